This design comes from an exercise in tuning for small area on the open sky130 flow, not from production work. RTL that was checked went through simulation tests only; none was proved equivalent to the original. Order is by start time. A run may have started before the one above it ended, and the first run may already hold edits. Some runs may be left out. An edit can pass the tests and still lose a function that they never use. No functional check of the RTL was part of runs 2 and 3. Power is estimated from default activity; no workload was simulated.

==> design.v <==
package shooter_pkg;
    typedef logic [8:0] coord_t;
    typedef logic [2:0] lane_t;
    typedef logic [9:0] score_t;
    localparam int NUM_SLOTS = 5;
    localparam coord_t FIELD_W = 9'd150;
    localparam coord_t FIELD_H = 9'd200;
    localparam coord_t LANE_W  = coord_t'(FIELD_W / NUM_SLOTS);
    localparam coord_t BULLET_START_Y = 9'd40;
    localparam coord_t BULLET_X_OFS   = 9'd7;
    localparam coord_t BULLET_SIZE = 9'd15;
    localparam coord_t ENEMY_SIZE  = 9'd30;
    localparam coord_t PLAYER_W    = 9'd26;
    typedef struct packed {
        logic   alive;
        coord_t x;
        coord_t y;
    } sprite_t;
    localparam int SPRITE_W = 19;
    localparam int BTN_UP    = 3;
    localparam int BTN_DOWN  = 2;
    localparam int BTN_FIRE  = 1;
    localparam int BTN_START = 0;
    typedef struct packed {
        logic up;
        logic down;
        logic fire;
        logic start;
    } buttons_t;
    typedef enum logic [1:0] {
        IDLE,
        CHECK,
        SPAWN
    } phase_t;
endpackage
`timescale 1ns/1ps
module game_tick #(
    parameter int TICK_CYCLES = 3000000,
    parameter int SPAWN_TICKS = 32
) (
    input  logic                clk,
    input  logic                rstn,
    input  logic                spawn_taken,
    input  shooter_pkg::coord_t seed_mix,
    output logic                tick,
    output logic                spawn_due,
    output shooter_pkg::lane_t  spawn_lane
);
    localparam int CW = $clog2(TICK_CYCLES + 1);
    localparam int SW = $clog2(SPAWN_TICKS + 1);
    logic [CW-1:0] cycle_cnt;
    logic [SW-1:0] tick_cnt;
    logic [9:0]    seed;
    always_ff @(posedge clk) begin
        if (!rstn) begin
            cycle_cnt <= '0;
            tick      <= 1'b0;
        end else if (cycle_cnt == CW'(TICK_CYCLES - 1)) begin
            cycle_cnt <= '0;
            tick      <= 1'b1;
        end else begin
            cycle_cnt <= cycle_cnt + 1'b1;
            tick      <= 1'b0;
        end
    end
    always_ff @(posedge clk) begin
        if (!rstn) begin
            tick_cnt  <= '0;
            spawn_due <= 1'b0;
            seed      <= '0;
        end else begin
            if (spawn_taken) begin
                spawn_due <= 1'b0;
            end
            if (tick) begin
                seed <= 10'((seed + 10'd13) * 10'd7 * (10'(seed_mix) + 10'd1));
                if (tick_cnt == SW'(SPAWN_TICKS - 1)) begin
                    tick_cnt  <= '0;
                    spawn_due <= 1'b1;
                end else begin
                    tick_cnt <= tick_cnt + 1'b1;
                end
            end
        end
    end
    assign spawn_lane = shooter_pkg::lane_t'(seed % 10'd5);
endmodule
`timescale 1ns/1ps
module player_ctrl (
    input  logic                  clk,
    input  logic                  rstn,
    input  logic [3:0]            btn,
    input  logic                  player_hit,
    output logic                  restart,
    output logic                  active,
    output logic                  fire_req,
    output logic                  playing,
    output logic                  player_alive,
    output shooter_pkg::coord_t   player_x
);
    localparam shooter_pkg::lane_t LAST_LANE = shooter_pkg::lane_t'(shooter_pkg::NUM_SLOTS - 1);
    shooter_pkg::lane_t lane;
    assign restart  = btn[shooter_pkg::BTN_START] && (!playing || !player_alive);
    assign active   = playing && player_alive;
    assign fire_req = btn[shooter_pkg::BTN_FIRE] && active;
    assign player_x = lane * shooter_pkg::LANE_W;
    always_ff @(posedge clk) begin
        if (!rstn) begin
            playing      <= 1'b0;
            player_alive <= 1'b1;
            lane         <= '0;
        end else if (restart) begin
            playing      <= 1'b1;
            player_alive <= 1'b1;
            lane         <= '0;
        end else if (active) begin
            if (player_hit) begin
                player_alive <= 1'b0;
            end
            if (btn[shooter_pkg::BTN_UP]) begin
                lane <= (lane == '0) ? LAST_LANE : lane - 1'b1;
            end else if (btn[shooter_pkg::BTN_DOWN]) begin
                lane <= (lane == LAST_LANE) ? '0 : lane + 1'b1;
            end
        end
    end
endmodule
`timescale 1ns/1ps
module bullet_bank (
    input  logic                                             clk,
    input  logic                                             rstn,
    input  logic                                             restart,
    input  logic                                             fire_req,
    input  logic                                             tick,
    input  logic                                             active,
    input  shooter_pkg::coord_t                              player_x,
    input  logic [shooter_pkg::NUM_SLOTS-1:0]                bullet_kill,
    output logic [shooter_pkg::NUM_SLOTS*shooter_pkg::SPRITE_W-1:0] bullets
);
    localparam int N  = shooter_pkg::NUM_SLOTS;
    localparam int IW = $clog2(N);
    logic [N-1:0]        alive;
    shooter_pkg::coord_t pos_x [N];
    shooter_pkg::coord_t pos_y [N];
    logic [N-1:0]        leaving;
    logic [IW-1:0]       free_idx;
    logic                has_free;
    always_comb begin
        has_free = 1'b0;
        free_idx = '0;
        for (int i = N - 1; i >= 0; i--) begin
            if (!alive[i]) begin
                has_free = 1'b1;
                free_idx = IW'(i);
            end
        end
    end
    always_comb begin
        for (int i = 0; i < N; i++) begin
            leaving[i] = (pos_y[i] >= shooter_pkg::FIELD_H);
        end
    end
    always_ff @(posedge clk) begin
        if (!rstn) begin
            alive <= '0;
        end else if (restart) begin
            alive <= '0;
        end else begin
            for (int i = 0; i < N; i++) begin
                if (bullet_kill[i] || (tick && active && alive[i] && leaving[i])) begin
                    alive[i] <= 1'b0;
                end
            end
            if (fire_req && has_free) begin
                alive[free_idx] <= 1'b1;
            end
        end
    end
    always_ff @(posedge clk) begin
        for (int i = 0; i < N; i++) begin
            if (tick && active && alive[i] && !leaving[i]) begin
                pos_y[i] <= pos_y[i] + 1'b1;
            end
        end
        if (fire_req && has_free) begin
            pos_x[free_idx] <= player_x + shooter_pkg::BULLET_X_OFS;
            pos_y[free_idx] <= shooter_pkg::BULLET_START_Y;
        end
    end
    always_comb begin
        for (int i = 0; i < N; i++) begin
            bullets[i*shooter_pkg::SPRITE_W +: shooter_pkg::SPRITE_W] = {alive[i], pos_x[i], pos_y[i]};
        end
    end
endmodule
`timescale 1ns/1ps
module enemy_bank (
    input  logic                                             clk,
    input  logic                                             rstn,
    input  logic                                             restart,
    input  logic                                             tick,
    input  logic                                             active,
    input  logic                                             spawn_en,
    input  shooter_pkg::lane_t                               spawn_lane,
    input  logic [shooter_pkg::NUM_SLOTS-1:0]                enemy_kill,
    output logic [shooter_pkg::NUM_SLOTS*shooter_pkg::SPRITE_W-1:0] enemies,
    output logic                                             spawn_taken
);
    localparam int N  = shooter_pkg::NUM_SLOTS;
    localparam int IW = $clog2(N);
    logic [N-1:0]        alive;
    shooter_pkg::coord_t pos_x [N];
    shooter_pkg::coord_t pos_y [N];
    logic [IW-1:0]       free_idx;
    logic                has_free;
    always_comb begin
        has_free = 1'b0;
        free_idx = '0;
        for (int i = N - 1; i >= 0; i--) begin
            if (!alive[i]) begin
                has_free = 1'b1;
                free_idx = IW'(i);
            end
        end
    end
    assign spawn_taken = spawn_en && has_free;
    always_ff @(posedge clk) begin
        if (!rstn) begin
            alive <= '0;
        end else if (restart) begin
            alive <= '0;
        end else begin
            for (int i = 0; i < N; i++) begin
                if (enemy_kill[i]) begin
                    alive[i] <= 1'b0;
                end
            end
            if (spawn_taken) begin
                alive[free_idx] <= 1'b1;
            end
        end
    end
    always_ff @(posedge clk) begin
        for (int i = 0; i < N; i++) begin
            if (tick && active && alive[i] && pos_y[i] != '0) begin
                pos_y[i] <= pos_y[i] - 1'b1;
            end
        end
        if (spawn_taken) begin
            pos_x[free_idx] <= spawn_lane * shooter_pkg::LANE_W;
            pos_y[free_idx] <= shooter_pkg::FIELD_H;
        end
    end
    always_comb begin
        for (int i = 0; i < N; i++) begin
            enemies[i*shooter_pkg::SPRITE_W +: shooter_pkg::SPRITE_W] = {alive[i], pos_x[i], pos_y[i]};
        end
    end
endmodule
`timescale 1ns/1ps
module collision_unit (
    input  logic                                             clk,
    input  logic                                             rstn,
    input  logic                                             restart,
    input  logic                                             tick,
    input  logic                                             active,
    input  logic                                             spawn_due,
    input  shooter_pkg::coord_t                              player_x,
    input  logic [shooter_pkg::NUM_SLOTS*shooter_pkg::SPRITE_W-1:0] bullets,
    input  logic [shooter_pkg::NUM_SLOTS*shooter_pkg::SPRITE_W-1:0] enemies,
    output logic [shooter_pkg::NUM_SLOTS-1:0]                bullet_kill,
    output logic [shooter_pkg::NUM_SLOTS-1:0]                enemy_kill,
    output logic                                             spawn_en,
    output logic                                             player_hit,
    output shooter_pkg::score_t                              score
);
    localparam int N = shooter_pkg::NUM_SLOTS;
    shooter_pkg::phase_t phase;
    logic [N-1:0]        hit_bullet;
    logic [N-1:0]        hit_enemy;
    logic [N-1:0]        crash_enemy;
    shooter_pkg::score_t hit_cnt;
    logic                checking;
    logic [N-1:0]        b_alive;
    shooter_pkg::coord_t b_x [N];
    shooter_pkg::coord_t b_y [N];
    logic [N-1:0]        e_alive;
    shooter_pkg::coord_t e_x [N];
    shooter_pkg::coord_t e_y [N];
    always_comb begin
        for (int i = 0; i < N; i++) begin
            b_alive[i] = bullets[i*shooter_pkg::SPRITE_W + 18];
            b_x[i]     = bullets[i*shooter_pkg::SPRITE_W + 9 +: 9];
            b_y[i]     = bullets[i*shooter_pkg::SPRITE_W +: 9];
            e_alive[i] = enemies[i*shooter_pkg::SPRITE_W + 18];
            e_x[i]     = enemies[i*shooter_pkg::SPRITE_W + 9 +: 9];
            e_y[i]     = enemies[i*shooter_pkg::SPRITE_W +: 9];
        end
    end
    function automatic logic boxes_overlap(
        input shooter_pkg::coord_t ax, ay, aw, ah,
        input shooter_pkg::coord_t bx, by, bw, bh
    );
        boxes_overlap = ({1'b0, ax} < {1'b0, bx} + {1'b0, bw}) && ({1'b0, bx} < {1'b0, ax} + {1'b0, aw}) &&
               ({1'b0, ay} < {1'b0, by} + {1'b0, bh}) && ({1'b0, by} < {1'b0, ay} + {1'b0, ah});
    endfunction
    always_ff @(posedge clk) begin
        if (!rstn) begin
            phase <= shooter_pkg::IDLE;
        end else begin
            case (phase)
                shooter_pkg::IDLE:  phase <= (tick && active) ? shooter_pkg::CHECK
                                                              : shooter_pkg::IDLE;
                shooter_pkg::CHECK: phase <= shooter_pkg::SPAWN;
                default:            phase <= shooter_pkg::IDLE;
            endcase
        end
    end
    always_comb begin
        logic found;
        hit_bullet  = '0;
        hit_enemy   = '0;
        crash_enemy = '0;
        hit_cnt     = '0;
        for (int b = 0; b < N; b++) begin
            found = 1'b0;
            for (int e = 0; e < N; e++) begin
                if (!found && b_alive[b] && e_alive[e] && !hit_enemy[e] &&
                    boxes_overlap(b_x[b], b_y[b],
                                  shooter_pkg::BULLET_SIZE, shooter_pkg::BULLET_SIZE,
                                  e_x[e], e_y[e],
                                  shooter_pkg::ENEMY_SIZE, shooter_pkg::ENEMY_SIZE)) begin
                    found         = 1'b1;
                    hit_bullet[b] = 1'b1;
                    hit_enemy[e]  = 1'b1;
                    hit_cnt       = hit_cnt + 1'b1;
                end
            end
        end
        for (int e = 0; e < N; e++) begin
            crash_enemy[e] = e_alive[e] && (e_y[e] == '0 ||
                boxes_overlap(player_x, '0, shooter_pkg::PLAYER_W, shooter_pkg::ENEMY_SIZE,
                              e_x[e], e_y[e],
                              shooter_pkg::ENEMY_SIZE, shooter_pkg::ENEMY_SIZE));
        end
    end
    assign checking    = (phase == shooter_pkg::CHECK) && active;
    assign bullet_kill = checking ? hit_bullet : '0;
    assign enemy_kill  = checking ? (hit_enemy | crash_enemy) : '0;
    assign player_hit  = checking && (|crash_enemy);
    assign spawn_en    = (phase == shooter_pkg::SPAWN) && active && spawn_due;
    always_ff @(posedge clk) begin
        if (!rstn) begin
            score <= '0;
        end else if (restart) begin
            score <= '0;
        end else if (checking) begin
            score <= score + hit_cnt;
        end
    end
endmodule
`timescale 1ns/1ps
module shooter_top #(
    parameter int TICK_CYCLES = 4,
    parameter int SPAWN_TICKS = 8
) (
    input  logic                                             clk,
    input  logic                                             rstn,
    input  logic [3:0]                                       btn,
    output logic                                             playing,
    output logic                                             player_alive,
    output shooter_pkg::coord_t                              player_x,
    output shooter_pkg::score_t                              score,
    output logic [shooter_pkg::NUM_SLOTS*shooter_pkg::SPRITE_W-1:0] bullets,
    output logic [shooter_pkg::NUM_SLOTS*shooter_pkg::SPRITE_W-1:0] enemies
);
    logic                                tick;
    logic                                spawn_due;
    logic                                spawn_taken;
    shooter_pkg::lane_t                  spawn_lane;
    logic                                restart;
    logic                                active;
    logic                                fire_req;
    logic [shooter_pkg::NUM_SLOTS-1:0]   bullet_kill;
    logic [shooter_pkg::NUM_SLOTS-1:0]   enemy_kill;
    logic                                spawn_en;
    logic                                player_hit;
    game_tick #(
        .TICK_CYCLES (TICK_CYCLES),
        .SPAWN_TICKS (SPAWN_TICKS)
    ) u_game_tick (
        .clk         (clk),
        .rstn        (rstn),
        .spawn_taken (spawn_taken),
        .seed_mix    (player_x),
        .tick        (tick),
        .spawn_due   (spawn_due),
        .spawn_lane  (spawn_lane)
    );
    player_ctrl u_player_ctrl (
        .clk          (clk),
        .rstn         (rstn),
        .btn          (btn),
        .player_hit   (player_hit),
        .restart      (restart),
        .active       (active),
        .fire_req     (fire_req),
        .playing      (playing),
        .player_alive (player_alive),
        .player_x     (player_x)
    );
    bullet_bank u_bullet_bank (
        .clk         (clk),
        .rstn        (rstn),
        .restart     (restart),
        .fire_req    (fire_req),
        .tick        (tick),
        .active      (active),
        .player_x    (player_x),
        .bullet_kill (bullet_kill),
        .bullets     (bullets)
    );
    enemy_bank u_enemy_bank (
        .clk         (clk),
        .rstn        (rstn),
        .restart     (restart),
        .tick        (tick),
        .active      (active),
        .spawn_en    (spawn_en),
        .spawn_lane  (spawn_lane),
        .enemy_kill  (enemy_kill),
        .enemies     (enemies),
        .spawn_taken (spawn_taken)
    );
    collision_unit u_collision_unit (
        .clk         (clk),
        .rstn        (rstn),
        .restart     (restart),
        .tick        (tick),
        .active      (active),
        .spawn_due   (spawn_due),
        .player_x    (player_x),
        .bullets     (bullets),
        .enemies     (enemies),
        .bullet_kill (bullet_kill),
        .enemy_kill  (enemy_kill),
        .spawn_en    (spawn_en),
        .player_hit  (player_hit),
        .score       (score)
    );
endmodule
==> run.sh <==
#!/bin/bash
# synth_recipe.tcl (not shown) runs the flow's synth.tcl, then flattens the netlist and writes it again
# the make line also repeats each setting of config.mk as NAME=value (left out here)
make -C /OpenROAD-flow-scripts/flow DESIGN_CONFIG=/design/flow/config.mk WORK_HOME=/design/flow/orfs CLKGATE_MAP_FILE= SYNTH_SCRIPT=/design/flow/synth_recipe.tcl finish
==> config.mk <==
export PLATFORM = sky130hd
export DESIGN_NAME = shooter_top
export DESIGN_NICKNAME = shooter_top
export VERILOG_FILES = /design/flow/design.v
export SDC_FILE = /design/flow/constraint.sdc
export NUM_CORES = 4
export LEC_CHECK = 0
export CAP_MARGIN = 20
export CORE_MARGIN = 2
export CORE_UTILIZATION = 40
export SLEW_MARGIN = 20
==> constraint.sdc <==
create_clock -name core_clock -period 25.0 [get_ports {clk}]
set_input_delay 5.0000 -clock core_clock [delete_from_list [all_inputs] [get_ports {clk}]]
set_output_delay 5.0000 -clock core_clock [all_outputs]
set_load 0.01 [all_outputs]
==> results of run 1 <==
## worst max-delay path by stage
stage,start,end,slack (ps),depth (start not counted)
after global placement,u_enemy_bank.pos_x[0][1]$_DFFE_PP_,u_collision_unit.score[9]$_SDFFE_PP0P_,3880,93
final,u_enemy_bank.pos_x[0][1]$_DFFE_PP_,u_collision_unit.score[9]$_SDFFE_PP0P_,3080,93
after CTS,u_enemy_bank.pos_x[0][1]$_DFFE_PP_,u_collision_unit.score[9]$_SDFFE_PP0P_,3370,93
after global routing,u_enemy_bank.pos_x[0][1]$_DFFE_PP_,u_collision_unit.score[9]$_SDFFE_PP0P_,1380,93
after floorplan,u_enemy_bank.pos_y[0][1]$_SDFFE_PP0P_,u_collision_unit.score[9]$_SDFFE_PP0P_,5520,95
after detailed placement,u_enemy_bank.pos_x[0][1]$_DFFE_PP_,u_collision_unit.score[9]$_SDFFE_PP0P_,3510,93
## cells in the final DEF (no fill, tap or decap), types with 32 or more instances in the layout
master	n
nand2b_1	100
a211oi_1	71
edfxtp_1	75
dfxtp_1	136
a31oi_1	32
a21o_1	110
ha_1	912
o21a_1	103
nand4_1	41
nand3_1	76
nand2_1	242
fa_1	36
a21oi_1	237
o21ai_0	264
nor2b_1	82
inv_1	152
o211ai_1	58
nor3_1	66
buf_4	147
nor2_1	236
xnor2_1	158
xor2_1	90
clkdlybuf4s50_1	199
## state kept, by name, indices dropped and copies added (netlist names), 3 cells and up
name / cells
u_collision_unit.score: 10
u_bullet_bank.pos_y: 45
u_enemy_bank.pos_x: 35
u_bullet_bank.alive: 5
u_bullet_bank.pos_x: 40
u_enemy_bank.alive: 5
u_player_ctrl.lane: 3
u_enemy_bank.pos_y: 45
u_game_tick.seed: 10
u_game_tick.cycle_cnt: 3
u_game_tick.tick_cnt: 4
## cell families (layout without fill, tap and decap cells)
kind of cell,Yosys count,count (layout)
AND/OR/NAND/NOR,1038,1038
AO/OA/AOI/OAI,1099,1099
XOR/XNOR,257,257
multiplexers,29,29
other,2,22
adder cells (fa/ha/maj),952,952
buffers and inverters,284,549
flip-flops,211,211
## power groups by stage
stage | clock, mW | combinational (mW) | sequential (mW)
5_1_grt | 0.438 | 0.495 | 0.403
3_5_place_dp | 0 | 0.434 | 0.409
2_1_floorplan | 0 | 0.304 | 0.406
3_3_place_gp | 0 | 0.429 | 0.409
4_1_cts | 0.429 | 0.438 | 0.402
6_report | 0.421 | 0.442 | 0.402
## metal layers
metal	up-vias	global-route usage, %	part of all wire, %
li1	14975	-	-
met1	15281	43.7	43
met2	1387	48.2	42
met3	321	6.90	9.7
met4	6	13.8	5.1
met5	-	0	0.022
## stage by stage
stage	setup WS [ps]	cells
finish	3080	5237
detailed placement	3510	5188
floorplan	5520	3891
CTS	3370	5236
global route	1380	5236
global placement	3880	5188
## worst max-delay path, delay by kind of cell (launching register included)
family	cells	cell delay (ps)
XOR/XNOR	3	870
buffers and inverters	6	580
multiplexers	4	1130
AND/OR/NAND/NOR	21	4070
flip-flops	1	670
adder cells (fa/ha/maj)	25	7320
AO/OA/AOI/OAI	34	7160
## area by class of cell
class	instances	area share, %
flip-flops and latches	211	12.9
diodes	1	0.00649
clock buffers	33	1.89
clock inverters	15	0.536
repair buffers	346	8.03
multi-input cells	3396	71.6
inverters	155	1.51
well taps	1080	3.51
==> metrics.cfg, run 1 <==
[outcome]
status = no timing/DRC/antenna violations

[yosys]
synth_mux_area_share_pct = 0.885
yosys.area_share.simple_pct = 16.0
synth_compound_area_share_pct = 21.6
synth.most_common_cell = ha_1
ys_types = 119
avgSynthCellArea_sq_um = 8.69
ys.flop_type = dfxtp_1
netlist.area_leader.share_pct = 33.9
yosysSeqAreaShare_pct = 14.8
synth_area_sq_um = 33700
ys_top_cells_by_count = 912 x ha_1, 265 x o21ai_0, 242 x nand2_1
syn_inst = 3872
synth_edf_count = 75
synth_area_leader_cell = ha_1
synth_adder_area_share_pct = 36.2
synthXorXnorAreaFrac_pct = 6.98
async_flop_share_pct = 0
synth_area_leaders = ha_1 34%, dfxtp_1 8.1%, edfxtp_1 6.7%, xnor2_1 4.1%, o21ai_0 3.9%
synth_comb_area_leader = adder cells
ys_ff_latch = 211
yosysWarnings = 9

[hold_path]
worstHoldPathCells = 1
min_from = u_game_tick.cycle_cnt[0]$_SDFF_PP0_
hold_path_end = u_game_tick.cycle_cnt[0]$_SDFF_PP0_
min-delay-path-class = reg -> reg

[global_route]
grt_pass1_vias = 30245
antenna_found_initial = 3
grt_pass1_wl_microns = 205000
grt_max_degree = 26
grtUsageTotal_pct = 32.0
gr-total-overflow = 0

[pwr]
p_clk_share_pct = 33.3
vdd_drop_max_mv = 0.0487
power_density_nw_per_um2 = 32.8
p_int_mw = 0.805
swShare_pct = 36.4
seqPwrFrac_pct = 31.8
power_mw = 1.27
power_frac_comb_pct = 35.0
leakage_nw = 17.4
p_sw_mw = 0.460

[routing]
drtIter0Drc = 2778
drc = 0
avgViaCountPerCell = 6.10
dr.pass1.iters = 5
totalWireLength_microns = 141000
vias = 31970
routedWlPerCell_microns = 26.9
drtAntennaViolNets = 0

[sta]
period_needed_ps = 21920
grt_setup_unrepaired = no
max_freq_mhz = 45.6
fin_crit_sh_pct = 87.7
tightest_slew_ps = 1190
finalSetupTns_ps = 0
fin_worst_hold_slack_ps = 430
finalHoldViolations = 0
finClkSkew_ps = 19.2
setup_viol = 0
slew_headroom_pct = 19.8
slew_viol_final = 0

[placed_design]
dp_hpwl_microns = 111000
place_area_sq_um = 37600
gp_congestion = 0.997
io_buffer_count = 199

[setup_path]
cp-start-kind = flip-flop
reg2regPathDepth = 93
cp_max_fo = 16
cpMaxStageDelayCell = edfxtp_1
path_class = reg -> reg
cp.required_ps = 25450
regToRegStartpoint = u_enemy_bank.pos_x[0][1]$_DFFE_PP_
cp_common_cell = ha_1
critPathMaxStageDelay_ps = 670
ff2ff_setup_slack_ps = 3080
worst_ep_arrival_time_ps = 22370
timing.rr.end = u_collision_unit.score[9]$_SDFFE_PP0P_
worstSetupEndpointType = flip-flop

[clocking]
post_cts_buffers = 0
holdBufCountCts = 0
cts.root.buffer_cell = clkbuf_16
htreeDepth = 1
clkTransAtPathRegs_ps = 70
clock-sinks = 211
cts_buffers = 26
cts_tree = done
clock_path_buffers = 3
clk_latency_ps = 580
cts_resized = 0

[layout]
syn_to_final_growth_pct = 14.5
final_area_sq_um = 38500
drive_gt1_share_pct = 6.30
ff_latch_area_sq_um = 4970
fillers = 8110
nets = 5090
post-route-util_pct = 46.2
multi_input_area_sq_um = 27600

[die]
ios = 217
core_sq_um = 83400
die_y_microns = 294
die-area_sq_um = 86500
die_w_microns = 294
start_util_pct = 40.3
fp-row-count = 106

[job]
drv_cap = 0

==> run 2, diff against run 1 <==
==> design.v (replaced) <==
package shooter_pkg;
    typedef logic [8:0] coord_t;
    typedef logic [2:0] lane_t;
    typedef logic [9:0] score_t;
    typedef logic [7:0] row_t;
    localparam int NUM_SLOTS = 5;
    localparam int   SPRITE_W = 19;
    localparam row_t FIELD_H        = 8'd200;
    localparam row_t BULLET_START_Y = 8'd40;
    localparam int BTN_UP    = 3;
    localparam int BTN_DOWN  = 2;
    localparam int BTN_FIRE  = 1;
    localparam int BTN_START = 0;
    function automatic coord_t lane_x(input lane_t l);
        lane_x = {2'b00, l[2] | (l[1] & l[0]), l[2] | (l[1] & ~l[0]),
                  |l, |l, l[1] ^ l[0], l[0], 1'b0};
    endfunction
    function automatic coord_t bullet_x(input lane_t l);
        bullet_x = {2'b00, l[2] | l[1], l[2] | l[0], l[2], l[2], ~l[1], ~l[0], 1'b1};
    endfunction
    function automatic logic [9:0] add10(input logic [9:0] a, input logic [9:0] b, input logic cin);
        logic c;
        c = cin;
        for (int i = 0; i < 10; i++) begin
            add10[i] = a[i] ^ b[i] ^ c;
            c        = (a[i] & b[i]) | (c & (a[i] ^ b[i]));
        end
    endfunction
endpackage
`timescale 1ns/1ps
module game_tick (
    input  logic                clk,
    input  logic                rstn,
    input  logic                active,
    input  logic                spawn_taken,
    input  shooter_pkg::lane_t  lane,
    output logic                tick,
    output logic                check_phase,
    output logic                spawn_phase,
    output logic                spawn_due,
    output shooter_pkg::lane_t  spawn_lane
);
    logic [4:0] cnt;
    logic       flag;
    logic [9:0] seed;
    logic [9:0] seed_next;
    logic [4:0] cnt_next;
    logic [5:0] nib_sum;
    assign tick        = (cnt[1:0] == 2'd0) && !flag;
    assign check_phase = (cnt[1:0] == 2'd1) && flag;
    assign spawn_phase = (cnt[1:0] == 2'd2) && flag;
    always_ff @(posedge clk) begin
        if (!rstn) begin
            cnt  <= '0;
            flag <= 1'b1;
        end else begin
            cnt <= cnt_next;
            case (cnt[1:0])
                2'd0:    flag <= tick && active;
                2'd1:    flag <= flag;
                default: flag <= 1'b0;
            endcase
        end
    end
    always_ff @(posedge clk) begin
        if (!rstn) begin
            spawn_due <= 1'b0;
            seed      <= '0;
        end else begin
            if (spawn_taken) begin
                spawn_due <= 1'b0;
            end
            if (tick) begin
                seed <= seed_next;
                if (cnt[4:2] == 3'd0) begin
                    spawn_due <= 1'b1;
                end
            end
        end
    end
    always_comb begin
        logic c;
        c = 1'b1;
        for (int i = 0; i < 5; i++) begin
            cnt_next[i] = cnt[i] ^ c;
            c           = c & cnt[i];
        end
    end
    always_comb begin
        logic [9:0] w, t, u, m1, m2;
        w  = shooter_pkg::add10(seed, 10'd13, 1'b0);
        t  = shooter_pkg::add10(w << 3, ~w, 1'b1);
        u  = shooter_pkg::add10(t << 5, ~(t << 1), 1'b1);
        m1 = lane[0] ? u : 10'd0;
        m2 = lane[2] ? (u << 2) : lane[1] ? (u << 1) : 10'd0;
        seed_next = shooter_pkg::add10(shooter_pkg::add10(t, m1, 1'b0), m2, 1'b0);
    end
    always_comb begin
        nib_sum = 6'(shooter_pkg::add10(shooter_pkg::add10({6'd0, seed[3:0]}, {6'd0, seed[7:4]}, 1'b0),
                                        {8'd0, seed[9:8]}, 1'b0));
        case (nib_sum)
            6'd0, 6'd5, 6'd10, 6'd15, 6'd20, 6'd25, 6'd30: spawn_lane = 3'd0;
            6'd1, 6'd6, 6'd11, 6'd16, 6'd21, 6'd26, 6'd31: spawn_lane = 3'd1;
            6'd2, 6'd7, 6'd12, 6'd17, 6'd22, 6'd27, 6'd32: spawn_lane = 3'd2;
            6'd3, 6'd8, 6'd13, 6'd18, 6'd23, 6'd28, 6'd33: spawn_lane = 3'd3;
            default:                                        spawn_lane = 3'd4;
        endcase
    end
endmodule
`timescale 1ns/1ps
module player_ctrl (
    input  logic                  clk,
    input  logic                  rstn,
    input  logic [3:0]            btn,
    input  logic                  player_hit,
    output logic                  restart,
    output logic                  active,
    output logic                  fire_req,
    output logic                  playing,
    output logic                  player_alive,
    output shooter_pkg::lane_t    lane
);
    assign restart  = btn[shooter_pkg::BTN_START] && !active;
    assign active   = playing && player_alive;
    assign fire_req = btn[shooter_pkg::BTN_FIRE] && active;
    always_ff @(posedge clk) begin
        if (!rstn) begin
            playing      <= 1'b0;
            player_alive <= 1'b1;
            lane         <= '0;
        end else if (restart) begin
            playing      <= 1'b1;
            player_alive <= 1'b1;
            lane         <= '0;
        end else if (active) begin
            if (player_hit) begin
                player_alive <= 1'b0;
            end
            if (btn[shooter_pkg::BTN_UP]) begin
                lane <= (lane == 3'd0) ? 3'd4 : lane - 1'b1;
            end else if (btn[shooter_pkg::BTN_DOWN]) begin
                lane <= (lane == 3'd4) ? 3'd0 : lane + 1'b1;
            end
        end
    end
endmodule
`timescale 1ns/1ps
module bullet_bank (
    input  logic                                   clk,
    input  logic                                   rstn,
    input  logic                                   restart,
    input  logic                                   fire_req,
    input  logic                                   step,
    input  shooter_pkg::lane_t                     lane,
    input  logic [shooter_pkg::NUM_SLOTS-1:0]      bullet_kill,
    output logic [shooter_pkg::NUM_SLOTS-1:0]      alive,
    output logic [shooter_pkg::NUM_SLOTS-1:0][2:0]                     b_lane,
    output logic [shooter_pkg::NUM_SLOTS-1:0][7:0]                      b_y
);
    localparam int N = shooter_pkg::NUM_SLOTS;
    logic [N-1:0] load;
    logic [N-1:0] leaving;
    logic [N-1:0][7:0] y_next;
    always_comb begin
        for (int i = 0; i < N; i++) begin
            logic c;
            c = step;
            for (int k = 0; k < 8; k++) begin
                y_next[i][k] = b_y[i][k] ^ c;
                c            = c & b_y[i][k];
            end
        end
    end
    always_comb begin
        for (int i = 0; i < N; i++) begin
            load[i] = fire_req && !alive[i];
            for (int j = 0; j < i; j++) begin
                if (!alive[j]) load[i] = 1'b0;
            end
        end
    end
    always_comb begin
        for (int i = 0; i < N; i++) begin
            leaving[i] = b_y[i][7] && b_y[i][6] && b_y[i][3];
        end
    end
    always_ff @(posedge clk) begin
        if (!rstn || restart) begin
            alive <= '0;
        end else begin
            alive <= (alive & ~bullet_kill & ~({N{step}} & leaving)) | load;
        end
    end
    always_ff @(posedge clk) begin
        for (int i = 0; i < N; i++) begin
            if (load[i]) begin
                b_y[i]    <= shooter_pkg::BULLET_START_Y;
                b_lane[i] <= lane;
            end else begin
                b_y[i]    <= y_next[i];
            end
        end
    end
endmodule
`timescale 1ns/1ps
module enemy_bank (
    input  logic                                   clk,
    input  logic                                   rstn,
    input  logic                                   restart,
    input  logic                                   step,
    input  logic                                   spawn_en,
    input  shooter_pkg::lane_t                     spawn_lane,
    input  logic [shooter_pkg::NUM_SLOTS-1:0]      enemy_kill,
    output logic [shooter_pkg::NUM_SLOTS-1:0]      alive,
    output logic [shooter_pkg::NUM_SLOTS-1:0][2:0]                     e_lane,
    output logic [shooter_pkg::NUM_SLOTS-1:0][7:0]                      e_y,
    output logic                                   spawn_taken
);
    localparam int N = shooter_pkg::NUM_SLOTS;
    logic [N-1:0] load;
    logic [N-1:0][7:0] y_next;
    always_comb begin
        for (int i = 0; i < N; i++) begin
            logic c;
            c = step;
            for (int k = 0; k < 8; k++) begin
                y_next[i][k] = e_y[i][k] ^ c;
                c            = c & ~e_y[i][k];
            end
        end
    end
    always_comb begin
        for (int i = 0; i < N; i++) begin
            load[i] = spawn_en && !alive[i];
            for (int j = 0; j < i; j++) begin
                if (!alive[j]) load[i] = 1'b0;
            end
        end
    end
    assign spawn_taken = spawn_en && !(&alive);
    always_ff @(posedge clk) begin
        if (!rstn || restart) begin
            alive <= '0;
        end else begin
            alive <= (alive & ~enemy_kill) | load;
        end
    end
    always_ff @(posedge clk) begin
        for (int i = 0; i < N; i++) begin
            if (load[i]) begin
                e_y[i]    <= shooter_pkg::FIELD_H;
                e_lane[i] <= spawn_lane;
            end else begin
                e_y[i]    <= y_next[i];
            end
        end
    end
endmodule
`timescale 1ns/1ps
module collision_unit (
    input  logic                                   clk,
    input  logic                                   rstn,
    input  logic                                   restart,
    input  logic                                   checking,
    input  shooter_pkg::lane_t                     p_lane,
    input  logic [shooter_pkg::NUM_SLOTS-1:0]      b_alive,
    input  logic [shooter_pkg::NUM_SLOTS-1:0][2:0]                     b_lane,
    input  logic [shooter_pkg::NUM_SLOTS-1:0][7:0]                      b_y,
    input  logic [shooter_pkg::NUM_SLOTS-1:0]      e_alive,
    input  logic [shooter_pkg::NUM_SLOTS-1:0][2:0]                     e_lane,
    input  logic [shooter_pkg::NUM_SLOTS-1:0][7:0]                      e_y,
    output logic [shooter_pkg::NUM_SLOTS-1:0]      bullet_kill,
    output logic [shooter_pkg::NUM_SLOTS-1:0]      enemy_kill,
    output logic                                   player_hit,
    output shooter_pkg::score_t                    score
);
    localparam int N = shooter_pkg::NUM_SLOTS;
    logic [N-1:0] hit_bullet;
    logic [N-1:0] hit_enemy;
    logic [N-1:0] crash_enemy;
    logic [2:0]   hit_cnt;
    logic [N-1:0] b_at40;
    logic [N-1:0] e_low;
    logic [N-1:0] e_at11;
    logic [N-1:0][7:0] b_top;
    logic [N-1:0][N-1:0] ov;
    function automatic logic le8(input logic [7:0] a, input logic [7:0] b);
        logic c;
        c = 1'b1;
        for (int i = 0; i < 8; i++) begin
            c = (~a[i] & b[i]) | ((~a[i] | b[i]) & c);
        end
        le8 = c;
    endfunction
    always_comb begin
        for (int b = 0; b < N; b++) begin
            b_at40[b] = (b_y[b] == 8'd40);
            b_top[b]  = 8'(shooter_pkg::add10({2'b00, b_y[b]}, 10'd14, 1'b0));
        end
        for (int e = 0; e < N; e++) begin
            e_low[e]  = (e_y[e][7:4] == 4'd0) && !(e_y[e][3] && e_y[e][2]);
            e_at11[e] = (e_y[e] == 8'd11);
        end
        for (int b = 0; b < N; b++) begin
            for (int e = 0; e < N; e++) begin
                ov[b][e] = b_alive[b] && e_alive[e] && (b_lane[b] == e_lane[e]) &&
                           le8(e_y[e], b_top[b]) && (!e_low[e] || (e_at11[e] && b_at40[b]));
            end
        end
    end
    always_comb begin
        logic found;
        hit_bullet  = '0;
        hit_enemy   = '0;
        for (int b = 0; b < N; b++) begin
            found = 1'b0;
            for (int e = 0; e < N; e++) begin
                if (!found && !hit_enemy[e] && ov[b][e]) begin
                    found         = 1'b1;
                    hit_bullet[b] = 1'b1;
                    hit_enemy[e]  = 1'b1;
                end
            end
        end
        begin
            logic s1, c1, s2, c2;
            s1 = hit_bullet[0] ^ hit_bullet[1] ^ hit_bullet[2];
            c1 = (hit_bullet[0] & hit_bullet[1]) | (hit_bullet[2] & (hit_bullet[0] ^ hit_bullet[1]));
            s2 = s1 ^ hit_bullet[3] ^ hit_bullet[4];
            c2 = (s1 & hit_bullet[3]) | (hit_bullet[4] & (s1 ^ hit_bullet[3]));
            hit_cnt = {c1 & c2, c1 ^ c2, s2};
        end
        for (int e = 0; e < N; e++) begin
            crash_enemy[e] = e_alive[e] && (e_y[e] == 8'd0 ||
                             (e_lane[e] == p_lane && e_y[e][7:5] == 3'd0 && !(&e_y[e][4:1])));
        end
    end
    assign bullet_kill = checking ? hit_bullet : '0;
    assign enemy_kill  = checking ? (hit_enemy | crash_enemy) : '0;
    assign player_hit  = checking && (|crash_enemy);
    always_ff @(posedge clk) begin
        if (!rstn || restart) begin
            score <= '0;
        end else if (checking) begin
            score <= shooter_pkg::add10(score, {7'd0, hit_cnt}, 1'b0);
        end
    end
endmodule
`timescale 1ns/1ps
module shooter_top #(
    parameter int TICK_CYCLES = 4,
    parameter int SPAWN_TICKS = 8
) (
    input  logic                                             clk,
    input  logic                                             rstn,
    input  logic [3:0]                                       btn,
    output logic                                             playing,
    output logic                                             player_alive,
    output shooter_pkg::coord_t                              player_x,
    output shooter_pkg::score_t                              score,
    output logic [shooter_pkg::NUM_SLOTS*shooter_pkg::SPRITE_W-1:0] bullets,
    output logic [shooter_pkg::NUM_SLOTS*shooter_pkg::SPRITE_W-1:0] enemies
);
    localparam int N = shooter_pkg::NUM_SLOTS;
    logic               tick;
    logic               check_phase;
    logic               spawn_phase;
    logic               spawn_due;
    logic               spawn_taken;
    shooter_pkg::lane_t spawn_lane;
    logic               restart;
    logic               active;
    logic               fire_req;
    shooter_pkg::lane_t lane;
    logic               step;
    logic               checking;
    logic               spawn_en;
    logic [N-1:0]       bullet_kill;
    logic [N-1:0]       enemy_kill;
    logic               player_hit;
    logic [N-1:0]       b_alive;
    logic [N-1:0][2:0] b_lane;
    logic [N-1:0][7:0] b_y;
    logic [N-1:0]       e_alive;
    logic [N-1:0][2:0] e_lane;
    logic [N-1:0][7:0] e_y;
    assign step     = tick && active;
    assign checking = check_phase;
    assign spawn_en = spawn_phase && active && spawn_due;
    game_tick u_game_tick (
        .clk         (clk),
        .rstn        (rstn),
        .active      (active),
        .spawn_taken (spawn_taken),
        .lane        (lane),
        .tick        (tick),
        .check_phase (check_phase),
        .spawn_phase (spawn_phase),
        .spawn_due   (spawn_due),
        .spawn_lane  (spawn_lane)
    );
    player_ctrl u_player_ctrl (
        .clk          (clk),
        .rstn         (rstn),
        .btn          (btn),
        .player_hit   (player_hit),
        .restart      (restart),
        .active       (active),
        .fire_req     (fire_req),
        .playing      (playing),
        .player_alive (player_alive),
        .lane         (lane)
    );
    bullet_bank u_bullet_bank (
        .clk         (clk),
        .rstn        (rstn),
        .restart     (restart),
        .fire_req    (fire_req),
        .step        (step),
        .lane        (lane),
        .bullet_kill (bullet_kill),
        .alive       (b_alive),
        .b_lane      (b_lane),
        .b_y         (b_y)
    );
    enemy_bank u_enemy_bank (
        .clk         (clk),
        .rstn        (rstn),
        .restart     (restart),
        .step        (step),
        .spawn_en    (spawn_en),
        .spawn_lane  (spawn_lane),
        .enemy_kill  (enemy_kill),
        .alive       (e_alive),
        .e_lane      (e_lane),
        .e_y         (e_y),
        .spawn_taken (spawn_taken)
    );
    collision_unit u_collision_unit (
        .clk         (clk),
        .rstn        (rstn),
        .restart     (restart),
        .checking    (checking),
        .p_lane      (lane),
        .b_alive     (b_alive),
        .b_lane      (b_lane),
        .b_y         (b_y),
        .e_alive     (e_alive),
        .e_lane      (e_lane),
        .e_y         (e_y),
        .bullet_kill (bullet_kill),
        .enemy_kill  (enemy_kill),
        .player_hit  (player_hit),
        .score       (score)
    );
    assign player_x = shooter_pkg::lane_x(lane);
    always_comb begin
        for (int i = 0; i < N; i++) begin
            bullets[i*shooter_pkg::SPRITE_W +: shooter_pkg::SPRITE_W] =
                {b_alive[i], shooter_pkg::bullet_x(b_lane[i]), 1'b0, b_y[i]};
            enemies[i*shooter_pkg::SPRITE_W +: shooter_pkg::SPRITE_W] =
                {e_alive[i], shooter_pkg::lane_x(e_lane[i]), 1'b0, e_y[i]};
        end
    end
endmodule
==> run 2 against run 1 <==
Against the previous run:
- combinational power rose by about 50%
- power increased by 6.6%
- sequential share of layout area increased by 7.8 points
- sequential power is 2% higher
- die area is 58% lower
- fmax grew to 2.8 times the previous value
- flip-flop and latch count shrank 59
- non-clock buffer count is 162 lower
- global-route usage decreased by 2.3 points
- register-to-register slack improved by 14000 ps
- clock power shrank 35%
- clock-buffer cell count fell by 9
- critical endpoint unchanged
- largest cell class unchanged
- highest routed layer is now met4
==> metrics.cfg, run 2 <==
[setup_path]
cp_max_fo = 8
cp.required_ps = 25320
critical-path-top-delay-family = adder cells
critPathBufInv = 5
cp_common_cell = ha_1
worstSetupEndpointType = flip-flop
cp-start-kind = flip-flop
worst_ep_arrival_time_ps = 8220
critPathMaxStageDelay_ps = 850
path_class = reg -> reg
cpMaxStageDelayCell = a2111oi_0

[global_route]
grtUsageTotal_pct = 29.7
grt_max_degree = 24
gr-total-overflow = 0
grt_pass1_wl_microns = 79800
grt_pass1_vias = 12060
antenna_found_initial = 0

[outcome]
status = no timing/DRC/antenna violations

[layout]
final_common_cell = clkdlybuf4s50_1
final_area_sq_um = 16100
antenna_cells = 0
top_regs = u_bullet_bank.b_y: 40 flops, u_enemy_bank.e_y: 40 flops
drive_gt1_share_pct = 5.16
nets = 1957
final_cell_mix = 173 x clkdlybuf4s50_1, 168 x inv_1, 151 x ha_1, 143 x nand2_1, 122 x dfxtp_1
syn_to_final_growth_pct = 16.0
fillers = 3389

[routing]
dr.pass1.iters = 6
avgViaCountPerCell = 5.77
routedWlPerCell_microns = 24.1
drtIter0Drc = 1266
drc = 0
totalWireLength_microns = 53900
drtAntennaViolNets = 0
vias = 12903

[sta]
fin_crit_sh_pct = 31.6
max_freq_mhz = 127
setup_viol = 0
finalHoldViolations = 0
period_needed_ps = 7900
tightest_slew_ps = 1010
slew_viol_final = 0
grt_setup_unrepaired = no
slew_headroom_pct = 32.1
finClkSkew_ps = 15.0
finalSetupTns_ps = 0

[yosys]
synthXorXnorAreaFrac_pct = 7.49
ys.flop_type = dfxtp_1
synth_area_sq_um = 13900
synth.most_common_cell = inv_1
syn_inst = 1695
synth_adder_area_share_pct = 20.6
synth_area_leader_cell = dfxtp_1
ys_top_cells_by_count = 168 x inv_1, 151 x ha_1, 143 x nand2_1
synth_mux_area_share_pct = 0.225
synth_edf_count = 30
ys_types = 97
synth_comb_area_leader = adder cells
synth_compound_area_share_pct = 17.8
yosysWarnings = 6
yosys.area_share.simple_pct = 18.5
ys_ff_latch = 152
avgSynthCellArea_sq_um = 8.20
netlist.area_leader.share_pct = 17.6
async_flop_share_pct = 0
yosysSeqAreaShare_pct = 24.0
synth_area_leaders = dfxtp_1 18%, ha_1 14%, edfxtp_1 6.5%, xnor2_1 5.2%, inv_1 4.5%

[clocking]
htreeDepth = 4
holdBufCountCts = 0
cts.root.buffer_cell = clkbuf_16
cts_resized = 0
cts_tree = done
post_cts_buffers = 0
clkTransAtPathRegs_ps = 70
clock-sinks = 152
cts_buffers = 17
clock_path_buffers = 2
clk_latency_ps = 450

[placed_design]
io_buffer_count = 173
gp_congestion = 1.02
dp_hpwl_microns = 42200
place_area_sq_um = 15500

[die]
core_sq_um = 34400
die_w_microns = 190
start_util_pct = 40.4
fp-row-count = 68
ios = 217
die-area_sq_um = 36300
die_y_microns = 190

[pwr]
vdd_drop_max_mv = 0.0623
leakage_nw = 6.95
power_density_nw_per_um2 = 83.7

[hold_path]
min-delay-path-class = reg -> reg

[job]
drv_cap = 0

[run 2: cell count changes in the layout (fill, tap and decap cells not counted), moves of 75 or more]
cell	delta
o21ai_0	-199
a21o_1	-105
buf_4	-136
nand2_1	-99
ha_1	-761
xnor2_1	-75
nor2_1	-141
a21oi_1	-164
o21a_1	-99
[run 2: path summary, 6_finish.rpt]
check	slack, ps	from	to	depth (start not counted)
worst max-delay path	17100	u_bullet_bank.b_y[1]$_SDFF_PP0_	u_collision_unit.score[9]$_SDFFE_PP0P_	33
worst min-delay path	470	u_player_ctrl.player_alive$_SDFFE_PP1P_	u_player_ctrl.player_alive$_SDFFE_PP1P_	2
worst max register to register	17100	u_bullet_bank.b_y[1]$_SDFF_PP0_	u_collision_unit.score[9]$_SDFFE_PP0P_	33
worst min register to register	470	u_player_ctrl.player_alive$_SDFFE_PP1P_	u_player_ctrl.player_alive$_SDFFE_PP1P_	2
[run 2: final cells by class]
class                      instances  area, sq um  share of cell area (%)
clock inverter                     8          109                   0.675
multi-input combinational       1241         9150                    56.7
timing repair buffer             184         1810                    11.2
sequential                       152         3340                    20.7
tap                              455          569                    3.53
inverter                         173          649                    4.03
clock buffer                      24          493                    3.06
[run 2: where the power goes]
part / internal, mW / switching (mW) / total (mW)
logic: 0.280 / 0.385 / 0.665
registers: 0.296 / 0.115 / 0.411
clock network: 0.160 / 0.114 / 0.274
[run 2: metal layers]
layer  vias to the layer above  GRT usage (%)  wire [microns]
li1                       5932              -               -
met1                      6174           39.5           23200
met2                       672           47.7           24400
met3                       125           4.95            3980
met4                         0           12.5            2350
met5                         -              0               0
[run 2: per-stage QoR]
stage / setup slack (ps) / util, % / std cells / hold WS, ps / total power [mW]
finish: 17100 / 46.9 / 2237 / 469 / 1.35
detailed placement: 17200 / 45.2 / 2205 / 467 / 1.06
global route: 16560 / 46.9 / 2237 / 492 / 1.43
global placement: 17370 / 45.2 / 2205 / 455 / 1.06
CTS: 17160 / 46.9 / 2237 / 477 / 1.34
floorplan: 18230 / - / 1736 / 440 / 0.818
[run 2: kinds of logic after synthesis]
kind of cell / count (synthesis)
flip-flops: 152
XOR/XNOR: 118
buffers and inverters: 343
AND/OR/NAND/NOR: 506
other: 2
multiplexers: 3
AO/OA/AOI/OAI: 354
adder cells (fa/ha/maj): 217
[run 2: tightest hold or removal path, delay by kind of cell, from the launching register on]
kind	cells	cell delay, ps
flip-flops	1	320
AND/OR/NAND/NOR	2	110
==> run 3, diff against run 2 <==
==> flow/run.sh (new file) <==
#!/bin/bash
# The standard layout, with the port buffers made from the smallest buffer cell
# (every input and output port still gets its own buffer). make's output goes to
# flow_make.log here; each ORFS step keeps its own log under orfs/logs/.
set -euo pipefail
export BUFFER_PORTS_ARGS="-buffer_cell sky130_fd_sc_hd__buf_1"
bash standard.sh > flow_make.log 2>&1
==> standard.sh (new file) <==
#!/bin/bash
# synth_recipe.tcl (not shown) runs the flow's synth.tcl, then flattens the netlist and writes it again
# the make line also repeats each setting of config.mk as NAME=value (left out here)
make -C /OpenROAD-flow-scripts/flow DESIGN_CONFIG=/design/flow/config.mk WORK_HOME=/design/flow/orfs CLKGATE_MAP_FILE= SYNTH_SCRIPT=/design/flow/synth_recipe.tcl "${@:-finish}"
--- a/config.mk
+++ b/config.mk
@@ -7,2 +7,3 @@
 export LEC_CHECK = 0
+export ABC_AREA = 1
 export CAP_MARGIN = 20
@@ -10,2 +11,3 @@
 export CORE_UTILIZATION = 40
+export CTS_BUF_LIST = sky130_fd_sc_hd__clkbuf_4 sky130_fd_sc_hd__clkbuf_8
 export SLEW_MARGIN = 20
removed: run.sh
==> run 3 against run 2 <==
Against the previous run:
- cell count rose by 9.5%
- sequential power is 2% higher
- largest power group unchanged
- clock power decreased by 29%
- synthesized cell count is 10% higher
- via count rose by 7.2%
- fmax rose by 5.5%
- clock-buffer cell count shrank 6
==> metrics.cfg, run 3 <==
[routing]
dr.pass1.iters = 6
drtIter0Drc = 1392
drc = 0
routedWlPerCell_microns = 21.9
highest_layer = met4
vias = 13829
met1_length_microns = 23600
totalWireLength_microns = 53700
met3_length_microns = 5320
wl_met2_microns = 22900
avgViaCountPerCell = 5.65
drtAntennaViolNets = 0

[sta]
grt_setup_unrepaired = no
period_needed_ps = 7480
max_freq_mhz = 134
finClkSkew_ps = 29.7
setup_viol = 0
fin_crit_sh_pct = 29.9
finalSetupTns_ps = 0
finalHoldViolations = 0
slew_headroom_pct = 22.1
slew_viol_final = 0
tightest_slew_ps = 1140

[clocking]
post_cts_buffers = 0
clk_latency_ps = 530
cts_resized = 0
cts.root.buffer_cell = clkbuf_8
clock_path_buffers = 2
htreeDepth = 4
cts_buffers = 17
clkTransAtPathRegs_ps = 90
cts_tree = done
holdBufCountCts = 0
clock-sinks = 152

[layout]
syn_to_final_growth_pct = 7.95
ff_latch_area_sq_um = 3340
fillers = 3558
drive_gt1_share_pct = 6.95
top_regs = u_bullet_bank.b_y: 40 flops, u_enemy_bank.e_y: 40 flops
post-route-util_pct = 43.7
multi_input_area_sq_um = 8380
nets = 2175
final_area_sq_um = 14600
final_common_cell = nand2_1
final_cell_mix = 351 x nand2_1, 292 x inv_1, 173 x buf_1, 151 x ha_1, 122 x dfxtp_1

[setup_path]
worstSetupEndpointType = primary output
cp.required_ps = 20000
path_cells = inv_1, ha_1, or2_2, buf_1
cpMaxStageDelayCell = dfxtp_1
cp-start-kind = flip-flop
critPathBufInv = 2
critical-path-top-delay-family = flip-flops
path_class = reg -> out
worst_ep_arrival_time_ps = 2480
critPathMaxStageDelay_ps = 950
cp_max_fo = 20

[pwr]
power_mw = 1.36
vdd_drop_max_mv = 0.0535
leakage_nw = 6.97
power_density_nw_per_um2 = 93.0

[yosys]
ys_types = 53
synth_area_sq_um = 13500
synth_area_leaders = dfxtp_1 18%, ha_1 14%, nand2_1 9.7%, inv_1 8.1%, edfxtp_1 6.7%
async_flop_share_pct = 0
yosysSeqAreaShare_pct = 24.7
synth_area_leader_cell = dfxtp_1
ys_top_cells_by_count = 351 x nand2_1, 292 x inv_1, 151 x ha_1
synth_edf_count = 30
avgSynthCellArea_sq_um = 7.25
netlist.area_leader.share_pct = 18.0
ys_ff_latch = 152
synth.most_common_cell = nand2_1
yosysWarnings = 6
ys.flop_type = dfxtp_1
syn_inst = 1867

[placed_design]
gp_congestion = 1.01
io_buffer_count = 173
dp_hpwl_microns = 42300
place_area_sq_um = 14200

[die]
die_w_microns = 188
fp-row-count = 67
core_sq_um = 33400
die-area_sq_um = 35300
ios = 217
die_y_microns = 188
start_util_pct = 40.5

[global_route]
gr-total-overflow = 0
antenna_found_initial = 1
grt_max_degree = 22
grtUsageTotal_pct = 30.6
grt_pass1_vias = 13018
grt_pass1_wl_microns = 80800

[hold_path]
min-delay-path-class = reg -> reg

[outcome]
status = no timing/DRC/antenna violations

[job]
drv_cap = 0

==> run 3: cell count changes after synthesis, sizes merged, moves of 30 or more <==
| cell | change |
|---|---|
| nand2 | +216 |
| inv | +142 |
| o22ai | +85 |
| clkbuf | -63 |
| xnor2 | -57 |
| nand3 | +41 |
| maj3 | -35 |
| and2 | -32 |
| nand2b | -30 |
==> run 3: cell type report <==
cell class / instances / share of cell area (%)
clock inverters: 14 / 0.942
inverters: 321 / 8.25
multi-input cells: 1309 / 57.3
repair buffers: 186 / 5.11
clock buffers: 18 / 1.65
well taps: 448 / 3.84
flip-flops and latches: 152 / 22.9
diodes: 1 / 0.0171
==> run 3: cells by family after synthesis <==
logic type | share of synthesized area [%]
other | 0.0555
buffers and inverters | 14.8
adder cells (fa/ha/maj) | 18.5
XOR/XNOR | 2.39
AO/OA/AOI/OAI | 18.1
flip-flops | 24.7
AND/OR/NAND/NOR | 21.5
==> run 3: path summary, 6_finish.rpt <==
kind                                          start                                endpoint  slack, ps  cells after the start
min          u_collision_unit.score[9]$_SDFFE_PP0P_  u_collision_unit.score[9]$_SDFFE_PP0P_        470                      1
min reg2reg  u_collision_unit.score[9]$_SDFFE_PP0P_  u_collision_unit.score[9]$_SDFFE_PP0P_        470                      1
max              u_player_ctrl.lane[0]$_SDFFE_PP0P_                             player_x[5]      17520                      4
max reg2reg         u_bullet_bank.b_y[1]$_SDFF_PP0_  u_collision_unit.score[9]$_SDFFE_PP0P_      18250                     37
==> run 3: stage by stage <==
step                std cells  setup slack [ps]  hold WS (ps)
finish                   2449             17520           468
CTS                      2448             17510           462
global route             2448             17420           492
floorplan                1908             18470           433
global placement         2416             18150           446
detailed placement       2416             18070           445
==> run 3: layer usage <==
metal / global-route usage (%) / up-vias
met3: 6.38 / 94
met5: 0 / -
met4: 12.1 / 0
met1: 42.3 / 6569
met2: 46.3 / 774
li1: - / 6392
==> run 3: power breakdown <==
part	leakage (nW)	internal, mW	switching, mW	total, mW
clock network	0.178	0.0819	0.113	0.195
logic	5.51	0.265	0.478	0.743
registers	1.28	0.302	0.119	0.421
==> run 4, diff against run 3 <==
--- a/design.v
+++ b/design.v
@@ -311,15 +311,15 @@
     always_comb begin
-        logic found;
-        hit_bullet  = '0;
-        hit_enemy   = '0;
+        logic [N-1:0] avail, m, pick, seen;
+        avail = '1;
         for (int b = 0; b < N; b++) begin
-            found = 1'b0;
+            m    = ov[b] & avail;
+            seen = '0;
             for (int e = 0; e < N; e++) begin
-                if (!found && !hit_enemy[e] && ov[b][e]) begin
-                    found         = 1'b1;
-                    hit_bullet[b] = 1'b1;
-                    hit_enemy[e]  = 1'b1;
-                end
+                pick[e] = m[e] & ~|seen;
+                seen[e] = m[e];
             end
+            hit_bullet[b] = |m;
+            avail = avail & ~pick;
         end
+        hit_enemy = ~avail;
         begin
==> flow/run.sh (replaced) <==
#!/bin/bash
# The standard layout with two changes:
#  - synthesis maps the logic with flow/area.abc (an area-oriented ABC script, without the
#    delay-driven buffering and upsizing of ORFS's default script); everything else in
#    synthesis, including the register mapping, is the standard flow's own synth_recipe.tcl
#  - the port buffers are made from the smallest buffer cell (every input and output port
#    still gets its own buffer)
# make's output goes to flow_make.log here; each ORFS step keeps its own log under orfs/logs/.
set -euo pipefail
here=$(pwd)
{
  echo 'proc abc {args} {'
  echo '  set i [lsearch $args -script]'
  echo "  if {\$i >= 0} { lset args [expr {\$i + 1}] {$here/flow/area.abc} }"
  echo '  yosys abc {*}$args'
  echo '}'
  cat synth_recipe.tcl
} > area_synth.tcl
sed "s#SYNTH_SCRIPT=[^ ]*synth_recipe.tcl#SYNTH_SCRIPT=$here/area_synth.tcl#" standard.sh > area_standard.sh
grep -q "SYNTH_SCRIPT=$here/area_synth.tcl" area_standard.sh
export BUFFER_PORTS_ARGS="-buffer_cell sky130_fd_sc_hd__buf_1"
bash area_standard.sh > flow_make.log 2>&1
==> flow/area.abc (new file) <==
strash
dch -f
amap
topo
==> run 4 against run 3 <==
Against the previous run:
- largest power group unchanged
- wire length down 8.7%
- fmax decreased by 2.5%
- critical endpoint is now u_collision_unit.score[8]$_SDFFE_PP0P_
- clock-buffer cell count down 1
- design area decreased by 5.8%
- critical path type is now reg -> reg
==> metrics.cfg, run 4 <==
[outcome]
status = no timing/DRC/antenna violations

[die]
core_sq_um = 30600
die_w_microns = 180
fp-row-count = 64
die-area_sq_um = 32500
ios = 217
start_util_pct = 40.6
die_y_microns = 180

[clocking]
cts_resized = 0
htreeDepth = 4
holdBufCountCts = 0
cts_tree = done
clkTransAtPathRegs_ps = 110
post_cts_buffers = 0
clock-sinks = 152
clk_latency_ps = 510
cts.root.buffer_cell = clkbuf_8
clock_path_buffers = 2
cts_buffers = 17

[global_route]
antenna_found_initial = 1
use_met1_pct = 40.0
grt_pass1_vias = 12483
gr-total-overflow = 0
grtUsageMet2_pct = 44.9
grt_pass1_wl_microns = 74400
grt_max_degree = 24
top_usage_layer = met2
use_met3_pct = 5.56
grtUsageTotal_pct = 29.5

[yosys]
ys_types = 49
synthXorXnorAreaFrac_pct = 0.141
synth_compound_area_share_pct = 26.2
ys_ff_latch = 152
avgSynthCellArea_sq_um = 7.99
synth_edf_count = 30
async_flop_share_pct = 0
synth_area_leaders = dfxtp_1 20%, ha_1 15%, edfxtp_1 7.3%, nor2_1 6.3%, clkinv_1 6.2%
synth_comb_area_leader = compound AO/OA/AOI/OAI gates
syn_inst = 1555
synth_adder_area_share_pct = 20.2
yosysWarnings = 6
netlist.area_leader.share_pct = 19.7
yosysSeqAreaShare_pct = 26.9
synth_mux_area_share_pct = 0
synth_area_sq_um = 12400
yosys.area_share.simple_pct = 16.4
synth_area_leader_cell = dfxtp_1
ys_top_cells_by_count = 209 x nor2_1, 206 x clkinv_1, 151 x ha_1
synth.most_common_cell = nor2_1
ys.flop_type = dfxtp_1

[sta]
finalHoldViolations = 0
fin_crit_sh_pct = 30.7
fin_worst_hold_slack_ps = 462
finalSetupTns_ps = 0
slew_headroom_pct = 25.8
max_freq_mhz = 130
slew_viol_final = 0
period_needed_ps = 7680
finalWorstSetupSlack_ps = 17320
setup_viol = 0
tightest_slew_ps = 1100
finClkSkew_ps = 29.1
grt_setup_unrepaired = no

[placed_design]
dp_cells = 2112
dpl_worst_slack_ps = 17480
dp_hpwl_microns = 37700
io_buffer_count = 173
gp_congestion = 1.00

[pwr]
p_sw_mw = 0.604
vdd_drop_max_mv = 0.0487
power_mw = 1.21
leakage_nw = 5.23
swShare_pct = 50.1
power_density_nw_per_um2 = 87.6
power_frac_comb_pct = 50.0
p_clk_share_pct = 17.9
p_int_mw = 0.602
seqPwrFrac_pct = 32.1

[setup_path]
cp-start-kind = flip-flop
cpMaxStageDelayCell = dfxtp_1
cp_common_cell = ha_1
critPathMaxStageDelay_ps = 520
cp.required_ps = 25390
cp_max_fo = 9
worst_ep_arrival_time_ps = 8070
worstSetupEndpointType = flip-flop
path_class = reg -> reg

[layout]
nets = 1923
syn_to_final_growth_pct = 10.9
multi_input_area_sq_um = 8000
top_regs = u_bullet_bank.b_y: 40 flops, u_enemy_bank.e_y: 40 flops
final_cell_mix = 209 x nor2_1, 207 x clkinv_1, 173 x buf_1, 151 x ha_1, 122 x dfxtp_1
final_common_cell = nor2_1
drive_gt1_share_pct = 2.63
final_cells = 2145
fillers = 3144
ff_latch_area_sq_um = 3340

[hold_path]
min-delay-path-class = reg -> reg

[routing]
vias = 13242
dr.pass1.iters = 8
drtAntennaViolNets = 0
avgViaCountPerCell = 6.17
routedWlPerCell_microns = 22.9
drc = 0
totalWireLength_microns = 49000
drtIter0Drc = 1578

[job]
drv_cap = 0

-- run 4: cell types whose count changed after synthesis, sizes merged, moves of 19 or more --
cell	previous run	this run
inv	312	0
nand2	359	87
clkinv	9	206
nor2	118	209
nand3	79	23
o221ai	21	56
a21oi	77	110
buf	97	65
o211ai	36	4
nor2b	0	31
clkbuf	29	0
xnor2	27	0
or2	42	23
-- run 4: stage by stage --
stage               utilization, %  cell area, sq um
floorplan                        -             12600
global placement              43.6             13300
detailed placement            43.6             13300
CTS                           45.0             13800
global route                  45.0             13800
finish                        45.0             13800
-- run 4: cell type report --
class / count / share of cell area, %
clock buffer: 17 / 1.70
clock inverter: 15 / 1.33
sequential: 152 / 24.3
tap: 396 / 3.60
timing repair buffer: 185 / 5.37
inverter: 206 / 5.62
antenna: 1 / 0.0182
multi-input combinational: 1173 / 58.1
-- run 4: routing by layer --
metal	vias up	wire length [microns]
met4	0	2540
met1	6294	20600
li1	5994	-
met3	171	4710
met5	-	0
met2	783	21200
-- run 4: worst paths after layout --
check | slack, ps | from | depth (start not counted) | endpoint
setup / recovery | 17320 | u_bullet_bank.b_y[1]$_SDFF_PP0_ | 39 | u_collision_unit.score[8]$_SDFFE_PP0P_
hold / removal | 460 | u_game_tick.cnt[0]$_SDFF_PN0_ | 1 | u_game_tick.cnt[0]$_SDFF_PN0_
setup reg to reg | 17320 | u_bullet_bank.b_y[1]$_SDFF_PP0_ | 39 | u_collision_unit.score[8]$_SDFFE_PP0P_
hold reg to reg | 460 | u_game_tick.cnt[0]$_SDFF_PN0_ | 1 | u_game_tick.cnt[0]$_SDFF_PN0_
-- run 4: cells by family after synthesis --
| logic type | count (synthesis) |
|---|---|
| other cells | 2 |
| simple gates | 452 |
| flops | 152 |
| compound gates | 494 |
| buf+inv | 271 |
| fa+ha+maj | 182 |
| xor+xnor | 2 |
-- run 4: worst max-delay path, delay by kind of cell, from the launching register on --
kind	cells	cell delay [ps]
compound gates	8	1290
fa+ha+maj	15	3360
buf+inv	6	740
flops	1	520
simple gates	10	1630
-- run 4: power by group through the flow --
| stage | clock network [mW] | registers (mW) | logic (mW) |
|---|---|---|---|
| after floorplan | 0 | 0.361 | 0.410 |
| after global routing | 0.226 | 0.388 | 0.671 |
| after global placement | 0 | 0.386 | 0.588 |
| final | 0.216 | 0.387 | 0.602 |
| after detailed placement | 0 | 0.387 | 0.587 |
| after CTS | 0.217 | 0.381 | 0.591 |
==> run 5, diff against run 4 <==
==> flow/area.abc (replaced) <==
strash
&get -n
&deepsyn -T 60
&dch -f
&nf -R 1000 -p -a
&put
topo
--- a/config.mk
+++ b/config.mk
@@ -12,2 +12,3 @@
 export CTS_BUF_LIST = sky130_fd_sc_hd__clkbuf_4 sky130_fd_sc_hd__clkbuf_8
+export CTS_CLUSTER_SIZE = 10
 export SLEW_MARGIN = 20
==> run 5 against run 4 <==
Against the previous run:
- still clean on timing, DRC and antenna
- synthesized area down 1.5%
- power rose by 16%
- flip-flop and latch count stayed put
- clock-buffer cell count did not move
- design area decreased by 0.70%
- critical path type unchanged
- largest cell class unchanged
==> metrics.cfg, run 5 <==
[outcome]
status = no timing/DRC/antenna violations

[setup_path]
cp-start-kind = flip-flop
path_depth = 32
cpMaxStageDelayCell = a2111oi_0
worstSetupEndpointType = flip-flop
critical-path-top-delay-family = adder cells
cp_common_cell = ha_1
reg2regPathDepth = 32
path_class = reg -> reg
critPathMaxStageDelay_ps = 620
cp.required_ps = 25360
cp_max_fo = 10
critPathBufInv = 6
worst_ep_arrival_time_ps = 8150

[clocking]
clk_latency_ps = 470
cts_buffers = 17
cts_tree = done
clkTransAtPathRegs_ps = 100
htreeDepth = 4
holdBufCountCts = 0
post_cts_buffers = 0
cts.root.buffer_cell = clkbuf_8
clock_path_buffers = 2
clock-sinks = 152
cts_resized = 0

[routing]
drtIter0Drc = 1481
vias = 12141
routedWlPerCell_microns = 23.5
totalWireLength_microns = 47400
drc = 0
drtAntennaViolNets = 0
dr.pass1.iters = 6
avgViaCountPerCell = 6.00

[layout]
syn_to_final_growth_pct = 11.7
fillers = 3021
nets = 1801
final_common_cell = buf_1
multi_input_area_sq_um = 7940
drive_gt1_share_pct = 3.38
antenna_cells = 0
final_area_sq_um = 13700
ff_latch_area_sq_um = 3340
top_regs = u_bullet_bank.b_y: 40 flops, u_enemy_bank.e_y: 40 flops
final_cell_mix = 173 x buf_1, 166 x clkinv_1, 151 x ha_1, 122 x dfxtp_1, 108 x nand2_1
final_cells = 2022
post-route-util_pct = 45.0

[yosys]
avgSynthCellArea_sq_um = 8.59
yosysWarnings = 6
ys_types = 56
synth_area_sq_um = 12200
async_flop_share_pct = 0
netlist.area_leader.share_pct = 20.0
synth_area_leader_cell = dfxtp_1
synth_area_leaders = dfxtp_1 20%, ha_1 15%, edfxtp_1 7.4%, clkinv_1 5.1%, fa_1 5.1%
synth.most_common_cell = clkinv_1
yosysSeqAreaShare_pct = 27.3
ys_ff_latch = 152
syn_inst = 1424
ys_top_cells_by_count = 166 x clkinv_1, 151 x ha_1, 122 x dfxtp_1
ys.flop_type = dfxtp_1
synth_edf_count = 30

[die]
die_w_microns = 179
die_y_microns = 179
fp-row-count = 64
ios = 217
core_sq_um = 30300
start_util_pct = 40.3
die-area_sq_um = 32000

[global_route]
antenna_found_initial = 0
grt_pass1_wl_microns = 70000
grtUsageTotal_pct = 29.4
grt_max_degree = 22
gr-total-overflow = 0
grt_pass1_vias = 10965

[sta]
slew_headroom_pct = 23.9
max_freq_mhz = 128
finClkSkew_ps = 23.5
fin_crit_sh_pct = 31.2
setup_viol = 0
grt_setup_unrepaired = no
tightest_slew_ps = 1130
finalWorstSetupSlack_ps = 17210
fin_worst_hold_slack_ps = 442
finalSetupTns_ps = 0
period_needed_ps = 7790
slew_viol_final = 0
finalHoldViolations = 0

[pwr]
p_int_mw = 0.723
swShare_pct = 48.3
p_sw_mw = 0.675
power_mw = 1.40
power_frac_comb_pct = 54.3
p_clk_share_pct = 16.3
seqPwrFrac_pct = 29.4
leakage_nw = 5.38
vdd_drop_max_mv = 0.126
power_density_nw_per_um2 = 102

[hold_path]
min-delay-path-class = reg -> reg
worstHoldPathCells = 1

[placed_design]
place_area_sq_um = 13200
dpl_worst_slack_ps = 17370
gp_congestion = 0.967
dp_hpwl_microns = 36000
dp_cells = 1990
io_buffer_count = 173

[job]
drv_cap = 0

## run 5: per-layer routing
| layer | global-route usage (%) | vias up | routed length [microns] |
|---|---|---|---|
| met5 | 0 | - | 0 |
| li1 | - | 5577 | - |
| met4 | 9.35 | 0 | 1350 |
| met2 | 43.6 | 776 | 20300 |
| met3 | 6.36 | 87 | 5200 |
| met1 | 42.1 | 5701 | 20600 |
## run 5: cell families after synthesis
kind of cell	after synthesis	synth area share, %
mux	1	0.0920
fa+ha+maj	186	20.8
compound gates	450	24.9
flops	152	27.3
simple gates	354	14.3
other cells	2	0.0614
buf+inv	231	9.08
xor+xnor	48	3.44
## run 5: worst register-to-register path: cells and delay by family, from the launching register on
family | cells | cell delay, ps
AO/OA/AOI/OAI | 8 | 2340
AND/OR/NAND/NOR | 1 | 150
adder cells (fa/ha/maj) | 16 | 3860
buffers and inverters | 6 | 750
flip-flops | 1 | 510
XOR/XNOR | 1 | 100
## run 5: cell type report
| class | count | share of cell area [%] |
|---|---|---|
| clock buffers | 17 | 1.71 |
| clock inverters | 15 | 1.64 |
| inverters | 166 | 4.56 |
| multi-input cells | 1082 | 58.1 |
| flip-flops and latches | 152 | 24.5 |
| well taps | 396 | 3.62 |
| repair buffers | 194 | 5.90 |
## run 5: path summary, 6_finish.rpt
check / startpoint / end / slack, ps
worst max-delay path: u_bullet_bank.b_y[1]$_SDFF_PP0_ / u_collision_unit.score[8]$_SDFFE_PP0P_ / 17210
worst min-delay path: u_game_tick.cnt[2]$_SDFF_PN0_ / u_game_tick.spawn_due$_SDFF_PN0_ / 440
worst max register to register: u_bullet_bank.b_y[1]$_SDFF_PP0_ / u_collision_unit.score[8]$_SDFFE_PP0P_ / 17210
worst min register to register: u_game_tick.cnt[2]$_SDFF_PN0_ / u_game_tick.spawn_due$_SDFF_PN0_ / 440
## run 5: power groups by stage
stage / sequential, mW / clock, mW / combinational, mW
CTS: 0.406 / 0.232 / 0.752
detailed placement: 0.411 / 0 / 0.747
global route: 0.415 / 0.242 / 0.842
global placement: 0.410 / 0 / 0.735
floorplan: 0.387 / 0 / 0.526
finish: 0.411 / 0.228 / 0.759
==> run 6, diff against run 5 <==
--- a/config.mk
+++ b/config.mk
@@ -11,4 +11,3 @@
 export CORE_UTILIZATION = 40
-export CTS_BUF_LIST = sky130_fd_sc_hd__clkbuf_4 sky130_fd_sc_hd__clkbuf_8
-export CTS_CLUSTER_SIZE = 10
+export CTS_BUF_LIST = sky130_fd_sc_hd__clkbuf_8
 export SLEW_MARGIN = 20
==> run 6 against run 5 <==
Against the previous run:
- die area stayed put
- setup slack unchanged
- global-route usage unchanged
- flip-flop and latch count is the same
- utilization is the same
- sequential power barely moved
- synthesized cell count stayed put
- largest power group unchanged
- highest routed layer unchanged
==> metrics.cfg, run 6 <==
[setup_path]
critPathBufInv = 6
worst_ep_arrival_time_ps = 8150
cp.required_ps = 25360
cpMaxStageDelayCell = a2111oi_0
worstSetupEndpointType = flip-flop
regToRegStartpoint = u_bullet_bank.b_y[1]$_SDFF_PP0_
cp-start-kind = flip-flop
reg2regPathDepth = 32
cp_max_fo = 10
critPathMaxStageDelay_ps = 620
path_class = reg -> reg
cp_common_cell = ha_1
timing.rr.end = u_collision_unit.score[8]$_SDFFE_PP0P_
ff2ff_setup_slack_ps = 17210
critical-path-top-delay-family = adder cells

[die]
ios = 217
fp-row-count = 64
start_util_pct = 40.3
die_w_microns = 179
die-area_sq_um = 32000
die_y_microns = 179
core_sq_um = 30300

[layout]
fillers = 3021
syn_to_final_growth_pct = 11.7
antenna_cells = 0
final_cell_mix = 173 x buf_1, 166 x clkinv_1, 151 x ha_1, 122 x dfxtp_1, 108 x nand2_1
drive_gt1_share_pct = 3.38
nets = 1801
final_common_cell = buf_1
top_regs = u_bullet_bank.b_y: 40 flops, u_enemy_bank.e_y: 40 flops

[yosys]
avgSynthCellArea_sq_um = 8.59
yosysWarnings = 6
synth.most_common_cell = clkinv_1
synth_area_sq_um = 12200
synth_edf_count = 30
async_flop_share_pct = 0
syn_inst = 1424
ys.flop_type = dfxtp_1
synth_area_leaders = dfxtp_1 20%, ha_1 15%, edfxtp_1 7.4%, clkinv_1 5.1%, fa_1 5.1%
ys_top_cells_by_count = 166 x clkinv_1, 151 x ha_1, 122 x dfxtp_1
ys_ff_latch = 152
yosysSeqAreaShare_pct = 27.3
synth_area_leader_cell = dfxtp_1
ys_types = 56
netlist.area_leader.share_pct = 20.0

[routing]
totalWireLength_microns = 47400
drc = 0
dr.pass1.iters = 6
drtAntennaViolNets = 0
drtIter0Drc = 1481
routedWlPerCell_microns = 23.5
avgViaCountPerCell = 6.00
vias = 12141

[global_route]
grt_pass1_wl_microns = 70000
antenna_found_initial = 0
grtUsageTotal_pct = 29.4
gr-total-overflow = 0
grt_max_degree = 22
grt_pass1_vias = 10965

[pwr]
leakage_nw = 5.38
power_density_nw_per_um2 = 102
vdd_drop_max_mv = 0.126
power_mw = 1.40

[placed_design]
dp_hpwl_microns = 36000
io_buffer_count = 173
gp_congestion = 0.967

[clocking]
clkTransAtPathRegs_ps = 100
clk_latency_ps = 470
cts_buffers = 17
holdBufCountCts = 0
cts_resized = 0
post_cts_buffers = 0
cts_tree = done
cts.root.buffer_cell = clkbuf_8
clock-sinks = 152
clock_path_buffers = 2
htreeDepth = 4

[outcome]
status = no timing/DRC/antenna violations

[sta]
max_freq_mhz = 128
finClkSkew_ps = 23.5
slew_headroom_pct = 23.9
fin_crit_sh_pct = 31.2
setup_viol = 0
fin_worst_hold_slack_ps = 442
period_needed_ps = 7790
slew_viol_final = 0
tightest_slew_ps = 1130
grt_setup_unrepaired = no
finalSetupTns_ps = 0
finalHoldViolations = 0

[job]
drv_cap = 0

[hold_path]
worstHoldPathCells = 1
min_from = u_game_tick.cnt[2]$_SDFF_PN0_
hold_path_end = u_game_tick.spawn_due$_SDFF_PN0_
min-delay-path-class = reg -> reg

run 6: cell counts in the layout (fill, tap and decap cells not counted):
Identical to the previous run, type by type.
run 6: cell type report:
cell class	instances	area (sq um)	area share, %
Clock inverter	15	224	1.64
Inverter	166	623	4.56
Timing Repair Buffer	194	807	5.90
Clock buffer	17	234	1.71
Sequential cell	152	3340	24.5
Multi-Input combinational cell	1082	7940	58.1
Tap cell	396	495	3.62
run 6: cells by family (layout without fill, tap and decap cells):
kind of cell    after synthesis  after routing  synth area share (%)
compound gates              450            450                  24.9
simple gates                354            354                  14.3
buf+inv                     231            392                  9.08
fa+ha+maj                   186            186                  20.8
flops                       152            152                  27.3
xor+xnor                     48             48                  3.44
other cells                   2             43                0.0614
mux                           1              1                0.0920
run 6: worst max-delay path by stage:
stage | startpoint | end | slack [ps] | depth (start not counted)
2_1_floorplan | u_bullet_bank.b_y[1]$_SDFF_PP0_ | u_collision_unit.score[8]$_SDFFE_PP0P_ | 17850 | 31
3_3_place_gp | u_bullet_bank.b_y[1]$_SDFF_PP0_ | u_collision_unit.score[8]$_SDFFE_PP0P_ | 17430 | 32
3_5_place_dp | u_bullet_bank.b_y[1]$_SDFF_PP0_ | u_collision_unit.score[8]$_SDFFE_PP0P_ | 17370 | 32
4_1_cts | u_bullet_bank.b_y[1]$_SDFF_PP0_ | u_collision_unit.score[8]$_SDFFE_PP0P_ | 17320 | 32
5_1_grt | u_bullet_bank.b_y[1]$_SDFF_PP0_ | u_collision_unit.score[8]$_SDFFE_PP0P_ | 16620 | 33
6_report | u_bullet_bank.b_y[1]$_SDFF_PP0_ | u_collision_unit.score[8]$_SDFFE_PP0P_ | 17210 | 32
run 6: stage by stage:
step                cell area (sq um)  setup slack (ps)  utilization [%]  std cells
floorplan                       12400             17850                -       1465
global placement                13200             17430             43.5       1990
detailed placement              13200             17370             43.5       1990
CTS                             13700             17320             45.0       2022
global route                    13700             16620             45.0       2022
finish                          13700             17210             45.0       2022
run 6: worst register-to-register path, delay by kind of cell (launching register included):
family / cells / cell delay (ps)
xor gates and xnor gates: 1 / 100
adders and majority gates: 16 / 3860
buffers and inverters: 6 / 750
AOI/OAI and AO/OA: 8 / 2340
DFF: 1 / 510
and+or+nand+nor: 1 / 150
run 6: per-layer routing:
metal / track usage, % / share of wire (%) / vias up
li1: - / - / 5577
met1: 42.1 / 43 / 5701
met3: 6.36 / 11 / 87
met5: 0 / 0 / -
met4: 9.35 / 2.8 / 0
met2: 43.6 / 43 / 776
run 6: report_power, final:
group / leakage [nW] / internal [mW] / total, mW / switching, mW
Combinational: 3.87 / 0.306 / 0.759 / 0.453
Sequential: 1.27 / 0.304 / 0.411 / 0.107
Clock: 0.233 / 0.113 / 0.228 / 0.115
Total: 5.38 / 0.723 / 1.40 / 0.675
==> run 7, diff against run 6 <==
--- a/flow/run.sh
+++ b/flow/run.sh
@@ -1,3 +1,3 @@
 #!/bin/bash
-# The standard layout with two changes:
+# The standard layout with three changes:
 #  - synthesis maps the logic with flow/area.abc (an area-oriented ABC script, without the
@@ -7,2 +7,3 @@
 #    still gets its own buffer)
+#  - clock tree synthesis adds no dummy load cells at the tree's leaves
 # make's output goes to flow_make.log here; each ORFS step keeps its own log under orfs/logs/.
@@ -21,2 +22,3 @@
 export BUFFER_PORTS_ARGS="-buffer_cell sky130_fd_sc_hd__buf_1"
+export CTS_ARGS="-sink_clustering_enable -repair_clock_nets -dont_use_dummy_load -sink_clustering_size 30 -sink_clustering_max_diameter 200 -buf_list "sky130_fd_sc_hd__clkbuf_8 sky130_fd_sc_hd__clkbuf_16""
 bash area_standard.sh > flow_make.log 2>&1
--- a/config.mk
+++ b/config.mk
@@ -11,3 +11,2 @@
 export CORE_UTILIZATION = 40
-export CTS_BUF_LIST = sky130_fd_sc_hd__clkbuf_8
 export SLEW_MARGIN = 20
==> run 7 against run 6 <==
Against the previous run:
- still clean on timing, DRC and antenna
- power down 5.6%
- clock skew increased by 9.5 ps
- fmax decreased by 0.76%
- non-clock buffer count did not move
- register-to-register slack got worse by 60 ps
- synthesized cell count did not move
- die area stayed put
- hold slack worse by 7.6 ps
- setup slack lost 59 ps
- clock power decreased by 34%
- critical path depth unchanged
- global-route usage about the same
- largest cell class unchanged
==> metrics.cfg, run 7 <==
[die]
start_util_pct = 40.3
die_y_microns = 179
fp-row-count = 64
ios = 217
core_sq_um = 30300
die-area_sq_um = 32000
die_w_microns = 179

[clocking]
clk_latency_ps = 460
clock-sinks = 152
cts_tree = done
cts.root.buffer_cell = clkbuf_8
holdBufCountCts = 0
cts_buffers = 17
cts_resized = 0
clock_path_buffers = 2
htreeDepth = 4
post_cts_buffers = 0
clkTransAtPathRegs_ps = 100

[pwr]
p_int_mw = 0.670
leakage_nw = 5.27
power_frac_comb_pct = 57.5
vdd_drop_max_mv = 0.126
p_clk_share_pct = 11.3
power_mw = 1.32
p_sw_mw = 0.650
swShare_pct = 49.3
power_density_nw_per_um2 = 98.2
seqPwrFrac_pct = 31.2

[setup_path]
cp_common_cell = ha_1
ff2ff_setup_slack_ps = 17150
timing.rr.end = u_collision_unit.score[8]$_SDFFE_PP0P_
cp_max_fo = 10
cp.required_ps = 25370
reg2regPathDepth = 32
worst_ep_arrival_time_ps = 8220
critPathMaxStageDelay_ps = 660
regToRegStartpoint = u_bullet_bank.b_y[1]$_SDFF_PP0_
cpMaxStageDelayCell = a2111oi_0
crit_start = u_bullet_bank.b_y[1]$_SDFF_PP0_
worstSetupEndpointType = flip-flop
cp-start-kind = flip-flop
path_class = reg -> reg

[yosys]
yosysWarnings = 6
ys_types = 56
ys_ff_latch = 152
ys.flop_type = dfxtp_1
synth.most_common_cell = clkinv_1
synth_edf_count = 30
synth_area_sq_um = 12200
netlist.area_leader.share_pct = 20.0
synth_area_leaders = dfxtp_1 20%, ha_1 15%, edfxtp_1 7.4%, clkinv_1 5.1%, fa_1 5.1%
syn_inst = 1424
async_flop_share_pct = 0
synth_area_leader_cell = dfxtp_1
ys_top_cells_by_count = 166 x clkinv_1, 151 x ha_1, 122 x dfxtp_1
avgSynthCellArea_sq_um = 8.59
yosysSeqAreaShare_pct = 27.3

[sta]
slew_viol_final = 0
finalHoldViolations = 0
finClkSkew_ps = 33.0
finalSetupTns_ps = 0
max_freq_mhz = 127
fin_crit_sh_pct = 31.4
slew_headroom_pct = 15.8
tightest_slew_ps = 1250
finalWorstSetupSlack_ps = 17150
period_needed_ps = 7850
setup_viol = 0
grt_setup_unrepaired = no

[routing]
drtIter0Drc = 1594
drc = 0
avgViaCountPerCell = 6.07
drtAntennaViolNets = 0
dr.pass1.iters = 6
totalWireLength_microns = 47500
routedWlPerCell_microns = 23.7
vias = 12184

[global_route]
grt_pass1_vias = 10953
antenna_found_initial = 0
grt_max_degree = 22
gr-total-overflow = 0
grt_pass1_wl_microns = 69900
grtUsageTotal_pct = 29.4

[layout]
final_common_cell = buf_1
post-route-util_pct = 44.3
final_cell_mix = 173 x buf_1, 166 x clkinv_1, 151 x ha_1, 122 x dfxtp_1, 108 x nand2_1
syn_to_final_growth_pct = 9.85
top_regs = u_bullet_bank.b_y: 40 flops, u_enemy_bank.e_y: 40 flops
antenna_cells = 0
drive_gt1_share_pct = 2.42
nets = 1801
final_cells = 2007

[hold_path]
min_from = u_game_tick.cnt[2]$_SDFF_PN0_
min-delay-path-class = reg -> reg
worstHoldPathCells = 1
hold_path_end = u_game_tick.spawn_due$_SDFF_PN0_

[placed_design]
gp_congestion = 0.967
dpl_worst_slack_ps = 17370
dp_hpwl_microns = 36000
io_buffer_count = 173
dp_cells = 1990

[job]
drv_cap = 0

[outcome]
status = no timing/DRC/antenna violations

run 7: cell type report:
cell class | instances | area [sq um]
Inverter | 166 | 623
Clock buffer | 17 | 234
Multi-Input combinational cell | 1082 | 7940
Tap cell | 396 | 495
Fill cell | 3048 | 16900
Timing Repair Buffer | 194 | 807
Sequential cell | 152 | 3340
run 7: worst max-delay path: cells and delay by family, from the launching register on:
family / cells / cell delay, ps
compound gates: 8 / 2400
xor+xnor: 1 / 100
fa+ha+maj: 16 / 3880
buf+inv: 6 / 750
flops: 1 / 500
simple gates: 1 / 140
run 7: through the flow:
step | area [sq um] | hold slack, ps
after global routing | 13400 | 443
after CTS | 13400 | 429
after global placement | 13200 | 443
final | 13400 | 434
after floorplan | 12400 | 427
after detailed placement | 13200 | 454
run 7: kinds of logic (layout without fill, tap and decap cells):
| kind of cell | Yosys count | in the layout | synth area share (%) |
|---|---|---|---|
| AOI/OAI and AO/OA | 450 | 450 | 24.9 |
| xor gates and xnor gates | 48 | 48 | 3.44 |
| adders and majority gates | 186 | 186 | 20.8 |
| buffers and inverters | 231 | 377 | 9.08 |
| DFF | 152 | 152 | 27.3 |
| muxes | 1 | 1 | 0.0920 |
| other | 2 | 43 | 0.0614 |
| and+or+nand+nor | 354 | 354 | 14.3 |
run 7: power groups by stage:
stage          Combinational, mW  Sequential, mW  Clock [mW]
2_1_floorplan              0.526           0.387           0
3_3_place_gp               0.735           0.410           0
3_5_place_dp               0.747           0.411           0
4_1_cts                    0.753           0.406       0.153
5_1_grt                    0.841           0.415       0.162
6_report                   0.759           0.411       0.150
run 7: worst max-delay path by stage:
stage / to
2_1_floorplan: u_collision_unit.score[8]$_SDFFE_PP0P_
3_3_place_gp: u_collision_unit.score[8]$_SDFFE_PP0P_
3_5_place_dp: u_collision_unit.score[8]$_SDFFE_PP0P_
4_1_cts: u_collision_unit.score[8]$_SDFFE_PP0P_
5_1_grt: u_collision_unit.score[8]$_SDFFE_PP0P_
6_report: u_collision_unit.score[8]$_SDFFE_PP0P_
run 7: layer usage:
layer	GRT usage (%)	up-vias	wire, microns
li1	-	5564	-
met2	43.5	803	20300
met4	9.18	0	1370
met5	0	-	0
met1	41.9	5721	20500
met3	6.93	96	5290
==> run 8, diff against run 7 <==
--- a/flow/run.sh
+++ b/flow/run.sh
@@ -22,3 +22,3 @@
 export BUFFER_PORTS_ARGS="-buffer_cell sky130_fd_sc_hd__buf_1"
-export CTS_ARGS="-sink_clustering_enable -repair_clock_nets -dont_use_dummy_load -sink_clustering_size 30 -sink_clustering_max_diameter 200 -buf_list "sky130_fd_sc_hd__clkbuf_8 sky130_fd_sc_hd__clkbuf_16""
+export CTS_ARGS="-sink_clustering_enable -repair_clock_nets -dont_use_dummy_load -sink_clustering_size 40 -sink_clustering_max_diameter 300 -buf_list sky130_fd_sc_hd__clkbuf_8"
 bash area_standard.sh > flow_make.log 2>&1
==> run 8 against run 7 <==
Against the previous run:
- design area stayed put
- global-route usage stayed put
- utilization stayed put
- largest cell class unchanged
- fmax stayed put
- critical path type unchanged
- power stayed put
==> metrics.cfg, run 8 <==
[routing]
met3_length_microns = 5290
drc = 0
dr.pass1.iters = 6
highest_layer = met4
drtIter0Drc = 1594
met1_length_microns = 20500
totalWireLength_microns = 47500
drtAntennaViolNets = 0
routedWlPerCell_microns = 23.7
wl_met2_microns = 20300
avgViaCountPerCell = 6.07
vias = 12184

[pwr]
power_frac_comb_pct = 57.5
swShare_pct = 49.3
p_int_mw = 0.670
vdd_drop_max_mv = 0.126
power_density_nw_per_um2 = 98.2
p_clk_share_pct = 11.3
seqPwrFrac_pct = 31.2
p_sw_mw = 0.650
leakage_nw = 5.27

[die]
start_util_pct = 40.3
die_y_microns = 179
fp-row-count = 64
core_sq_um = 30300
die-area_sq_um = 32000
die_w_microns = 179
ios = 217

[setup_path]
path_depth = 32
path_class = reg -> reg
timing.rr.end = u_collision_unit.score[8]$_SDFFE_PP0P_
critPathBufInv = 6
cp-start-kind = flip-flop
ff2ff_setup_slack_ps = 17150
critical-path-top-delay-family = adder cells
cpMaxStageDelayCell = a2111oi_0
reg2regPathDepth = 32
cp_max_fo = 10
worst_ep_arrival_time_ps = 8220
cp_common_cell = ha_1
regToRegStartpoint = u_bullet_bank.b_y[1]$_SDFF_PP0_
critPathMaxStageDelay_ps = 660
worstSetupEndpointType = flip-flop
cp.required_ps = 25370

[clocking]
post_cts_buffers = 0
cts_buffers = 17
clock-sinks = 152
clkTransAtPathRegs_ps = 100
cts_tree = done
htreeDepth = 4
holdBufCountCts = 0
cts_resized = 0
clk_latency_ps = 460
clock_path_buffers = 2
cts.root.buffer_cell = clkbuf_8

[sta]
finalSetupTns_ps = 0
slew_headroom_pct = 15.8
finalHoldViolations = 0
tightest_slew_ps = 1250
slew_viol_final = 0
finalWorstSetupSlack_ps = 17150
finClkSkew_ps = 33.0
setup_viol = 0
max_freq_mhz = 127
grt_setup_unrepaired = no
period_needed_ps = 7850
fin_crit_sh_pct = 31.4

[yosys]
avgSynthCellArea_sq_um = 8.59
synth_area_leader_cell = dfxtp_1
ys_types = 56
synth_edf_count = 30
ys.flop_type = dfxtp_1
netlist.area_leader.share_pct = 20.0
yosysWarnings = 6
synth_area_sq_um = 12200
ys_ff_latch = 152
ys_top_cells_by_count = 166 x clkinv_1, 151 x ha_1, 122 x dfxtp_1
async_flop_share_pct = 0
synth_area_leaders = dfxtp_1 20%, ha_1 15%, edfxtp_1 7.4%, clkinv_1 5.1%, fa_1 5.1%
syn_inst = 1424
yosysSeqAreaShare_pct = 27.3
synth.most_common_cell = clkinv_1

[layout]
final_cells = 2007
fillers = 3048
antenna_cells = 0
nets = 1801
final_common_cell = buf_1
top_regs = u_bullet_bank.b_y: 40 flops, u_enemy_bank.e_y: 40 flops
final_cell_mix = 173 x buf_1, 166 x clkinv_1, 151 x ha_1, 122 x dfxtp_1, 108 x nand2_1
syn_to_final_growth_pct = 9.85
drive_gt1_share_pct = 2.42
post-route-util_pct = 44.3

[global_route]
grt_pass1_vias = 10953
grtUsageTotal_pct = 29.4
gr-total-overflow = 0
grt_max_degree = 22
grt_pass1_wl_microns = 69900
antenna_found_initial = 0

[placed_design]
dpl_worst_slack_ps = 17370
dp_hpwl_microns = 36000
gp_congestion = 0.967
dp_cells = 1990
io_buffer_count = 173

[hold_path]
min_from = u_game_tick.cnt[2]$_SDFF_PN0_
hold_path_end = u_game_tick.spawn_due$_SDFF_PN0_
worstHoldPathCells = 1
min-delay-path-class = reg -> reg

[outcome]
status = no timing/DRC/antenna violations

[job]
drv_cap = 0

## run 8: cell counts in the layout (fill, tap and decap cells not counted)
Identical to the previous run, type by type.
## run 8: layer usage
layer,global-route usage (%),up-vias
li1,-,5564
met1,41.9,5721
met2,43.5,803
met3,6.93,96
met4,9.18,0
met5,0,-
## run 8: worst max-delay path by stage
stage,from,slack [ps],endpoint
2_1_floorplan,u_bullet_bank.b_y[1]$_SDFF_PP0_,17850,u_collision_unit.score[8]$_SDFFE_PP0P_
3_3_place_gp,u_bullet_bank.b_y[1]$_SDFF_PP0_,17430,u_collision_unit.score[8]$_SDFFE_PP0P_
3_5_place_dp,u_bullet_bank.b_y[1]$_SDFF_PP0_,17370,u_collision_unit.score[8]$_SDFFE_PP0P_
4_1_cts,u_bullet_bank.b_y[1]$_SDFF_PP0_,17350,u_collision_unit.score[8]$_SDFFE_PP0P_
5_1_grt,u_bullet_bank.b_y[1]$_SDFF_PP0_,16650,u_collision_unit.score[8]$_SDFFE_PP0P_
6_report,u_bullet_bank.b_y[1]$_SDFF_PP0_,17150,u_collision_unit.score[8]$_SDFFE_PP0P_
## run 8: stage by stage
stage          hold WS (ps)  instance area [sq um]  total power [mW]
2_1_floorplan           427                  12400             0.913
3_3_place_gp            443                  13200              1.15
3_5_place_dp            454                  13200              1.16
4_1_cts                 429                  13400              1.31
5_1_grt                 443                  13400              1.42
6_report                434                  13400              1.32
## run 8: kinds of logic (layout without fill, tap and decap cells)
| group | after synthesis | in the layout | synth area share, % |
|---|---|---|---|
| compound gates | 450 | 450 | 24.9 |
| simple gates | 354 | 354 | 14.3 |
| buf+inv | 231 | 377 | 9.08 |
| fa+ha+maj | 186 | 186 | 20.8 |
| flops | 152 | 152 | 27.3 |
| xor+xnor | 48 | 48 | 3.44 |
| other cells | 2 | 43 | 0.0614 |
| mux | 1 | 1 | 0.0920 |
## run 8: worst register-to-register path, delay by kind of cell (launching register included)
kind / cells / cell delay, ps
AND/OR/NAND/NOR: 1 / 140
buffers and inverters: 6 / 750
flip-flops: 1 / 500
AO/OA/AOI/OAI: 8 / 2410
adder cells (fa/ha/maj): 16 / 3880
XOR/XNOR: 1 / 100
## run 8: power groups by stage
stage | Clock, mW | Sequential, mW | Combinational [mW]
floorplan | 0 | 0.387 | 0.526
global placement | 0 | 0.410 | 0.735
detailed placement | 0 | 0.411 | 0.747
CTS | 0.153 | 0.406 | 0.753
global route | 0.162 | 0.415 | 0.841
finish | 0.150 | 0.411 | 0.759
## run 8: final cells by class
cell class	instances	area [sq um]	share of cell area, %
sequential	152	3340	24.9
inverter	166	623	4.64
timing repair buffer	194	807	6.00
tap	396	495	3.69
multi-input combinational	1082	7940	59.1
clock buffer	17	234	1.74
==> run 9, diff against run 8 <==
--- a/flow/run.sh
+++ b/flow/run.sh
@@ -22,3 +22,3 @@
 export BUFFER_PORTS_ARGS="-buffer_cell sky130_fd_sc_hd__buf_1"
-export CTS_ARGS="-sink_clustering_enable -repair_clock_nets -dont_use_dummy_load -sink_clustering_size 40 -sink_clustering_max_diameter 300 -buf_list sky130_fd_sc_hd__clkbuf_8"
+export CTS_ARGS="-sink_clustering_enable -repair_clock_nets -dont_use_dummy_load -sink_clustering_size 20 -buf_list sky130_fd_sc_hd__clkbuf_8"
 bash area_standard.sh > flow_make.log 2>&1
==> run 9 against run 8 <==
Against the previous run:
- die area is the same
- clock-buffer cell count stayed put
- fmax unchanged
- sequential share of layout area stayed put
- design area did not move
- wire length stayed put
- sequential power about the same
- cell count stayed put
- non-clock buffer count unchanged
- clock power about the same
- critical path type unchanged
==> metrics.cfg, run 9 <==
[yosys]
netlist.area_leader.share_pct = 20.0
synth_edf_count = 30
syn_inst = 1424
synth_area_leaders = dfxtp_1 20%, ha_1 15%, edfxtp_1 7.4%, clkinv_1 5.1%, fa_1 5.1%
ys_ff_latch = 152
ys.flop_type = dfxtp_1
ys_types = 56
yosysWarnings = 6
async_flop_share_pct = 0
synth_area_leader_cell = dfxtp_1
yosysSeqAreaShare_pct = 27.3
synth.most_common_cell = clkinv_1
avgSynthCellArea_sq_um = 8.59
ys_top_cells_by_count = 166 x clkinv_1, 151 x ha_1, 122 x dfxtp_1
synth_area_sq_um = 12200

[routing]
dr.pass1.iters = 6
drtIter0Drc = 1594
totalWireLength_microns = 47500
drtAntennaViolNets = 0
drc = 0
routedWlPerCell_microns = 23.7
vias = 12184
avgViaCountPerCell = 6.07

[setup_path]
worst_ep_arrival_time_ps = 8220
path_class = reg -> reg
cp-start-kind = flip-flop
ff2ff_setup_slack_ps = 17150
cp_common_cell = ha_1
critical-path-top-delay-family = adder cells
cp_max_fo = 10
crit_start = u_bullet_bank.b_y[1]$_SDFF_PP0_
reg2regPathDepth = 32
crit_end = u_collision_unit.score[8]$_SDFFE_PP0P_
timing.rr.end = u_collision_unit.score[8]$_SDFFE_PP0P_
cpMaxStageDelayCell = a2111oi_0
critPathMaxStageDelay_ps = 660
regToRegStartpoint = u_bullet_bank.b_y[1]$_SDFF_PP0_
cp.required_ps = 25370
path_depth = 32
critPathBufInv = 6
worstSetupEndpointType = flip-flop

[clocking]
cts_buffers = 17
clock-sinks = 152
clk_latency_ps = 460
cts.root.buffer_cell = clkbuf_8
cts_tree = done
clock_path_buffers = 2
post_cts_buffers = 0
htreeDepth = 4
cts_resized = 0
holdBufCountCts = 0
clkTransAtPathRegs_ps = 100

[pwr]
swShare_pct = 49.3
p_clk_share_pct = 11.3
power_density_nw_per_um2 = 98.2
power_frac_comb_pct = 57.5
p_sw_mw = 0.650
leakage_nw = 5.27
seqPwrFrac_pct = 31.2
p_int_mw = 0.670
vdd_drop_max_mv = 0.126

[sta]
slew_viol_final = 0
fin_worst_hold_slack_ps = 434
slew_headroom_pct = 15.8
tightest_slew_ps = 1250
finalHoldViolations = 0
setup_viol = 0
grt_setup_unrepaired = no
finClkSkew_ps = 33.0
period_needed_ps = 7850
fin_crit_sh_pct = 31.4
max_freq_mhz = 127
finalSetupTns_ps = 0

[die]
start_util_pct = 40.3
die-area_sq_um = 32000
die_w_microns = 179
die_y_microns = 179
ios = 217
fp-row-count = 64
core_sq_um = 30300

[layout]
syn_to_final_growth_pct = 9.85
final_cell_mix = 173 x buf_1, 166 x clkinv_1, 151 x ha_1, 122 x dfxtp_1, 108 x nand2_1
final_area_sq_um = 13400
antenna_cells = 0
top_regs = u_bullet_bank.b_y: 40 flops, u_enemy_bank.e_y: 40 flops
final_common_cell = buf_1
nets = 1801
post-route-util_pct = 44.3
final_cells = 2007
drive_gt1_share_pct = 2.42

[global_route]
gr-total-overflow = 0
grt_pass1_vias = 10953
grtUsageTotal_pct = 29.4
antenna_found_initial = 0
grt_pass1_wl_microns = 69900
grt_max_degree = 22

[placed_design]
place_area_sq_um = 13200
dp_cells = 1990
io_buffer_count = 173
dp_hpwl_microns = 36000
gp_congestion = 0.967

[hold_path]
min-delay-path-class = reg -> reg

[outcome]
status = no timing/DRC/antenna violations

[job]
drv_cap = 0

run 9: cell counts after synthesis:
No cell type changed its count.
run 9: through the flow:
stage	total power [mW]	setup slack [ps]
floorplan	0.913	17850
global placement	1.15	17430
detailed placement	1.16	17370
CTS	1.31	17350
global route	1.42	16650
finish	1.32	17150
run 9: layout make-up:
type                    count  area (sq um)
clock buffers              17           234
fillers                  3048         16900
inverters                 166           623
multi-input cells        1082          7940
flip-flops and latches    152          3340
well taps                 396           495
repair buffers            194           807
run 9: power by group through the flow:
stage | clock network [mW] | registers, mW | logic, mW
floorplan | 0 | 0.387 | 0.526
global placement | 0 | 0.410 | 0.735
detailed placement | 0 | 0.411 | 0.747
CTS | 0.153 | 0.406 | 0.753
global route | 0.162 | 0.415 | 0.841
finish | 0.150 | 0.411 | 0.759
run 9: cells by family after synthesis:
kind of cell,after synthesis,synth area share [%]
compound gates,450,24.9
flops,152,27.3
other cells,2,0.0614
simple gates,354,14.3
buf+inv,231,9.08
fa+ha+maj,186,20.8
mux,1,0.0920
xor+xnor,48,3.44
run 9: worst register-to-register path: cells and delay by family, from the launching register on:
kind,cells,cell delay [ps]
AOI/OAI and AO/OA,8,2410
xor gates and xnor gates,1,100
adders and majority gates,16,3880
buffers and inverters,6,750
DFF,1,500
and+or+nand+nor,1,140
run 9: worst min path at each step:
stage / endpoint / startpoint / cells after the start
after floorplan: u_game_tick.spawn_due$_SDFF_PN0_ / u_game_tick.cnt[2]$_SDFF_PN0_ / 1
after global placement: u_game_tick.seed[3]$_SDFFE_PN0P_ / u_game_tick.seed[3]$_SDFFE_PN0P_ / 2
after CTS: u_game_tick.spawn_due$_SDFF_PN0_ / u_game_tick.cnt[2]$_SDFF_PN0_ / 1
final: u_game_tick.spawn_due$_SDFF_PN0_ / u_game_tick.cnt[2]$_SDFF_PN0_ / 1
after detailed placement: u_game_tick.spawn_due$_SDFF_PN0_ / u_game_tick.cnt[2]$_SDFF_PN0_ / 1
after global routing: u_game_tick.spawn_due$_SDFF_PN0_ / u_game_tick.cnt[2]$_SDFF_PN0_ / 1
run 9: per-layer routing:
metal  routed length, microns  vias up  track usage, %
li1                         -     5564               -
met3                     5290       96            6.93
met5                        0        -               0
met1                    20500     5721            41.9
met2                    20300      803            43.5
met4                     1370        0            9.18
==> run 10, diff against run 9 <==
--- a/flow/run.sh
+++ b/flow/run.sh
@@ -22,2 +22,3 @@
 export BUFFER_PORTS_ARGS="-buffer_cell sky130_fd_sc_hd__buf_1"
+export SKIP_REPAIR_TIE_FANOUT=1
 export CTS_ARGS="-sink_clustering_enable -repair_clock_nets -dont_use_dummy_load -sink_clustering_size 20 -buf_list sky130_fd_sc_hd__clkbuf_8"
==> run 10 against run 9 <==
Against the previous run:
- synthesized cell count unchanged
- first-iteration DRC count decreased by 15%
- still clean
- clock skew is 13 ps higher
- sequential share of layout area up 0.25 points
- power decreased by 1.3%
- via count down 2.1%
==> metrics.cfg, run 10 <==
[yosys]
netlist.area_leader.share_pct = 20.0
synth_area_leader_cell = dfxtp_1
synth.most_common_cell = clkinv_1
ys_types = 56
ys_ff_latch = 152
synth_area_leaders = dfxtp_1 20%, ha_1 15%, edfxtp_1 7.4%, clkinv_1 5.1%, fa_1 5.1%
syn_inst = 1424
avgSynthCellArea_sq_um = 8.59
yosysSeqAreaShare_pct = 27.3
yosysWarnings = 6
synth_edf_count = 30
synth_area_sq_um = 12200
ys_top_cells_by_count = 166 x clkinv_1, 151 x ha_1, 122 x dfxtp_1
ys.flop_type = dfxtp_1
async_flop_share_pct = 0

[job]
drv_cap = 0

[setup_path]
path_class = reg -> reg
worstSetupEndpointType = flip-flop
cp_common_cell = ha_1
cp.required_ps = 25340
ff2ff_setup_slack_ps = 17230
worst_ep_arrival_time_ps = 8110
critPathMaxStageDelay_ps = 670
cp_max_fo = 10
regToRegStartpoint = u_bullet_bank.b_y[1]$_SDFF_PP0_
cpMaxStageDelayCell = a2111oi_0
timing.rr.end = u_collision_unit.score[8]$_SDFFE_PP0P_
reg2regPathDepth = 32
cp-start-kind = flip-flop

[hold_path]
hold_path_end = u_game_tick.seed[3]$_SDFFE_PN0P_
min_from = u_game_tick.seed[3]$_SDFFE_PN0P_
min-delay-path-class = reg -> reg
worstHoldPathCells = 2

[layout]
final_common_cell = buf_1
final_cell_mix = 173 x buf_1, 166 x clkinv_1, 151 x ha_1, 122 x dfxtp_1, 108 x nand2_1
top_regs = u_bullet_bank.b_y: 40 flops, u_enemy_bank.e_y: 40 flops
fillers = 3097
final_cells = 1968
nets = 1762
syn_to_final_growth_pct = 8.74
drive_gt1_share_pct = 2.61
antenna_cells = 0

[routing]
drc = 0
vias = 11930
drtIter0Drc = 1358
dr.pass1.iters = 6
avgViaCountPerCell = 6.06
totalWireLength_microns = 46400
drtAntennaViolNets = 0
routedWlPerCell_microns = 23.6

[sta]
finalHoldViolations = 0
finalSetupTns_ps = 0
slew_headroom_pct = 22.2
setup_viol = 0
slew_viol_final = 0
finalWorstSetupSlack_ps = 17230
finClkSkew_ps = 45.6
grt_setup_unrepaired = no
period_needed_ps = 7770
fin_crit_sh_pct = 31.1
tightest_slew_ps = 1160
max_freq_mhz = 129

[die]
ios = 217
fp-row-count = 64
die_y_microns = 179
die_w_microns = 179
die-area_sq_um = 32000
core_sq_um = 30300
start_util_pct = 40.3

[clocking]
cts_resized = 0
htreeDepth = 4
clk_latency_ps = 480
clock_path_buffers = 2
cts_tree = done
holdBufCountCts = 0
clkTransAtPathRegs_ps = 80
cts.root.buffer_cell = clkbuf_8
post_cts_buffers = 0
cts_buffers = 17
clock-sinks = 152

[pwr]
power_density_nw_per_um2 = 97.9
seqPwrFrac_pct = 31.6
swShare_pct = 48.8
p_int_mw = 0.667
power_frac_comb_pct = 57.3
p_clk_share_pct = 11.2
vdd_drop_max_mv = 0.125
leakage_nw = 5.14
p_sw_mw = 0.636

[global_route]
top_usage_layer = met2
grt_max_degree = 39
use_met3_pct = 5.89
grtUsageMet2_pct = 44.2
antenna_found_initial = 0
grt_pass1_vias = 10936
grt_pass1_wl_microns = 69300
grtUsageTotal_pct = 29.2
use_met1_pct = 41.1
gr-total-overflow = 0

[placed_design]
dp_hpwl_microns = 35700
dpl_worst_slack_ps = 17330
gp_congestion = 0.994
io_buffer_count = 173
dp_cells = 1951

[outcome]
status = no timing/DRC/antenna violations

[run 10: cell counts after synthesis]
No cell type changed its count.
[run 10: cell type report]
class | count | area (sq um) | share of cell area [%]
Clock buffer | 17 | 234 | 1.76
Inverter | 166 | 623 | 4.68
Multi-Input combinational cell | 1041 | 7790 | 58.5
Sequential cell | 152 | 3340 | 25.1
Tap cell | 396 | 495 | 3.72
Timing Repair Buffer | 196 | 822 | 6.18
[run 10: worst max-delay path by stage]
stage                                          startpoint                                     end  slack, ps  depth (start not counted)
final                     u_bullet_bank.b_y[1]$_SDFF_PP0_  u_collision_unit.score[8]$_SDFFE_PP0P_      17230                         32
after global routing      u_bullet_bank.b_y[1]$_SDFF_PP0_  u_collision_unit.score[9]$_SDFFE_PP0P_      16590                         34
after CTS                 u_bullet_bank.b_y[1]$_SDFF_PP0_  u_collision_unit.score[8]$_SDFFE_PP0P_      17300                         32
after detailed placement  u_bullet_bank.b_y[1]$_SDFF_PP0_  u_collision_unit.score[8]$_SDFFE_PP0P_      17330                         32
after global placement    u_bullet_bank.b_y[1]$_SDFF_PP0_  u_collision_unit.score[8]$_SDFFE_PP0P_      17480                         32
after floorplan           u_bullet_bank.b_y[1]$_SDFF_PP0_  u_collision_unit.score[8]$_SDFFE_PP0P_      17850                         31
[run 10: worst max-delay path, delay by kind of cell, from the launching register on]
family | cells | cell delay [ps]
flops | 1 | 490
buf+inv | 6 | 710
simple gates | 1 | 160
xor+xnor | 1 | 120
fa+ha+maj | 16 | 3770
compound gates | 8 | 2360
[run 10: routing by layer]
| layer | wire length (microns) | share of wire, % | vias up |
|---|---|---|---|
| met5 | 0 | 0 | - |
| met3 | 4570 | 9.9 | 100 |
| li1 | - | - | 5522 |
| met4 | 1600 | 3.4 | 0 |
| met2 | 19800 | 43 | 695 |
| met1 | 20500 | 44 | 5613 |
[run 10: stage by stage]
step | util, % | power [mW] | cell area, sq um | hold slack [ps]
after floorplan | - | 0.913 | 12200 | 427
after global placement | 43.1 | 1.14 | 13100 | 442
after CTS | 43.8 | 1.30 | 13300 | 473
final | 43.8 | 1.30 | 13300 | 465
after detailed placement | 43.1 | 1.15 | 13100 | 454
after global routing | 43.8 | 1.41 | 13300 | 503
[run 10: power groups by stage]
stage	combinational [mW]	clock, mW	sequential [mW]
after floorplan	0.526	0	0.387
after global placement	0.733	0	0.410
after detailed placement	0.739	0	0.412
after CTS	0.745	0.149	0.406
after global routing	0.837	0.158	0.415
final	0.746	0.145	0.412
[run 10: logic make-up (layout without fill, tap and decap cells)]
logic type	count (synthesis)	in the layout	synth area share [%]
compound gates	450	450	24.9
buf+inv	231	379	9.08
other cells	2	2	0.0614
simple gates	354	354	14.3
flops	152	152	27.3
xor+xnor	48	48	3.44
fa+ha+maj	186	186	20.8
mux	1	1	0.0920
==> run 11, diff against run 10 <==
--- a/design.v
+++ b/design.v
@@ -13,8 +13,8 @@
     localparam int BTN_START = 0;
-    function automatic coord_t lane_x(input lane_t l);
-        lane_x = {2'b00, l[2] | (l[1] & l[0]), l[2] | (l[1] & ~l[0]),
-                  |l, |l, l[1] ^ l[0], l[0], 1'b0};
+    function automatic coord_t lane_x(input lane_t c);
+        lane_x = {2'b00, c[2], c[1], c[0], c[0], c[0] & ~c[2], c[0] & ~c[1], 1'b0};
     endfunction
-    function automatic coord_t bullet_x(input lane_t l);
-        bullet_x = {2'b00, l[2] | l[1], l[2] | l[0], l[2], l[2], ~l[1], ~l[0], 1'b1};
+    function automatic coord_t bullet_x(input lane_t c);
+        bullet_x = {2'b00, c[1] | c[2], c[0] & (~c[1] | c[2]), c[1] & c[2], c[1] & c[2],
+                    ~(c[1] ^ c[2]), ~(c[0] & ~c[1]), 1'b1};
     endfunction
@@ -93,4 +93,4 @@
         u  = shooter_pkg::add10(t << 5, ~(t << 1), 1'b1);
-        m1 = lane[0] ? u : 10'd0;
-        m2 = lane[2] ? (u << 2) : lane[1] ? (u << 1) : 10'd0;
+        m1 = (lane[0] & ~lane[1]) ? u : 10'd0;
+        m2 = (lane[1] & lane[2]) ? (u << 2) : (lane[1] ^ lane[2]) ? (u << 1) : 10'd0;
         seed_next = shooter_pkg::add10(shooter_pkg::add10(t, m1, 1'b0), m2, 1'b0);
@@ -101,7 +101,7 @@
         case (nib_sum)
-            6'd0, 6'd5, 6'd10, 6'd15, 6'd20, 6'd25, 6'd30: spawn_lane = 3'd0;
-            6'd1, 6'd6, 6'd11, 6'd16, 6'd21, 6'd26, 6'd31: spawn_lane = 3'd1;
-            6'd2, 6'd7, 6'd12, 6'd17, 6'd22, 6'd27, 6'd32: spawn_lane = 3'd2;
-            6'd3, 6'd8, 6'd13, 6'd18, 6'd23, 6'd28, 6'd33: spawn_lane = 3'd3;
-            default:                                        spawn_lane = 3'd4;
+            6'd0, 6'd5, 6'd10, 6'd15, 6'd20, 6'd25, 6'd30: spawn_lane = 3'b000;
+            6'd1, 6'd6, 6'd11, 6'd16, 6'd21, 6'd26, 6'd31: spawn_lane = 3'b001;
+            6'd2, 6'd7, 6'd12, 6'd17, 6'd22, 6'd27, 6'd32: spawn_lane = 3'b011;
+            6'd3, 6'd8, 6'd13, 6'd18, 6'd23, 6'd28, 6'd33: spawn_lane = 3'b101;
+            default:                                        spawn_lane = 3'b111;
         endcase
@@ -139,5 +139,17 @@
             if (btn[shooter_pkg::BTN_UP]) begin
-                lane <= (lane == 3'd0) ? 3'd4 : lane - 1'b1;
+                case (lane)
+                    3'b000:  lane <= 3'b111;
+                    3'b001:  lane <= 3'b000;
+                    3'b011:  lane <= 3'b001;
+                    3'b101:  lane <= 3'b011;
+                    default: lane <= 3'b101;
+                endcase
             end else if (btn[shooter_pkg::BTN_DOWN]) begin
-                lane <= (lane == 3'd4) ? 3'd0 : lane + 1'b1;
+                case (lane)
+                    3'b000:  lane <= 3'b001;
+                    3'b001:  lane <= 3'b011;
+                    3'b011:  lane <= 3'b101;
+                    3'b101:  lane <= 3'b111;
+                    default: lane <= 3'b000;
+                endcase
             end
--- a/flow/run.sh
+++ b/flow/run.sh
@@ -1,3 +1,3 @@
 #!/bin/bash
-# The standard layout with three changes:
+# The standard layout with four changes:
 #  - synthesis maps the logic with flow/area.abc (an area-oriented ABC script, without the
@@ -8,2 +8,4 @@
 #  - clock tree synthesis adds no dummy load cells at the tree's leaves
+#  - floorplan keeps synthesis's single tie cell per constant value instead of giving each
+#    constant output port a tie cell of its own
 # make's output goes to flow_make.log here; each ORFS step keeps its own log under orfs/logs/.
==> run 11 against run 10 <==
Against the previous run:
- still clean on timing, DRC and antenna
- cell count shrank 2.0%
- synthesized area shrank 1.1%
- hold slack gained 2.7 ps
- critical endpoint unchanged
- largest cell class unchanged
- largest power group unchanged
- highest routed layer unchanged
==> metrics.cfg, run 11 <==
[outcome]
status = no timing/DRC/antenna violations

[die]
ios = 217
die-area_sq_um = 31600
start_util_pct = 40.7
die_y_microns = 178
core_sq_um = 29700
die_w_microns = 178
fp-row-count = 63

[setup_path]
regToRegStartpoint = u_bullet_bank.b_y[1]$_SDFF_PP0_
cp_max_fo = 10
critPathMaxStageDelay_ps = 690
crit_start = u_bullet_bank.b_y[1]$_SDFF_PP0_
cp_common_cell = ha_1
cpMaxStageDelayCell = a2111oi_0
cp-start-kind = flip-flop
worst_ep_arrival_time_ps = 7880
worstSetupEndpointType = flip-flop
cp.required_ps = 25380
path_class = reg -> reg

[global_route]
grt_pass1_vias = 11682
grtUsageTotal_pct = 30.2
grt_max_degree = 39
gr-total-overflow = 0
grt_pass1_wl_microns = 70900
antenna_found_initial = 0

[layout]
antenna_cells = 0
final_cells = 1929
post-route-util_pct = 44.3
top_regs = u_bullet_bank.b_y: 40 flops, u_enemy_bank.e_y: 40 flops
drive_gt1_share_pct = 1.95
final_cell_mix = 173 x clkinv_1, 173 x buf_1, 151 x ha_1, 122 x dfxtp_1, 94 x nor2_1
nets = 1729
syn_to_final_growth_pct = 8.79

[clocking]
holdBufCountCts = 0
cts.root.buffer_cell = clkbuf_8
post_cts_buffers = 0
clock-sinks = 152
cts_resized = 0
clock_path_buffers = 2
cts_buffers = 17
cts_tree = done
clkTransAtPathRegs_ps = 90
clk_latency_ps = 520
htreeDepth = 4

[yosys]
ys_top_cells_by_count = 173 x clkinv_1, 151 x ha_1, 122 x dfxtp_1
synth.most_common_cell = clkinv_1
ys.flop_type = dfxtp_1
async_flop_share_pct = 0
synth_area_sq_um = 12100
synth_area_leader_cell = dfxtp_1
ys_types = 58
netlist.area_leader.share_pct = 20.2
syn_inst = 1390
synth_edf_count = 30
yosysWarnings = 6
avgSynthCellArea_sq_um = 8.70
synth_area_leaders = dfxtp_1 20%, ha_1 16%, edfxtp_1 7.4%, clkinv_1 5.4%, fa_1 5.1%
ys_ff_latch = 152
yosysSeqAreaShare_pct = 27.6

[routing]
met1_length_microns = 19900
highest_layer = met4
avgViaCountPerCell = 6.28
drtAntennaViolNets = 0
totalWireLength_microns = 47700
drtIter0Drc = 1241
dr.pass1.iters = 6
wl_met2_microns = 21300
routedWlPerCell_microns = 24.7
drc = 0
met3_length_microns = 4110
vias = 12119

[placed_design]
gp_congestion = 0.959
dp_hpwl_microns = 36100
io_buffer_count = 173
dp_cells = 1912

[pwr]
vdd_drop_max_mv = 0.0939
power_density_nw_per_um2 = 90.4
leakage_nw = 5.02

[hold_path]
min-delay-path-class = reg -> reg
min_from = u_game_tick.seed[9]$_SDFFE_PN0P_

[sta]
finClkSkew_ps = 51.2
setup_viol = 0
fin_crit_sh_pct = 30.0
finalSetupTns_ps = 0
max_freq_mhz = 133
slew_headroom_pct = 29.5
period_needed_ps = 7490
tightest_slew_ps = 1050
finalHoldViolations = 0
grt_setup_unrepaired = no
slew_viol_final = 0

[job]
drv_cap = 0

[run 11: cell types whose count changed in the layout (fill, tap and decap cells not counted), moves of 6 or more]
cell / change
a211oi_1: +14
a21oi_1: -41
buf_4: -10
clkinv_1: +7
nand2_1: -24
nand3_1: -8
nand4_1: +10
nor2_1: +28
nor2b_1: +11
nor3_1: -9
o221ai_1: +17
o22ai_1: -14
or2_0: -11
xor2_1: -6
[run 11: cell type report]
class	instances	area, sq um
tap	390	488
fill	3036	16600
multi-input combinational	1011	7700
inverter	173	649
sequential	152	3340
clock buffer	17	234
timing repair buffer	186	747
[run 11: through the flow]
step	hold WS [ps]	setup WS, ps	cell area (sq um)	power [mW]
2_1_floorplan	427	18510	12100	0.833
3_3_place_gp	449	17690	12900	1.03
3_5_place_dp	443	17560	12900	1.03
4_1_cts	467	17510	13200	1.18
5_1_grt	489	16990	13200	1.28
6_report	467	17510	13200	1.19
[run 11: where the power goes]
part	switching (mW)	total (mW)	leakage, nW	internal, mW
sequential	0.108	0.413	1.27	0.305
clock	0.0882	0.148	0.122	0.0599
combinational	0.376	0.629	3.62	0.253
[run 11: cells by family after synthesis]
family / synth area share, %
adder cells (fa/ha/maj): 21.4
AND/OR/NAND/NOR: 13.7
buffers and inverters: 8.72
XOR/XNOR: 2.68
AO/OA/AOI/OAI: 25.8
other: 0.0621
flip-flops: 27.6
[run 11: worst max-delay path, delay by kind of cell (launching register included)]
kind | cells | cell delay, ps
AO/OA/AOI/OAI | 6 | 1960
XOR/XNOR | 1 | 260
adder cells (fa/ha/maj) | 16 | 3640
buffers and inverters | 5 | 500
flip-flops | 1 | 540
AND/OR/NAND/NOR | 3 | 480
[run 11: worst paths after layout]
path,cells after the start,slack [ps],to
min,1,470,u_game_tick.seed[9]$_SDFFE_PN0P_
max,31,17510,u_collision_unit.score[8]$_SDFFE_PP0P_
min reg2reg,1,470,u_game_tick.seed[9]$_SDFFE_PN0P_
max reg2reg,31,17510,u_collision_unit.score[8]$_SDFFE_PP0P_
[run 11: layer usage]
| layer | GRT usage [%] | vias up |
|---|---|---|
| met2 | 47.4 | 664 |
| met4 | 15.8 | 0 |
| met3 | 6.28 | 171 |
| li1 | - | 5465 |
| met5 | 0 | - |
| met1 | 39.0 | 5819 |
==> run 12, diff against run 11 <==
--- a/flow/run.sh
+++ b/flow/run.sh
@@ -25,2 +25,3 @@
 export SKIP_REPAIR_TIE_FANOUT=1
+export REMOVE_ABC_BUFFERS=1
 export CTS_ARGS="-sink_clustering_enable -repair_clock_nets -dont_use_dummy_load -sink_clustering_size 20 -buf_list sky130_fd_sc_hd__clkbuf_8"
--- a/config.mk
+++ b/config.mk
@@ -11,2 +11,3 @@
 export CORE_UTILIZATION = 40
+export GPL_TIMING_DRIVEN = 0
 export SLEW_MARGIN = 20
==> run 12 against run 11 <==
Against the previous run:
- still clean on timing, DRC and antenna
- clock skew fell by 18 ps
- critical path depth rose by 1
- register-to-register slack got worse by 680 ps
- die area did not move
- flip-flop and latch count did not move
- setup slack got worse by 680 ps
- power fell by 0.53%
- critical path type unchanged
- critical endpoint unchanged
- largest power group unchanged
==> metrics.cfg, run 12 <==
[pwr]
leakage_nw = 4.98
power_density_nw_per_um2 = 90.3
vdd_drop_max_mv = 0.0880

[sta]
slew_viol_final = 0
finalHoldViolations = 0
tightest_slew_ps = 1120
setup_viol = 0
finalSetupTns_ps = 0
period_needed_ps = 8170
fin_crit_sh_pct = 32.7
max_freq_mhz = 122
slew_headroom_pct = 24.7
grt_setup_unrepaired = no
finClkSkew_ps = 33.1

[yosys]
syn_inst = 1390
synth_edf_count = 30
ys_ff_latch = 152
synth_area_leaders = dfxtp_1 20%, ha_1 16%, edfxtp_1 7.4%, clkinv_1 5.4%, fa_1 5.1%
ys.flop_type = dfxtp_1
async_flop_share_pct = 0
avgSynthCellArea_sq_um = 8.70
synth_area_leader_cell = dfxtp_1
yosysWarnings = 6
yosysSeqAreaShare_pct = 27.6
synth_area_sq_um = 12100
netlist.area_leader.share_pct = 20.2
ys_top_cells_by_count = 173 x clkinv_1, 151 x ha_1, 122 x dfxtp_1
synth.most_common_cell = clkinv_1
ys_types = 58

[routing]
drc = 0
drtIter0Drc = 1165
totalWireLength_microns = 45100
routedWlPerCell_microns = 23.5
avgViaCountPerCell = 6.25
drtAntennaViolNets = 0
dr.pass1.iters = 5
vias = 11990

[global_route]
gr-total-overflow = 0
antenna_found_initial = 0
grtUsageTotal_pct = 28.5
grt_max_degree = 39
grt_pass1_vias = 11278
grt_pass1_wl_microns = 67400

[setup_path]
cp_max_fo = 10
cpMaxStageDelayCell = a2111oi_0
critPathMaxStageDelay_ps = 820
worst_ep_arrival_time_ps = 8520
path_class = reg -> reg
cp.required_ps = 25350
cp-start-kind = flip-flop
cp_common_cell = ha_1
worstSetupEndpointType = flip-flop

[clocking]
cts.root.buffer_cell = clkbuf_8
cts_buffers = 17
cts_tree = done
post_cts_buffers = 0
clock_path_buffers = 2
clock-sinks = 152
clk_latency_ps = 470
clkTransAtPathRegs_ps = 100
cts_resized = 0
holdBufCountCts = 0
htreeDepth = 4

[layout]
nets = 1718
syn_to_final_growth_pct = 8.35
top_regs = u_bullet_bank.b_y: 40 flops, u_enemy_bank.e_y: 40 flops
final_cells = 1918
fillers = 3017
drive_gt1_share_pct = 1.57
final_cell_mix = 173 x clkinv_1, 173 x buf_1, 151 x ha_1, 122 x dfxtp_1, 92 x nor2_1
antenna_cells = 0

[hold_path]
min-delay-path-class = reg -> reg

[die]
ios = 217
start_util_pct = 40.7
core_sq_um = 29700
die-area_sq_um = 31600
die_w_microns = 178
fp-row-count = 63
die_y_microns = 178

[placed_design]
dp_hpwl_microns = 34400
dp_cells = 1901
io_buffer_count = 173
gp_congestion = 0.990

[job]
drv_cap = 0

[outcome]
status = no timing/DRC/antenna violations

[run 12: per-stage QoR]
stage                     hold WS [ps]  power, mW  utilization, %  setup slack (ps)  area, sq um
after detailed placement           450       1.03            43.3             17050        12900
after global placement             445       1.02            43.2             17100        12800
after floorplan                    427      0.828               -             18510        11700
after global routing               499       1.28            44.1             16460        13100
final                              468       1.18            44.1             16830        13100
after CTS                          465       1.18            44.0             17000        13100
[run 12: power by group]
part           total [mW]  switching [mW]  internal [mW]  leakage (nW)
Sequential          0.412           0.107          0.305          1.27
Clock               0.147          0.0871         0.0601         0.122
Combinational       0.624           0.373          0.251          3.59
[run 12: cells by family (layout without fill, tap and decap cells)]
group | count (synthesis) | in the layout | share of synthesized area, %
AND/OR/NAND/NOR | 339 | 339 | 13.7
buffers and inverters | 227 | 365 | 8.72
other | 2 | 2 | 0.0621
XOR/XNOR | 37 | 37 | 2.68
AO/OA/AOI/OAI | 443 | 443 | 25.8
adder cells (fa/ha/maj) | 190 | 190 | 21.4
flip-flops | 152 | 152 | 27.6
[run 12: layer usage]
metal	global-route usage [%]	share of wire (%)	wire length, microns
met2	44.6	45	20300
met5	0	0	0
met4	14.8	5.4	2420
met1	38.0	42	18800
met3	4.18	7.9	3580
[run 12: worst max-delay path, delay by kind of cell, from the launching register on]
family                     cells  cell delay [ps]
and+or+nand+nor                3              540
buffers and inverters          4              460
AOI/OAI and AO/OA              9             2900
DFF                            1              490
xor gates and xnor gates       1              330
adders and majority gates     15             3330
[run 12: cell type report]
class | instances | area [sq um] | area share (%)
multi-input cells | 1011 | 7720 | 58.9
flip-flops and latches | 152 | 3340 | 25.5
repair buffers | 175 | 668 | 5.10
inverters | 173 | 649 | 4.95
well taps | 390 | 488 | 3.72
clock buffers | 17 | 234 | 1.79
[run 12: worst paths after layout]
| check | from | endpoint | slack, ps | cells past startpoint |
|---|---|---|---|---|
| setup / recovery | u_bullet_bank.b_y[9]$_SDFF_PP0_ | u_collision_unit.score[8]$_SDFFE_PP0P_ | 16830 | 32 |
| hold / removal | u_game_tick.cnt[3]$_SDFF_PN0_ | u_game_tick.spawn_due$_SDFF_PN0_ | 470 | 1 |
| setup reg to reg | u_bullet_bank.b_y[9]$_SDFF_PP0_ | u_collision_unit.score[8]$_SDFFE_PP0P_ | 16830 | 32 |
| hold reg to reg | u_game_tick.cnt[3]$_SDFF_PN0_ | u_game_tick.spawn_due$_SDFF_PN0_ | 470 | 1 |
==> run 13, diff against run 12 <==
--- a/flow/run.sh
+++ b/flow/run.sh
@@ -1,3 +1,3 @@
 #!/bin/bash
-# The standard layout with four changes:
+# The standard layout with these changes:
 #  - synthesis maps the logic with flow/area.abc (an area-oriented ABC script, without the
@@ -10,2 +10,4 @@
 #    constant output port a tie cell of its own
+#  - floorplan removes the buffers synthesis left (placement is not timing-driven here, so
+#    global placement does not remove them); the 25 ns clock leaves ample slack
 # make's output goes to flow_make.log here; each ORFS step keeps its own log under orfs/logs/.
==> flow/area.abc (replaced) <==
strash
&get -n
&deepsyn -T 60
&dch -f
&nf -R 1000 -p -a -F 8 -A 8
&put
topo
==> run 13 against run 12 <==
Against the previous run:
- sequential share of layout area grew 0.11 points
- combinational power grew 1%
- fmax grew 2.4%
- still clean
- largest power group unchanged
==> metrics.cfg, run 13 <==
[yosys]
async_flop_share_pct = 0
yosysWarnings = 6
synth_area_leader_cell = dfxtp_1
avgSynthCellArea_sq_um = 8.69
syn_inst = 1387
ys_ff_latch = 152
synth.most_common_cell = clkinv_1
synth_area_sq_um = 12000
synth_edf_count = 30
ys_types = 58
ys_top_cells_by_count = 175 x clkinv_1, 151 x ha_1, 122 x dfxtp_1
synth_area_leaders = dfxtp_1 20%, ha_1 16%, edfxtp_1 7.5%, clkinv_1 5.5%, fa_1 5.2%
netlist.area_leader.share_pct = 20.3
yosysSeqAreaShare_pct = 27.7
ys.flop_type = dfxtp_1

[global_route]
grt_pass1_vias = 11192
grt_max_degree = 39
gr-total-overflow = 0
grtUsageTotal_pct = 29.6
antenna_found_initial = 0
grt_pass1_wl_microns = 69600

[layout]
nets = 1714
final_cell_mix = 175 x clkinv_1, 173 x buf_1, 151 x ha_1, 122 x dfxtp_1, 95 x nor2_1
drive_gt1_share_pct = 1.44
antenna_cells = 0
post-route-util_pct = 44.0
syn_to_final_growth_pct = 8.32
top_regs = u_bullet_bank.b_y: 40 flops, u_enemy_bank.e_y: 40 flops
final_common_cell = clkinv_1

[sta]
setup_viol = 0
finalSetupTns_ps = 0
finalHoldViolations = 0
slew_headroom_pct = 27.7
tightest_slew_ps = 1080
fin_crit_sh_pct = 31.9
period_needed_ps = 7980
grt_setup_unrepaired = no
slew_viol_final = 0
finClkSkew_ps = 24.4
max_freq_mhz = 125

[clocking]
clkTransAtPathRegs_ps = 90
cts_buffers = 17
clk_latency_ps = 460
cts.root.buffer_cell = clkbuf_8
cts_resized = 0
clock_path_buffers = 2
htreeDepth = 4
clock-sinks = 152
post_cts_buffers = 0
holdBufCountCts = 0
cts_tree = done

[placed_design]
dp_hpwl_microns = 35700
gp_congestion = 0.983
io_buffer_count = 173

[setup_path]
critPathMaxStageDelay_ps = 1020
worst_ep_arrival_time_ps = 8340
path_class = reg -> reg
cpMaxStageDelayCell = a2111oi_0
cp_common_cell = ha_1
cp_max_fo = 10
cp-start-kind = flip-flop
cp.required_ps = 25360
worstSetupEndpointType = flip-flop

[die]
die-area_sq_um = 31500
fp-row-count = 63
die_y_microns = 178
die_w_microns = 178
core_sq_um = 29600
start_util_pct = 40.6
ios = 217

[job]
drv_cap = 0

[pwr]
power_density_nw_per_um2 = 91.8
power_mw = 1.20
leakage_nw = 4.99
vdd_drop_max_mv = 0.0825

[routing]
totalWireLength_microns = 46900
routedWlPerCell_microns = 24.5
vias = 12077
drtIter0Drc = 1230
drtAntennaViolNets = 0
dr.pass1.iters = 5
avgViaCountPerCell = 6.31
drc = 0

[outcome]
status = no timing/DRC/antenna violations

[hold_path]
min-delay-path-class = reg -> reg

run 13: cell count changes after synthesis, moves of 4 or more:
cell and change:
maj3_1 -5, o21ai_0 +7, o2111ai_1 +6, a221oi_1 -7, o221ai_1 +15, o211ai_1 -4
a22oi_1 +6, a31oi_1 -5, and2_0 -5, and3_1 +7, nor2b_1 -4, o31ai_1 -6
run 13: critical path: cells and delay by family, from the launching register on:
kind,cells,cell delay (ps)
compound gates,8,2780
flops,1,560
buf+inv,4,430
fa+ha+maj,15,3320
simple gates,3,460
xor+xnor,1,300
run 13: report_power, final:
part / internal [mW] / total [mW] / switching (mW)
clock: 0.0601 / 0.149 / 0.0884
combinational: 0.255 / 0.633 / 0.378
sequential: 0.305 / 0.417 / 0.113
run 13: cell type report:
cell class              instances  area (sq um)
fillers                      3132         16600
multi-input cells            1006          7670
flip-flops and latches        152          3340
repair buffers                174           661
inverters                     175           657
well taps                     390           488
clock buffers                  17           234
run 13: metrics by stage:
stage | setup WS, ps | area (sq um) | hold WS (ps) | cells
final | 17020 | 13100 | 479 | 1914
after global routing | 16660 | 13100 | 507 | 1914
after CTS | 17030 | 13000 | 481 | 1914
after detailed placement | 17050 | 12800 | 448 | 1897
after global placement | 17050 | 12800 | 445 | 1896
after floorplan | 18550 | 11600 | 427 | 1333
run 13: worst paths after layout:
path	to	cells after the start	from	slack, ps
setup / recovery	u_collision_unit.score[8]$_SDFFE_PP0P_	31	u_bullet_bank.b_y[1]$_SDFF_PP0_	17020
hold / removal	u_game_tick.seed[9]$_SDFFE_PN0P_	1	u_game_tick.seed[9]$_SDFFE_PN0P_	480
setup reg to reg	u_collision_unit.score[8]$_SDFFE_PP0P_	31	u_bullet_bank.b_y[1]$_SDFF_PP0_	17020
hold reg to reg	u_game_tick.seed[9]$_SDFFE_PN0P_	1	u_game_tick.seed[9]$_SDFFE_PN0P_	480
run 13: cells by family (layout without fill, tap and decap cells):
family / Yosys count / after routing / synth area share [%]
flip-flops: 152 / 152 / 27.7
buffers and inverters: 229 / 366 / 8.82
AO/OA/AOI/OAI: 455 / 455 / 26.5
XOR/XNOR: 33 / 33 / 2.40
other: 2 / 2 / 0.0623
adder cells (fa/ha/maj): 185 / 185 / 21.1
AND/OR/NAND/NOR: 331 / 331 / 13.4
run 13: metal layers:
metal	vias up	wire length [microns]	global-route usage, %
met3	126	4200	4.26
met4	0	1930	12.6
met1	5820	19800	40.5
met5	-	0	0
li1	5447	-	-
met2	684	20900	46.3
==> run 14, diff against run 13 <==
--- a/config.mk
+++ b/config.mk
@@ -8,3 +8,3 @@
 export ABC_AREA = 1
-export CAP_MARGIN = 20
+export CAP_MARGIN = 10
 export CORE_MARGIN = 2
@@ -12,2 +12,2 @@
 export GPL_TIMING_DRIVEN = 0
-export SLEW_MARGIN = 20
+export SLEW_MARGIN = 10
==> run 14 against run 13 <==
Against the previous run:
- still clean on timing, DRC and antenna
- critical path depth unchanged
- cell count about the same
- design area decreased by 0.12%
- first-iteration DRC count increased by 7.7%
- setup slack got worse by 130 ps
- clock-buffer cell count unchanged
- register-to-register slack got worse by 130 ps
- flip-flop and latch count unchanged
- largest cell class unchanged
==> metrics.cfg, run 14 <==
[placed_design]
io_buffer_count = 173
place_area_sq_um = 12800
dp_hpwl_microns = 35700
dpl_worst_slack_ps = 17050
gp_congestion = 0.983
dp_cells = 1897

[yosys]
ys_top_cells_by_count = 175 x clkinv_1, 151 x ha_1, 122 x dfxtp_1
synth_area_sq_um = 12000
yosysSeqAreaShare_pct = 27.7
avgSynthCellArea_sq_um = 8.69
async_flop_share_pct = 0
syn_inst = 1387
yosysWarnings = 6
ys_ff_latch = 152
ys.flop_type = dfxtp_1
synth_area_leader_cell = dfxtp_1
synth_edf_count = 30
netlist.area_leader.share_pct = 20.3
synth_area_leaders = dfxtp_1 20%, ha_1 16%, edfxtp_1 7.5%, clkinv_1 5.5%, fa_1 5.2%
synth.most_common_cell = clkinv_1
ys_types = 58

[hold_path]
min-delay-path-class = reg -> reg

[die]
die_y_microns = 178
ios = 217
die_w_microns = 178
fp-row-count = 63
core_sq_um = 29600
die-area_sq_um = 31500
start_util_pct = 40.6

[setup_path]
ff2ff_setup_slack_ps = 16890
cp-start-kind = flip-flop
critical-path-top-delay-family = adder cells
cp_max_fo = 10
cpMaxStageDelayCell = a2111oi_0
critPathBufInv = 4
path_class = reg -> reg
cp_common_cell = ha_1
critPathMaxStageDelay_ps = 680
worst_ep_arrival_time_ps = 8490
cp.required_ps = 25380
worstSetupEndpointType = flip-flop

[clocking]
clk_latency_ps = 480
post_cts_buffers = 0
htreeDepth = 4
cts.root.buffer_cell = clkbuf_8
cts_tree = done
cts_buffers = 17
clock-sinks = 152
clock_path_buffers = 2
holdBufCountCts = 0
cts_resized = 0
clkTransAtPathRegs_ps = 90

[global_route]
grt_pass1_vias = 11166
antenna_found_initial = 1
grt_pass1_wl_microns = 69300
grtUsageTotal_pct = 29.5
gr-total-overflow = 0
grt_max_degree = 39

[pwr]
leakage_nw = 4.96
power_mw = 1.20
power_density_nw_per_um2 = 92.0
vdd_drop_max_mv = 0.0824

[job]
drv_cap = 0

[sta]
finalWorstSetupSlack_ps = 16890
grt_setup_unrepaired = no
fin_worst_hold_slack_ps = 472
max_freq_mhz = 123
fin_crit_sh_pct = 32.4
slew_headroom_pct = 20.4
finalSetupTns_ps = 0
finClkSkew_ps = 33.2
finalHoldViolations = 0
slew_viol_final = 0
period_needed_ps = 8110
setup_viol = 0
tightest_slew_ps = 1190

[layout]
multi_input_area_sq_um = 7640
post-route-util_pct = 44.0
drive_gt1_share_pct = 1.25
syn_to_final_growth_pct = 8.18
final_area_sq_um = 13000
final_common_cell = clkinv_1
nets = 1714
final_cell_mix = 175 x clkinv_1, 173 x buf_1, 151 x ha_1, 122 x dfxtp_1, 95 x nor2_1
fillers = 3122
ff_latch_area_sq_um = 3340
top_regs = u_bullet_bank.b_y: 40 flops, u_enemy_bank.e_y: 40 flops
final_cells = 1915

[routing]
drtAntennaViolNets = 0
totalWireLength_microns = 46900
dr.pass1.iters = 5
avgViaCountPerCell = 6.32
vias = 12099
routedWlPerCell_microns = 24.5
drtIter0Drc = 1325
drc = 0

[outcome]
status = no timing/DRC/antenna violations

[run 14: cell counts after synthesis]
No cell type changed its count.
[run 14: cells by family after synthesis]
kind of cell	share of synthesized area (%)
buffers and inverters	8.82
other	0.0623
flip-flops	27.7
AND/OR/NAND/NOR	13.4
XOR/XNOR	2.40
adder cells (fa/ha/maj)	21.1
AO/OA/AOI/OAI	26.5
[run 14: power by group]
| part | switching, mW | internal [mW] | total (mW) |
|---|---|---|---|
| Sequential | 0.113 | 0.305 | 0.418 |
| Combinational | 0.374 | 0.255 | 0.629 |
| Clock | 0.0919 | 0.0601 | 0.152 |
| Total | 0.579 | 0.619 | 1.20 |
[run 14: layer usage]
layer	vias up	part of all wire [%]	wire length, microns	track usage, %
met1	5812	42	19900	40.2
met2	688	44	20800	45.6
li1	5459	-	-	-
met5	-	0	0	0
met4	0	4.5	2100	13.8
met3	140	8.9	4160	4.76
[run 14: area by class of cell]
type	count	area share, %
multi-input cells	1006	58.7
flip-flops and latches	152	25.7
repair buffers	174	5.10
inverters	175	5.04
well taps	390	3.74
clock buffers	17	1.80
diodes	1	0.0192
[run 14: worst paths after layout]
check / startpoint / to / cells past startpoint
max: u_bullet_bank.b_y[9]$_SDFF_PP0_ / u_collision_unit.score[8]$_SDFFE_PP0P_ / 31
min: u_game_tick.cnt[3]$_SDFF_PN0_ / u_game_tick.spawn_due$_SDFF_PN0_ / 1
max reg2reg: u_bullet_bank.b_y[9]$_SDFF_PP0_ / u_collision_unit.score[8]$_SDFFE_PP0P_ / 31
min reg2reg: u_game_tick.cnt[3]$_SDFF_PN0_ / u_game_tick.spawn_due$_SDFF_PN0_ / 1
==> run 15, diff against run 14 <==
--- a/flow/run.sh
+++ b/flow/run.sh
@@ -3,4 +3,5 @@
 #  - synthesis maps the logic with flow/area.abc (an area-oriented ABC script, without the
-#    delay-driven buffering and upsizing of ORFS's default script); everything else in
-#    synthesis, including the register mapping, is the standard flow's own synth_recipe.tcl
+#    delay-driven buffering and upsizing of ORFS's default script), and extracts only full
+#    adders before it (half adders are left to ABC); everything else in synthesis,
+#    including the register mapping, is the standard flow's own synth_recipe.tcl
 #  - the port buffers are made from the smallest buffer cell (every input and output port
@@ -21,2 +22,3 @@
   echo '}'
+  echo 'proc extract_fa {args} { yosys extract_fa -fa {*}$args }'
   cat synth_recipe.tcl
==> flow/area.abc (replaced) <==
strash
&get -n
&deepsyn -T 60
&put
dch
amap
topo
--- a/config.mk
+++ b/config.mk
@@ -8,3 +8,3 @@
 export ABC_AREA = 1
-export CAP_MARGIN = 10
+export CAP_MARGIN = 20
 export CORE_MARGIN = 2
@@ -12,2 +12,2 @@
 export GPL_TIMING_DRIVEN = 0
-export SLEW_MARGIN = 10
+export SLEW_MARGIN = 20
==> run 15 against run 14 <==
Against the previous run:
- setup slack better by 640 ps
- clock skew up 6.7 ps
- first-iteration DRC count up 24%
- die area decreased by 5.7%
- fmax up 8.6%
- global-route usage increased by 3.7 points
- clock-buffer cell count stayed put
- combinational power up 16%
- via count up 8.9%
- clock power about the same
- hold slack gained 3.4 ps
- cell count up 7.5%
- critical path type unchanged
- largest power group unchanged
==> metrics.cfg, run 15 <==
[placed_design]
dp_cells = 2040
io_buffer_count = 173
gp_congestion = 1.04
dp_hpwl_microns = 38000

[setup_path]
worst_ep_arrival_time_ps = 7870
worstSetupEndpointType = flip-flop
timing.rr.end = u_collision_unit.score[9]$_SDFFE_PP0P_
regToRegStartpoint = u_bullet_bank.b_y[9]$_SDFF_PP0_
critPathMaxStageDelay_ps = 750
reg2regPathDepth = 32
cp_max_fo = 10
cpMaxStageDelayCell = o21ai_0
cp_common_cell = o21ai_0
cp-start-kind = flip-flop
ff2ff_setup_slack_ps = 17530
path_class = reg -> reg
cp.required_ps = 25400

[sta]
max_freq_mhz = 134
fin_worst_hold_slack_ps = 476
setup_viol = 0
slew_headroom_pct = 22.0
finClkSkew_ps = 39.9
finalSetupTns_ps = 0
fin_crit_sh_pct = 29.9
tightest_slew_ps = 1160
period_needed_ps = 7470
slew_viol_final = 0
grt_setup_unrepaired = no
finalHoldViolations = 0

[clocking]
cts_buffers = 17
holdBufCountCts = 0
htreeDepth = 4
clock_path_buffers = 2
post_cts_buffers = 0
clk_latency_ps = 500
clkTransAtPathRegs_ps = 100
clock-sinks = 152
cts.root.buffer_cell = clkbuf_8
cts_resized = 0
cts_tree = done

[layout]
post-route-util_pct = 44.4
final_cell_mix = 264 x nor2_1, 263 x clkinv_1, 173 x buf_1, 122 x dfxtp_1, 121 x o21ai_0
syn_to_final_growth_pct = 9.03
fillers = 2932
drive_gt1_share_pct = 1.61
final_cells = 2058
nets = 1719
final_common_cell = nor2_1
top_regs = u_bullet_bank.b_y: 40 flops, u_enemy_bank.e_y: 40 flops
antenna_cells = 0

[die]
start_util_pct = 40.7
die-area_sq_um = 29700
ios = 217
die_w_microns = 172
core_sq_um = 27900
die_y_microns = 172
fp-row-count = 61

[yosys]
avgSynthCellArea_sq_um = 7.36
ys_types = 42
ys_top_cells_by_count = 264 x nor2_1, 263 x clkinv_1, 124 x o21ai_0
synth.most_common_cell = nor2_1
yosysWarnings = 6
ys_ff_latch = 152
syn_inst = 1540
netlist.area_leader.share_pct = 21.5
ys.flop_type = dfxtp_1
synth_edf_count = 30
synth_area_leader_cell = dfxtp_1
synth_area_sq_um = 11300
synth_area_leaders = dfxtp_1 22%, nor2_1 8.7%, clkinv_1 8.7%, edfxtp_1 7.9%, fa_1 5.5%
yosysSeqAreaShare_pct = 29.5
async_flop_share_pct = 0

[routing]
dr.pass1.iters = 8
totalWireLength_microns = 49800
drc = 0
drtIter0Drc = 1644
routedWlPerCell_microns = 24.2
drtAntennaViolNets = 0
avgViaCountPerCell = 6.40
vias = 13179

[job]
drv_cap = 0

[global_route]
grt_pass1_wl_microns = 72800
gr-total-overflow = 0
grt_max_degree = 39
antenna_found_initial = 0
grt_pass1_vias = 11846
grtUsageTotal_pct = 33.2

[hold_path]
min_from = u_collision_unit.score[9]$_SDFFE_PP0P_
worstHoldPathCells = 1
hold_path_end = u_collision_unit.score[9]$_SDFFE_PP0P_
min-delay-path-class = reg -> reg

[pwr]
power_mw = 1.34
leakage_nw = 3.92
power_density_nw_per_um2 = 109
vdd_drop_max_mv = 0.0481

[outcome]
status = no timing/DRC/antenna violations

## run 15: cell count changes after synthesis, moves of 14 or more
cell | previous run | this run
ha_1 | 151 | 0
a211oi_1 | 27 | 48
nor3_1 | 15 | 37
a221oi_1 | 23 | 37
a222oi_1 | 2 | 25
clkinv_1 | 175 | 263
o21a_1 | 9 | 28
o21ai_0 | 70 | 124
a22o_1 | 16 | 0
xnor2_1 | 28 | 0
and2_0 | 17 | 2
nor2b_1 | 26 | 7
nor2_1 | 96 | 264
## run 15: stage by stage
step           worst slack (ps)  cell area [sq um]
2_1_floorplan             18350              10900
5_1_grt                   16870              12400
3_3_place_gp              16670              12100
3_5_place_dp              17270              12100
4_1_cts                   17700              12400
6_report                  17530              12400
## run 15: worst max path at each step
stage / startpoint / endpoint / cells after the start
finish: u_bullet_bank.b_y[9]$_SDFF_PP0_ / u_collision_unit.score[9]$_SDFFE_PP0P_ / 32
CTS: u_player_ctrl.lane[0]$_SDFFE_PP0P_ / player_x[1] / 3
global route: u_bullet_bank.b_y[9]$_SDFF_PP0_ / u_collision_unit.score[9]$_SDFFE_PP0P_ / 32
detailed placement: rstn / u_collision_unit.score[0]$_SDFFE_PP0P_ / 5
global placement: btn[1] / u_bullet_bank.b_lane[12]$_DFFE_PP_ / 4
floorplan: btn[1] / u_bullet_bank.b_lane[12]$_DFFE_PP_ / 3
## run 15: kinds of logic (layout without fill, tap and decap cells)
kind of cell	Yosys count	in the layout	synth area share [%]
flip-flops	152	152	29.5
AO/OA/AOI/OAI	571	571	35.2
AND/OR/NAND/NOR	465	465	17.4
adder cells (fa/ha/maj)	31	31	5.47
buffers and inverters	319	459	12.3
other	2	2	0.0662
## run 15: final cells by class
| cell class | count | area (sq um) | share of cell area (%) |
|---|---|---|---|
| clock buffers | 17 | 234 | 1.89 |
| multi-input cells | 1069 | 6620 | 53.6 |
| well taps | 378 | 473 | 3.83 |
| repair buffers | 179 | 703 | 5.69 |
| inverters | 263 | 987 | 7.98 |
| flip-flops and latches | 152 | 3340 | 27.0 |
## run 15: layer usage
metal / wire length, microns / track usage [%] / part of all wire [%] / vias up
met5: 0 / 0 / 0 / -
li1: - / - / - / 5984
met2: 21600 / 50.5 / 43 / 818
met4: 2150 / 14.2 / 4.3 / 0
met1: 21000 / 45.8 / 42 / 6225
met3: 5030 / 6.41 / 10 / 152
## run 15: power breakdown
group / switching (mW) / internal, mW
Sequential: 0.149 / 0.314
Clock: 0.0905 / 0.0600
Combinational: 0.482 / 0.247
## run 15: critical path: cells and delay by family, from the launching register on
family          cells  cell delay [ps]
fa+ha+maj           3             1010
flops               1              560
compound gates     17             3740
buf+inv             4              810
simple gates        8             1270
==> run 16, diff against run 15 <==
--- a/design.v
+++ b/design.v
@@ -207,7 +207,7 @@
         for (int i = 0; i < N; i++) begin
-            if (load[i]) begin
+            if (alive[i]) begin
+                b_y[i]    <= y_next[i];
+            end else begin
                 b_y[i]    <= shooter_pkg::BULLET_START_Y;
                 b_lane[i] <= lane;
-            end else begin
-                b_y[i]    <= y_next[i];
             end
@@ -261,7 +261,7 @@
         for (int i = 0; i < N; i++) begin
-            if (load[i]) begin
+            if (alive[i]) begin
+                e_y[i]    <= y_next[i];
+            end else begin
                 e_y[i]    <= shooter_pkg::FIELD_H;
                 e_lane[i] <= spawn_lane;
-            end else begin
-                e_y[i]    <= y_next[i];
             end
@@ -338,6 +338,6 @@
             logic s1, c1, s2, c2;
-            s1 = hit_bullet[0] ^ hit_bullet[1] ^ hit_bullet[2];
-            c1 = (hit_bullet[0] & hit_bullet[1]) | (hit_bullet[2] & (hit_bullet[0] ^ hit_bullet[1]));
-            s2 = s1 ^ hit_bullet[3] ^ hit_bullet[4];
-            c2 = (s1 & hit_bullet[3]) | (hit_bullet[4] & (s1 ^ hit_bullet[3]));
+            s1 = bullet_kill[0] ^ bullet_kill[1] ^ bullet_kill[2];
+            c1 = (bullet_kill[0] & bullet_kill[1]) | (bullet_kill[2] & (bullet_kill[0] ^ bullet_kill[1]));
+            s2 = s1 ^ bullet_kill[3] ^ bullet_kill[4];
+            c2 = (s1 & bullet_kill[3]) | (bullet_kill[4] & (s1 ^ bullet_kill[3]));
             hit_cnt = {c1 & c2, c1 ^ c2, s2};
@@ -355,3 +355,3 @@
             score <= '0;
-        end else if (checking) begin
+        end else begin
             score <= shooter_pkg::add10(score, {7'd0, hit_cnt}, 1'b0);
==> run 16 against run 15 <==
Against the previous run:
- clock skew grew 4.6 ps
- critical path depth fell by 2
- first-iteration DRC count rose by 3.4%
- utilization down 0.37 points
- wire length is 3.5% lower
- clock power up 4%
- die area fell by 0.98%
- synthesized cell count decreased by 2.0%
- via count down 1.9%
- hold slack lost 18 ps
- critical path type unchanged
- highest routed layer unchanged
==> metrics.cfg, run 16 <==
[yosys]
avgSynthCellArea_sq_um = 7.44
synth_comb_area_leader = compound AO/OA/AOI/OAI gates
netlist.area_leader.share_pct = 21.8
yosysSeqAreaShare_pct = 29.8
synthXorXnorAreaFrac_pct = 0.234
syn_inst = 1509
synth_compound_area_share_pct = 35.6
synth_mux_area_share_pct = 0
synth.most_common_cell = nor2_1
synth_area_leaders = dfxtp_1 22%, nor2_1 8.2%, edfxtp_1 8.0%, clkinv_1 7.9%, o21ai_0 5.9%
ys_types = 49
async_flop_share_pct = 0
yosys.area_share.simple_pct = 17.2
synth_area_sq_um = 11200
ys_ff_latch = 152
synth_adder_area_share_pct = 5.53
yosysWarnings = 6
ys_top_cells_by_count = 246 x nor2_1, 236 x clkinv_1, 132 x o21ai_0
synth_edf_count = 30
ys.flop_type = dfxtp_1
synth_area_leader_cell = dfxtp_1

[pwr]
p_int_mw = 0.434
swShare_pct = 42.1
power_mw = 0.749
power_density_nw_per_um2 = 61.4
p_clk_share_pct = 20.8
p_sw_mw = 0.315
vdd_drop_max_mv = 0.0518
leakage_nw = 3.66
seqPwrFrac_pct = 43.6
power_frac_comb_pct = 35.5

[sta]
max_freq_mhz = 114
finClkSkew_ps = 44.6
fin_worst_hold_slack_ps = 457
fin_crit_sh_pct = 35.1
grt_setup_unrepaired = no
slew_viol_final = 0
finalSetupTns_ps = 0
finalHoldViolations = 0
period_needed_ps = 8780
finalWorstSetupSlack_ps = 16220
tightest_slew_ps = 1150
slew_headroom_pct = 22.6
setup_viol = 0

[layout]
drive_gt1_share_pct = 1.28
final_area_sq_um = 12200
final_cells = 2022
nets = 1683
final_cell_mix = 246 x nor2_1, 236 x clkinv_1, 173 x buf_1, 128 x o21ai_0, 122 x dfxtp_1
antenna_cells = 0
final_common_cell = nor2_1
fillers = 2934
top_regs = u_bullet_bank.b_y: 40 flops, u_enemy_bank.e_y: 40 flops
syn_to_final_growth_pct = 8.63
post-route-util_pct = 44.0
multi_input_area_sq_um = 6600
ff_latch_area_sq_um = 3340

[setup_path]
ff2ff_setup_slack_ps = 16220
worst_ep_arrival_time_ps = 9140
critPathMaxStageDelay_ps = 950
cp_max_fo = 9
cpMaxStageDelayCell = a2111oi_0
cp-start-kind = flip-flop
worstSetupEndpointType = flip-flop
regToRegStartpoint = u_bullet_bank.b_y[1]$_SDFF_PN0_
cp_common_cell = nor2_1
crit_start = u_bullet_bank.b_y[1]$_SDFF_PN0_
path_class = reg -> reg
cp.required_ps = 25360

[die]
core_sq_um = 27700
die_w_microns = 172
ios = 217
fp-row-count = 61
die_y_microns = 172
die-area_sq_um = 29400
start_util_pct = 40.5

[placed_design]
gp_congestion = 1.00
dp_hpwl_microns = 36800
dpl_worst_slack_ps = 16640
io_buffer_count = 173
place_area_sq_um = 12000
dp_cells = 2005

[routing]
vias = 12924
drtIter0Drc = 1700
dr.pass1.iters = 7
totalWireLength_microns = 48000
avgViaCountPerCell = 6.39
drc = 0
routedWlPerCell_microns = 23.8
drtAntennaViolNets = 0

[clocking]
cts.root.buffer_cell = clkbuf_8
clock-sinks = 152
clock_path_buffers = 2
clk_latency_ps = 490
cts_resized = 0
cts_buffers = 17
clkTransAtPathRegs_ps = 90
cts_tree = done
post_cts_buffers = 0
htreeDepth = 4
holdBufCountCts = 0

[global_route]
antenna_found_initial = 0
grt_pass1_wl_microns = 71800
grt_pass1_vias = 11723
grtUsageTotal_pct = 32.6
gr-total-overflow = 0
grt_max_degree = 39

[outcome]
status = no timing/DRC/antenna violations

[hold_path]
min_from = u_enemy_bank.alive[4]$_SDFF_PP0_
min-delay-path-class = reg -> reg

[job]
drv_cap = 0

## run 16: final timing paths
check	endpoint	cells past startpoint
setup / recovery	u_collision_unit.score[9]$_SDFF_PP0_	30
hold / removal	u_enemy_bank.e_y[39]$_SDFF_PN1_	1
setup reg to reg	u_collision_unit.score[9]$_SDFF_PP0_	30
hold reg to reg	u_enemy_bank.e_y[39]$_SDFF_PN1_	1
## run 16: worst max-delay path, delay by kind of cell (launching register included)
kind	cells	cell delay, ps
XOR/XNOR	1	830
buffers and inverters	5	1040
AND/OR/NAND/NOR	15	2150
AO/OA/AOI/OAI	6	2840
flip-flops	1	540
adder cells (fa/ha/maj)	3	1260
## run 16: metal layers
layer  wire [microns]  track usage (%)
met5                0                0
met4             1620             11.1
met3             5240             6.67
met2            20700             48.7
met1            20500             46.5
## run 16: final cells by class
class / instances / share of cell area, %
clock buffer: 17 / 1.92
inverter: 236 / 7.26
multi-input combinational: 1065 / 54.1
sequential: 152 / 27.4
tap: 378 / 3.88
timing repair buffer: 174 / 5.39
## run 16: power groups by stage
stage	Sequential [mW]	Combinational, mW	Clock, mW
2_1_floorplan	0.319	0.177	0
3_3_place_gp	0.329	0.259	0
3_5_place_dp	0.329	0.263	0
4_1_cts	0.324	0.264	0.157
5_1_grt	0.329	0.297	0.166
6_report	0.327	0.266	0.156
## run 16: cells by family after synthesis
group	count (synthesis)
other cells	2
xor+xnor	3
fa+ha+maj	31
compound gates	575
flops	152
buf+inv	292
simple gates	454
==> run 17, diff against run 16 <==
--- a/design.v
+++ b/design.v
@@ -47,3 +47,2 @@
     logic [4:0] cnt_next;
-    logic [5:0] nib_sum;
     assign tick        = (cnt[1:0] == 2'd0) && !flag;
@@ -97,11 +96,154 @@
     end
+    logic [1:0] n1, n2, n3, n4;
     always_comb begin
-        nib_sum = 6'(shooter_pkg::add10(shooter_pkg::add10({6'd0, seed[3:0]}, {6'd0, seed[7:4]}, 1'b0),
-                                        {8'd0, seed[9:8]}, 1'b0));
-        case (nib_sum)
-            6'd0, 6'd5, 6'd10, 6'd15, 6'd20, 6'd25, 6'd30: spawn_lane = 3'b000;
-            6'd1, 6'd6, 6'd11, 6'd16, 6'd21, 6'd26, 6'd31: spawn_lane = 3'b001;
-            6'd2, 6'd7, 6'd12, 6'd17, 6'd22, 6'd27, 6'd32: spawn_lane = 3'b011;
-            6'd3, 6'd8, 6'd13, 6'd18, 6'd23, 6'd28, 6'd33: spawn_lane = 3'b101;
-            default:                                        spawn_lane = 3'b111;
+        n1 = {(seed[0] & seed[4]) | (seed[8] & (seed[0] ^ seed[4])), seed[0] ^ seed[4] ^ seed[8]};
+        n2 = {(seed[1] & seed[5]) | (seed[9] & (seed[1] ^ seed[5])), seed[1] ^ seed[5] ^ seed[9]};
+        n4 = {seed[2] & seed[6], seed[2] ^ seed[6]};
+        n3 = {seed[3] & seed[7], seed[3] ^ seed[7]};
+        case ({n1, n2, n4, n3})
+            8'b00000000: spawn_lane = 3'b000;
+            8'b00000001: spawn_lane = 3'b101;
+            8'b00000010: spawn_lane = 3'b001;
+            8'b00000100: spawn_lane = 3'b111;
+            8'b00000101: spawn_lane = 3'b011;
+            8'b00000110: spawn_lane = 3'b000;
+            8'b00001000: spawn_lane = 3'b101;
+            8'b00001001: spawn_lane = 3'b001;
+            8'b00001010: spawn_lane = 3'b111;
+            8'b00010000: spawn_lane = 3'b011;
+            8'b00010001: spawn_lane = 3'b000;
+            8'b00010010: spawn_lane = 3'b101;
+            8'b00010100: spawn_lane = 3'b001;
+            8'b00010101: spawn_lane = 3'b111;
+            8'b00010110: spawn_lane = 3'b011;
+            8'b00011000: spawn_lane = 3'b000;
+            8'b00011001: spawn_lane = 3'b101;
+            8'b00011010: spawn_lane = 3'b001;
+            8'b00100000: spawn_lane = 3'b111;
+            8'b00100001: spawn_lane = 3'b011;
+            8'b00100010: spawn_lane = 3'b000;
+            8'b00100100: spawn_lane = 3'b101;
+            8'b00100101: spawn_lane = 3'b001;
+            8'b00100110: spawn_lane = 3'b111;
+            8'b00101000: spawn_lane = 3'b011;
+            8'b00101001: spawn_lane = 3'b000;
+            8'b00101010: spawn_lane = 3'b101;
+            8'b00110000: spawn_lane = 3'b001;
+            8'b00110001: spawn_lane = 3'b111;
+            8'b00110010: spawn_lane = 3'b011;
+            8'b00110100: spawn_lane = 3'b000;
+            8'b00110101: spawn_lane = 3'b101;
+            8'b00110110: spawn_lane = 3'b001;
+            8'b00111000: spawn_lane = 3'b111;
+            8'b00111001: spawn_lane = 3'b011;
+            8'b00111010: spawn_lane = 3'b000;
+            8'b01000000: spawn_lane = 3'b001;
+            8'b01000001: spawn_lane = 3'b111;
+            8'b01000010: spawn_lane = 3'b011;
+            8'b01000100: spawn_lane = 3'b000;
+            8'b01000101: spawn_lane = 3'b101;
+            8'b01000110: spawn_lane = 3'b001;
+            8'b01001000: spawn_lane = 3'b111;
+            8'b01001001: spawn_lane = 3'b011;
+            8'b01001010: spawn_lane = 3'b000;
+            8'b01010000: spawn_lane = 3'b101;
+            8'b01010001: spawn_lane = 3'b001;
+            8'b01010010: spawn_lane = 3'b111;
+            8'b01010100: spawn_lane = 3'b011;
+            8'b01010101: spawn_lane = 3'b000;
+            8'b01010110: spawn_lane = 3'b101;
+            8'b01011000: spawn_lane = 3'b001;
+            8'b01011001: spawn_lane = 3'b111;
+            8'b01011010: spawn_lane = 3'b011;
+            8'b01100000: spawn_lane = 3'b000;
+            8'b01100001: spawn_lane = 3'b101;
+            8'b01100010: spawn_lane = 3'b001;
+            8'b01100100: spawn_lane = 3'b111;
+            8'b01100101: spawn_lane = 3'b011;
+            8'b01100110: spawn_lane = 3'b000;
+            8'b01101000: spawn_lane = 3'b101;
+            8'b01101001: spawn_lane = 3'b001;
+            8'b01101010: spawn_lane = 3'b111;
+            8'b01110000: spawn_lane = 3'b011;
+            8'b01110001: spawn_lane = 3'b000;
+            8'b01110010: spawn_lane = 3'b101;
+            8'b01110100: spawn_lane = 3'b001;
+            8'b01110101: spawn_lane = 3'b111;
+            8'b01110110: spawn_lane = 3'b011;
+            8'b01111000: spawn_lane = 3'b000;
+            8'b01111001: spawn_lane = 3'b101;
+            8'b01111010: spawn_lane = 3'b001;
+            8'b10000000: spawn_lane = 3'b011;
+            8'b10000001: spawn_lane = 3'b000;
+            8'b10000010: spawn_lane = 3'b101;
+            8'b10000100: spawn_lane = 3'b001;
+            8'b10000101: spawn_lane = 3'b111;
+            8'b10000110: spawn_lane = 3'b011;
+            8'b10001000: spawn_lane = 3'b000;
+            8'b10001001: spawn_lane = 3'b101;
+            8'b10001010: spawn_lane = 3'b001;
+            8'b10010000: spawn_lane = 3'b111;
+            8'b10010001: spawn_lane = 3'b011;
+            8'b10010010: spawn_lane = 3'b000;
+            8'b10010100: spawn_lane = 3'b101;
+            8'b10010101: spawn_lane = 3'b001;
+            8'b10010110: spawn_lane = 3'b111;
+            8'b10011000: spawn_lane = 3'b011;
+            8'b10011001: spawn_lane = 3'b000;
+            8'b10011010: spawn_lane = 3'b101;
+            8'b10100000: spawn_lane = 3'b001;
+            8'b10100001: spawn_lane = 3'b111;
+            8'b10100010: spawn_lane = 3'b011;
+            8'b10100100: spawn_lane = 3'b000;
+            8'b10100101: spawn_lane = 3'b101;
+            8'b10100110: spawn_lane = 3'b001;
+            8'b10101000: spawn_lane = 3'b111;
+            8'b10101001: spawn_lane = 3'b011;
+            8'b10101010: spawn_lane = 3'b000;
+            8'b10110000: spawn_lane = 3'b101;
+            8'b10110001: spawn_lane = 3'b001;
+            8'b10110010: spawn_lane = 3'b111;
+            8'b10110100: spawn_lane = 3'b011;
+            8'b10110101: spawn_lane = 3'b000;
+            8'b10110110: spawn_lane = 3'b101;
+            8'b10111000: spawn_lane = 3'b001;
+            8'b10111001: spawn_lane = 3'b111;
+            8'b10111010: spawn_lane = 3'b011;
+            8'b11000000: spawn_lane = 3'b101;
+            8'b11000001: spawn_lane = 3'b001;
+            8'b11000010: spawn_lane = 3'b111;
+            8'b11000100: spawn_lane = 3'b011;
+            8'b11000101: spawn_lane = 3'b000;
+            8'b11000110: spawn_lane = 3'b101;
+            8'b11001000: spawn_lane = 3'b001;
+            8'b11001001: spawn_lane = 3'b111;
+            8'b11001010: spawn_lane = 3'b011;
+            8'b11010000: spawn_lane = 3'b000;
+            8'b11010001: spawn_lane = 3'b101;
+            8'b11010010: spawn_lane = 3'b001;
+            8'b11010100: spawn_lane = 3'b111;
+            8'b11010101: spawn_lane = 3'b011;
+            8'b11010110: spawn_lane = 3'b000;
+            8'b11011000: spawn_lane = 3'b101;
+            8'b11011001: spawn_lane = 3'b001;
+            8'b11011010: spawn_lane = 3'b111;
+            8'b11100000: spawn_lane = 3'b011;
+            8'b11100001: spawn_lane = 3'b000;
+            8'b11100010: spawn_lane = 3'b101;
+            8'b11100100: spawn_lane = 3'b001;
+            8'b11100101: spawn_lane = 3'b111;
+            8'b11100110: spawn_lane = 3'b011;
+            8'b11101000: spawn_lane = 3'b000;
+            8'b11101001: spawn_lane = 3'b101;
+            8'b11101010: spawn_lane = 3'b001;
+            8'b11110000: spawn_lane = 3'b111;
+            8'b11110001: spawn_lane = 3'b011;
+            8'b11110010: spawn_lane = 3'b000;
+            8'b11110100: spawn_lane = 3'b101;
+            8'b11110101: spawn_lane = 3'b001;
+            8'b11110110: spawn_lane = 3'b111;
+            8'b11111000: spawn_lane = 3'b011;
+            8'b11111001: spawn_lane = 3'b000;
+            8'b11111010: spawn_lane = 3'b101;
+            default: spawn_lane = 3'b000;
         endcase
==> flow/area.abc (replaced) <==
strash
&get -n
&deepsyn -T 60
&put
dch -f
amap
topo
==> run 17 against run 16 <==
Against the previous run:
- register-to-register slack better by 430 ps
- synthesized area shrank 0.93%
- die area shrank 0.91%
- highest routed layer unchanged
- setup slack improved by 430 ps
- design area shrank 0.88%
- wire length up 1.5%
- power is 3.6% lower
- utilization is 0.15 points lower
- critical path type unchanged
==> metrics.cfg, run 17 <==
[outcome]
status = no timing/DRC/antenna violations

[clocking]
clk_latency_ps = 480
cts.root.buffer_cell = clkbuf_8
cts_resized = 0
clkTransAtPathRegs_ps = 90
clock_path_buffers = 2
clock-sinks = 152
htreeDepth = 4
post_cts_buffers = 0
cts_tree = done
holdBufCountCts = 0
cts_buffers = 17

[routing]
dr.pass1.iters = 7
totalWireLength_microns = 48800
avgViaCountPerCell = 6.43
drtAntennaViolNets = 0
drtIter0Drc = 1651
drc = 0
routedWlPerCell_microns = 24.2
vias = 12965

[die]
start_util_pct = 40.4
die-area_sq_um = 29200
die_w_microns = 171
ios = 217
fp-row-count = 61
core_sq_um = 27600
die_y_microns = 171

[layout]
top_regs = u_bullet_bank.b_y: 40 flops, u_enemy_bank.e_y: 40 flops
syn_to_final_growth_pct = 8.67
drive_gt1_share_pct = 1.28
nets = 1675
fillers = 2957
post-route-util_pct = 43.9
final_area_sq_um = 12100
final_cell_mix = 248 x nor2_1, 229 x clkinv_1, 173 x buf_1, 131 x o21ai_0, 122 x dfxtp_1
final_common_cell = nor2_1
antenna_cells = 0

[yosys]
synth_area_sq_um = 11100
avgSynthCellArea_sq_um = 7.41
ys_types = 45
yosysWarnings = 6
syn_inst = 1502
ys.flop_type = dfxtp_1
synth_area_leader_cell = dfxtp_1
ys_top_cells_by_count = 249 x nor2_1, 229 x clkinv_1, 133 x o21ai_0
netlist.area_leader.share_pct = 22.0
synth_edf_count = 30
yosysSeqAreaShare_pct = 30.1
synth_area_leaders = dfxtp_1 22%, nor2_1 8.4%, edfxtp_1 8.1%, clkinv_1 7.7%, o21ai_0 6.0%
ys_ff_latch = 152
async_flop_share_pct = 0
synth.most_common_cell = nor2_1

[sta]
finalWorstSetupSlack_ps = 16650
setup_viol = 0
max_freq_mhz = 120
grt_setup_unrepaired = no
fin_crit_sh_pct = 33.4
slew_headroom_pct = 20.0
finalHoldViolations = 0
period_needed_ps = 8350
finClkSkew_ps = 36.7
tightest_slew_ps = 1190
finalSetupTns_ps = 0
slew_viol_final = 0

[setup_path]
ff2ff_setup_slack_ps = 16650
worst_ep_arrival_time_ps = 8720
reg2regPathDepth = 29
critPathMaxStageDelay_ps = 930
timing.rr.end = u_collision_unit.score[9]$_SDFF_PP0_
cp_common_cell = nor2_1
worstSetupEndpointType = flip-flop
crit_start = u_bullet_bank.b_y[1]$_SDFF_PN0_
cpMaxStageDelayCell = a2111oi_1
cp.required_ps = 25370
cp-start-kind = flip-flop
path_class = reg -> reg
cp_max_fo = 10
regToRegStartpoint = u_bullet_bank.b_y[1]$_SDFF_PN0_

[global_route]
grtUsageTotal_pct = 33.1
gr-total-overflow = 0
antenna_found_initial = 0
grt_pass1_vias = 11582
grt_max_degree = 39
grt_pass1_wl_microns = 72100

[pwr]
leakage_nw = 3.74
power_density_nw_per_um2 = 59.8
vdd_drop_max_mv = 0.0548

[hold_path]
worstHoldPathCells = 1
min_from = u_collision_unit.score[9]$_SDFF_PP0_
min-delay-path-class = reg -> reg
hold_path_end = u_collision_unit.score[9]$_SDFF_PP0_

[placed_design]
place_area_sq_um = 11900
dp_hpwl_microns = 37500
gp_congestion = 0.996
dpl_worst_slack_ps = 17050
io_buffer_count = 173

[job]
drv_cap = 0

## run 17: how the worst max path moves through the flow
stage	cells past startpoint	to	slack [ps]
floorplan	30	u_collision_unit.score[9]$_SDFF_PP0_	18580
global placement	29	u_collision_unit.score[9]$_SDFF_PP0_	16880
detailed placement	28	u_collision_unit.score[9]$_SDFF_PP0_	17050
CTS	28	u_collision_unit.score[9]$_SDFF_PP0_	17030
global route	29	u_collision_unit.score[9]$_SDFF_PP0_	16190
finish	29	u_collision_unit.score[9]$_SDFF_PP0_	16650
## run 17: kinds of logic (layout without fill, tap and decap cells)
family	Yosys count	count (layout)	share of synthesized area, %
AO/OA/AOI/OAI	590	590	36.2
adder cells (fa/ha/maj)	29	29	5.22
buffers and inverters	284	420	11.4
flip-flops	152	152	30.1
other	2	2	0.0675
AND/OR/NAND/NOR	445	445	17.0
## run 17: worst max-delay path, delay by kind of cell, from the launching register on
| kind | cells | cell delay, ps |
|---|---|---|
| AND/OR/NAND/NOR | 14 | 2210 |
| AO/OA/AOI/OAI | 8 | 3290 |
| flip-flops | 1 | 580 |
| buffers and inverters | 4 | 1030 |
| adder cells (fa/ha/maj) | 3 | 1110 |
## run 17: cell type report
class / instances / area (sq um) / area share [%]
Multi-Input combinational cell: 1066 / 6520 / 54.0
Sequential cell: 152 / 3340 / 27.7
Inverter: 229 / 860 / 7.11
Timing Repair Buffer: 174 / 654 / 5.41
Tap cell: 378 / 473 / 3.91
Clock buffer: 17 / 234 / 1.94
## run 17: power breakdown
part / total [mW] / leakage (nW) / internal [mW] / switching, mW
registers: 0.326 / 1.32 / 0.276 / 0.0499
clock network: 0.151 / 0.122 / 0.0602 / 0.0911
logic: 0.246 / 2.30 / 0.0853 / 0.160
total: 0.723 / 3.74 / 0.421 / 0.301
## run 17: through the flow
step	hold slack (ps)	instances	power [mW]
5_1_grt	509	2016	0.765
4_1_cts	473	2016	0.718
3_5_place_dp	457	1999	0.571
3_3_place_gp	452	1998	0.569
6_report	468	2016	0.723
2_1_floorplan	438	1447	0.483
## run 17: metal layers
layer	part of all wire, %	vias to the layer above	global-route usage [%]
li1	-	5906	-
met1	43	6172	46.7
met2	43	772	49.6
met3	10	115	6.57
met4	3.7	0	13.2
met5	0	-	0
==> run 18, diff against run 17 <==
--- a/config.mk
+++ b/config.mk
@@ -10,3 +10,3 @@
 export CORE_MARGIN = 2
-export CORE_UTILIZATION = 40
+export CORE_UTILIZATION = 55
 export GPL_TIMING_DRIVEN = 0
==> run 18 against run 17 <==
Against the previous run:
- clock power about the same
- non-clock buffer count down 1
- hold slack worse by 3.6 ps
- clock skew down 5.8 ps
- power up 0.69%
- clock-buffer cell count unchanged
- critical path depth up 2
- design area down 1.2%
- sequential power up 1%
- via count up 1.6%
==> metrics.cfg, run 18 <==
[hold_path]
min-delay-path-class = reg -> reg
min_from = u_collision_unit.score[9]$_SDFF_PP0_
worstHoldPathCells = 1
hold_path_end = u_collision_unit.score[9]$_SDFF_PP0_

[setup_path]
timing.rr.end = u_collision_unit.score[9]$_SDFF_PP0_
regToRegStartpoint = u_bullet_bank.b_y[1]$_SDFF_PN0_
cp.required_ps = 25360
cpMaxStageDelayCell = a2111oi_1
worstSetupEndpointType = flip-flop
path_class = reg -> reg
cp_max_fo = 10
reg2regPathDepth = 31
ff2ff_setup_slack_ps = 17150
critPathMaxStageDelay_ps = 1000
cp-start-kind = flip-flop
worst_ep_arrival_time_ps = 8210

[die]
core_sq_um = 20000
start_util_pct = 55.5
fp-row-count = 52
die-area_sq_um = 21400
ios = 217
die_w_microns = 146
die_y_microns = 146

[global_route]
grt_pass1_wl_microns = 68600
grtUsageTotal_pct = 41.8
grt_max_degree = 39
antenna_found_initial = 0
gr-total-overflow = 0
grt_pass1_vias = 11770

[layout]
final_cell_mix = 248 x nor2_1, 229 x clkinv_1, 173 x buf_1, 132 x o21ai_0, 122 x dfxtp_1
top_regs = u_bullet_bank.b_y: 40 flops, u_enemy_bank.e_y: 40 flops
syn_to_final_growth_pct = 7.38
final_common_cell = nor2_1
fillers = 1977
final_area_sq_um = 11900
drive_gt1_share_pct = 1.16
nets = 1674
antenna_cells = 0

[sta]
tightest_slew_ps = 1150
finalSetupTns_ps = 0
slew_headroom_pct = 22.3
setup_viol = 0
grt_setup_unrepaired = no
fin_crit_sh_pct = 31.4
max_freq_mhz = 127
period_needed_ps = 7850
finClkSkew_ps = 30.9
finalHoldViolations = 0
slew_viol_final = 0

[routing]
avgViaCountPerCell = 6.91
dr.pass1.iters = 8
routedWlPerCell_microns = 24.3
drtAntennaViolNets = 0
vias = 13176
totalWireLength_microns = 46400
drtIter0Drc = 2068
drc = 0

[clocking]
htreeDepth = 4
clock_path_buffers = 2
clock-sinks = 152
cts_buffers = 17
holdBufCountCts = 0
cts_resized = 0
cts.root.buffer_cell = clkbuf_8
cts_tree = done
clk_latency_ps = 480
clkTransAtPathRegs_ps = 80
post_cts_buffers = 0

[yosys]
yosysSeqAreaShare_pct = 30.1
synth_area_sq_um = 11100
ys_types = 45
netlist.area_leader.share_pct = 22.0
ys_top_cells_by_count = 249 x nor2_1, 229 x clkinv_1, 133 x o21ai_0
synth_area_leaders = dfxtp_1 22%, nor2_1 8.4%, edfxtp_1 8.1%, clkinv_1 7.7%, o21ai_0 6.0%
async_flop_share_pct = 0
ys.flop_type = dfxtp_1
yosysWarnings = 6
syn_inst = 1502
avgSynthCellArea_sq_um = 7.41
synth_area_leader_cell = dfxtp_1
synth_edf_count = 30
synth.most_common_cell = nor2_1
ys_ff_latch = 152

[pwr]
vdd_drop_max_mv = 0.0499
power_density_nw_per_um2 = 60.9
leakage_nw = 3.73

[outcome]
status = no timing/DRC/antenna violations

[placed_design]
io_buffer_count = 173
dp_hpwl_microns = 35000
gp_congestion = 1.04
place_area_sq_um = 11700

[job]
drv_cap = 0

[run 18: cell counts after synthesis]
No cell type changed its count.
[run 18: how the worst max path moves through the flow]
stage / slack [ps] / end / from
after detailed placement: 17330 / u_player_ctrl.lane[1]$_SDFFE_PP0P_ / rstn
after global placement: 17280 / u_collision_unit.score[9]$_SDFF_PP0_ / u_bullet_bank.b_y[1]$_SDFF_PN0_
final: 17150 / u_collision_unit.score[9]$_SDFF_PP0_ / u_bullet_bank.b_y[1]$_SDFF_PN0_
after global routing: 16700 / u_collision_unit.score[9]$_SDFF_PP0_ / u_bullet_bank.b_y[1]$_SDFF_PN0_
after floorplan: 18580 / u_collision_unit.score[9]$_SDFF_PP0_ / u_bullet_bank.b_y[1]$_SDFF_PN0_
after CTS: 17460 / u_collision_unit.score[9]$_SDFF_PP0_ / u_bullet_bank.b_y[1]$_SDFF_PN0_
[run 18: metrics by stage]
| step | std cells | setup WS, ps | power [mW] | hold slack (ps) | util [%] |
|---|---|---|---|---|---|
| finish | 1907 | 17150 | 0.728 | 464 | 59.6 |
| global route | 1907 | 16700 | 0.760 | 507 | 59.6 |
| CTS | 1907 | 17460 | 0.715 | 471 | 59.6 |
| detailed placement | 1890 | 17330 | 0.571 | 458 | 58.4 |
| global placement | 1890 | 17280 | 0.562 | 451 | 58.4 |
| floorplan | 1447 | 18580 | 0.483 | 438 | - |
[run 18: final cells by class]
| type | instances | area, sq um | share of cell area [%] |
|---|---|---|---|
| Sequential cell | 152 | 3340 | 28.0 |
| Clock buffer | 17 | 234 | 1.96 |
| Inverter | 229 | 860 | 7.20 |
| Timing Repair Buffer | 173 | 649 | 5.44 |
| Tap cell | 270 | 338 | 2.83 |
| Multi-Input combinational cell | 1066 | 6520 | 54.6 |
[run 18: worst max-delay path, delay by kind of cell (launching register included)]
kind            cells  cell delay [ps]
compound gates      8             2930
flops               1              530
buf+inv             4              760
fa+ha+maj           3             1040
simple gates       16             2450
[run 18: cells by family (layout without fill, tap and decap cells)]
logic type               count (synthesis)  count (layout)  share of synthesized area [%]
buffers and inverters                  284             419                           11.4
flip-flops                             152             152                           30.1
other                                    2               2                         0.0675
AO/OA/AOI/OAI                          590             590                           36.2
AND/OR/NAND/NOR                        445             445                           17.0
adder cells (fa/ha/maj)                 29              29                           5.22
[run 18: metal layers]
layer  track usage [%]  vias up  routed length [microns]
met5                 0        -                        0
met2              62.1     1023                    19600
met3              11.8      200                     6400
met1              57.3     6067                    18100
li1                  -     5886                        -
met4              17.7        0                     2240
[run 18: power breakdown]
| part | switching (mW) | total, mW | internal, mW |
|---|---|---|---|
| Combinational | 0.161 | 0.248 | 0.0866 |
| Sequential | 0.0538 | 0.330 | 0.276 |
| Clock | 0.0899 | 0.150 | 0.0601 |
| Total | 0.305 | 0.728 | 0.422 |

[afterwards: timing with drivers on the ports]
The flow's constraints put no driver on any port. The routed layouts listed below were extracted and timed again, unchanged, in two steps.
Step 1, drivers: a clkbuf_16 drives clk and a buf_2 each remaining input, both assumed.
Step 2 times the ports against the registers' clock, not the clock port: input delays grow and output delays shrink by t, the midpoint of the rising clock arrivals with the driver on.
Slacks: ideal / step 1 / step 2; pairs: ideal / step 1.
| run | t, ns | setup slack, ns | cell pins on the clock port's net |
|---|---|---|---|
| run 1 | 0.633 | 3.079 / 3.079 / 3.079 | 1 |
| run 2 | 0.490 | 17.100 / 17.100 / 17.100 | 1 |
| run 3 | 0.561 | 17.516 / 17.467 / 18.028 | 1 |
| run 4 | 0.544 | 17.324 / 17.324 / 17.324 | 1 |
| run 5 | 0.504 | 17.209 / 17.209 / 17.209 | 1 |
| run 6 | 0.504 | 17.209 / 17.209 / 17.209 | 1 |
| run 7 | 0.495 | 17.149 / 17.149 / 17.149 | 1 |
| run 8 | 0.495 | 17.149 / 17.149 / 17.149 | 1 |
| run 9 | 0.495 | 17.149 / 17.149 / 17.149 | 1 |
| run 10 | 0.500 | 17.228 / 17.228 / 17.228 | 1 |
| run 11 | 0.541 | 17.506 / 17.506 / 17.506 | 1 |
| run 12 | 0.500 | 16.827 / 16.827 / 16.827 | 1 |
| run 13 | 0.496 | 17.022 / 17.022 / 17.022 | 1 |
| run 14 | 0.508 | 16.889 / 16.889 / 16.889 | 1 |
| run 15 | 0.522 | 17.530 / 17.530 / 17.175 | 1 |
| run 16 | 0.515 | 16.216 / 16.216 / 16.216 | 1 |
| run 17 | 0.508 | 16.650 / 16.650 / 16.650 | 1 |
| run 18 | 0.512 | 17.149 / 17.149 / 17.132 | 1 |
After both steps every run listed still meets setup and hold. The setup slack of run 15, which loses most, moves by 0.000 ns with the drivers and by -0.355 ns with both steps.
